What follows belongs to an exercise in optimizing a design on an open flow for a short achievable clock period and few clock cycles; a production flow would make more cautious choices. In this exercise RTL edits were held to simulation tests only and were not proved equivalent to the original. The runs stand in the order in which they began. Some may have run side by side, so a run need not build on the results above it, and the first need not be the original design. Some runs may be left out. An edit can pass the tests and still lose a function that they never use. The clock cells of runs 4 to 15 come from the design's own scripts or RTL, not from TritonCTS. The flow treats the clock pin as an ideal source. Dropping or thinning the clock tree relies on that and would not hold on a real chip. No activity file was given, so power comes from the tool's default toggle rates.

==> flow/design.v <==
`default_nettype none
package game_pkg;
	localparam int board_size = 10;
	localparam int run_length = 4;
	typedef logic [3:0] coord_t;
	typedef enum logic
	{
		cell_empty    = 1'b0,  
		cell_triangle = 1'b1   
	} cell_t;
	typedef logic [3:0] digit_t;
endpackage
`default_nettype wire
`timescale 1ns/10ps
`default_nettype none
module move_entry #(
	parameter int hold_cycles        = 1,   
	parameter int error_phase_cycles = 2,   
	parameter int win_phase_cycles   = 4    
)
(
	input  logic       clock_builtin_50MHZ,
	input  logic       reset,
	input  logic       not_logic_0,   
	input  logic       not_logic_1,   
	input  logic       not_activity,  
	output logic [7:0] in_shift_reg,  
	input  logic       verdict_valid,  
	input  logic       verdict_error,
	input  logic       verdict_win,
	input  logic       verdict_place,
	output logic       go_place,       
	output logic       go_win,
	output logic       entry_changed   
);
	localparam int max_hold_err = (hold_cycles > error_phase_cycles) ?
		hold_cycles : error_phase_cycles;
	localparam int max_cycles = (max_hold_err > win_phase_cycles) ?
		max_hold_err : win_phase_cycles;
	localparam int cnt_w = $clog2(max_cycles + 1);
	typedef enum logic [4:0]
	{
		st_collecting  = 5'b00001,  
		st_holding     = 5'b00010,  
		st_waiting     = 5'b00100,  
		st_error_blink = 5'b01000,
		st_win_blink   = 5'b10000
	} state_t;
	state_t           state;
	logic [cnt_w-1:0] cnt;             
	logic [1:0]       phase;           
	logic [cnt_w-1:0] phase_len;       
	logic [7:0]       echo;            
	logic             take;            
	logic             judge;           
	logic             go_error;
	assign echo = {in_shift_reg[4], in_shift_reg[5], in_shift_reg[6], in_shift_reg[7],
	               in_shift_reg[0], in_shift_reg[1], in_shift_reg[2], in_shift_reg[3]};
	assign take  = (state == st_collecting) && not_logic_0 && not_logic_1 && !not_activity;
	assign judge = verdict_valid && (take || (state == st_waiting));
	assign go_error = judge && verdict_error;
	assign go_win   = judge && verdict_win;
	assign go_place = judge && verdict_place;
	assign entry_changed = reset
		|| (state == st_error_blink) || (state == st_win_blink)
		|| ((state == st_collecting) && (!not_logic_0 || !not_logic_1))
		|| judge;
	assign phase_len = (state == st_win_blink) ?
		cnt_w'(win_phase_cycles - 1) : cnt_w'(error_phase_cycles - 1);
	always_ff @(posedge clock_builtin_50MHZ)
	begin
		if (reset)
		begin
			state        <= st_collecting;
			cnt          <= '0;
			phase        <= '0;
			in_shift_reg <= '0;
		end
		else
		begin
			if (go_error)
			begin
				in_shift_reg <= 8'hff;  
				phase        <= '0;
				cnt          <= cnt_w'(error_phase_cycles - 1);
				state        <= st_error_blink;
			end
			else if (go_win)
			begin
				in_shift_reg <= echo;  
				phase        <= '0;
				cnt          <= cnt_w'(win_phase_cycles - 1);
				state        <= st_win_blink;
			end
			else if (go_place)
			begin
				in_shift_reg <= echo;  
				state        <= st_collecting;
			end
			else
			begin
				case (state)
					st_collecting:
					begin
						if (!not_logic_0)  
						begin
							in_shift_reg <= {in_shift_reg[6:0], 1'b0};
							cnt          <= cnt_w'(hold_cycles);
							state        <= st_holding;
						end
						else if (!not_logic_1)
						begin
							in_shift_reg <= {in_shift_reg[6:0], 1'b1};
							cnt          <= cnt_w'(hold_cycles);
							state        <= st_holding;
						end
						else if (!not_activity)
						begin
							state <= st_waiting;  
						end
					end
					st_holding:
					begin
						if (cnt == '0)
						begin
							state <= st_collecting;
						end
						else
						begin
							cnt <= cnt - cnt_w'(1);
						end
					end
					st_waiting:
					begin
						state <= st_waiting;
					end
					st_error_blink, st_win_blink:
					begin
						if (cnt == '0)
						begin
							if (phase == 2'd3)
							begin
								in_shift_reg <= '0;  
								state        <= st_collecting;
							end
							else
							begin
								phase        <= phase + 2'd1;
								cnt          <= phase_len;
								in_shift_reg <= phase[0] ? 8'hff : 8'h00;  
							end
						end
						else
						begin
							cnt          <= cnt - cnt_w'(1);
							in_shift_reg <= phase[0] ? 8'h00 : 8'hff;  
						end
					end
					default:
					begin
						state <= st_collecting;
					end
				endcase
			end
		end
	end
endmodule
`default_nettype wire
`timescale 1ns/10ps
`default_nettype none
module board_keeper
(
	input  logic       clock_builtin_50MHZ,
	input  logic       reset,
	input  logic [7:0] entry,          
	input  logic       entry_changed,  
	input  logic       go_place,       
	input  logic       go_win,
	output logic       verdict_valid,  
	output logic       verdict_error,
	output logic       verdict_win,
	output logic       verdict_place
);
	localparam int n = game_pkg::board_size;
	localparam int rl = game_pkg::run_length;
	localparam int cells = n * n;
	logic [cells-1:0] grid;       
	logic [cells-1:0] win_at;     
	logic [cells-1:0] win_at_c;
	logic             pend_place;  
	logic             pend_win;
	logic             grid_changed;
	assign win_at_c[0] = (grid[1] & grid[2] & grid[3])
		| (grid[10] & grid[20] & grid[30])
		| (grid[11] & grid[22] & grid[33]);
	assign win_at_c[1] = (grid[2] & grid[3] & grid[4])
		| (grid[0] & grid[2] & grid[3])
		| (grid[11] & grid[21] & grid[31])
		| (grid[12] & grid[23] & grid[34]);
	assign win_at_c[2] = (grid[3] & grid[4] & grid[5])
		| (grid[1] & grid[3] & grid[4])
		| (grid[0] & grid[1] & grid[3])
		| (grid[12] & grid[22] & grid[32])
		| (grid[13] & grid[24] & grid[35]);
	assign win_at_c[3] = (grid[4] & grid[5] & grid[6])
		| (grid[2] & grid[4] & grid[5])
		| (grid[1] & grid[2] & grid[4])
		| (grid[0] & grid[1] & grid[2])
		| (grid[13] & grid[23] & grid[33])
		| (grid[14] & grid[25] & grid[36])
		| (grid[12] & grid[21] & grid[30]);
	assign win_at_c[4] = (grid[5] & grid[6] & grid[7])
		| (grid[3] & grid[5] & grid[6])
		| (grid[2] & grid[3] & grid[5])
		| (grid[1] & grid[2] & grid[3])
		| (grid[14] & grid[24] & grid[34])
		| (grid[15] & grid[26] & grid[37])
		| (grid[13] & grid[22] & grid[31]);
	assign win_at_c[5] = (grid[6] & grid[7] & grid[8])
		| (grid[4] & grid[6] & grid[7])
		| (grid[3] & grid[4] & grid[6])
		| (grid[2] & grid[3] & grid[4])
		| (grid[15] & grid[25] & grid[35])
		| (grid[16] & grid[27] & grid[38])
		| (grid[14] & grid[23] & grid[32]);
	assign win_at_c[6] = (grid[7] & grid[8] & grid[9])
		| (grid[5] & grid[7] & grid[8])
		| (grid[4] & grid[5] & grid[7])
		| (grid[3] & grid[4] & grid[5])
		| (grid[16] & grid[26] & grid[36])
		| (grid[17] & grid[28] & grid[39])
		| (grid[15] & grid[24] & grid[33]);
	assign win_at_c[7] = (grid[6] & grid[8] & grid[9])
		| (grid[5] & grid[6] & grid[8])
		| (grid[4] & grid[5] & grid[6])
		| (grid[17] & grid[27] & grid[37])
		| (grid[16] & grid[25] & grid[34]);
	assign win_at_c[8] = (grid[6] & grid[7] & grid[9])
		| (grid[5] & grid[6] & grid[7])
		| (grid[18] & grid[28] & grid[38])
		| (grid[17] & grid[26] & grid[35]);
	assign win_at_c[9] = (grid[6] & grid[7] & grid[8])
		| (grid[19] & grid[29] & grid[39])
		| (grid[18] & grid[27] & grid[36]);
	assign win_at_c[10] = (grid[11] & grid[12] & grid[13])
		| (grid[20] & grid[30] & grid[40])
		| (grid[0] & grid[20] & grid[30])
		| (grid[21] & grid[32] & grid[43]);
	assign win_at_c[11] = (grid[12] & grid[13] & grid[14])
		| (grid[10] & grid[12] & grid[13])
		| (grid[21] & grid[31] & grid[41])
		| (grid[1] & grid[21] & grid[31])
		| (grid[22] & grid[33] & grid[44])
		| (grid[0] & grid[22] & grid[33]);
	assign win_at_c[12] = (grid[13] & grid[14] & grid[15])
		| (grid[11] & grid[13] & grid[14])
		| (grid[10] & grid[11] & grid[13])
		| (grid[22] & grid[32] & grid[42])
		| (grid[2] & grid[22] & grid[32])
		| (grid[23] & grid[34] & grid[45])
		| (grid[1] & grid[23] & grid[34])
		| (grid[3] & grid[21] & grid[30]);
	assign win_at_c[13] = (grid[14] & grid[15] & grid[16])
		| (grid[12] & grid[14] & grid[15])
		| (grid[11] & grid[12] & grid[14])
		| (grid[10] & grid[11] & grid[12])
		| (grid[23] & grid[33] & grid[43])
		| (grid[3] & grid[23] & grid[33])
		| (grid[24] & grid[35] & grid[46])
		| (grid[2] & grid[24] & grid[35])
		| (grid[22] & grid[31] & grid[40])
		| (grid[4] & grid[22] & grid[31]);
	assign win_at_c[14] = (grid[15] & grid[16] & grid[17])
		| (grid[13] & grid[15] & grid[16])
		| (grid[12] & grid[13] & grid[15])
		| (grid[11] & grid[12] & grid[13])
		| (grid[24] & grid[34] & grid[44])
		| (grid[4] & grid[24] & grid[34])
		| (grid[25] & grid[36] & grid[47])
		| (grid[3] & grid[25] & grid[36])
		| (grid[23] & grid[32] & grid[41])
		| (grid[5] & grid[23] & grid[32]);
	assign win_at_c[15] = (grid[16] & grid[17] & grid[18])
		| (grid[14] & grid[16] & grid[17])
		| (grid[13] & grid[14] & grid[16])
		| (grid[12] & grid[13] & grid[14])
		| (grid[25] & grid[35] & grid[45])
		| (grid[5] & grid[25] & grid[35])
		| (grid[26] & grid[37] & grid[48])
		| (grid[4] & grid[26] & grid[37])
		| (grid[24] & grid[33] & grid[42])
		| (grid[6] & grid[24] & grid[33]);
	assign win_at_c[16] = (grid[17] & grid[18] & grid[19])
		| (grid[15] & grid[17] & grid[18])
		| (grid[14] & grid[15] & grid[17])
		| (grid[13] & grid[14] & grid[15])
		| (grid[26] & grid[36] & grid[46])
		| (grid[6] & grid[26] & grid[36])
		| (grid[27] & grid[38] & grid[49])
		| (grid[5] & grid[27] & grid[38])
		| (grid[25] & grid[34] & grid[43])
		| (grid[7] & grid[25] & grid[34]);
	assign win_at_c[17] = (grid[16] & grid[18] & grid[19])
		| (grid[15] & grid[16] & grid[18])
		| (grid[14] & grid[15] & grid[16])
		| (grid[27] & grid[37] & grid[47])
		| (grid[7] & grid[27] & grid[37])
		| (grid[6] & grid[28] & grid[39])
		| (grid[26] & grid[35] & grid[44])
		| (grid[8] & grid[26] & grid[35]);
	assign win_at_c[18] = (grid[16] & grid[17] & grid[19])
		| (grid[15] & grid[16] & grid[17])
		| (grid[28] & grid[38] & grid[48])
		| (grid[8] & grid[28] & grid[38])
		| (grid[27] & grid[36] & grid[45])
		| (grid[9] & grid[27] & grid[36]);
	assign win_at_c[19] = (grid[16] & grid[17] & grid[18])
		| (grid[29] & grid[39] & grid[49])
		| (grid[9] & grid[29] & grid[39])
		| (grid[28] & grid[37] & grid[46]);
	assign win_at_c[20] = (grid[21] & grid[22] & grid[23])
		| (grid[30] & grid[40] & grid[50])
		| (grid[10] & grid[30] & grid[40])
		| (grid[0] & grid[10] & grid[30])
		| (grid[31] & grid[42] & grid[53]);
	assign win_at_c[21] = (grid[22] & grid[23] & grid[24])
		| (grid[20] & grid[22] & grid[23])
		| (grid[31] & grid[41] & grid[51])
		| (grid[11] & grid[31] & grid[41])
		| (grid[1] & grid[11] & grid[31])
		| (grid[32] & grid[43] & grid[54])
		| (grid[10] & grid[32] & grid[43])
		| (grid[3] & grid[12] & grid[30]);
	assign win_at_c[22] = (grid[23] & grid[24] & grid[25])
		| (grid[21] & grid[23] & grid[24])
		| (grid[20] & grid[21] & grid[23])
		| (grid[32] & grid[42] & grid[52])
		| (grid[12] & grid[32] & grid[42])
		| (grid[2] & grid[12] & grid[32])
		| (grid[33] & grid[44] & grid[55])
		| (grid[11] & grid[33] & grid[44])
		| (grid[0] & grid[11] & grid[33])
		| (grid[13] & grid[31] & grid[40])
		| (grid[4] & grid[13] & grid[31]);
	assign win_at_c[23] = (grid[24] & grid[25] & grid[26])
		| (grid[22] & grid[24] & grid[25])
		| (grid[21] & grid[22] & grid[24])
		| (grid[20] & grid[21] & grid[22])
		| (grid[33] & grid[43] & grid[53])
		| (grid[13] & grid[33] & grid[43])
		| (grid[3] & grid[13] & grid[33])
		| (grid[34] & grid[45] & grid[56])
		| (grid[12] & grid[34] & grid[45])
		| (grid[1] & grid[12] & grid[34])
		| (grid[32] & grid[41] & grid[50])
		| (grid[14] & grid[32] & grid[41])
		| (grid[5] & grid[14] & grid[32]);
	assign win_at_c[24] = (grid[25] & grid[26] & grid[27])
		| (grid[23] & grid[25] & grid[26])
		| (grid[22] & grid[23] & grid[25])
		| (grid[21] & grid[22] & grid[23])
		| (grid[34] & grid[44] & grid[54])
		| (grid[14] & grid[34] & grid[44])
		| (grid[4] & grid[14] & grid[34])
		| (grid[35] & grid[46] & grid[57])
		| (grid[13] & grid[35] & grid[46])
		| (grid[2] & grid[13] & grid[35])
		| (grid[33] & grid[42] & grid[51])
		| (grid[15] & grid[33] & grid[42])
		| (grid[6] & grid[15] & grid[33]);
	assign win_at_c[25] = (grid[26] & grid[27] & grid[28])
		| (grid[24] & grid[26] & grid[27])
		| (grid[23] & grid[24] & grid[26])
		| (grid[22] & grid[23] & grid[24])
		| (grid[35] & grid[45] & grid[55])
		| (grid[15] & grid[35] & grid[45])
		| (grid[5] & grid[15] & grid[35])
		| (grid[36] & grid[47] & grid[58])
		| (grid[14] & grid[36] & grid[47])
		| (grid[3] & grid[14] & grid[36])
		| (grid[34] & grid[43] & grid[52])
		| (grid[16] & grid[34] & grid[43])
		| (grid[7] & grid[16] & grid[34]);
	assign win_at_c[26] = (grid[27] & grid[28] & grid[29])
		| (grid[25] & grid[27] & grid[28])
		| (grid[24] & grid[25] & grid[27])
		| (grid[23] & grid[24] & grid[25])
		| (grid[36] & grid[46] & grid[56])
		| (grid[16] & grid[36] & grid[46])
		| (grid[6] & grid[16] & grid[36])
		| (grid[37] & grid[48] & grid[59])
		| (grid[15] & grid[37] & grid[48])
		| (grid[4] & grid[15] & grid[37])
		| (grid[35] & grid[44] & grid[53])
		| (grid[17] & grid[35] & grid[44])
		| (grid[8] & grid[17] & grid[35]);
	assign win_at_c[27] = (grid[26] & grid[28] & grid[29])
		| (grid[25] & grid[26] & grid[28])
		| (grid[24] & grid[25] & grid[26])
		| (grid[37] & grid[47] & grid[57])
		| (grid[17] & grid[37] & grid[47])
		| (grid[7] & grid[17] & grid[37])
		| (grid[16] & grid[38] & grid[49])
		| (grid[5] & grid[16] & grid[38])
		| (grid[36] & grid[45] & grid[54])
		| (grid[18] & grid[36] & grid[45])
		| (grid[9] & grid[18] & grid[36]);
	assign win_at_c[28] = (grid[26] & grid[27] & grid[29])
		| (grid[25] & grid[26] & grid[27])
		| (grid[38] & grid[48] & grid[58])
		| (grid[18] & grid[38] & grid[48])
		| (grid[8] & grid[18] & grid[38])
		| (grid[6] & grid[17] & grid[39])
		| (grid[37] & grid[46] & grid[55])
		| (grid[19] & grid[37] & grid[46]);
	assign win_at_c[29] = (grid[26] & grid[27] & grid[28])
		| (grid[39] & grid[49] & grid[59])
		| (grid[19] & grid[39] & grid[49])
		| (grid[9] & grid[19] & grid[39])
		| (grid[38] & grid[47] & grid[56]);
	assign win_at_c[30] = (grid[31] & grid[32] & grid[33])
		| (grid[40] & grid[50] & grid[60])
		| (grid[20] & grid[40] & grid[50])
		| (grid[10] & grid[20] & grid[40])
		| (grid[0] & grid[10] & grid[20])
		| (grid[41] & grid[52] & grid[63])
		| (grid[3] & grid[12] & grid[21]);
	assign win_at_c[31] = (grid[32] & grid[33] & grid[34])
		| (grid[30] & grid[32] & grid[33])
		| (grid[41] & grid[51] & grid[61])
		| (grid[21] & grid[41] & grid[51])
		| (grid[11] & grid[21] & grid[41])
		| (grid[1] & grid[11] & grid[21])
		| (grid[42] & grid[53] & grid[64])
		| (grid[20] & grid[42] & grid[53])
		| (grid[13] & grid[22] & grid[40])
		| (grid[4] & grid[13] & grid[22]);
	assign win_at_c[32] = (grid[33] & grid[34] & grid[35])
		| (grid[31] & grid[33] & grid[34])
		| (grid[30] & grid[31] & grid[33])
		| (grid[42] & grid[52] & grid[62])
		| (grid[22] & grid[42] & grid[52])
		| (grid[12] & grid[22] & grid[42])
		| (grid[2] & grid[12] & grid[22])
		| (grid[43] & grid[54] & grid[65])
		| (grid[21] & grid[43] & grid[54])
		| (grid[10] & grid[21] & grid[43])
		| (grid[23] & grid[41] & grid[50])
		| (grid[14] & grid[23] & grid[41])
		| (grid[5] & grid[14] & grid[23]);
	assign win_at_c[33] = (grid[34] & grid[35] & grid[36])
		| (grid[32] & grid[34] & grid[35])
		| (grid[31] & grid[32] & grid[34])
		| (grid[30] & grid[31] & grid[32])
		| (grid[43] & grid[53] & grid[63])
		| (grid[23] & grid[43] & grid[53])
		| (grid[13] & grid[23] & grid[43])
		| (grid[3] & grid[13] & grid[23])
		| (grid[44] & grid[55] & grid[66])
		| (grid[22] & grid[44] & grid[55])
		| (grid[11] & grid[22] & grid[44])
		| (grid[0] & grid[11] & grid[22])
		| (grid[42] & grid[51] & grid[60])
		| (grid[24] & grid[42] & grid[51])
		| (grid[15] & grid[24] & grid[42])
		| (grid[6] & grid[15] & grid[24]);
	assign win_at_c[34] = (grid[35] & grid[36] & grid[37])
		| (grid[33] & grid[35] & grid[36])
		| (grid[32] & grid[33] & grid[35])
		| (grid[31] & grid[32] & grid[33])
		| (grid[44] & grid[54] & grid[64])
		| (grid[24] & grid[44] & grid[54])
		| (grid[14] & grid[24] & grid[44])
		| (grid[4] & grid[14] & grid[24])
		| (grid[45] & grid[56] & grid[67])
		| (grid[23] & grid[45] & grid[56])
		| (grid[12] & grid[23] & grid[45])
		| (grid[1] & grid[12] & grid[23])
		| (grid[43] & grid[52] & grid[61])
		| (grid[25] & grid[43] & grid[52])
		| (grid[16] & grid[25] & grid[43])
		| (grid[7] & grid[16] & grid[25]);
	assign win_at_c[35] = (grid[36] & grid[37] & grid[38])
		| (grid[34] & grid[36] & grid[37])
		| (grid[33] & grid[34] & grid[36])
		| (grid[32] & grid[33] & grid[34])
		| (grid[45] & grid[55] & grid[65])
		| (grid[25] & grid[45] & grid[55])
		| (grid[15] & grid[25] & grid[45])
		| (grid[5] & grid[15] & grid[25])
		| (grid[46] & grid[57] & grid[68])
		| (grid[24] & grid[46] & grid[57])
		| (grid[13] & grid[24] & grid[46])
		| (grid[2] & grid[13] & grid[24])
		| (grid[44] & grid[53] & grid[62])
		| (grid[26] & grid[44] & grid[53])
		| (grid[17] & grid[26] & grid[44])
		| (grid[8] & grid[17] & grid[26]);
	assign win_at_c[36] = (grid[37] & grid[38] & grid[39])
		| (grid[35] & grid[37] & grid[38])
		| (grid[34] & grid[35] & grid[37])
		| (grid[33] & grid[34] & grid[35])
		| (grid[46] & grid[56] & grid[66])
		| (grid[26] & grid[46] & grid[56])
		| (grid[16] & grid[26] & grid[46])
		| (grid[6] & grid[16] & grid[26])
		| (grid[47] & grid[58] & grid[69])
		| (grid[25] & grid[47] & grid[58])
		| (grid[14] & grid[25] & grid[47])
		| (grid[3] & grid[14] & grid[25])
		| (grid[45] & grid[54] & grid[63])
		| (grid[27] & grid[45] & grid[54])
		| (grid[18] & grid[27] & grid[45])
		| (grid[9] & grid[18] & grid[27]);
	assign win_at_c[37] = (grid[36] & grid[38] & grid[39])
		| (grid[35] & grid[36] & grid[38])
		| (grid[34] & grid[35] & grid[36])
		| (grid[47] & grid[57] & grid[67])
		| (grid[27] & grid[47] & grid[57])
		| (grid[17] & grid[27] & grid[47])
		| (grid[7] & grid[17] & grid[27])
		| (grid[26] & grid[48] & grid[59])
		| (grid[15] & grid[26] & grid[48])
		| (grid[4] & grid[15] & grid[26])
		| (grid[46] & grid[55] & grid[64])
		| (grid[28] & grid[46] & grid[55])
		| (grid[19] & grid[28] & grid[46]);
	assign win_at_c[38] = (grid[36] & grid[37] & grid[39])
		| (grid[35] & grid[36] & grid[37])
		| (grid[48] & grid[58] & grid[68])
		| (grid[28] & grid[48] & grid[58])
		| (grid[18] & grid[28] & grid[48])
		| (grid[8] & grid[18] & grid[28])
		| (grid[16] & grid[27] & grid[49])
		| (grid[5] & grid[16] & grid[27])
		| (grid[47] & grid[56] & grid[65])
		| (grid[29] & grid[47] & grid[56]);
	assign win_at_c[39] = (grid[36] & grid[37] & grid[38])
		| (grid[49] & grid[59] & grid[69])
		| (grid[29] & grid[49] & grid[59])
		| (grid[19] & grid[29] & grid[49])
		| (grid[9] & grid[19] & grid[29])
		| (grid[6] & grid[17] & grid[28])
		| (grid[48] & grid[57] & grid[66]);
	assign win_at_c[40] = (grid[41] & grid[42] & grid[43])
		| (grid[50] & grid[60] & grid[70])
		| (grid[30] & grid[50] & grid[60])
		| (grid[20] & grid[30] & grid[50])
		| (grid[10] & grid[20] & grid[30])
		| (grid[51] & grid[62] & grid[73])
		| (grid[13] & grid[22] & grid[31]);
	assign win_at_c[41] = (grid[42] & grid[43] & grid[44])
		| (grid[40] & grid[42] & grid[43])
		| (grid[51] & grid[61] & grid[71])
		| (grid[31] & grid[51] & grid[61])
		| (grid[21] & grid[31] & grid[51])
		| (grid[11] & grid[21] & grid[31])
		| (grid[52] & grid[63] & grid[74])
		| (grid[30] & grid[52] & grid[63])
		| (grid[23] & grid[32] & grid[50])
		| (grid[14] & grid[23] & grid[32]);
	assign win_at_c[42] = (grid[43] & grid[44] & grid[45])
		| (grid[41] & grid[43] & grid[44])
		| (grid[40] & grid[41] & grid[43])
		| (grid[52] & grid[62] & grid[72])
		| (grid[32] & grid[52] & grid[62])
		| (grid[22] & grid[32] & grid[52])
		| (grid[12] & grid[22] & grid[32])
		| (grid[53] & grid[64] & grid[75])
		| (grid[31] & grid[53] & grid[64])
		| (grid[20] & grid[31] & grid[53])
		| (grid[33] & grid[51] & grid[60])
		| (grid[24] & grid[33] & grid[51])
		| (grid[15] & grid[24] & grid[33]);
	assign win_at_c[43] = (grid[44] & grid[45] & grid[46])
		| (grid[42] & grid[44] & grid[45])
		| (grid[41] & grid[42] & grid[44])
		| (grid[40] & grid[41] & grid[42])
		| (grid[53] & grid[63] & grid[73])
		| (grid[33] & grid[53] & grid[63])
		| (grid[23] & grid[33] & grid[53])
		| (grid[13] & grid[23] & grid[33])
		| (grid[54] & grid[65] & grid[76])
		| (grid[32] & grid[54] & grid[65])
		| (grid[21] & grid[32] & grid[54])
		| (grid[10] & grid[21] & grid[32])
		| (grid[52] & grid[61] & grid[70])
		| (grid[34] & grid[52] & grid[61])
		| (grid[25] & grid[34] & grid[52])
		| (grid[16] & grid[25] & grid[34]);
	assign win_at_c[44] = (grid[45] & grid[46] & grid[47])
		| (grid[43] & grid[45] & grid[46])
		| (grid[42] & grid[43] & grid[45])
		| (grid[41] & grid[42] & grid[43])
		| (grid[54] & grid[64] & grid[74])
		| (grid[34] & grid[54] & grid[64])
		| (grid[24] & grid[34] & grid[54])
		| (grid[14] & grid[24] & grid[34])
		| (grid[55] & grid[66] & grid[77])
		| (grid[33] & grid[55] & grid[66])
		| (grid[22] & grid[33] & grid[55])
		| (grid[11] & grid[22] & grid[33])
		| (grid[53] & grid[62] & grid[71])
		| (grid[35] & grid[53] & grid[62])
		| (grid[26] & grid[35] & grid[53])
		| (grid[17] & grid[26] & grid[35]);
	assign win_at_c[45] = (grid[46] & grid[47] & grid[48])
		| (grid[44] & grid[46] & grid[47])
		| (grid[43] & grid[44] & grid[46])
		| (grid[42] & grid[43] & grid[44])
		| (grid[55] & grid[65] & grid[75])
		| (grid[35] & grid[55] & grid[65])
		| (grid[25] & grid[35] & grid[55])
		| (grid[15] & grid[25] & grid[35])
		| (grid[56] & grid[67] & grid[78])
		| (grid[34] & grid[56] & grid[67])
		| (grid[23] & grid[34] & grid[56])
		| (grid[12] & grid[23] & grid[34])
		| (grid[54] & grid[63] & grid[72])
		| (grid[36] & grid[54] & grid[63])
		| (grid[27] & grid[36] & grid[54])
		| (grid[18] & grid[27] & grid[36]);
	assign win_at_c[46] = (grid[47] & grid[48] & grid[49])
		| (grid[45] & grid[47] & grid[48])
		| (grid[44] & grid[45] & grid[47])
		| (grid[43] & grid[44] & grid[45])
		| (grid[56] & grid[66] & grid[76])
		| (grid[36] & grid[56] & grid[66])
		| (grid[26] & grid[36] & grid[56])
		| (grid[16] & grid[26] & grid[36])
		| (grid[57] & grid[68] & grid[79])
		| (grid[35] & grid[57] & grid[68])
		| (grid[24] & grid[35] & grid[57])
		| (grid[13] & grid[24] & grid[35])
		| (grid[55] & grid[64] & grid[73])
		| (grid[37] & grid[55] & grid[64])
		| (grid[28] & grid[37] & grid[55])
		| (grid[19] & grid[28] & grid[37]);
	assign win_at_c[47] = (grid[46] & grid[48] & grid[49])
		| (grid[45] & grid[46] & grid[48])
		| (grid[44] & grid[45] & grid[46])
		| (grid[57] & grid[67] & grid[77])
		| (grid[37] & grid[57] & grid[67])
		| (grid[27] & grid[37] & grid[57])
		| (grid[17] & grid[27] & grid[37])
		| (grid[36] & grid[58] & grid[69])
		| (grid[25] & grid[36] & grid[58])
		| (grid[14] & grid[25] & grid[36])
		| (grid[56] & grid[65] & grid[74])
		| (grid[38] & grid[56] & grid[65])
		| (grid[29] & grid[38] & grid[56]);
	assign win_at_c[48] = (grid[46] & grid[47] & grid[49])
		| (grid[45] & grid[46] & grid[47])
		| (grid[58] & grid[68] & grid[78])
		| (grid[38] & grid[58] & grid[68])
		| (grid[28] & grid[38] & grid[58])
		| (grid[18] & grid[28] & grid[38])
		| (grid[26] & grid[37] & grid[59])
		| (grid[15] & grid[26] & grid[37])
		| (grid[57] & grid[66] & grid[75])
		| (grid[39] & grid[57] & grid[66]);
	assign win_at_c[49] = (grid[46] & grid[47] & grid[48])
		| (grid[59] & grid[69] & grid[79])
		| (grid[39] & grid[59] & grid[69])
		| (grid[29] & grid[39] & grid[59])
		| (grid[19] & grid[29] & grid[39])
		| (grid[16] & grid[27] & grid[38])
		| (grid[58] & grid[67] & grid[76]);
	assign win_at_c[50] = (grid[51] & grid[52] & grid[53])
		| (grid[60] & grid[70] & grid[80])
		| (grid[40] & grid[60] & grid[70])
		| (grid[30] & grid[40] & grid[60])
		| (grid[20] & grid[30] & grid[40])
		| (grid[61] & grid[72] & grid[83])
		| (grid[23] & grid[32] & grid[41]);
	assign win_at_c[51] = (grid[52] & grid[53] & grid[54])
		| (grid[50] & grid[52] & grid[53])
		| (grid[61] & grid[71] & grid[81])
		| (grid[41] & grid[61] & grid[71])
		| (grid[31] & grid[41] & grid[61])
		| (grid[21] & grid[31] & grid[41])
		| (grid[62] & grid[73] & grid[84])
		| (grid[40] & grid[62] & grid[73])
		| (grid[33] & grid[42] & grid[60])
		| (grid[24] & grid[33] & grid[42]);
	assign win_at_c[52] = (grid[53] & grid[54] & grid[55])
		| (grid[51] & grid[53] & grid[54])
		| (grid[50] & grid[51] & grid[53])
		| (grid[62] & grid[72] & grid[82])
		| (grid[42] & grid[62] & grid[72])
		| (grid[32] & grid[42] & grid[62])
		| (grid[22] & grid[32] & grid[42])
		| (grid[63] & grid[74] & grid[85])
		| (grid[41] & grid[63] & grid[74])
		| (grid[30] & grid[41] & grid[63])
		| (grid[43] & grid[61] & grid[70])
		| (grid[34] & grid[43] & grid[61])
		| (grid[25] & grid[34] & grid[43]);
	assign win_at_c[53] = (grid[54] & grid[55] & grid[56])
		| (grid[52] & grid[54] & grid[55])
		| (grid[51] & grid[52] & grid[54])
		| (grid[50] & grid[51] & grid[52])
		| (grid[63] & grid[73] & grid[83])
		| (grid[43] & grid[63] & grid[73])
		| (grid[33] & grid[43] & grid[63])
		| (grid[23] & grid[33] & grid[43])
		| (grid[64] & grid[75] & grid[86])
		| (grid[42] & grid[64] & grid[75])
		| (grid[31] & grid[42] & grid[64])
		| (grid[20] & grid[31] & grid[42])
		| (grid[62] & grid[71] & grid[80])
		| (grid[44] & grid[62] & grid[71])
		| (grid[35] & grid[44] & grid[62])
		| (grid[26] & grid[35] & grid[44]);
	assign win_at_c[54] = (grid[55] & grid[56] & grid[57])
		| (grid[53] & grid[55] & grid[56])
		| (grid[52] & grid[53] & grid[55])
		| (grid[51] & grid[52] & grid[53])
		| (grid[64] & grid[74] & grid[84])
		| (grid[44] & grid[64] & grid[74])
		| (grid[34] & grid[44] & grid[64])
		| (grid[24] & grid[34] & grid[44])
		| (grid[65] & grid[76] & grid[87])
		| (grid[43] & grid[65] & grid[76])
		| (grid[32] & grid[43] & grid[65])
		| (grid[21] & grid[32] & grid[43])
		| (grid[63] & grid[72] & grid[81])
		| (grid[45] & grid[63] & grid[72])
		| (grid[36] & grid[45] & grid[63])
		| (grid[27] & grid[36] & grid[45]);
	assign win_at_c[55] = (grid[56] & grid[57] & grid[58])
		| (grid[54] & grid[56] & grid[57])
		| (grid[53] & grid[54] & grid[56])
		| (grid[52] & grid[53] & grid[54])
		| (grid[65] & grid[75] & grid[85])
		| (grid[45] & grid[65] & grid[75])
		| (grid[35] & grid[45] & grid[65])
		| (grid[25] & grid[35] & grid[45])
		| (grid[66] & grid[77] & grid[88])
		| (grid[44] & grid[66] & grid[77])
		| (grid[33] & grid[44] & grid[66])
		| (grid[22] & grid[33] & grid[44])
		| (grid[64] & grid[73] & grid[82])
		| (grid[46] & grid[64] & grid[73])
		| (grid[37] & grid[46] & grid[64])
		| (grid[28] & grid[37] & grid[46]);
	assign win_at_c[56] = (grid[57] & grid[58] & grid[59])
		| (grid[55] & grid[57] & grid[58])
		| (grid[54] & grid[55] & grid[57])
		| (grid[53] & grid[54] & grid[55])
		| (grid[66] & grid[76] & grid[86])
		| (grid[46] & grid[66] & grid[76])
		| (grid[36] & grid[46] & grid[66])
		| (grid[26] & grid[36] & grid[46])
		| (grid[67] & grid[78] & grid[89])
		| (grid[45] & grid[67] & grid[78])
		| (grid[34] & grid[45] & grid[67])
		| (grid[23] & grid[34] & grid[45])
		| (grid[65] & grid[74] & grid[83])
		| (grid[47] & grid[65] & grid[74])
		| (grid[38] & grid[47] & grid[65])
		| (grid[29] & grid[38] & grid[47]);
	assign win_at_c[57] = (grid[56] & grid[58] & grid[59])
		| (grid[55] & grid[56] & grid[58])
		| (grid[54] & grid[55] & grid[56])
		| (grid[67] & grid[77] & grid[87])
		| (grid[47] & grid[67] & grid[77])
		| (grid[37] & grid[47] & grid[67])
		| (grid[27] & grid[37] & grid[47])
		| (grid[46] & grid[68] & grid[79])
		| (grid[35] & grid[46] & grid[68])
		| (grid[24] & grid[35] & grid[46])
		| (grid[66] & grid[75] & grid[84])
		| (grid[48] & grid[66] & grid[75])
		| (grid[39] & grid[48] & grid[66]);
	assign win_at_c[58] = (grid[56] & grid[57] & grid[59])
		| (grid[55] & grid[56] & grid[57])
		| (grid[68] & grid[78] & grid[88])
		| (grid[48] & grid[68] & grid[78])
		| (grid[38] & grid[48] & grid[68])
		| (grid[28] & grid[38] & grid[48])
		| (grid[36] & grid[47] & grid[69])
		| (grid[25] & grid[36] & grid[47])
		| (grid[67] & grid[76] & grid[85])
		| (grid[49] & grid[67] & grid[76]);
	assign win_at_c[59] = (grid[56] & grid[57] & grid[58])
		| (grid[69] & grid[79] & grid[89])
		| (grid[49] & grid[69] & grid[79])
		| (grid[39] & grid[49] & grid[69])
		| (grid[29] & grid[39] & grid[49])
		| (grid[26] & grid[37] & grid[48])
		| (grid[68] & grid[77] & grid[86]);
	assign win_at_c[60] = (grid[61] & grid[62] & grid[63])
		| (grid[70] & grid[80] & grid[90])
		| (grid[50] & grid[70] & grid[80])
		| (grid[40] & grid[50] & grid[70])
		| (grid[30] & grid[40] & grid[50])
		| (grid[71] & grid[82] & grid[93])
		| (grid[33] & grid[42] & grid[51]);
	assign win_at_c[61] = (grid[62] & grid[63] & grid[64])
		| (grid[60] & grid[62] & grid[63])
		| (grid[71] & grid[81] & grid[91])
		| (grid[51] & grid[71] & grid[81])
		| (grid[41] & grid[51] & grid[71])
		| (grid[31] & grid[41] & grid[51])
		| (grid[72] & grid[83] & grid[94])
		| (grid[50] & grid[72] & grid[83])
		| (grid[43] & grid[52] & grid[70])
		| (grid[34] & grid[43] & grid[52]);
	assign win_at_c[62] = (grid[63] & grid[64] & grid[65])
		| (grid[61] & grid[63] & grid[64])
		| (grid[60] & grid[61] & grid[63])
		| (grid[72] & grid[82] & grid[92])
		| (grid[52] & grid[72] & grid[82])
		| (grid[42] & grid[52] & grid[72])
		| (grid[32] & grid[42] & grid[52])
		| (grid[73] & grid[84] & grid[95])
		| (grid[51] & grid[73] & grid[84])
		| (grid[40] & grid[51] & grid[73])
		| (grid[53] & grid[71] & grid[80])
		| (grid[44] & grid[53] & grid[71])
		| (grid[35] & grid[44] & grid[53]);
	assign win_at_c[63] = (grid[64] & grid[65] & grid[66])
		| (grid[62] & grid[64] & grid[65])
		| (grid[61] & grid[62] & grid[64])
		| (grid[60] & grid[61] & grid[62])
		| (grid[73] & grid[83] & grid[93])
		| (grid[53] & grid[73] & grid[83])
		| (grid[43] & grid[53] & grid[73])
		| (grid[33] & grid[43] & grid[53])
		| (grid[74] & grid[85] & grid[96])
		| (grid[52] & grid[74] & grid[85])
		| (grid[41] & grid[52] & grid[74])
		| (grid[30] & grid[41] & grid[52])
		| (grid[72] & grid[81] & grid[90])
		| (grid[54] & grid[72] & grid[81])
		| (grid[45] & grid[54] & grid[72])
		| (grid[36] & grid[45] & grid[54]);
	assign win_at_c[64] = (grid[65] & grid[66] & grid[67])
		| (grid[63] & grid[65] & grid[66])
		| (grid[62] & grid[63] & grid[65])
		| (grid[61] & grid[62] & grid[63])
		| (grid[74] & grid[84] & grid[94])
		| (grid[54] & grid[74] & grid[84])
		| (grid[44] & grid[54] & grid[74])
		| (grid[34] & grid[44] & grid[54])
		| (grid[75] & grid[86] & grid[97])
		| (grid[53] & grid[75] & grid[86])
		| (grid[42] & grid[53] & grid[75])
		| (grid[31] & grid[42] & grid[53])
		| (grid[73] & grid[82] & grid[91])
		| (grid[55] & grid[73] & grid[82])
		| (grid[46] & grid[55] & grid[73])
		| (grid[37] & grid[46] & grid[55]);
	assign win_at_c[65] = (grid[66] & grid[67] & grid[68])
		| (grid[64] & grid[66] & grid[67])
		| (grid[63] & grid[64] & grid[66])
		| (grid[62] & grid[63] & grid[64])
		| (grid[75] & grid[85] & grid[95])
		| (grid[55] & grid[75] & grid[85])
		| (grid[45] & grid[55] & grid[75])
		| (grid[35] & grid[45] & grid[55])
		| (grid[76] & grid[87] & grid[98])
		| (grid[54] & grid[76] & grid[87])
		| (grid[43] & grid[54] & grid[76])
		| (grid[32] & grid[43] & grid[54])
		| (grid[74] & grid[83] & grid[92])
		| (grid[56] & grid[74] & grid[83])
		| (grid[47] & grid[56] & grid[74])
		| (grid[38] & grid[47] & grid[56]);
	assign win_at_c[66] = (grid[67] & grid[68] & grid[69])
		| (grid[65] & grid[67] & grid[68])
		| (grid[64] & grid[65] & grid[67])
		| (grid[63] & grid[64] & grid[65])
		| (grid[76] & grid[86] & grid[96])
		| (grid[56] & grid[76] & grid[86])
		| (grid[46] & grid[56] & grid[76])
		| (grid[36] & grid[46] & grid[56])
		| (grid[77] & grid[88] & grid[99])
		| (grid[55] & grid[77] & grid[88])
		| (grid[44] & grid[55] & grid[77])
		| (grid[33] & grid[44] & grid[55])
		| (grid[75] & grid[84] & grid[93])
		| (grid[57] & grid[75] & grid[84])
		| (grid[48] & grid[57] & grid[75])
		| (grid[39] & grid[48] & grid[57]);
	assign win_at_c[67] = (grid[66] & grid[68] & grid[69])
		| (grid[65] & grid[66] & grid[68])
		| (grid[64] & grid[65] & grid[66])
		| (grid[77] & grid[87] & grid[97])
		| (grid[57] & grid[77] & grid[87])
		| (grid[47] & grid[57] & grid[77])
		| (grid[37] & grid[47] & grid[57])
		| (grid[56] & grid[78] & grid[89])
		| (grid[45] & grid[56] & grid[78])
		| (grid[34] & grid[45] & grid[56])
		| (grid[76] & grid[85] & grid[94])
		| (grid[58] & grid[76] & grid[85])
		| (grid[49] & grid[58] & grid[76]);
	assign win_at_c[68] = (grid[66] & grid[67] & grid[69])
		| (grid[65] & grid[66] & grid[67])
		| (grid[78] & grid[88] & grid[98])
		| (grid[58] & grid[78] & grid[88])
		| (grid[48] & grid[58] & grid[78])
		| (grid[38] & grid[48] & grid[58])
		| (grid[46] & grid[57] & grid[79])
		| (grid[35] & grid[46] & grid[57])
		| (grid[77] & grid[86] & grid[95])
		| (grid[59] & grid[77] & grid[86]);
	assign win_at_c[69] = (grid[66] & grid[67] & grid[68])
		| (grid[79] & grid[89] & grid[99])
		| (grid[59] & grid[79] & grid[89])
		| (grid[49] & grid[59] & grid[79])
		| (grid[39] & grid[49] & grid[59])
		| (grid[36] & grid[47] & grid[58])
		| (grid[78] & grid[87] & grid[96]);
	assign win_at_c[70] = (grid[71] & grid[72] & grid[73])
		| (grid[60] & grid[80] & grid[90])
		| (grid[50] & grid[60] & grid[80])
		| (grid[40] & grid[50] & grid[60])
		| (grid[43] & grid[52] & grid[61]);
	assign win_at_c[71] = (grid[72] & grid[73] & grid[74])
		| (grid[70] & grid[72] & grid[73])
		| (grid[61] & grid[81] & grid[91])
		| (grid[51] & grid[61] & grid[81])
		| (grid[41] & grid[51] & grid[61])
		| (grid[60] & grid[82] & grid[93])
		| (grid[53] & grid[62] & grid[80])
		| (grid[44] & grid[53] & grid[62]);
	assign win_at_c[72] = (grid[73] & grid[74] & grid[75])
		| (grid[71] & grid[73] & grid[74])
		| (grid[70] & grid[71] & grid[73])
		| (grid[62] & grid[82] & grid[92])
		| (grid[52] & grid[62] & grid[82])
		| (grid[42] & grid[52] & grid[62])
		| (grid[61] & grid[83] & grid[94])
		| (grid[50] & grid[61] & grid[83])
		| (grid[63] & grid[81] & grid[90])
		| (grid[54] & grid[63] & grid[81])
		| (grid[45] & grid[54] & grid[63]);
	assign win_at_c[73] = (grid[74] & grid[75] & grid[76])
		| (grid[72] & grid[74] & grid[75])
		| (grid[71] & grid[72] & grid[74])
		| (grid[70] & grid[71] & grid[72])
		| (grid[63] & grid[83] & grid[93])
		| (grid[53] & grid[63] & grid[83])
		| (grid[43] & grid[53] & grid[63])
		| (grid[62] & grid[84] & grid[95])
		| (grid[51] & grid[62] & grid[84])
		| (grid[40] & grid[51] & grid[62])
		| (grid[64] & grid[82] & grid[91])
		| (grid[55] & grid[64] & grid[82])
		| (grid[46] & grid[55] & grid[64]);
	assign win_at_c[74] = (grid[75] & grid[76] & grid[77])
		| (grid[73] & grid[75] & grid[76])
		| (grid[72] & grid[73] & grid[75])
		| (grid[71] & grid[72] & grid[73])
		| (grid[64] & grid[84] & grid[94])
		| (grid[54] & grid[64] & grid[84])
		| (grid[44] & grid[54] & grid[64])
		| (grid[63] & grid[85] & grid[96])
		| (grid[52] & grid[63] & grid[85])
		| (grid[41] & grid[52] & grid[63])
		| (grid[65] & grid[83] & grid[92])
		| (grid[56] & grid[65] & grid[83])
		| (grid[47] & grid[56] & grid[65]);
	assign win_at_c[75] = (grid[76] & grid[77] & grid[78])
		| (grid[74] & grid[76] & grid[77])
		| (grid[73] & grid[74] & grid[76])
		| (grid[72] & grid[73] & grid[74])
		| (grid[65] & grid[85] & grid[95])
		| (grid[55] & grid[65] & grid[85])
		| (grid[45] & grid[55] & grid[65])
		| (grid[64] & grid[86] & grid[97])
		| (grid[53] & grid[64] & grid[86])
		| (grid[42] & grid[53] & grid[64])
		| (grid[66] & grid[84] & grid[93])
		| (grid[57] & grid[66] & grid[84])
		| (grid[48] & grid[57] & grid[66]);
	assign win_at_c[76] = (grid[77] & grid[78] & grid[79])
		| (grid[75] & grid[77] & grid[78])
		| (grid[74] & grid[75] & grid[77])
		| (grid[73] & grid[74] & grid[75])
		| (grid[66] & grid[86] & grid[96])
		| (grid[56] & grid[66] & grid[86])
		| (grid[46] & grid[56] & grid[66])
		| (grid[65] & grid[87] & grid[98])
		| (grid[54] & grid[65] & grid[87])
		| (grid[43] & grid[54] & grid[65])
		| (grid[67] & grid[85] & grid[94])
		| (grid[58] & grid[67] & grid[85])
		| (grid[49] & grid[58] & grid[67]);
	assign win_at_c[77] = (grid[76] & grid[78] & grid[79])
		| (grid[75] & grid[76] & grid[78])
		| (grid[74] & grid[75] & grid[76])
		| (grid[67] & grid[87] & grid[97])
		| (grid[57] & grid[67] & grid[87])
		| (grid[47] & grid[57] & grid[67])
		| (grid[66] & grid[88] & grid[99])
		| (grid[55] & grid[66] & grid[88])
		| (grid[44] & grid[55] & grid[66])
		| (grid[68] & grid[86] & grid[95])
		| (grid[59] & grid[68] & grid[86]);
	assign win_at_c[78] = (grid[76] & grid[77] & grid[79])
		| (grid[75] & grid[76] & grid[77])
		| (grid[68] & grid[88] & grid[98])
		| (grid[58] & grid[68] & grid[88])
		| (grid[48] & grid[58] & grid[68])
		| (grid[56] & grid[67] & grid[89])
		| (grid[45] & grid[56] & grid[67])
		| (grid[69] & grid[87] & grid[96]);
	assign win_at_c[79] = (grid[76] & grid[77] & grid[78])
		| (grid[69] & grid[89] & grid[99])
		| (grid[59] & grid[69] & grid[89])
		| (grid[49] & grid[59] & grid[69])
		| (grid[46] & grid[57] & grid[68]);
	assign win_at_c[80] = (grid[81] & grid[82] & grid[83])
		| (grid[60] & grid[70] & grid[90])
		| (grid[50] & grid[60] & grid[70])
		| (grid[53] & grid[62] & grid[71]);
	assign win_at_c[81] = (grid[82] & grid[83] & grid[84])
		| (grid[80] & grid[82] & grid[83])
		| (grid[61] & grid[71] & grid[91])
		| (grid[51] & grid[61] & grid[71])
		| (grid[63] & grid[72] & grid[90])
		| (grid[54] & grid[63] & grid[72]);
	assign win_at_c[82] = (grid[83] & grid[84] & grid[85])
		| (grid[81] & grid[83] & grid[84])
		| (grid[80] & grid[81] & grid[83])
		| (grid[62] & grid[72] & grid[92])
		| (grid[52] & grid[62] & grid[72])
		| (grid[60] & grid[71] & grid[93])
		| (grid[64] & grid[73] & grid[91])
		| (grid[55] & grid[64] & grid[73]);
	assign win_at_c[83] = (grid[84] & grid[85] & grid[86])
		| (grid[82] & grid[84] & grid[85])
		| (grid[81] & grid[82] & grid[84])
		| (grid[80] & grid[81] & grid[82])
		| (grid[63] & grid[73] & grid[93])
		| (grid[53] & grid[63] & grid[73])
		| (grid[61] & grid[72] & grid[94])
		| (grid[50] & grid[61] & grid[72])
		| (grid[65] & grid[74] & grid[92])
		| (grid[56] & grid[65] & grid[74]);
	assign win_at_c[84] = (grid[85] & grid[86] & grid[87])
		| (grid[83] & grid[85] & grid[86])
		| (grid[82] & grid[83] & grid[85])
		| (grid[81] & grid[82] & grid[83])
		| (grid[64] & grid[74] & grid[94])
		| (grid[54] & grid[64] & grid[74])
		| (grid[62] & grid[73] & grid[95])
		| (grid[51] & grid[62] & grid[73])
		| (grid[66] & grid[75] & grid[93])
		| (grid[57] & grid[66] & grid[75]);
	assign win_at_c[85] = (grid[86] & grid[87] & grid[88])
		| (grid[84] & grid[86] & grid[87])
		| (grid[83] & grid[84] & grid[86])
		| (grid[82] & grid[83] & grid[84])
		| (grid[65] & grid[75] & grid[95])
		| (grid[55] & grid[65] & grid[75])
		| (grid[63] & grid[74] & grid[96])
		| (grid[52] & grid[63] & grid[74])
		| (grid[67] & grid[76] & grid[94])
		| (grid[58] & grid[67] & grid[76]);
	assign win_at_c[86] = (grid[87] & grid[88] & grid[89])
		| (grid[85] & grid[87] & grid[88])
		| (grid[84] & grid[85] & grid[87])
		| (grid[83] & grid[84] & grid[85])
		| (grid[66] & grid[76] & grid[96])
		| (grid[56] & grid[66] & grid[76])
		| (grid[64] & grid[75] & grid[97])
		| (grid[53] & grid[64] & grid[75])
		| (grid[68] & grid[77] & grid[95])
		| (grid[59] & grid[68] & grid[77]);
	assign win_at_c[87] = (grid[86] & grid[88] & grid[89])
		| (grid[85] & grid[86] & grid[88])
		| (grid[84] & grid[85] & grid[86])
		| (grid[67] & grid[77] & grid[97])
		| (grid[57] & grid[67] & grid[77])
		| (grid[65] & grid[76] & grid[98])
		| (grid[54] & grid[65] & grid[76])
		| (grid[69] & grid[78] & grid[96]);
	assign win_at_c[88] = (grid[86] & grid[87] & grid[89])
		| (grid[85] & grid[86] & grid[87])
		| (grid[68] & grid[78] & grid[98])
		| (grid[58] & grid[68] & grid[78])
		| (grid[66] & grid[77] & grid[99])
		| (grid[55] & grid[66] & grid[77]);
	assign win_at_c[89] = (grid[86] & grid[87] & grid[88])
		| (grid[69] & grid[79] & grid[99])
		| (grid[59] & grid[69] & grid[79])
		| (grid[56] & grid[67] & grid[78]);
	assign win_at_c[90] = (grid[91] & grid[92] & grid[93])
		| (grid[60] & grid[70] & grid[80])
		| (grid[63] & grid[72] & grid[81]);
	assign win_at_c[91] = (grid[92] & grid[93] & grid[94])
		| (grid[90] & grid[92] & grid[93])
		| (grid[61] & grid[71] & grid[81])
		| (grid[64] & grid[73] & grid[82]);
	assign win_at_c[92] = (grid[93] & grid[94] & grid[95])
		| (grid[91] & grid[93] & grid[94])
		| (grid[90] & grid[91] & grid[93])
		| (grid[62] & grid[72] & grid[82])
		| (grid[65] & grid[74] & grid[83]);
	assign win_at_c[93] = (grid[94] & grid[95] & grid[96])
		| (grid[92] & grid[94] & grid[95])
		| (grid[91] & grid[92] & grid[94])
		| (grid[90] & grid[91] & grid[92])
		| (grid[63] & grid[73] & grid[83])
		| (grid[60] & grid[71] & grid[82])
		| (grid[66] & grid[75] & grid[84]);
	assign win_at_c[94] = (grid[95] & grid[96] & grid[97])
		| (grid[93] & grid[95] & grid[96])
		| (grid[92] & grid[93] & grid[95])
		| (grid[91] & grid[92] & grid[93])
		| (grid[64] & grid[74] & grid[84])
		| (grid[61] & grid[72] & grid[83])
		| (grid[67] & grid[76] & grid[85]);
	assign win_at_c[95] = (grid[96] & grid[97] & grid[98])
		| (grid[94] & grid[96] & grid[97])
		| (grid[93] & grid[94] & grid[96])
		| (grid[92] & grid[93] & grid[94])
		| (grid[65] & grid[75] & grid[85])
		| (grid[62] & grid[73] & grid[84])
		| (grid[68] & grid[77] & grid[86]);
	assign win_at_c[96] = (grid[97] & grid[98] & grid[99])
		| (grid[95] & grid[97] & grid[98])
		| (grid[94] & grid[95] & grid[97])
		| (grid[93] & grid[94] & grid[95])
		| (grid[66] & grid[76] & grid[86])
		| (grid[63] & grid[74] & grid[85])
		| (grid[69] & grid[78] & grid[87]);
	assign win_at_c[97] = (grid[96] & grid[98] & grid[99])
		| (grid[95] & grid[96] & grid[98])
		| (grid[94] & grid[95] & grid[96])
		| (grid[67] & grid[77] & grid[87])
		| (grid[64] & grid[75] & grid[86]);
	assign win_at_c[98] = (grid[96] & grid[97] & grid[99])
		| (grid[95] & grid[96] & grid[97])
		| (grid[68] & grid[78] & grid[88])
		| (grid[65] & grid[76] & grid[87]);
	assign win_at_c[99] = (grid[96] & grid[97] & grid[98])
		| (grid[69] & grid[79] & grid[89])
		| (grid[66] & grid[77] & grid[88]);
	always_ff @(posedge clock_builtin_50MHZ)
	begin
		win_at <= win_at_c;
	end
	logic [3:0]   dec_x;
	logic [3:0]   dec_y;
	logic [n-1:0] hot_x;
	logic [n-1:0] hot_y;
	logic         in_range;
	logic [n-1:0] row_win_c;
	logic [n-1:0] row_taken_c;
	assign dec_x = {entry[0], entry[1], entry[2], entry[3]};
	assign dec_y = {entry[4], entry[5], entry[6], entry[7]};
	assign in_range = (dec_x < 4'(n)) && (dec_y < 4'(n));
	for (genvar gi = 0; gi < n; gi++)
	begin : g_row
		logic [n-1:0] col_win;
		logic [n-1:0] col_taken;
		assign hot_x[gi] = (dec_x == 4'(gi));
		assign hot_y[gi] = (dec_y == 4'(gi));
		for (genvar gj = 0; gj < n; gj++)
		begin : g_col
			assign col_win[gj]   = hot_y[gj] & win_at[gj * n + gi];
			assign col_taken[gj] = hot_y[gj] & grid[gj * n + gi];
		end
		assign row_win_c[gi]   = |col_win;
		assign row_taken_c[gi] = |col_taken;
	end
	logic [n-1:0] s1_hot_x;
	logic [n-1:0] s1_hot_y;
	logic         s1_in_range;
	logic [n-1:0] s1_row_win;
	logic [n-1:0] s1_row_taken;
	always_ff @(posedge clock_builtin_50MHZ)
	begin
		s1_hot_x     <= hot_x;
		s1_hot_y     <= hot_y;
		s1_in_range  <= in_range;
		s1_row_win   <= row_win_c;
		s1_row_taken <= row_taken_c;
	end
	logic taken;
	logic wins;
	assign taken = |(s1_hot_x & s1_row_taken);
	assign wins  = |(s1_hot_x & s1_row_win);
	always_ff @(posedge clock_builtin_50MHZ)
	begin
		verdict_error <= !s1_in_range || taken;
		verdict_win   <= s1_in_range && !taken && wins;
		verdict_place <= s1_in_range && !taken && !wins;
	end
	logic entry_ok1;
	logic entry_ok2;
	logic grid_ok1;
	logic grid_ok2;
	logic grid_ok3;
	assign grid_changed = reset || pend_place || pend_win;
	always_ff @(posedge clock_builtin_50MHZ)
	begin
		entry_ok1 <= !entry_changed;
		entry_ok2 <= !entry_changed && entry_ok1;
		grid_ok1  <= !grid_changed;
		grid_ok2  <= !grid_changed && grid_ok1;
		grid_ok3  <= !grid_changed && grid_ok2;
	end
	assign verdict_valid = entry_ok2 && grid_ok3;
	always_ff @(posedge clock_builtin_50MHZ)
	begin
		if (reset)
		begin
			pend_place <= 1'b0;
			pend_win   <= 1'b0;
		end
		else
		begin
			pend_place <= go_place;
			pend_win   <= go_win;
		end
	end
	for (genvar gc = 0; gc < cells; gc++)
	begin : g_grid
		always_ff @(posedge clock_builtin_50MHZ)
		begin
			if (reset || pend_win)
			begin
				grid[gc] <= 1'b0;
			end
			else if (pend_place && s1_hot_x[gc % n] && s1_hot_y[gc / n])
			begin
				grid[gc] <= 1'b1;  
			end
		end
	end
endmodule
`default_nettype wire
`timescale 1ns/10ps
`default_nettype none
module score_board
(
	input  logic             clock_builtin_50MHZ,
	input  logic             reset,
	input  logic [7:0]       entry,     
	input  logic             go_place,  
	input  logic             go_win,
	output game_pkg::digit_t move_count_tens,
	output game_pkg::digit_t move_count_ones,
	output game_pkg::digit_t win_count_tens,
	output game_pkg::digit_t win_count_ones,
	output game_pkg::coord_t last_x,
	output game_pkg::coord_t last_y
);
	localparam game_pkg::digit_t top_digit = 4'd9;
	function automatic logic [7:0] dec_inc(input game_pkg::digit_t tens,
	                                       input game_pkg::digit_t ones);
		logic [7:0] result;
		if (ones != top_digit)
		begin
			result = {tens, ones + 4'd1};
		end
		else if (tens != top_digit)
		begin
			result = {tens + 4'd1, 4'd0};  
		end
		else
		begin
			result = 8'h00;
		end
		dec_inc = result;
	endfunction
	always_ff @(posedge clock_builtin_50MHZ)
	begin
		if (reset)
		begin
			move_count_tens <= '0;
			move_count_ones <= '0;
			win_count_tens  <= '0;
			win_count_ones  <= '0;
			last_x          <= '0;
			last_y          <= '0;
		end
		else if (go_win)
		begin
			move_count_tens <= '0;
			move_count_ones <= '0;
			{win_count_tens, win_count_ones} <= dec_inc(win_count_tens, win_count_ones);
		end
		else if (go_place)
		begin
			last_x <= {entry[0], entry[1], entry[2], entry[3]};
			last_y <= {entry[4], entry[5], entry[6], entry[7]};
			{move_count_tens, move_count_ones} <= dec_inc(move_count_tens, move_count_ones);
		end
	end
endmodule
`default_nettype wire
`timescale 1ns/10ps
`default_nettype none
module game_top #(
	parameter int hold_cycles        = 1,   
	parameter int error_phase_cycles = 2,   
	parameter int win_phase_cycles   = 4    
)
(
	input  logic             clock_builtin_50MHZ,
	input  logic             reset,
	input  logic             not_logic_0,
	input  logic             not_logic_1,
	input  logic             not_activity,
	output logic [7:0]       in_shift_reg,
	output game_pkg::digit_t move_count_tens,
	output game_pkg::digit_t move_count_ones,
	output game_pkg::digit_t win_count_tens,
	output game_pkg::digit_t win_count_ones,
	output game_pkg::coord_t last_x,
	output game_pkg::coord_t last_y
);
	logic verdict_valid;
	logic verdict_error;
	logic verdict_win;
	logic verdict_place;
	logic go_place;
	logic go_win;
	logic entry_changed;
	move_entry #(
		.hold_cycles        (hold_cycles),
		.error_phase_cycles (error_phase_cycles),
		.win_phase_cycles   (win_phase_cycles)
	) u_entry (
		.clock_builtin_50MHZ (clock_builtin_50MHZ),
		.reset               (reset),
		.not_logic_0         (not_logic_0),
		.not_logic_1         (not_logic_1),
		.not_activity        (not_activity),
		.in_shift_reg        (in_shift_reg),
		.verdict_valid       (verdict_valid),
		.verdict_error       (verdict_error),
		.verdict_win         (verdict_win),
		.verdict_place       (verdict_place),
		.go_place            (go_place),
		.go_win              (go_win),
		.entry_changed       (entry_changed)
	);
	board_keeper u_board (
		.clock_builtin_50MHZ (clock_builtin_50MHZ),
		.reset               (reset),
		.entry               (in_shift_reg),
		.entry_changed       (entry_changed),
		.go_place            (go_place),
		.go_win              (go_win),
		.verdict_valid       (verdict_valid),
		.verdict_error       (verdict_error),
		.verdict_win         (verdict_win),
		.verdict_place       (verdict_place)
	);
	score_board u_score (
		.clock_builtin_50MHZ (clock_builtin_50MHZ),
		.reset               (reset),
		.entry               (in_shift_reg),
		.go_place            (go_place),
		.go_win              (go_win),
		.move_count_tens     (move_count_tens),
		.move_count_ones     (move_count_ones),
		.win_count_tens      (win_count_tens),
		.win_count_ones      (win_count_ones),
		.last_x              (last_x),
		.last_y              (last_y)
	);
endmodule
`default_nettype wire
==> flow/flow/run.sh <==
#!/bin/bash
# The standard layout (standard.sh), with cell sizing free to change a cell's
# footprint and the port buffers made from buf_4 instead of the smallest buffer.
set -euo pipefail
extra='MATCH_CELL_FOOTPRINT=0 "BUFFER_PORTS_ARGS=-buffer_cell sky130_fd_sc_hd__buf_4"'
sed -e "s|\"\${@:-finish}\"|$extra \"\${@:-finish}\"|" standard.sh > standard_mod.sh
grep -q MATCH_CELL_FOOTPRINT=0 standard_mod.sh
bash standard_mod.sh finish > flow_make.log 2>&1
==> flow/standard.sh <==
#!/bin/bash
# synth_recipe.tcl (not shown) runs the flow's synth.tcl, then flattens the netlist and writes it again
# the make line also repeats each setting of config.mk as NAME=value (left out here)
make -C /OpenROAD-flow-scripts/flow DESIGN_CONFIG=/design/flow/config.mk WORK_HOME=/design/flow/orfs CLKGATE_MAP_FILE= SYNTH_SCRIPT=/design/flow/synth_recipe.tcl "${@:-finish}"
==> flow/config.mk <==
export PLATFORM = sky130hd
export DESIGN_NAME = game_top
export DESIGN_NICKNAME = game_top
export VERILOG_FILES = /design/flow/design.v
export SDC_FILE = /design/flow/constraint.sdc
export NUM_CORES = 4
export LEC_CHECK = 0
export ABC_CLOCK_PERIOD_IN_PS = 2000
export CAP_MARGIN = 20
export CORE_MARGIN = 2
export CORE_UTILIZATION = 25
export PLACE_DENSITY = 0.4
export SETUP_SLACK_MARGIN = 5
export SLEW_MARGIN = 20
export TNS_END_PERCENT = 100
==> flow/constraint.sdc <==
create_clock -name core_clock -period 8.0 [get_ports {clock_builtin_50MHZ}]
set_input_delay 1.6000 -clock core_clock [delete_from_list [all_inputs] [get_ports {clock_builtin_50MHZ}]]
set_output_delay 1.6000 -clock core_clock [all_outputs]
set_load 0.01 [all_outputs]
==> results.py, run 1 <==
metrics = {
    "outcome": {
        "status": "finished clean",
    },
    "sta": {
        "finClkSkew_ps": 25.3,
        "finalSetupViolCount": 0,
        "fmax_ghz": 0.342,
        "whs_ps": 424,
        "worst_pin_slew_ps": 1190,
        "slew_headroom": 0.207,
        "slew_viol_final": 0,
        "rsz0062_at_grt": "no",
        "min_period_ps": 2930,
        "setup-tns-final_ps": 0,
        "period_share": 0.366,
        "finalHoldViolCount": 0,
    },
    "clock_network": {
        "cts_sinks": 293,
        "cts_buffers": 36,
        "h-tree-depth": 2,
        "cts_root_buffer": "clkbuf_16",
        "clock_latency_ps": 570,
        "clk_pin_slew_ps": 60,
        "clockBufferDepth": 3,
        "ctsHoldBuffers": 0,
        "cts_tree": "done",
    },
    "critical_path": {
        "reg2reg_to": "u_entry.phase[1]",
        "cp_top_family": "flip-flops",
        "cp.required_ps": 6400,
        "cp_slowest_cell": "dfxtp_1",
        "start_kind": "flip-flop",
        "path_class": "flip-flop to output pin",
        "cp_num_cells": 1,
        "critPathMaxStageDelay_ps": 580,
        "crit_arrival_ps": 1330,
        "end_kind": "output pin",
        "critPathBufInv": 1,
        "crit_path_max_fanout": 10,
        "r2r_cells": 5,
        "r2r_slack_ps": 5390,
        "crit_chain": "buf_4",
        "r2r_start": "u_entry.state[4]",
    },
    "finish": {
        "largestRegisters": "u_board.grid: 100 flops, u_board.win_at: 100 flops",
        "finalNonFillerCells": 2633,
        "final_layout_size_suffix_gt1_frac": 0.0862,
        "syn2layout_area_growth_pct": 12.6,
        "nNetsFinal": 1853,
        "final_area_um2": 16500,
    },
    "global_routing": {
        "grt_use_total": 0.233,
        "grt_max_degree": 101,
        "grt_pass1_wl_mm": 106,
        "antenna_found_initial": 4,
        "grt-ovfl-total": 0,
        "grt_pass1_vias": 14907,
    },
    "min_path": {
        "hold-path-cell-count": 1,
        "hp-class": "flip-flop to flip-flop",
        "min_from": "u_board.entry_ok1",
        "holdPathEnd": "u_board.entry_ok2",
    },
    "routing": {
        "met2_length_mm": 31.3,
        "dr_wl_met3_mm": 7.84,
        "ant_nets": 0,
        "drc_errors": 0,
        "wire_per_inst_um": 27.3,
        "finalWirelength_mm": 71.8,
        "dr.pass1.iters": 7,
        "routed_via_density": 5.98,
        "first_iter_violations": 2240,
        "dr_total_vias": 15735,
        "maxUsedRoutingLayer": "met5",
        "wl_met1_mm": 30.7,
    },
    "logic_synthesis": {
        "seq_area_frac_synth": 0.400,
        "syn-instance-count": 1963,
        "syn_nets": 1972,
        "mappedNetlistArea_um2": 14700,
        "yosysWarnings": 3,
        "synth-edff-count": 0,
        "async_reset_ff_frac": 0,
        "yosysTopAreaCell": "dfxtp_1",
        "avgSynthCellArea_um2": 7.47,
        "ys_ff_latch": 293,
        "synth_top_area_frac": 0.400,
        "ys_types": 64,
        "synth.area.top_cells": "dfxtp_1, nand2_1, nor2_1",
        "synth_common_cells": "dfxtp_1, nand2_1, nor2_1",
        "ys.flop_type": "dfxtp_1",
        "synth_most_common_cell": "dfxtp_1",
    },
    "pwr": {
        "ir_worst_vdd_mv": 0.113,
        "p_leak_nw": 6.02,
        "finalPower_w": 0.00336,
        "power_density_nw_per_um2": 203,
    },
    "place": {
        "place_inst": 2570,
        "port_buffers": 36,
        "placed_area_um2": 15300,
        "gp_congestion": 0.872,
        "detailed_place_hpwl_mm": 43.9,
    },
    "flow_run": {
        "maxCapViolations": 0,
    },
    "floorplan": {
        "core_um2": 57800,
        "die_area_um2": 60600,
        "chipHeight_um": 246,
        "die_w_um": 246,
        "start_util": 0.254,
        "rows": 88,
        "num_io_pins": 37,
    },
}
[repair_timing]
item | 4_1_cts | 5_1_grt
pin swaps | 0 | 1
setup buffers | 0 | 1
cloned | 0 | 0
endpoints found under the setup margin | 4 | 8
resized for setup | 4 | 0
[cell type report]
class,count,area (um^2)
diodes,1,2.50
clock buffers,51,1010
clock inverters,10,118
fillers,6295,41300
inverters,21,78.8
multi-input cells,1415,7870
flip-flops and latches,293,5880
well taps,765,957
repair buffers,77,594
[report_power, final]
part | switching (W) | total, W | internal (W)
registers | 0.0000662 | 0.00156 | 0.00149
logic | 0.000143 | 0.000197 | 0.0000540
clock network | 0.000662 | 0.00160 | 0.000941
total | 0.000871 | 0.00336 | 0.00248
[routing by layer]
layer | global-route usage | vias to the layer above
li1 | - | 6845
met3 | 0.0549 | 151
met2 | 0.360 | 1044
met4 | 0.0676 | 2
met1 | 0.322 | 7693
met5 | 0 | -
[cell usage in the layout, fill, tap and decap left out, types with 32 or more instances in the layout]
cell type    n
nand3_1    158
nand4_1     59
nand2_1    264
o21ai_0     94
o211ai_1    74
nor2_1     227
dfxtp_1    284
a21oi_1    169
clkbuf_16   36
a221oi_1    32
a22oi_1     83
buf_4       75
[worst max path at each step]
stage / start / to / slack (ps)
final: u_entry.in_shift_reg[0] / in_shift_reg[0] / 5070
after CTS: not_activity / u_score.last_y[1] / 5020
after global placement: not_activity / u_score.last_y[0] / 4490
after global routing: u_entry.in_shift_reg[0] / in_shift_reg[0] / 5000
after floorplan: not_activity / u_entry.in_shift_reg[0] / 5010
after detailed placement: not_activity / u_score.last_y[1] / 4420
[per-stage QoR]
step / util / setup slack [ps]
floorplan: - / 5010
global placement: 0.265 / 4490
detailed placement: 0.265 / 4420
CTS: 0.285 / 5020
global route: 0.285 / 5000
finish: 0.285 / 5070
[cell families (layout without fill, tap and decap cells)]
family | after synthesis | count (layout) | share of synthesized area
fa+ha+maj | 4 | 4 | 0.00341
simple gates | 800 | 800 | 0.245
xor+xnor | 9 | 9 | 0.00538
flops | 293 | 293 | 0.400
other cells | 0 | 1 | 0
buf+inv | 255 | 159 | 0.0665
mux | 19 | 19 | 0.0131
compound gates | 583 | 583 | 0.266
Testbench counts, summed over its fixed seeds: cycles 65,736.
==> run 2: changes to the inputs <==
==> flow/flow/run.sh (replaced) <==
#!/bin/bash
set -euo pipefail
extra='MATCH_CELL_FOOTPRINT=0 "BUFFER_PORTS_ARGS=-buffer_cell sky130_fd_sc_hd__buf_4"'
sed -e "s|\"\${@:-finish}\"|$extra \"\${@:-finish}\"|" \
    -e "s|SETUP_SLACK_MARGIN=[0-9.]*|SETUP_SLACK_MARGIN=6|" standard.sh > standard_mod.sh
grep -q MATCH_CELL_FOOTPRINT=0 standard_mod.sh
grep -q SETUP_SLACK_MARGIN=6 standard_mod.sh
bash standard_mod.sh finish > flow_make.log 2>&1
==> run 2 against run 1 <==
Effect of this change: cell count grew 2.6%; via count up 1.4%; sequential power hardly changed; wire length is 3.5% higher; clock skew rose by 3.7 ps; sequential share of layout area down 2.7 points; still clean on timing, DRC and antenna; critical endpoint is now move_count_ones[3]; final area is 9.4% higher; global-route usage increased by 0.71 points; critical path depth unchanged; sequential cell count did not move; clock power is 11% higher; worst setup slack gained 280 ps.
==> results.py, run 2 <==
metrics = {
    "logic_synthesis": {
        "ys_types": 64,
        "ys.flop_type": "dfxtp_1",
        "avgSynthCellArea_um2": 7.47,
        "syn_nets": 1972,
        "synth_common_cells": "dfxtp_1, nand2_1, nor2_1",
        "synth_most_common_cell": "dfxtp_1",
        "synth-edff-count": 0,
        "synth.area.top_cells": "dfxtp_1, nand2_1, nor2_1",
        "syn-instance-count": 1963,
        "yosysTopAreaCell": "dfxtp_1",
        "seq_area_frac_synth": 0.400,
        "mappedNetlistArea_um2": 14700,
        "async_reset_ff_frac": 0,
        "yosysWarnings": 3,
        "synth_top_area_frac": 0.400,
        "ys_ff_latch": 293,
    },
    "clock_network": {
        "cts_sinks": 293,
        "clock_latency_ps": 580,
        "clockBufferDepth": 3,
        "cts_buffers": 37,
        "clk_pin_slew_ps": 60,
        "ctsHoldBuffers": 0,
        "cts_tree": "done",
        "cts_root_buffer": "clkbuf_16",
        "h-tree-depth": 2,
    },
    "critical_path": {
        "crit_arrival_ps": 1040,
        "cp_slowest_cell": "dfxtp_4",
        "end_kind": "output pin",
        "start_kind": "flip-flop",
        "crit_chain": "buf_6",
        "critPathMaxStageDelay_ps": 360,
        "cp.required_ps": 6400,
        "critPathBufInv": 1,
        "cp_top_family": "flip-flops",
        "path_class": "flip-flop to output pin",
        "crit_path_max_fanout": 6,
    },
    "pwr": {
        "pwr-share-seq": 0.427,
        "switching_power_w": 0.000957,
        "p_leak_nw": 6.53,
        "p_int_w": 0.00265,
        "pwr-share-comb": 0.082,
        "ir_worst_vdd_mv": 0.144,
        "power_density_nw_per_um2": 200,
        "pwr-share-clk": 0.491,
        "swShare": 0.265,
    },
    "sta": {
        "slew_viol_final": 0,
        "period_share": 0.330,
        "finalSetupViolCount": 0,
        "min_period_ps": 2640,
        "slew_headroom": 0.246,
        "finalHoldViolCount": 0,
        "worst_pin_slew_ps": 1130,
        "fmax_ghz": 0.379,
        "finClkSkew_ps": 29.0,
        "rsz0062_at_grt": "yes",
        "setup-tns-final_ps": 0,
    },
    "finish": {
        "final_util": 0.312,
        "largestRegisters": "u_board.grid: 100 flops, u_board.win_at: 100 flops",
        "final_area_um2": 18100,
        "fill_cells": 6144,
        "final_layout_size_suffix_gt1_frac": 0.169,
        "nNetsFinal": 1916,
        "seq_area_um2": 5950,
        "layout_commonest_cell": "nand2_1",
        "mostFrequentLayoutCells": "nand2_1, dfxtp_1, nor2_1, a21oi_1, nand3_1",
        "syn2layout_area_growth_pct": 23.2,
        "multi_input_area_um2": 8410,
    },
    "global_routing": {
        "grt_pass1_wl_mm": 109,
        "grt_pass1_vias": 15311,
        "grt_use_total": 0.240,
        "antenna_found_initial": 3,
        "grt_max_degree": 39,
        "grt-ovfl-total": 0,
    },
    "min_path": {
        "hp-class": "flip-flop to flip-flop",
    },
    "routing": {
        "wire_per_inst_um": 27.5,
        "dr_total_vias": 15962,
        "drc_errors": 0,
        "finalWirelength_mm": 74.3,
        "first_iter_violations": 2072,
        "routed_via_density": 5.91,
        "dr.pass1.iters": 10,
        "ant_nets": 0,
    },
    "floorplan": {
        "core_um2": 57800,
        "start_util": 0.254,
        "die_area_um2": 60600,
        "num_io_pins": 37,
        "rows": 88,
        "chipHeight_um": 246,
        "die_w_um": 246,
    },
    "place": {
        "port_buffers": 36,
        "gp_congestion": 0.865,
        "placed_area_um2": 15400,
        "detailed_place_hpwl_mm": 43.9,
    },
    "flow_run": {
        "maxCapViolations": 0,
    },
    "outcome": {
        "status": "finished clean",
    },
}
-- run 2: cell counts after synthesis --
Identical to the previous run, type by type.
-- run 2: layout make-up --
cell class | instances | area share
sequential | 293 | 0.330
antenna | 2 | 0.000277
clock inverter | 11 | 0.00797
clock buffer | 55 | 0.0634
inverter | 21 | 0.00436
timing repair buffer | 137 | 0.0755
multi-input combinational | 1417 | 0.466
tap | 765 | 0.0530
-- run 2: routing by layer --
layer	part of all wire	wire (um)	vias to the layer above	global-route usage
li1	-	-	6985	-
met1	0.43	32000	7818	0.330
met2	0.43	32000	952	0.363
met3	0.10	7680	205	0.0574
met4	0.035	2570	2	0.0886
met5	0.00048	36	-	0
-- run 2: final timing paths --
| kind | startpoint | endpoint | slack, ps | cells after the start |
|---|---|---|---|---|
| worst min-delay path | u_board.grid_ok2 | u_board.grid_ok3 | 420 | 1 |
| worst max-delay path | u_score.move_count_ones[3] | move_count_ones[3] | 5360 | 1 |
| worst max register to register | u_entry.state[3] | u_score.last_x[0] | 5570 | 6 |
| worst min register to register | u_board.grid_ok2 | u_board.grid_ok3 | 420 | 1 |
-- run 2: cell families (layout without fill, tap and decap cells) --
family	count (synthesis)	count (layout)	synth area share
flip-flops	293	293	0.400
AND/OR/NAND/NOR	800	802	0.245
XOR/XNOR	9	9	0.00538
buffers and inverters	255	224	0.0665
AO/OA/AOI/OAI	583	583	0.266
adder cells (fa/ha/maj)	4	4	0.00341
other	0	2	0
multiplexers	19	19	0.0131
-- run 2: timing repair --
action,4_1_cts,5_1_grt
cloned,3,1
resized for setup,164,42
setup endpoints to repair,178,94
setup buffers,43,13
pin swaps,42,21
-- run 2: per-stage QoR --
step           std cells  total power (W)  hold WS, ps  setup WS, ps
2_1_floorplan       1963          0.00168          406          5060
3_3_place_gp        2573          0.00178          418          4460
3_5_place_dp        2573          0.00178          412          4450
4_1_cts             2685          0.00362          420          5340
5_1_grt             2699          0.00373          433          5330
6_report            2701          0.00361          423          5360
-- run 2: power by group through the flow --
stage | clock network [W] | logic [W] | registers, W
floorplan | 0 | 0.000145 | 0.00154
global placement | 0 | 0.000195 | 0.00159
detailed placement | 0 | 0.000195 | 0.00159
CTS | 0.00181 | 0.000273 | 0.00154
global route | 0.00187 | 0.000311 | 0.00154
finish | 0.00177 | 0.000295 | 0.00154
==> run 3: changes to the inputs <==
--- a/flow/design.v
+++ b/flow/design.v
@@ -27,9 +27,9 @@
 	output logic [7:0] in_shift_reg,  
-	input  logic       verdict_valid,  
-	input  logic       verdict_error,
-	input  logic       verdict_win,
-	input  logic       verdict_place,
-	output logic       go_place,       
+	input  logic       valid_next,    
+	input  logic       error_next,    
+	input  logic       win_next,
+	input  logic       place_next,
+	output logic       go_place,      
 	output logic       go_win,
-	output logic       entry_changed   
+	output logic       entry_changed  
 );
@@ -40,31 +40,121 @@
 	localparam int cnt_w = $clog2(max_cycles + 1);
-	typedef enum logic [4:0]
-	{
-		st_collecting  = 5'b00001,  
-		st_holding     = 5'b00010,  
-		st_waiting     = 5'b00100,  
-		st_error_blink = 5'b01000,
-		st_win_blink   = 5'b10000
-	} state_t;
-	state_t           state;
-	logic [cnt_w-1:0] cnt;             
-	logic [1:0]       phase;           
-	logic [cnt_w-1:0] phase_len;       
-	logic [7:0]       echo;            
-	logic             take;            
-	logic             judge;           
-	logic             go_error;
+	logic st_collecting;   
+	logic st_holding;      
+	logic st_waiting;      
+	logic st_error_blink;
+	logic st_win_blink;
+	logic [cnt_w-1:0] cnt;        
+	logic [1:0]       phase;      
+	logic [cnt_w-1:0] phase_len;  
+	logic [7:0]       echo;       
+	logic arm_error_c;
+	logic arm_win_c;
+	logic arm_place_c;
+	logic arm_error_w;
+	logic arm_win_w;
+	logic arm_place_w;
+	logic press_0;
+	logic press_1;
+	logic press_act;  
+	logic shift_0;
+	logic shift_1;
+	logic go_error;
+	logic judge;
+	logic blinking;
+	logic blink_done;
+	logic blink_lit;
 	assign echo = {in_shift_reg[4], in_shift_reg[5], in_shift_reg[6], in_shift_reg[7],
 	               in_shift_reg[0], in_shift_reg[1], in_shift_reg[2], in_shift_reg[3]};
-	assign take  = (state == st_collecting) && not_logic_0 && not_logic_1 && !not_activity;
-	assign judge = verdict_valid && (take || (state == st_waiting));
-	assign go_error = judge && verdict_error;
-	assign go_win   = judge && verdict_win;
-	assign go_place = judge && verdict_place;
-	assign entry_changed = reset
-		|| (state == st_error_blink) || (state == st_win_blink)
-		|| ((state == st_collecting) && (!not_logic_0 || !not_logic_1))
-		|| judge;
-	assign phase_len = (state == st_win_blink) ?
+	assign press_0   = !not_logic_0;
+	assign press_1   = !not_logic_1;
+	assign press_act = not_logic_0 && not_logic_1 && !not_activity;
+	assign go_error = arm_error_w || (arm_error_c && press_act);
+	assign go_win   = arm_win_w   || (arm_win_c   && press_act);
+	assign go_place = arm_place_w || (arm_place_c && press_act);
+	assign judge    = go_error || go_win || go_place;
+	assign shift_0 = st_collecting && press_0;
+	assign shift_1 = st_collecting && !press_0 && press_1;
+	assign blinking   = st_error_blink || st_win_blink;
+	assign blink_done = (cnt == '0) && (phase == 2'd3);
+	assign blink_lit  = (cnt == '0) ? (!blink_done && phase[0]) : !phase[0];
+	assign entry_changed = reset || blinking || shift_0 || shift_1 || judge;
+	assign phase_len = st_win_blink ?
 		cnt_w'(win_phase_cycles - 1) : cnt_w'(error_phase_cycles - 1);
+	logic n_collecting;
+	logic n_holding;
+	logic n_waiting;
+	logic n_error_blink;
+	logic n_win_blink;
+	always_comb
+	begin
+		n_collecting  = 1'b0;
+		n_holding     = 1'b0;
+		n_waiting     = 1'b0;
+		n_error_blink = 1'b0;
+		n_win_blink   = 1'b0;
+		if (reset)
+		begin
+			n_collecting = 1'b1;
+		end
+		else if (go_error)
+		begin
+			n_error_blink = 1'b1;
+		end
+		else if (go_win)
+		begin
+			n_win_blink = 1'b1;
+		end
+		else if (go_place)
+		begin
+			n_collecting = 1'b1;
+		end
+		else if (st_collecting)
+		begin
+			if (shift_0 || shift_1)
+			begin
+				n_holding = 1'b1;
+			end
+			else if (press_act)
+			begin
+				n_waiting = 1'b1;  
+			end
+			else
+			begin
+				n_collecting = 1'b1;
+			end
+		end
+		else if (st_holding)
+		begin
+			n_holding    = (cnt != '0);
+			n_collecting = (cnt == '0);
+		end
+		else if (st_waiting)
+		begin
+			n_waiting = 1'b1;
+		end
+		else if (blinking)
+		begin
+			n_collecting  = blink_done;
+			n_error_blink = st_error_blink && !blink_done;
+			n_win_blink   = st_win_blink && !blink_done;
+		end
+		else
+		begin
+			n_collecting = 1'b1;
+		end
+	end
+	always_ff @(posedge clock_builtin_50MHZ)
+	begin
+		st_collecting  <= n_collecting;
+		st_holding     <= n_holding;
+		st_waiting     <= n_waiting;
+		st_error_blink <= n_error_blink;
+		st_win_blink   <= n_win_blink;
+		arm_error_c    <= n_collecting && valid_next && error_next;
+		arm_win_c      <= n_collecting && valid_next && win_next;
+		arm_place_c    <= n_collecting && valid_next && place_next;
+		arm_error_w    <= n_waiting && valid_next && error_next;
+		arm_win_w      <= n_waiting && valid_next && win_next;
+		arm_place_w    <= n_waiting && valid_next && place_next;
+	end
 	always_ff @(posedge clock_builtin_50MHZ)
@@ -73,3 +163,2 @@
 		begin
-			state        <= st_collecting;
 			cnt          <= '0;
@@ -78,22 +167,33 @@
 		end
-		else
+		else if (go_error)
 		begin
-			if (go_error)
-			begin
-				in_shift_reg <= 8'hff;  
-				phase        <= '0;
-				cnt          <= cnt_w'(error_phase_cycles - 1);
-				state        <= st_error_blink;
-			end
-			else if (go_win)
+			in_shift_reg <= 8'hff;  
+			phase        <= '0;
+			cnt          <= cnt_w'(error_phase_cycles - 1);
+		end
+		else if (go_win || go_place)
+		begin
+			in_shift_reg <= echo;  
+			phase        <= '0;
+			cnt          <= cnt_w'(win_phase_cycles - 1);
+		end
+		else if (shift_0 || shift_1)
+		begin
+			in_shift_reg <= {in_shift_reg[6:0], shift_1};
+			cnt          <= cnt_w'(hold_cycles);
+		end
+		else if (st_holding)
+		begin
+			if (cnt != '0)
 			begin
-				in_shift_reg <= echo;  
-				phase        <= '0;
-				cnt          <= cnt_w'(win_phase_cycles - 1);
-				state        <= st_win_blink;
+				cnt <= cnt - cnt_w'(1);
 			end
-			else if (go_place)
+		end
+		else if (blinking)
+		begin
+			in_shift_reg <= {8{blink_lit}};
+			if (cnt == '0)
 			begin
-				in_shift_reg <= echo;  
-				state        <= st_collecting;
+				phase <= phase + 2'd1;
+				cnt   <= phase_len;
 			end
@@ -101,64 +201,3 @@
 			begin
-				case (state)
-					st_collecting:
-					begin
-						if (!not_logic_0)  
-						begin
-							in_shift_reg <= {in_shift_reg[6:0], 1'b0};
-							cnt          <= cnt_w'(hold_cycles);
-							state        <= st_holding;
-						end
-						else if (!not_logic_1)
-						begin
-							in_shift_reg <= {in_shift_reg[6:0], 1'b1};
-							cnt          <= cnt_w'(hold_cycles);
-							state        <= st_holding;
-						end
-						else if (!not_activity)
-						begin
-							state <= st_waiting;  
-						end
-					end
-					st_holding:
-					begin
-						if (cnt == '0)
-						begin
-							state <= st_collecting;
-						end
-						else
-						begin
-							cnt <= cnt - cnt_w'(1);
-						end
-					end
-					st_waiting:
-					begin
-						state <= st_waiting;
-					end
-					st_error_blink, st_win_blink:
-					begin
-						if (cnt == '0)
-						begin
-							if (phase == 2'd3)
-							begin
-								in_shift_reg <= '0;  
-								state        <= st_collecting;
-							end
-							else
-							begin
-								phase        <= phase + 2'd1;
-								cnt          <= phase_len;
-								in_shift_reg <= phase[0] ? 8'hff : 8'h00;  
-							end
-						end
-						else
-						begin
-							cnt          <= cnt - cnt_w'(1);
-							in_shift_reg <= phase[0] ? 8'h00 : 8'hff;  
-						end
-					end
-					default:
-					begin
-						state <= st_collecting;
-					end
-				endcase
+				cnt <= cnt - cnt_w'(1);
 			end
@@ -178,6 +217,6 @@
 	input  logic       go_win,
-	output logic       verdict_valid,  
-	output logic       verdict_error,
-	output logic       verdict_win,
-	output logic       verdict_place
+	output logic       valid_next,     
+	output logic       error_next,     
+	output logic       win_next,
+	output logic       place_next
 );
@@ -1189,13 +1228,8 @@
 	assign wins  = |(s1_hot_x & s1_row_win);
-	always_ff @(posedge clock_builtin_50MHZ)
-	begin
-		verdict_error <= !s1_in_range || taken;
-		verdict_win   <= s1_in_range && !taken && wins;
-		verdict_place <= s1_in_range && !taken && !wins;
-	end
+	assign error_next = !s1_in_range || taken;
+	assign win_next   = s1_in_range && !taken && wins;
+	assign place_next = s1_in_range && !taken && !wins;
 	logic entry_ok1;
-	logic entry_ok2;
 	logic grid_ok1;
 	logic grid_ok2;
-	logic grid_ok3;
 	assign grid_changed = reset || pend_place || pend_win;
@@ -1204,8 +1238,6 @@
 		entry_ok1 <= !entry_changed;
-		entry_ok2 <= !entry_changed && entry_ok1;
 		grid_ok1  <= !grid_changed;
 		grid_ok2  <= !grid_changed && grid_ok1;
-		grid_ok3  <= !grid_changed && grid_ok2;
 	end
-	assign verdict_valid = entry_ok2 && grid_ok3;
+	assign valid_next = !entry_changed && entry_ok1 && !grid_changed && grid_ok2;
 	always_ff @(posedge clock_builtin_50MHZ)
@@ -1320,6 +1352,6 @@
 );
-	logic verdict_valid;
-	logic verdict_error;
-	logic verdict_win;
-	logic verdict_place;
+	logic valid_next;
+	logic error_next;
+	logic win_next;
+	logic place_next;
 	logic go_place;
@@ -1338,6 +1370,6 @@
 		.in_shift_reg        (in_shift_reg),
-		.verdict_valid       (verdict_valid),
-		.verdict_error       (verdict_error),
-		.verdict_win         (verdict_win),
-		.verdict_place       (verdict_place),
+		.valid_next    (valid_next),
+		.error_next    (error_next),
+		.win_next      (win_next),
+		.place_next    (place_next),
 		.go_place            (go_place),
@@ -1353,6 +1385,6 @@
 		.go_win              (go_win),
-		.verdict_valid       (verdict_valid),
-		.verdict_error       (verdict_error),
-		.verdict_win         (verdict_win),
-		.verdict_place       (verdict_place)
+		.valid_next    (valid_next),
+		.error_next    (error_next),
+		.win_next      (win_next),
+		.place_next    (place_next)
 	);
==> run 3 against run 2 <==
Effect of this change: area after synthesis rose by 2.3%; critical endpoint is now in_shift_reg[5]; largest power group unchanged; non-clock buffer count rose by 31; combinational power fell by 21%; die area rose by 2.3%; still clean; critical path type unchanged; cell count rose by 2.3%; via count rose by 3.0%; hold slack improved by 1.7 ps; sequential power barely moved; total power fell by 4.9%; final area rose by 3.8%; critical path depth rose by 1.
==> results.py, run 3 <==
metrics = {
    "sta": {
        "slew_viol_final": 0,
        "min_period_ps": 2740,
        "period_share": 0.342,
        "finClkSkew_ps": 35.7,
        "finalHoldViolCount": 0,
        "rsz0062_at_grt": "yes",
        "slew_headroom": 0.274,
        "fmax_ghz": 0.366,
        "finalSetupViolCount": 0,
        "worst_pin_slew_ps": 1090,
        "setup-tns-final_ps": 0,
    },
    "routing": {
        "ant_nets": 0,
        "first_iter_violations": 2520,
        "wire_per_inst_um": 28.7,
        "drc_errors": 0,
        "dr.pass1.iters": 11,
        "dr_total_vias": 16436,
        "routed_via_density": 5.95,
        "finalWirelength_mm": 79.3,
    },
    "finish": {
        "final_util": 0.317,
        "nNetsFinal": 1968,
        "multi_input_area_um2": 8690,
        "seq_area_um2": 5980,
        "largestRegisters": "u_board.grid: 100 flops, u_board.win_at: 100 flops",
        "mostFrequentLayoutCells": "nand2_1, dfxtp_1, nor2_1, nand3_1, a21oi_1",
        "fill_cells": 6228,
        "final_layout_size_suffix_gt1_frac": 0.192,
        "layout_commonest_cell": "nand2_1",
        "syn2layout_area_growth_pct": 25.0,
    },
    "logic_synthesis": {
        "ys_types": 62,
        "yosysWarnings": 3,
        "synth_common_cells": "dfxtp_1, nand2_1, nor2_1",
        "ys_ff_latch": 294,
        "ys.flop_type": "dfxtp_1",
        "syn_nets": 2002,
        "async_reset_ff_frac": 0,
        "synth-edff-count": 0,
        "synth_most_common_cell": "dfxtp_1",
        "seq_area_frac_synth": 0.392,
        "syn-instance-count": 1994,
        "synth.area.top_cells": "dfxtp_1, nand2_1, nand3_1",
        "synth_top_area_frac": 0.392,
        "avgSynthCellArea_um2": 7.52,
        "mappedNetlistArea_um2": 15000,
        "yosysTopAreaCell": "dfxtp_1",
    },
    "pwr": {
        "swShare": 0.254,
        "pwr-share-clk": 0.491,
        "pwr-share-comb": 0.068,
        "pwr-share-seq": 0.440,
        "ir_worst_vdd_mv": 0.129,
        "switching_power_w": 0.000871,
        "p_int_w": 0.00256,
        "p_leak_nw": 6.91,
        "power_density_nw_per_um2": 183,
    },
    "global_routing": {
        "grt_pass1_wl_mm": 114,
        "antenna_found_initial": 3,
        "grt_use_total": 0.245,
        "grt_max_degree": 51,
        "grt-ovfl-total": 0,
        "grt_pass1_vias": 15713,
    },
    "critical_path": {
        "crit_path_max_fanout": 2,
        "start_kind": "flip-flop",
        "crit_arrival_ps": 1140,
        "cp.required_ps": 6400,
        "cp_top_family": "flip-flops",
        "end_kind": "output pin",
        "critPathBufInv": 2,
        "critPathMaxStageDelay_ps": 350,
        "cp_slowest_cell": "dfxtp_4",
        "crit_chain": "buf_12, buf_6",
        "path_class": "flip-flop to output pin",
    },
    "place": {
        "gp_congestion": 0.915,
        "detailed_place_hpwl_mm": 46.2,
        "port_buffers": 36,
    },
    "clock_network": {
        "cts_root_buffer": "clkbuf_16",
        "cts_buffers": 37,
        "h-tree-depth": 2,
        "clk_pin_slew_ps": 60,
        "ctsHoldBuffers": 0,
        "clock_latency_ps": 570,
        "cts_sinks": 294,
        "clockBufferDepth": 3,
        "cts_tree": "done",
    },
    "floorplan": {
        "chipHeight_um": 249,
        "die_area_um2": 62000,
        "num_io_pins": 37,
        "core_um2": 59100,
        "start_util": 0.254,
        "die_w_um": 249,
        "rows": 89,
    },
    "flow_run": {
        "maxCapViolations": 0,
    },
    "min_path": {
        "hp-class": "flip-flop to flip-flop",
    },
    "outcome": {
        "status": "finished clean",
    },
}
==> run 3: cell types whose count changed after synthesis, sizes merged, moves of 16 or more <==
| cell | delta |
|---|---|
| mux2i | +30 |
| nand3 | +17 |
| a221oi | -16 |
| a22oi | -58 |
| a222oi | +29 |
==> run 3: layout make-up <==
type,instances,area share
diodes,1,0.000134
multi-input cells,1438,0.464
clock inverters,13,0.00588
clock buffers,54,0.0588
well taps,773,0.0516
repair buffers,168,0.0967
flip-flops and latches,294,0.319
inverters,21,0.00421
==> run 3: per-stage QoR <==
stage / std cells / hold WS [ps] / setup WS [ps] / power, W / area [um^2]
after floorplan: 1994 / 402 / 5190 / 0.00163 / 15200
after detailed placement: 2613 / 415 / 4520 / 0.00170 / 15800
after global routing: 2762 / 456 / 5230 / 0.00354 / 18700
after CTS: 2743 / 429 / 5240 / 0.00343 / 18100
final: 2762 / 425 / 5260 / 0.00343 / 18700
after global placement: 2613 / 426 / 4530 / 0.00170 / 15800
==> run 3: layer usage <==
metal / track usage / share of wire / up-vias
met3: 0.0580 / 0.10 / 186
met5: 0.00232 / 0.00029 / -
li1: - / - / 7158
met1: 0.328 / 0.42 / 8066
met2: 0.380 / 0.44 / 1022
met4: 0.0932 / 0.035 / 4
==> run 3: worst paths after layout <==
check / from / to / slack (ps) / cells after the start
setup / recovery: u_entry.in_shift_reg[5] / in_shift_reg[5] / 5260 / 2
hold / removal: u_board.grid_ok1 / u_board.grid_ok2 / 420 / 1
setup reg to reg: u_entry.in_shift_reg[5] / u_board.s1_row_win[6] / 5900 / 7
hold reg to reg: u_board.grid_ok1 / u_board.grid_ok2 / 420 / 1
==> run 3: what timing repair did <==
action                                  CTS  global route
gates cloned                              8             5
endpoints found under the hold margin     0             0
endpoints found under the setup margin  204           190
pin swaps                                32            26
setup buffers                            55            13
resized for setup                       145           105
==> run 3: power groups by stage <==
stage          combinational (W)  clock [W]  sequential [W]
6_report                0.000234    0.00168         0.00151
3_3_place_gp            0.000144          0         0.00156
2_1_floorplan           0.000106          0         0.00152
5_1_grt                 0.000243    0.00178         0.00151
4_1_cts                 0.000205    0.00172         0.00151
3_5_place_dp            0.000144          0         0.00156
==> run 3: cells by family (layout without fill, tap and decap cells) <==
group,count (synthesis),count (layout),share of synthesized area
buffers and inverters,262,256,0.0678
xor gates and xnor gates,8,8,0.00467
adders and majority gates,3,3,0.00250
DFF,294,294,0.392
other,0,1,0
and+or+nand+nor,828,828,0.254
muxes,47,47,0.0314
AOI/OAI and AO/OA,552,552,0.247
Testbench counts for the RTL of run 3, summed over its fixed seeds: cycles 65,736.
==> run 4: changes to the inputs <==
--- a/flow/design.v
+++ b/flow/design.v
@@ -27,2 +27,3 @@
 	output logic [7:0] in_shift_reg,  
+	output logic [7:0] entry,         
 	input  logic       valid_next,    
@@ -49,2 +50,4 @@
 	logic [7:0]       echo;       
+	logic [7:0]       entry_next;
+	logic [7:0]       entry_inv;  
 	logic arm_error_c;
@@ -65,4 +68,4 @@
 	logic blink_lit;
-	assign echo = {in_shift_reg[4], in_shift_reg[5], in_shift_reg[6], in_shift_reg[7],
-	               in_shift_reg[0], in_shift_reg[1], in_shift_reg[2], in_shift_reg[3]};
+	assign entry = ~entry_inv;
+	assign echo  = {entry[4], entry[5], entry[6], entry[7], entry[0], entry[1], entry[2], entry[3]};
 	assign press_0   = !not_logic_0;
@@ -159,2 +162,34 @@
 	end
+	always_comb
+	begin
+		if (reset)
+		begin
+			entry_next = '0;
+		end
+		else if (go_error)
+		begin
+			entry_next = 8'hff;  
+		end
+		else if (go_win || go_place)
+		begin
+			entry_next = echo;  
+		end
+		else if (shift_0 || shift_1)
+		begin
+			entry_next = {entry[6:0], shift_1};
+		end
+		else if (blinking)
+		begin
+			entry_next = {8{blink_lit}};
+		end
+		else
+		begin
+			entry_next = entry;
+		end
+	end
+	always_ff @(posedge clock_builtin_50MHZ)
+	begin
+		in_shift_reg <= entry_next;
+		entry_inv    <= ~entry_next;
+	end
 	always_ff @(posedge clock_builtin_50MHZ)
@@ -163,5 +198,4 @@
 		begin
-			cnt          <= '0;
-			phase        <= '0;
-			in_shift_reg <= '0;
+			cnt   <= '0;
+			phase <= '0;
 		end
@@ -169,5 +203,4 @@
 		begin
-			in_shift_reg <= 8'hff;  
-			phase        <= '0;
-			cnt          <= cnt_w'(error_phase_cycles - 1);
+			phase <= '0;
+			cnt   <= cnt_w'(error_phase_cycles - 1);
 		end
@@ -175,5 +208,4 @@
 		begin
-			in_shift_reg <= echo;  
-			phase        <= '0;
-			cnt          <= cnt_w'(win_phase_cycles - 1);
+			phase <= '0;
+			cnt   <= cnt_w'(win_phase_cycles - 1);
 		end
@@ -181,4 +213,3 @@
 		begin
-			in_shift_reg <= {in_shift_reg[6:0], shift_1};
-			cnt          <= cnt_w'(hold_cycles);
+			cnt <= cnt_w'(hold_cycles);
 		end
@@ -193,3 +224,2 @@
 		begin
-			in_shift_reg <= {8{blink_lit}};
 			if (cnt == '0)
@@ -1305,12 +1335,18 @@
 	endfunction
-	always_ff @(posedge clock_builtin_50MHZ)
+	logic [7:0] moves_inv;
+	logic [7:0] wins_inv;
+	logic [7:0] moves;
+	logic [7:0] wins;
+	logic [7:0] moves_next;
+	logic [7:0] wins_next;
+	assign moves = ~moves_inv;
+	assign wins  = ~wins_inv;
+	always_comb
 	begin
+		moves_next = moves;
+		wins_next  = wins;
 		if (reset)
 		begin
-			move_count_tens <= '0;
-			move_count_ones <= '0;
-			win_count_tens  <= '0;
-			win_count_ones  <= '0;
-			last_x          <= '0;
-			last_y          <= '0;
+			moves_next = '0;
+			wins_next  = '0;
 		end
@@ -1318,5 +1354,4 @@
 		begin
-			move_count_tens <= '0;
-			move_count_ones <= '0;
-			{win_count_tens, win_count_ones} <= dec_inc(win_count_tens, win_count_ones);
+			moves_next = '0;  
+			wins_next  = dec_inc(wins[7:4], wins[3:0]);
 		end
@@ -1324,5 +1359,23 @@
 		begin
+			moves_next = dec_inc(moves[7:4], moves[3:0]);
+		end
+	end
+	always_ff @(posedge clock_builtin_50MHZ)
+	begin
+		{move_count_tens, move_count_ones} <= moves_next;
+		{win_count_tens, win_count_ones}   <= wins_next;
+		moves_inv <= ~moves_next;
+		wins_inv  <= ~wins_next;
+	end
+	always_ff @(posedge clock_builtin_50MHZ)
+	begin
+		if (reset)
+		begin
+			last_x <= '0;
+			last_y <= '0;
+		end
+		else if (go_place && !go_win)
+		begin
 			last_x <= {entry[0], entry[1], entry[2], entry[3]};
 			last_y <= {entry[4], entry[5], entry[6], entry[7]};
-			{move_count_tens, move_count_ones} <= dec_inc(move_count_tens, move_count_ones);
 		end
@@ -1359,2 +1412,3 @@
 	logic entry_changed;
+	logic [7:0] entry;  
 	move_entry #(
@@ -1370,2 +1424,3 @@
 		.in_shift_reg        (in_shift_reg),
+		.entry               (entry),
 		.valid_next    (valid_next),
@@ -1381,3 +1436,3 @@
 		.reset               (reset),
-		.entry               (in_shift_reg),
+		.entry               (entry),
 		.entry_changed       (entry_changed),
@@ -1393,3 +1448,3 @@
 		.reset               (reset),
-		.entry               (in_shift_reg),
+		.entry               (entry),
 		.go_place            (go_place),
--- a/flow/flow/run.sh
+++ b/flow/flow/run.sh
@@ -2,3 +2,4 @@
 set -euo pipefail
-extra='MATCH_CELL_FOOTPRINT=0 "BUFFER_PORTS_ARGS=-buffer_cell sky130_fd_sc_hd__buf_4"'
+here=$(pwd)
+extra="MATCH_CELL_FOOTPRINT=0 \"BUFFER_PORTS_ARGS=-buffer_cell sky130_fd_sc_hd__buf_4\" PRE_CTS_TCL=$here/flow/pre_cts.tcl"
 sed -e "s|\"\${@:-finish}\"|$extra \"\${@:-finish}\"|" \
==> flow/flow/clock_tree.tcl (new file) <==
# Two-level clock tree: clock port -> R root clock buffers -> K leaf clock
# buffers, each at the centre of a cluster of flip-flops -> flip-flop clock pins.
# Clusters: capacity-limited k-means (Manhattan distance).
proc ct_kmeans { xs ys k slack } {
  set n [llength $xs]
  set x0 [tcl::mathfunc::min {*}$xs]; set x1 [tcl::mathfunc::max {*}$xs]
  set y0 [tcl::mathfunc::min {*}$ys]; set y1 [tcl::mathfunc::max {*}$ys]
  set g [expr {int(ceil(sqrt($k)))}]
  set gy [expr {int(ceil(double($k) / $g))}]
  set cxs {}; set cys {}
  for {set j 0} {$j < $k} {incr j} {
    lappend cxs [expr {$x0 + ($x1 - $x0) * (($j % $g) + 0.5) / $g}]
    lappend cys [expr {$y0 + ($y1 - $y0) * (int($j / $g) + 0.5) / $gy}]
  }
  set cap [expr {int(ceil($slack * $n / $k))}]
  for {set iter 0} {$iter < 25} {incr iter} {
    set order {}
    for {set i 0} {$i < $n} {incr i} {
      set best 1e30
      for {set j 0} {$j < $k} {incr j} {
        set d [expr {abs([lindex $xs $i] - [lindex $cxs $j]) + abs([lindex $ys $i] - [lindex $cys $j])}]
        if {$d < $best} { set best $d }
      }
      lappend order [list $i $best]
    }
    set order [lsort -real -decreasing -index 1 $order]
    set count [lrepeat $k 0]
    set assign [lrepeat $n 0]
    foreach o $order {
      set i [lindex $o 0]
      set bestj -1; set best 1e30
      for {set j 0} {$j < $k} {incr j} {
        if {[lindex $count $j] >= $cap} { continue }
        set d [expr {abs([lindex $xs $i] - [lindex $cxs $j]) + abs([lindex $ys $i] - [lindex $cys $j])}]
        if {$d < $best} { set best $d; set bestj $j }
      }
      lset assign $i $bestj
      lset count $bestj [expr {[lindex $count $bestj] + 1}]
    }
    set sx [lrepeat $k 0.0]; set sy [lrepeat $k 0.0]
    for {set i 0} {$i < $n} {incr i} {
      set j [lindex $assign $i]
      lset sx $j [expr {[lindex $sx $j] + [lindex $xs $i]}]
      lset sy $j [expr {[lindex $sy $j] + [lindex $ys $i]}]
    }
    for {set j 0} {$j < $k} {incr j} {
      set c [lindex $count $j]
      if {$c > 0} {
        lset cxs $j [expr {[lindex $sx $j] / $c}]
        lset cys $j [expr {[lindex $sy $j] / $c}]
      }
    }
  }
  return [list $assign $cxs $cys $count]
}

proc build_clock_tree3 { clkport k r leafmaster rootmaster } {
  set db [ord::get_db]
  set block [ord::get_db_block]
  set clknet [[$block findBTerm $clkport] getNet]
  set lm [$db findMaster $leafmaster]
  set rm [$db findMaster $rootmaster]
  set sinks [$clknet getITerms]
  set n [llength $sinks]
  set xs {}; set ys {}
  foreach it $sinks {
    set bb [[$it getInst] getBBox]
    lappend xs [expr {([$bb xMin] + [$bb xMax]) / 2.0}]
    lappend ys [expr {([$bb yMin] + [$bb yMax]) / 2.0}]
  }
  lassign [ct_kmeans $xs $ys $k 1.1] assign cxs cys count
  lassign [ct_kmeans $cxs $cys $r 1.0] rassign rxs rys rcount
  set rootnets {}
  for {set j 0} {$j < $r} {incr j} {
    set rootnet [odb::dbNet_create $block clknet_root_$j]
    $rootnet setSigType CLOCK
    set root [odb::dbInst_create $block $rm clkbuf_root_$j]
    [$root findITerm A] connect $clknet
    [$root findITerm X] connect $rootnet
    $root setLocation [expr {int([lindex $rxs $j])}] [expr {int([lindex $rys $j])}]
    $root setPlacementStatus PLACED
    lappend rootnets $rootnet
  }
  set leaves {}
  for {set j 0} {$j < $k} {incr j} {
    set leaf [odb::dbInst_create $block $lm clkbuf_leaf_$j]
    set leafnet [odb::dbNet_create $block clknet_leaf_$j]
    $leafnet setSigType CLOCK
    [$leaf findITerm A] connect [lindex $rootnets [lindex $rassign $j]]
    [$leaf findITerm X] connect $leafnet
    $leaf setLocation [expr {int([lindex $cxs $j])}] [expr {int([lindex $cys $j])}]
    $leaf setPlacementStatus PLACED
    lappend leaves $leafnet
  }
  for {set i 0} {$i < $n} {incr i} {
    set it [lindex $sinks $i]
    $it disconnect
    $it connect [lindex $leaves [lindex $assign $i]]
  }
  puts "clock tree: $n sinks, $k leaves ($count), $r roots ($rcount)"
}
==> flow/flow/pre_cts.tcl (new file) <==
# Hook run by ORFS before its CTS step (PRE_CTS_TCL). It replaces the
# clock_tree_synthesis command with a two-level tree: the clock port drives up
# to 4 root clock buffers, each drives a few leaf clock buffers, and each leaf
# buffer drives the flip-flops of one cluster. The tree is balanced: every
# flip-flop is two clkbuf_16 stages from the port.
source [file join [file dirname [info script]] clock_tree.tcl]

rename clock_tree_synthesis orfs_clock_tree_synthesis
proc clock_tree_synthesis { args } {
  set clk [lindex [all_clocks] 0]
  set port [get_full_name [lindex [get_property $clk sources] 0]]
  set block [ord::get_db_block]
  set nsinks [llength [[[$block findBTerm $port] getNet] getITerms]]
  set k [expr {max(4, int(ceil($nsinks / 20.0)))}]
  build_clock_tree3 $port $k 4 sky130_fd_sc_hd__clkbuf_16 sky130_fd_sc_hd__clkbuf_16
  set_propagated_clock [all_clocks]
}
==> run 4 against run 3 <==
Effect of this change: global-route usage rose by 0.83 points; critical endpoint is now u_score.moves_inv[7]; largest power group is now sequential cells; die area rose by 3.8%; cell count rose by 6.0%; final area rose by 6.9%; sequential power rose by 9%; maximum frequency rose by 2.8%; hold slack improved by 36 ps; register-to-register slack got worse by 130 ps; highest routed layer unchanged; via count rose by 6.6%; wire length rose by 7.9%; critical path depth rose by 4.
==> results.py, run 4 <==
metrics = {
    "finish": {
        "layout_commonest_cell": "nand2_1",
        "nNetsFinal": 2105,
        "final_layout_size_suffix_gt1_frac": 0.233,
        "syn2layout_area_growth_pct": 28.7,
        "final_area_um2": 20000,
        "final_util": 0.325,
        "fill_cells": 6444,
        "largestRegisters": "u_board.grid: 100 flops, u_board.win_at: 100 flops",
        "mostFrequentLayoutCells": "nand2_1, dfxtp_1, a21oi_1, nand3_1, nor2_1",
    },
    "global_routing": {
        "grt-ovfl-total": 0,
        "antenna_found_initial": 1,
        "grt_pass1_vias": 16136,
        "grt_max_degree": 31,
        "grt_use_total": 0.253,
        "grt_pass1_wl_mm": 120,
    },
    "logic_synthesis": {
        "avgSynthCellArea_um2": 7.51,
        "ys_types": 68,
        "mappedNetlistArea_um2": 15600,
        "seq_area_frac_synth": 0.409,
        "ys.flop_type": "dfxtp_1",
        "synth-edff-count": 0,
        "synth_top_area_frac": 0.409,
        "synth.area.top_cells": "dfxtp_1, nand2_1, nor2_1",
        "syn_nets": 2090,
        "yosysWarnings": 3,
        "async_reset_ff_frac": 0,
        "synth_most_common_cell": "nand2_1",
        "yosysTopAreaCell": "dfxtp_1",
        "syn-instance-count": 2074,
        "synth_common_cells": "nand2_1, dfxtp_1, nor2_1",
        "ys_ff_latch": 318,
    },
    "outcome": {
        "status": "finished clean",
    },
    "sta": {
        "slew_headroom": 0.152,
        "finalSetupViolCount": 0,
        "rsz0062_at_grt": "yes",
        "finClkSkew_ps": 61.4,
        "whs_ps": 460,
        "fin_ws_ps": 5340,
        "worst_pin_slew_ps": 1270,
        "finalHoldViolCount": 0,
        "slew_viol_final": 0,
        "min_period_ps": 2660,
        "fmax_ghz": 0.376,
        "period_share": 0.333,
        "setup-tns-final_ps": 0,
    },
    "routing": {
        "first_iter_violations": 2423,
        "dr_total_vias": 17524,
        "dr.pass1.iters": 7,
        "drc_errors": 0,
        "wire_per_inst_um": 29.2,
        "routed_via_density": 5.99,
        "finalWirelength_mm": 85.6,
        "ant_nets": 0,
    },
    "floorplan": {
        "start_util": 0.253,
        "rows": 91,
        "num_io_pins": 37,
        "die_w_um": 254,
        "chipHeight_um": 254,
        "die_area_um2": 64300,
        "core_um2": 61600,
    },
    "critical_path": {
        "reg2reg_to": "u_entry.in_shift_reg[4]",
        "end_kind": "flip-flop",
        "crit_chain": "buf_8, nand4b_1, buf_6, a21o_4, o41ai_4, o311ai_2",
        "path_class": "input port to flip-flop",
        "r2r_cells": 7,
        "crit_arrival_ps": 2850,
        "crit_path_max_fanout": 5,
        "cp.required_ps": 8180,
        "r2r_start": "u_entry.cnt[0]",
        "cp_slowest_cell": "nand4b_1",
        "r2r_slack_ps": 5770,
        "start_kind": "input port",
        "critPathMaxStageDelay_ps": 260,
    },
    "clock_network": {
        "clock_latency_ps": 360,
        "clk_pin_slew_ps": 90,
        "ctsHoldBuffers": 0,
    },
    "min_path": {
        "hp-class": "flip-flop to flip-flop",
        "min_from": "u_board.grid_ok1",
        "holdPathEnd": "u_board.grid_ok2",
        "hold-path-cell-count": 1,
    },
    "pwr": {
        "p_leak_nw": 7.59,
        "power_density_nw_per_um2": 148,
        "ir_worst_vdd_mv": 0.113,
    },
    "place": {
        "place_ws_ps": 4620,
        "detailed_place_hpwl_mm": 48.4,
        "placed_area_um2": 16500,
        "gp_congestion": 0.920,
        "port_buffers": 36,
    },
    "flow_run": {
        "maxCapViolations": 0,
    },
}
[run 4: changes by cell type after synthesis, moves of 15 or more]
cell      change
nand2_1      +47
mux2i_1      -34
a22oi_1      +28
o21ai_0      +28
dfxtp_1      +24
clkbuf_1     -20
o211ai_1     -18
nand3_1      -15
[run 4: worst max-delay path, delay by kind of cell]
family / cells / cell delay (ps)
compound gates: 3 / 680
buf+inv: 2 / 300
simple gates: 1 / 260
[run 4: how the worst max path moves through the flow]
stage / startpoint / to / slack (ps) / depth (start not counted)
after global routing: not_logic_1 / u_score.last_y[2] / 5270 / 10
final: not_activity / u_score.moves_inv[7] / 5340 / 6
after global placement: reset / u_board.grid[34] / 4660 / 4
after detailed placement: reset / u_board.grid[33] / 4620 / 4
after floorplan: not_activity / u_score.move_count_tens[2] / 5270 / 5
after CTS: not_logic_1 / u_entry.arm_win_c / 5340 / 6
[run 4: per-layer routing]
layer  GRT usage  routed length [um]  part of all wire  vias up
met2       0.386               37000              0.43     1153
met5           0                  12           0.00014        -
met1       0.337               34800              0.41     8648
li1            -                   -                 -     7459
met4       0.118                4510             0.053        2
met3      0.0598                9220              0.11      262
[run 4: kinds of logic after synthesis]
kind of cell / share of synthesized area
flip-flops: 0.409
AND/OR/NAND/NOR: 0.251
adder cells (fa/ha/maj): 0.00884
AO/OA/AOI/OAI: 0.255
multiplexers: 0.0134
XOR/XNOR: 0.00225
buffers and inverters: 0.0610
[run 4: power by group]
group / switching, W / internal, W
logic: 0.000174 / 0.000131
registers: 0.0000425 / 0.00160
clock network: 0.000562 / 0.000451
[run 4: final cells by class]
cell class	instances	area, um^2	share of cell area
antenna	3	7.51	0.000375
buffer	20	500	0.0250
inverter	18	71.3	0.00356
multi-input combinational	1508	9440	0.471
sequential	318	6420	0.321
tap	837	1050	0.0523
timing repair buffer	223	2540	0.127
[run 4: metrics by stage]
| step | total power (W) | std cells |
|---|---|---|
| 3_5_place_dp | 0.00183 | 2763 |
| 6_report | 0.00296 | 2927 |
| 4_1_cts | 0.00294 | 2877 |
| 2_1_floorplan | 0.00176 | 2074 |
| 5_1_grt | 0.00304 | 2924 |
| 3_3_place_gp | 0.00183 | 2763 |
[run 4: repair_timing]
action                                  4_1_cts  5_1_grt
resized for setup                           250      195
cloned                                       23        0
setup buffers                                71       47
endpoints found under the setup margin      229      216
pin swaps                                    44       38
Testbench counts for the RTL of run 4, summed over its fixed seeds: cycles 65,736.
==> run 5: changes to the inputs <==
--- a/flow/design.v
+++ b/flow/design.v
@@ -28,3 +28,3 @@
 	output logic [7:0] entry,         
-	input  logic       valid_next,    
+	input  logic       steady,        
 	input  logic       error_next,    
@@ -34,2 +34,7 @@
 	output logic       go_win,
+	output logic       press_act,     
+	output logic       arm_win_c,     
+	output logic       arm_place_c,
+	output logic       arm_win_w,
+	output logic       arm_place_w,
 	output logic       entry_changed  
@@ -50,15 +55,9 @@
 	logic [7:0]       echo;       
-	logic [7:0]       entry_next;
 	logic [7:0]       entry_inv;  
 	logic arm_error_c;
-	logic arm_win_c;
-	logic arm_place_c;
 	logic arm_error_w;
-	logic arm_win_w;
-	logic arm_place_w;
-	logic press_0;
-	logic press_1;
-	logic press_act;  
-	logic shift_0;
-	logic shift_1;
+	logic arm_any_c;
+	logic arm_any_w;
+	logic press_bit;   
+	logic idle_in;     
 	logic go_error;
@@ -66,2 +65,3 @@
 	logic blinking;
+	logic cnt_zero;
 	logic blink_done;
@@ -70,5 +70,7 @@
 	assign echo  = {entry[4], entry[5], entry[6], entry[7], entry[0], entry[1], entry[2], entry[3]};
-	assign press_0   = !not_logic_0;
-	assign press_1   = !not_logic_1;
+	assign press_bit = !(not_logic_0 && not_logic_1);
 	assign press_act = not_logic_0 && not_logic_1 && !not_activity;
+	assign idle_in   = not_logic_0 && not_logic_1 && not_activity;
+	assign arm_any_c = arm_error_c || arm_win_c || arm_place_c;
+	assign arm_any_w = arm_error_w || arm_win_w || arm_place_w;
 	assign go_error = arm_error_w || (arm_error_c && press_act);
@@ -76,9 +78,8 @@
 	assign go_place = arm_place_w || (arm_place_c && press_act);
-	assign judge    = go_error || go_win || go_place;
-	assign shift_0 = st_collecting && press_0;
-	assign shift_1 = st_collecting && !press_0 && press_1;
+	assign judge    = arm_any_w   || (arm_any_c   && press_act);
 	assign blinking   = st_error_blink || st_win_blink;
-	assign blink_done = (cnt == '0) && (phase == 2'd3);
-	assign blink_lit  = (cnt == '0) ? (!blink_done && phase[0]) : !phase[0];
-	assign entry_changed = reset || blinking || shift_0 || shift_1 || judge;
+	assign cnt_zero   = (cnt == '0);
+	assign blink_done = cnt_zero && (phase == 2'd3);
+	assign blink_lit  = cnt_zero ? (!blink_done && phase[0]) : !phase[0];
+	assign entry_changed = reset || blinking || (st_collecting && press_bit) || judge;
 	assign phase_len = st_win_blink ?
@@ -90,60 +91,14 @@
 	logic n_win_blink;
-	always_comb
-	begin
-		n_collecting  = 1'b0;
-		n_holding     = 1'b0;
-		n_waiting     = 1'b0;
-		n_error_blink = 1'b0;
-		n_win_blink   = 1'b0;
-		if (reset)
-		begin
-			n_collecting = 1'b1;
-		end
-		else if (go_error)
-		begin
-			n_error_blink = 1'b1;
-		end
-		else if (go_win)
-		begin
-			n_win_blink = 1'b1;
-		end
-		else if (go_place)
-		begin
-			n_collecting = 1'b1;
-		end
-		else if (st_collecting)
-		begin
-			if (shift_0 || shift_1)
-			begin
-				n_holding = 1'b1;
-			end
-			else if (press_act)
-			begin
-				n_waiting = 1'b1;  
-			end
-			else
-			begin
-				n_collecting = 1'b1;
-			end
-		end
-		else if (st_holding)
-		begin
-			n_holding    = (cnt != '0);
-			n_collecting = (cnt == '0);
-		end
-		else if (st_waiting)
-		begin
-			n_waiting = 1'b1;
-		end
-		else if (blinking)
-		begin
-			n_collecting  = blink_done;
-			n_error_blink = st_error_blink && !blink_done;
-			n_win_blink   = st_win_blink && !blink_done;
-		end
-		else
-		begin
-			n_collecting = 1'b1;
-		end
-	end
+	logic stay_collecting;  
+	logic stay_waiting;     
+	assign n_collecting = reset || (arm_place_w || (st_holding && cnt_zero) || (blinking && blink_done)
+		|| (st_collecting && idle_in) || (arm_place_c && press_act));
+	assign n_holding = !reset && ((st_holding && !cnt_zero) || (st_collecting && press_bit));
+	assign n_waiting = !reset && ((st_waiting && !arm_any_w) || (st_collecting && press_act && !arm_any_c));
+	assign n_error_blink = !reset && (arm_error_w || (arm_error_c && press_act)
+		|| (st_error_blink && !blink_done));
+	assign n_win_blink = !reset && (arm_win_w || (arm_win_c && press_act)
+		|| (st_win_blink && !blink_done));
+	assign stay_collecting = !reset && ((st_collecting && idle_in) || (st_holding && cnt_zero));
+	assign stay_waiting    = n_waiting;
 	always_ff @(posedge clock_builtin_50MHZ)
@@ -155,9 +110,16 @@
 		st_win_blink   <= n_win_blink;
-		arm_error_c    <= n_collecting && valid_next && error_next;
-		arm_win_c      <= n_collecting && valid_next && win_next;
-		arm_place_c    <= n_collecting && valid_next && place_next;
-		arm_error_w    <= n_waiting && valid_next && error_next;
-		arm_win_w      <= n_waiting && valid_next && win_next;
-		arm_place_w    <= n_waiting && valid_next && place_next;
+		arm_error_c    <= stay_collecting && steady && error_next;
+		arm_win_c      <= stay_collecting && steady && win_next;
+		arm_place_c    <= stay_collecting && steady && place_next;
+		arm_error_w    <= stay_waiting && steady && error_next;
+		arm_win_w      <= stay_waiting && steady && win_next;
+		arm_place_w    <= stay_waiting && steady && place_next;
 	end
+	logic [7:0] verdict_c;  
+	logic [7:0] verdict_w;  
+	logic [7:0] other;      
+	logic [7:0] entry_next;
+	assign verdict_c = arm_error_c ? 8'hff : (arm_any_c ? echo : entry);
+	assign verdict_w = arm_error_w ? 8'hff : (arm_any_w ? echo : entry);
+	assign other     = blinking ? {8{blink_lit}} : (st_waiting ? verdict_w : entry);
 	always_comb
@@ -168,17 +130,17 @@
 		end
-		else if (go_error)
+		else if (!st_collecting)
 		begin
-			entry_next = 8'hff;  
+			entry_next = other;
 		end
-		else if (go_win || go_place)
+		else if (!not_logic_0)
 		begin
-			entry_next = echo;  
+			entry_next = {entry[6:0], 1'b0};
 		end
-		else if (shift_0 || shift_1)
+		else if (!not_logic_1)
 		begin
-			entry_next = {entry[6:0], shift_1};
+			entry_next = {entry[6:0], 1'b1};
 		end
-		else if (blinking)
+		else if (!not_activity)
 		begin
-			entry_next = {8{blink_lit}};
+			entry_next = verdict_c;
 		end
@@ -211,3 +173,3 @@
 		end
-		else if (shift_0 || shift_1)
+		else if (st_collecting && press_bit)
 		begin
@@ -217,3 +179,3 @@
 		begin
-			if (cnt != '0)
+			if (!cnt_zero)
 			begin
@@ -224,3 +186,3 @@
 		begin
-			if (cnt == '0)
+			if (cnt_zero)
 			begin
@@ -247,3 +209,3 @@
 	input  logic       go_win,
-	output logic       valid_next,     
+	output logic       steady,         
 	output logic       error_next,     
@@ -1271,3 +1233,3 @@
 	end
-	assign valid_next = !entry_changed && entry_ok1 && !grid_changed && grid_ok2;
+	assign steady = entry_ok1 && grid_ok2 && !pend_place && !pend_win;
 	always_ff @(posedge clock_builtin_50MHZ)
@@ -1308,4 +1270,7 @@
 	input  logic [7:0]       entry,     
-	input  logic             go_place,  
-	input  logic             go_win,
+	input  logic             press_act,    
+	input  logic             arm_win_c,    
+	input  logic             arm_place_c,  
+	input  logic             arm_win_w,    
+	input  logic             arm_place_w,
 	output game_pkg::digit_t move_count_tens,
@@ -1343,6 +1308,29 @@
 	assign wins  = ~wins_inv;
+	logic [7:0] moves_inc;
+	logic [7:0] wins_inc;
+	logic [7:0] moves_0;  
+	logic [7:0] wins_0;
+	logic [7:0] moves_1;  
+	logic [7:0] wins_1;
+	logic [3:0] entry_x;
+	logic [3:0] entry_y;
+	logic [3:0] last_x_0;
+	logic [3:0] last_y_0;
+	logic [3:0] last_x_1;
+	logic [3:0] last_y_1;
+	assign moves_inc = dec_inc(moves[7:4], moves[3:0]);
+	assign wins_inc  = dec_inc(wins[7:4], wins[3:0]);
+	assign entry_x   = {entry[0], entry[1], entry[2], entry[3]};
+	assign entry_y   = {entry[4], entry[5], entry[6], entry[7]};
+	assign moves_0 = arm_win_w ? 8'h00 : (arm_place_w ? moves_inc : moves);
+	assign wins_0  = arm_win_w ? wins_inc : wins;
+	assign moves_1 = (arm_win_w || arm_win_c) ? 8'h00 :
+		((arm_place_w || arm_place_c) ? moves_inc : moves);
+	assign wins_1  = (arm_win_w || arm_win_c) ? wins_inc : wins;
+	assign last_x_0 = arm_place_w ? entry_x : last_x;
+	assign last_y_0 = arm_place_w ? entry_y : last_y;
+	assign last_x_1 = (arm_place_w || arm_place_c) ? entry_x : last_x;
+	assign last_y_1 = (arm_place_w || arm_place_c) ? entry_y : last_y;
 	always_comb
 	begin
-		moves_next = moves;
-		wins_next  = wins;
 		if (reset)
@@ -1352,10 +1340,11 @@
 		end
-		else if (go_win)
+		else if (press_act)
 		begin
-			moves_next = '0;  
-			wins_next  = dec_inc(wins[7:4], wins[3:0]);
+			moves_next = moves_1;
+			wins_next  = wins_1;
 		end
-		else if (go_place)
+		else
 		begin
-			moves_next = dec_inc(moves[7:4], moves[3:0]);
+			moves_next = moves_0;
+			wins_next  = wins_0;
 		end
@@ -1376,6 +1365,11 @@
 		end
-		else if (go_place && !go_win)
+		else if (press_act)
+		begin
+			last_x <= last_x_1;
+			last_y <= last_y_1;
+		end
+		else
 		begin
-			last_x <= {entry[0], entry[1], entry[2], entry[3]};
-			last_y <= {entry[4], entry[5], entry[6], entry[7]};
+			last_x <= last_x_0;
+			last_y <= last_y_0;
 		end
@@ -1405,3 +1399,3 @@
 );
-	logic valid_next;
+	logic steady;
 	logic error_next;
@@ -1411,2 +1405,7 @@
 	logic go_win;
+	logic press_act;    
+	logic arm_win_c;    
+	logic arm_place_c;
+	logic arm_win_w;
+	logic arm_place_w;
 	logic entry_changed;
@@ -1425,3 +1424,3 @@
 		.entry               (entry),
-		.valid_next    (valid_next),
+		.steady        (steady),
 		.error_next    (error_next),
@@ -1431,2 +1430,7 @@
 		.go_win              (go_win),
+		.press_act           (press_act),
+		.arm_win_c           (arm_win_c),
+		.arm_place_c         (arm_place_c),
+		.arm_win_w           (arm_win_w),
+		.arm_place_w         (arm_place_w),
 		.entry_changed       (entry_changed)
@@ -1440,3 +1444,3 @@
 		.go_win              (go_win),
-		.valid_next    (valid_next),
+		.steady        (steady),
 		.error_next    (error_next),
@@ -1449,4 +1453,7 @@
 		.entry               (entry),
-		.go_place            (go_place),
-		.go_win              (go_win),
+		.press_act           (press_act),
+		.arm_win_c           (arm_win_c),
+		.arm_place_c         (arm_place_c),
+		.arm_win_w           (arm_win_w),
+		.arm_place_w         (arm_place_w),
 		.move_count_tens     (move_count_tens),
==> run 5 against run 4 <==
Effect of this change: still clean; cell count is essentially flat; global-route usage shrank 0.96 points; die area grew 3.6%; register-to-register slack gained 20 ps; clock skew shrank 40 ps; core utilization shrank 1.1 points; maximum frequency grew 7.9%; worst setup slack gained 190 ps; hold slack lost 29 ps.
==> results.py, run 5 <==
metrics = {
    "sta": {
        "slew_headroom": 0.212,
        "worst_pin_slew_ps": 1180,
        "whs_ps": 431,
        "finClkSkew_ps": 21.3,
        "min_period_ps": 2470,
        "fmax_ghz": 0.405,
        "slew_viol_final": 0,
        "finalSetupViolCount": 0,
        "setup-tns-final_ps": 0,
        "finalHoldViolCount": 0,
        "period_share": 0.308,
        "rsz0062_at_grt": "yes",
    },
    "flow_run": {
        "maxCapViolations": 0,
    },
    "floorplan": {
        "num_io_pins": 37,
        "die_w_um": 258,
        "rows": 93,
        "die_area_um2": 66600,
        "start_util": 0.252,
        "core_um2": 64100,
        "chipHeight_um": 258,
    },
    "logic_synthesis": {
        "synth_top_area_frac": 0.395,
        "async_reset_ff_frac": 0,
        "seq_area_frac_synth": 0.395,
        "yosysTopAreaCell": "dfxtp_1",
        "synthXorXnorAreaFrac": 0.00163,
        "synth_common_cells": "dfxtp_1, nand2_1, nor2_1",
        "synth-edff-count": 0,
        "synth.area.mux_share": 0.0143,
        "synthAdderAreaFrac": 0.00853,
        "avgSynthCellArea_um2": 7.59,
        "ys_ff_latch": 318,
        "ys_types": 76,
        "synth_compound_area_frac": 0.257,
        "synth_most_common_cell": "dfxtp_1",
        "mappedNetlistArea_um2": 16100,
        "synth_comb_area_leader": "compound AO/OA/AOI/OAI gates",
        "syn_nets": 2143,
        "syn-instance-count": 2127,
        "yosysWarnings": 3,
        "yosys.area_share.simple": 0.252,
        "synth.area.top_cells": "dfxtp_1, nand2_1, nand3_1",
        "ys.flop_type": "dfxtp_1",
    },
    "critical_path": {
        "path_class": "input port to flip-flop",
        "end_kind": "flip-flop",
        "cp_num_cells": 5,
        "cp_top_family": "simple AND/OR/NAND/NOR gates",
        "cp_slowest_cell": "or3_4",
        "cp.required_ps": 8210,
        "crit_path_max_fanout": 7,
        "crit_chain": "buf_12, and4b_4, o21ai_4, or3_4, o311a_1",
        "start_kind": "input port",
        "r2r_cells": 4,
        "critPathMaxStageDelay_ps": 400,
        "critPathBufInv": 1,
        "crit_arrival_ps": 2680,
    },
    "place": {
        "detailed_place_hpwl_mm": 48.7,
        "port_buffers": 36,
        "placed_area_um2": 17000,
        "gp_congestion": 0.880,
    },
    "routing": {
        "wire_per_inst_um": 29.0,
        "dr.pass1.iters": 7,
        "drc_errors": 0,
        "ant_nets": 0,
        "dr_total_vias": 17552,
        "first_iter_violations": 2383,
        "routed_via_density": 5.99,
        "finalWirelength_mm": 84.8,
    },
    "pwr": {
        "ir_worst_vdd_mv": 0.101,
        "power_density_nw_per_um2": 147,
        "p_leak_nw": 7.41,
        "finalPower_w": 0.00297,
    },
    "global_routing": {
        "antenna_found_initial": 2,
        "grt_pass1_vias": 17171,
        "grt_pass1_wl_mm": 123,
        "grt_use_total": 0.244,
        "grt_max_degree": 38,
        "grt-ovfl-total": 0,
    },
    "finish": {
        "final_area_um2": 20200,
        "fill_cells": 6778,
        "final_util": 0.315,
        "layout_commonest_cell": "nand2_1",
        "largestRegisters": "u_board.grid: 100 flops, u_board.win_at: 100 flops",
        "mostFrequentLayoutCells": "nand2_1, dfxtp_1, nand3_1, a21oi_1, nor2_1",
        "nNetsFinal": 2090,
        "final_layout_size_suffix_gt1_frac": 0.217,
        "seq_area_um2": 6420,
        "multi_input_area_um2": 9990,
        "syn2layout_area_growth_pct": 25.0,
    },
    "min_path": {
        "hp-class": "flip-flop to flip-flop",
        "hold-path-cell-count": 1,
    },
    "outcome": {
        "status": "finished clean",
    },
    "clock_network": {
        "clock_latency_ps": 340,
        "clk_pin_slew_ps": 90,
    },
}
## run 5: cell types whose count changed in the layout (fill, tap and decap cells not counted), sizes merged, moves of 7 or more
cell | before | now
nand3 | 161 | 190
and2 | 30 | 19
nor3 | 12 | 21
a2111o | 0 | 7
o21ai | 127 | 104
buf | 210 | 165
nand2 | 324 | 283
a32oi | 22 | 6
o211ai | 69 | 87
a22o | 26 | 38
a222oi | 40 | 33
a22oi | 53 | 73
## run 5: where the power goes
part / total [W] / leakage, nW / switching (W) / internal [W]
clock: 0.000987 / 0.246 / 0.000537 / 0.000450
combinational: 0.000327 / 4.58 / 0.000195 / 0.000131
sequential: 0.00166 / 2.59 / 0.0000502 / 0.00161
total: 0.00297 / 7.41 / 0.000783 / 0.00219
## run 5: timing repair
| action | CTS | global route |
|---|---|---|
| gates cloned | 21 | 2 |
| setup buffers | 62 | 16 |
| endpoints found under the setup margin | 232 | 225 |
| pin swaps | 48 | 35 |
| hold buffers | 0 | 0 |
| resized for setup | 228 | 190 |
## run 5: kinds of logic after synthesis
logic type / after synthesis
adders and majority gates: 11
buffers and inverters: 274
muxes: 22
and+or+nand+nor: 884
AOI/OAI and AO/OA: 615
DFF: 318
xor gates and xnor gates: 3
## run 5: metal layers
layer	track usage	routed length, um
met5	0	15
met2	0.383	37200
met1	0.325	35500
met4	0.125	5100
met3	0.0356	7100
## run 5: cell type report
class	instances	share of cell area
multi-input combinational	1538	0.495
buffer	20	0.0248
timing repair buffer	178	0.104
antenna	1	0.000124
sequential	318	0.319
inverter	18	0.00478
tap	855	0.0530
## run 5: path summary, 6_finish.rpt
kind | startpoint | end | slack, ps
min reg2reg | u_board.grid_ok1 | u_board.grid_ok2 | 430
max | not_activity | u_score.wins_inv[7] | 5530
max reg2reg | u_entry.arm_win_w | u_entry.entry_inv[6] | 5790
min | u_board.grid_ok1 | u_board.grid_ok2 | 430
## run 5: stage by stage
| stage | setup slack, ps | instances |
|---|---|---|
| floorplan | 5310 | 2127 |
| global placement | 4610 | 2806 |
| detailed placement | 4570 | 2806 |
| CTS | 5550 | 2909 |
| global route | 5510 | 2927 |
| finish | 5530 | 2928 |
Testbench counts for the RTL of run 5, summed over its fixed seeds: cycles 65,736.
==> run 6: changes to the inputs <==
--- a/flow/flow/pre_cts.tcl
+++ b/flow/flow/pre_cts.tcl
@@ -13,3 +13,3 @@
   set nsinks [llength [[[$block findBTerm $port] getNet] getITerms]]
-  set k [expr {max(4, int(ceil($nsinks / 20.0)))}]
+  set k [expr {max(4, int(ceil($nsinks / 15.0)))}]
   build_clock_tree3 $port $k 4 sky130_fd_sc_hd__clkbuf_16 sky130_fd_sc_hd__clkbuf_16
==> run 6 against run 5 <==
Effect of this change: critical path type unchanged; worst setup slack gained 16 ps; global-route usage increased by 0.17 points; first-iteration DRC count down 3.1%; largest cell class unchanged; critical endpoint unchanged; sequential power about the same.
==> results.py, run 6 <==
metrics = {
    "floorplan": {
        "num_io_pins": 37,
        "chipHeight_um": 258,
        "die_w_um": 258,
        "start_util": 0.252,
        "rows": 93,
        "die_area_um2": 66600,
        "core_um2": 64100,
    },
    "min_path": {
        "hp-class": "flip-flop to flip-flop",
        "hold-path-cell-count": 1,
        "min_from": "u_board.grid_ok1",
        "holdPathEnd": "u_board.grid_ok2",
    },
    "logic_synthesis": {
        "async_reset_ff_frac": 0,
        "ys.flop_type": "dfxtp_1",
        "synth_most_common_cell": "dfxtp_1",
        "yosysWarnings": 3,
        "yosysTopAreaCell": "dfxtp_1",
        "synth.area.top_cells": "dfxtp_1, nand2_1, nand3_1",
        "synth_top_area_frac": 0.395,
        "mappedNetlistArea_um2": 16100,
        "ys_ff_latch": 318,
        "seq_area_frac_synth": 0.395,
        "ys_types": 76,
        "syn-instance-count": 2127,
        "synth-edff-count": 0,
        "avgSynthCellArea_um2": 7.59,
        "syn_nets": 2143,
        "synth_common_cells": "dfxtp_1, nand2_1, nor2_1",
    },
    "critical_path": {
        "crit_chain": "buf_12, and4b_4, o21ai_4, or3_4, o311a_1",
        "r2r_slack_ps": 5770,
        "critPathBufInv": 1,
        "critPathMaxStageDelay_ps": 400,
        "crit_path_max_fanout": 7,
        "reg2reg_to": "u_entry.entry_inv[2]",
        "r2r_cells": 4,
        "cp_slowest_cell": "or3_4",
        "start_kind": "input port",
        "end_kind": "flip-flop",
        "path_class": "input port to flip-flop",
        "crit_arrival_ps": 2680,
        "cp_top_family": "simple AND/OR/NAND/NOR gates",
        "r2r_start": "u_entry.arm_win_w",
        "cp.required_ps": 8230,
    },
    "finish": {
        "syn2layout_area_growth_pct": 25.7,
        "final_area_um2": 20300,
        "largestRegisters": "u_board.grid: 100 flops, u_board.win_at: 100 flops",
        "mostFrequentLayoutCells": "nand2_1, dfxtp_1, nand3_1, a21oi_1, nor2_1",
        "nNetsFinal": 2093,
        "layout_commonest_cell": "nand2_1",
        "final_layout_size_suffix_gt1_frac": 0.220,
    },
    "flow_run": {
        "maxCapViolations": 0,
    },
    "pwr": {
        "pwr-share-seq": 0.527,
        "swShare": 0.264,
        "p_int_w": 0.00231,
        "p_leak_nw": 7.47,
        "ir_worst_vdd_mv": 0.122,
        "pwr-share-comb": 0.103,
        "power_density_nw_per_um2": 155,
        "pwr-share-clk": 0.369,
        "finalPower_w": 0.00314,
        "switching_power_w": 0.000830,
    },
    "sta": {
        "min_period_ps": 2450,
        "slew_viol_final": 0,
        "slew_headroom": 0.199,
        "setup-tns-final_ps": 0,
        "worst_pin_slew_ps": 1200,
        "period_share": 0.306,
        "finClkSkew_ps": 32.9,
        "finalSetupViolCount": 0,
        "fin_ws_ps": 5550,
        "rsz0062_at_grt": "yes",
        "fmax_ghz": 0.408,
        "finalHoldViolCount": 0,
    },
    "global_routing": {
        "met3_usage": 0.0406,
        "grt_max_degree": 38,
        "grt_use_total": 0.245,
        "grt_pass1_vias": 17131,
        "grt_pass1_wl_mm": 123,
        "antenna_found_initial": 3,
        "top_usage_layer": "met2",
        "grt_util_met2": 0.387,
        "grt-ovfl-total": 0,
        "use_met1": 0.322,
    },
    "routing": {
        "dr_total_vias": 17451,
        "ant_nets": 0,
        "routed_via_density": 5.95,
        "finalWirelength_mm": 85.8,
        "wire_per_inst_um": 29.3,
        "first_iter_violations": 2310,
        "dr.pass1.iters": 6,
        "drc_errors": 0,
    },
    "outcome": {
        "status": "finished clean",
    },
    "clock_network": {
        "clock_latency_ps": 350,
        "clk_pin_slew_ps": 70,
    },
    "place": {
        "place_ws_ps": 4570,
        "gp_congestion": 0.880,
        "detailed_place_hpwl_mm": 48.7,
        "placed_area_um2": 17000,
        "port_buffers": 36,
    },
}
-- run 6: cell counts after synthesis --
No cell type changed its count.
-- run 6: area by class of cell --
type	count	area, um^2
Buffer	26	651
Tap cell	855	1070
Antenna cell	1	2.50
Inverter	18	100
Timing Repair Buffer	175	2060
Sequential cell	318	6430
Fill cell	6773	43800
Multi-Input combinational cell	1538	9970
-- run 6: stage by stage --
step / hold WS, ps / cells / util
after floorplan: 406 / 2127 / -
after global placement: 411 / 2806 / 0.265
after detailed placement: 410 / 2806 / 0.265
after CTS: 428 / 2906 / 0.300
after global routing: 453 / 2930 / 0.316
final: 428 / 2931 / 0.316
-- run 6: how the worst max path moves through the flow --
stage | slack (ps) | from | end | depth (start not counted)
finish | 5550 | not_activity | u_score.wins_inv[7] | 5
global route | 5530 | not_activity | u_score.wins_inv[7] | 5
CTS | 5560 | not_activity | u_score.wins_inv[7] | 5
detailed placement | 4570 | reset | u_board.grid[19] | 4
global placement | 4610 | reset | u_board.grid[11] | 4
floorplan | 5310 | not_activity | u_entry.entry_inv[2] | 5
-- run 6: cells by family after synthesis --
kind of cell    count (synthesis)  synth area share
mux                            22            0.0143
flops                         318             0.395
simple gates                  884             0.252
buf+inv                       274            0.0715
compound gates                615             0.257
fa+ha+maj                      11           0.00853
xor+xnor                        3           0.00163
-- run 6: what timing repair did --
item	CTS	global route
gates resized for setup	219	198
pin swaps	50	32
setup buffers	54	20
cloned	20	4
hold buffers	0	0
endpoints found under the setup margin	233	225
-- run 6: power by group through the flow --
stage               combinational [W]  sequential [W]  clock (W)
floorplan                    0.000149         0.00165          0
global placement             0.000186         0.00169          0
detailed placement           0.000186         0.00169          0
CTS                          0.000278         0.00165    0.00119
global route                 0.000336         0.00166    0.00124
finish                       0.000325         0.00166    0.00116
-- run 6: routing by layer --
metal | up-vias | routed length, um
met5 | - | 23
met4 | 4 | 5110
met3 | 256 | 7650
met2 | 1049 | 37800
met1 | 8556 | 35200
li1 | 7586 | -
==> run 7: changes to the inputs <==
--- a/flow/config.mk
+++ b/flow/config.mk
@@ -10,4 +10,4 @@
 export CORE_MARGIN = 2
-export CORE_UTILIZATION = 25
-export PLACE_DENSITY = 0.4
+export CORE_UTILIZATION = 35
+export PLACE_DENSITY = 0.5
 export SETUP_SLACK_MARGIN = 5
==> run 7 against run 6 <==
Effect of this change: register-to-register slack got worse by 80 ps; still clean; maximum frequency shrank 0.65%; sequential cell count stayed put; via count grew 1.3%; sequential power barely moved.
==> results.py, run 7 <==
metrics = {
    "logic_synthesis": {
        "synth_compound_area_frac": 0.257,
        "synthXorXnorAreaFrac": 0.00163,
        "synth-edff-count": 0,
        "mappedNetlistArea_um2": 16100,
        "synth.area.top_cells": "dfxtp_1, nand2_1, nand3_1",
        "seq_area_frac_synth": 0.395,
        "syn-instance-count": 2127,
        "ys_types": 76,
        "async_reset_ff_frac": 0,
        "synth_comb_area_leader": "compound AO/OA/AOI/OAI gates",
        "ys_ff_latch": 318,
        "yosysWarnings": 3,
        "synth.area.mux_share": 0.0143,
        "yosysTopAreaCell": "dfxtp_1",
        "synth_top_area_frac": 0.395,
        "synth_most_common_cell": "dfxtp_1",
        "syn_nets": 2143,
        "ys.flop_type": "dfxtp_1",
        "avgSynthCellArea_um2": 7.59,
        "synth_common_cells": "dfxtp_1, nand2_1, nor2_1",
        "synthAdderAreaFrac": 0.00853,
        "yosys.area_share.simple": 0.252,
    },
    "routing": {
        "dr_total_vias": 17672,
        "finalWirelength_mm": 78.4,
        "drc_errors": 0,
        "first_iter_violations": 2969,
        "ant_nets": 0,
        "wire_per_inst_um": 29.5,
        "routed_via_density": 6.64,
        "dr.pass1.iters": 9,
    },
    "global_routing": {
        "use_met1": 0.429,
        "grt_pass1_vias": 16483,
        "grt_pass1_wl_mm": 113,
        "grt_max_degree": 43,
        "grt_util_met2": 0.458,
        "grt-ovfl-total": 0,
        "met3_usage": 0.0651,
        "antenna_found_initial": 2,
        "grt_use_total": 0.315,
        "top_usage_layer": "met2",
    },
    "sta": {
        "fmax_ghz": 0.405,
        "slew_viol_final": 0,
        "finClkSkew_ps": 61.0,
        "rsz0062_at_grt": "yes",
        "finalHoldViolCount": 0,
        "fin_ws_ps": 5530,
        "setup-tns-final_ps": 0,
        "worst_pin_slew_ps": 1200,
        "period_share": 0.308,
        "min_period_ps": 2470,
        "slew_headroom": 0.199,
        "finalSetupViolCount": 0,
    },
    "outcome": {
        "status": "finished clean",
    },
    "finish": {
        "final_layout_size_suffix_gt1_frac": 0.209,
        "nNetsFinal": 2080,
        "largestRegisters": "u_board.grid: 100 flops, u_board.win_at: 100 flops",
        "seq_area_um2": 6430,
        "multi_input_area_um2": 9860,
        "syn2layout_area_growth_pct": 22.3,
        "mostFrequentLayoutCells": "nand2_1, dfxtp_1, nand3_1, a21oi_1, nor2_1",
        "layout_commonest_cell": "nand2_1",
        "fill_cells": 4557,
    },
    "critical_path": {
        "crit_path_max_fanout": 7,
        "critPathMaxStageDelay_ps": 390,
        "crit_chain": "buf_12, and4b_4, o21ai_4, or3_4, o311a_1",
        "path_class": "input port to flip-flop",
        "crit_arrival_ps": 2670,
        "end_kind": "flip-flop",
        "critPathBufInv": 1,
        "cp_top_family": "simple AND/OR/NAND/NOR gates",
        "start_kind": "input port",
        "cp_slowest_cell": "and4b_4",
        "cp.required_ps": 8210,
    },
    "place": {
        "detailed_place_hpwl_mm": 44.2,
        "port_buffers": 36,
        "gp_congestion": 0.900,
        "place_ws_ps": 4410,
    },
    "floorplan": {
        "die_area_um2": 47800,
        "num_io_pins": 37,
        "core_um2": 45500,
        "chipHeight_um": 219,
        "start_util": 0.355,
        "rows": 78,
        "die_w_um": 219,
    },
    "pwr": {
        "ir_worst_vdd_mv": 0.132,
        "p_leak_nw": 7.37,
        "power_density_nw_per_um2": 157,
    },
    "flow_run": {
        "maxCapViolations": 0,
    },
    "clock_network": {
        "ctsHoldBuffers": 0,
        "clock_latency_ps": 360,
        "clk_pin_slew_ps": 70,
    },
    "min_path": {
        "hp-class": "flip-flop to flip-flop",
    },
}
-- run 7: logic make-up (layout without fill, tap and decap cells) --
kind of cell,after synthesis,after routing
simple gates,884,886
flops,318,318
fa+ha+maj,11,11
other cells,0,1
xor+xnor,3,3
compound gates,615,616
buf+inv,274,206
mux,22,22
-- run 7: final timing paths --
check,from,endpoint,slack (ps),cells past startpoint
max reg2reg,u_entry.cnt[0],u_entry.in_shift_reg[7],5690,7
min reg2reg,u_board.grid_ok1,u_board.grid_ok2,440,1
min,u_board.grid_ok1,u_board.grid_ok2,440,1
max,not_activity,u_score.wins_inv[7],5530,5
-- run 7: what timing repair did --
item	in CTS	in global routing
gates resized for setup	214	195
setup buffers	43	27
cloned	20	1
pin swaps	38	32
setup endpoints to repair	231	223
-- run 7: routing by layer --
metal	wire length (um)	part of all wire
met5	0	0
met4	5080	0.065
met3	8940	0.11
met2	33300	0.43
met1	31100	0.40
-- run 7: area by class of cell --
cell class	count	area share
diodes	1	0.000127
plain buffers	26	0.0330
inverters	18	0.00406
multi-input cells	1538	0.499
flip-flops and latches	318	0.326
well taps	600	0.0380
repair buffers	162	0.0997
-- run 7: metrics by stage --
stage / util / cell area [um^2] / total power (W) / hold WS, ps / std cells
after CTS: 0.411 / 18700 / 0.00307 / 443 / 2633
final: 0.434 / 19700 / 0.00310 / 445 / 2663
after global routing: 0.434 / 19700 / 0.00319 / 456 / 2662
after global placement: 0.365 / 16600 / 0.00187 / 428 / 2544
after floorplan: - / 16500 / 0.00180 / 406 / 2127
after detailed placement: 0.365 / 16600 / 0.00187 / 416 / 2544
-- run 7: power by group --
group          internal (W)  switching [W]  total [W]
Sequential          0.00161      0.0000529    0.00166
Clock              0.000578       0.000563    0.00114
Combinational      0.000124       0.000180   0.000304
Total               0.00231       0.000796    0.00310
==> run 8: changes to the inputs <==
--- a/flow/design.v
+++ b/flow/design.v
@@ -121,2 +121,7 @@
 	logic [7:0] entry_next;
+	logic [7:0] entry_inv_next;
+	logic [7:0] if_idle;    
+	logic [7:0] if_act;
+	logic [7:0] if_one;
+	logic [7:0] if_zero;
 	assign verdict_c = arm_error_c ? 8'hff : (arm_any_c ? echo : entry);
@@ -124,29 +129,28 @@
 	assign other     = blinking ? {8{blink_lit}} : (st_waiting ? verdict_w : entry);
-	always_comb
-	begin
-		if (reset)
-		begin
-			entry_next = '0;
-		end
-		else if (!st_collecting)
-		begin
-			entry_next = other;
-		end
-		else if (!not_logic_0)
-		begin
-			entry_next = {entry[6:0], 1'b0};
-		end
-		else if (!not_logic_1)
-		begin
-			entry_next = {entry[6:0], 1'b1};
-		end
-		else if (!not_activity)
-		begin
-			entry_next = verdict_c;
-		end
-		else
-		begin
-			entry_next = entry;
-		end
-	end
+	assign if_idle   = st_collecting ? entry : other;
+	assign if_act    = st_collecting ? verdict_c : other;
+	assign if_one    = st_collecting ? {entry[6:0], 1'b1} : other;
+	assign if_zero   = st_collecting ? {entry[6:0], 1'b0} : other;
+	button_mux #(.width(8), .reset_value(8'h00)) u_entry_mux (
+		.reset        (reset),
+		.not_logic_0  (not_logic_0),
+		.not_logic_1  (not_logic_1),
+		.not_activity (not_activity),
+		.if_idle      (if_idle),
+		.if_act       (if_act),
+		.if_one       (if_one),
+		.if_zero      (if_zero),
+		.y            (entry_next)
+	);
+	button_mux #(.width(8), .reset_value(8'hff)) u_entry_inv_mux (
+		.reset        (reset),
+		.not_logic_0  (not_logic_0),
+		.not_logic_1  (not_logic_1),
+		.not_activity (not_activity),
+		.if_idle      (~if_idle),
+		.if_act       (~if_act),
+		.if_one       (~if_one),
+		.if_zero      (~if_zero),
+		.y            (entry_inv_next)
+	);
 	always_ff @(posedge clock_builtin_50MHZ)
@@ -154,3 +158,3 @@
 		in_shift_reg <= entry_next;
-		entry_inv    <= ~entry_next;
+		entry_inv    <= entry_inv_next;
 	end
@@ -199,2 +203,22 @@
 `default_nettype wire
+`default_nettype none
+module button_mux #(
+	parameter int              width       = 8,
+	parameter logic [width-1:0] reset_value = '0
+)
+(
+	input  logic             reset,
+	input  logic             not_logic_0,
+	input  logic             not_logic_1,
+	input  logic             not_activity,
+	input  logic [width-1:0] if_idle,
+	input  logic [width-1:0] if_act,
+	input  logic [width-1:0] if_one,
+	input  logic [width-1:0] if_zero,
+	output logic [width-1:0] y
+);
+	assign y = reset ? reset_value :
+		(!not_logic_0 ? if_zero : (!not_logic_1 ? if_one : (!not_activity ? if_act : if_idle)));
+endmodule
+`default_nettype wire
 `timescale 1ns/10ps
@@ -1333,20 +1357,20 @@
 	assign last_y_1 = (arm_place_w || arm_place_c) ? entry_y : last_y;
-	always_comb
-	begin
-		if (reset)
-		begin
-			moves_next = '0;
-			wins_next  = '0;
-		end
-		else if (press_act)
-		begin
-			moves_next = moves_1;
-			wins_next  = wins_1;
-		end
-		else
-		begin
-			moves_next = moves_0;
-			wins_next  = wins_0;
-		end
-	end
+	logic [3:0] last_x_next;
+	logic [3:0] last_y_next;
+	logic [7:0] moves_inv_next;
+	logic [7:0] wins_inv_next;
+	press_mux #(.width(24), .reset_value(24'h0)) u_port_mux (
+		.reset     (reset),
+		.press     (press_act),
+		.if_press  ({moves_1, wins_1, last_x_1, last_y_1}),
+		.if_none   ({moves_0, wins_0, last_x_0, last_y_0}),
+		.y         ({moves_next, wins_next, last_x_next, last_y_next})
+	);
+	press_mux #(.width(16), .reset_value(16'hffff)) u_inv_mux (
+		.reset     (reset),
+		.press     (press_act),
+		.if_press  (~{moves_1, wins_1}),
+		.if_none   (~{moves_0, wins_0}),
+		.y         ({moves_inv_next, wins_inv_next})
+	);
 	always_ff @(posedge clock_builtin_50MHZ)
@@ -1355,24 +1379,23 @@
 		{win_count_tens, win_count_ones}   <= wins_next;
-		moves_inv <= ~moves_next;
-		wins_inv  <= ~wins_next;
-	end
-	always_ff @(posedge clock_builtin_50MHZ)
-	begin
-		if (reset)
-		begin
-			last_x <= '0;
-			last_y <= '0;
-		end
-		else if (press_act)
-		begin
-			last_x <= last_x_1;
-			last_y <= last_y_1;
-		end
-		else
-		begin
-			last_x <= last_x_0;
-			last_y <= last_y_0;
-		end
+		moves_inv <= moves_inv_next;
+		wins_inv  <= wins_inv_next;
+		last_x    <= last_x_next;
+		last_y    <= last_y_next;
 	end
 endmodule
+`default_nettype wire
+`default_nettype none
+module press_mux #(
+	parameter int               width       = 8,
+	parameter logic [width-1:0] reset_value = '0
+)
+(
+	input  logic             reset,
+	input  logic             press,
+	input  logic [width-1:0] if_press,
+	input  logic [width-1:0] if_none,
+	output logic [width-1:0] y
+);
+	assign y = reset ? reset_value : (press ? if_press : if_none);
+endmodule
 `default_nettype wire
--- a/flow/config.mk
+++ b/flow/config.mk
@@ -10,6 +10,8 @@
 export CORE_MARGIN = 2
-export CORE_UTILIZATION = 35
-export PLACE_DENSITY = 0.5
+export CORE_UTILIZATION = 25
+export PLACE_DENSITY = 0.4
 export SETUP_SLACK_MARGIN = 5
 export SLEW_MARGIN = 20
+export SYNTH_HIERARCHICAL = 1
+export SYNTH_MINIMUM_KEEP_SIZE = 0
 export TNS_END_PERCENT = 100
==> run 8 against run 7 <==
Effect of this change: still clean; via count increased by 11%; final area increased by 12%; critical path depth increased by 2; register-to-register slack improved by 130 ps; area after synthesis increased by 13%; core utilization decreased by 13 points; die area increased by 57%.
==> results.py, run 8 <==
metrics = {
    "min_path": {
        "holdPathEnd": "u_board.grid_ok2",
        "hold-path-cell-count": 1,
        "hp-class": "flip-flop to flip-flop",
        "min_from": "u_board.grid_ok1",
    },
    "logic_synthesis": {
        "synth.area.top_cells": "dfxtp_1, nand2_1, nor2_1",
        "avgSynthCellArea_um2": 7.62,
        "yosysWarnings": 9,
        "synth_common_cells": "dfxtp_1, nand2_1, nor2_1",
        "syn-instance-count": 2399,
        "mappedNetlistArea_um2": 18300,
        "synth-edff-count": 0,
        "ys.flop_type": "dfxtp_1",
        "synth_most_common_cell": "dfxtp_1",
        "ys_types": 103,
        "yosysTopAreaCell": "dfxtp_1",
        "async_reset_ff_frac": 0,
        "seq_area_frac_synth": 0.348,
        "syn_nets": 2413,
        "synth_top_area_frac": 0.348,
        "ys_ff_latch": 318,
    },
    "finish": {
        "mostFrequentLayoutCells": "nand2_1, dfxtp_1, nor2_1, a21oi_1, nand3_1",
        "largestRegisters": "u_board.grid: 100 flops, u_board.win_at: 100 flops",
        "nNetsFinal": 2353,
        "syn2layout_area_growth_pct": 21.0,
        "final_area_um2": 22100,
        "antenna_cells": 0,
        "final_layout_size_suffix_gt1_frac": 0.190,
        "layout_commonest_cell": "nand2_1",
    },
    "sta": {
        "finClkSkew_ps": 31.8,
        "finalHoldViolCount": 0,
        "worst_pin_slew_ps": 1210,
        "rsz0062_at_grt": "yes",
        "setup-tns-final_ps": 0,
        "min_period_ps": 2450,
        "slew_headroom": 0.189,
        "period_share": 0.306,
        "fmax_ghz": 0.409,
        "whs_ps": 449,
        "slew_viol_final": 0,
        "finalSetupViolCount": 0,
    },
    "flow_run": {
        "maxCapViolations": 0,
    },
    "routing": {
        "dr_total_vias": 19552,
        "wire_per_inst_um": 27.9,
        "finalWirelength_mm": 91.8,
        "dr.pass1.iters": 7,
        "drc_errors": 0,
        "ant_nets": 0,
        "routed_via_density": 5.93,
        "first_iter_violations": 2732,
    },
    "clock_network": {
        "clk_pin_slew_ps": 80,
        "clock_latency_ps": 360,
        "ctsHoldBuffers": 0,
    },
    "critical_path": {
        "start_kind": "input port",
        "r2r_start": "u_entry.cnt[1]",
        "crit_path_max_fanout": 3,
        "path_class": "input port to flip-flop",
        "cp.required_ps": 8210,
        "end_kind": "flip-flop",
        "reg2reg_to": "u_entry.in_shift_reg[3]",
        "r2r_cells": 8,
        "crit_arrival_ps": 2650,
        "r2r_slack_ps": 5820,
    },
    "floorplan": {
        "core_um2": 72700,
        "start_util": 0.251,
        "num_io_pins": 37,
        "die_w_um": 274,
        "rows": 99,
        "die_area_um2": 75300,
        "chipHeight_um": 274,
    },
    "outcome": {
        "status": "finished clean",
    },
    "global_routing": {
        "antenna_found_initial": 2,
        "grt_pass1_wl_mm": 133,
        "grt_max_degree": 43,
        "grt_use_total": 0.233,
        "grt_pass1_vias": 18729,
        "grt-ovfl-total": 0,
    },
    "pwr": {
        "p_leak_nw": 8.24,
        "finalPower_w": 0.00329,
        "ir_worst_vdd_mv": 0.107,
        "power_density_nw_per_um2": 149,
    },
    "place": {
        "gp_congestion": 0.894,
        "detailed_place_hpwl_mm": 52.6,
        "port_buffers": 36,
        "placed_area_um2": 18900,
    },
}
## run 8: cell types whose count changed after synthesis, moves of 11 or more
| cell | change |
|---|---|
| a21oi_1 | +31 |
| a211o_1 | +29 |
| o21a_1 | +11 |
| nor2b_1 | +27 |
| nand2_1 | +18 |
| clkbuf_1 | -11 |
| a22o_1 | -11 |
| nor2_1 | +41 |
| mux2i_1 | +54 |
| buf_6 | +17 |
| buf_2 | +12 |
| or3b_1 | +11 |
| nand3_1 | -11 |
| a22oi_1 | -28 |
## run 8: routing by layer
layer	GRT usage	part of all wire
met4	0.0764	0.032
met5	0	0.00015
met3	0.0401	0.094
met1	0.311	0.41
met2	0.378	0.46
## run 8: what timing repair did
action,in CTS,in global routing
cloned,25,3
setup buffers,52,21
pin swaps,32,28
gates resized for setup,236,140
endpoints found under the setup margin,236,210
## run 8: worst max path at each step
stage,end,slack (ps),from,cells after the start
after global placement,u_board.grid[26],4110,reset,4
after global routing,u_entry.st_collecting,5540,not_logic_0,7
final,u_entry.st_collecting,5550,not_logic_0,7
after detailed placement,u_board.grid[5],4080,reset,4
after floorplan,u_score.move_count_tens[1],5460,not_logic_0,6
after CTS,last_y[0],5570,u_score.last_y[0],1
## run 8: cell families (layout without fill, tap and decap cells)
kind of cell,after synthesis,count (layout),synth area share
flops,318,318,0.348
buf+inv,296,233,0.0739
fa+ha+maj,9,9,0.00616
mux,85,85,0.0483
xor+xnor,6,6,0.00288
compound gates,697,697,0.262
simple gates,988,989,0.258
## run 8: worst max-delay path, cell delays in order
cell	delay, ps
buf_16	120
nand2_8	70
nor2_4	40
buf_12	120
buf_12	120
a21o_1	180
or4_1	410
## run 8: report_power, final
group / leakage (nW) / internal, W / switching [W]
Combinational: 5.32 / 0.000203 / 0.000251
Sequential: 2.59 / 0.00161 / 0.0000523
Clock: 0.320 / 0.000579 / 0.000592
## run 8: area by class of cell
cell class,count,area (um^2)
Inverter,27,118
Buffer,26,651
Fill cell,7707,50600
Tap cell,959,1200
Timing Repair Buffer,180,2320
Multi-Input combinational cell,1786,11400
Sequential cell,318,6440
## run 8: Yosys stat by module, one instance, submodules excluded, a selection
module	cells inside	flops+latches	cell area, um^2
board_keeper	1751	246	12800
score_board	247	40	2250
## run 8: through the flow
step	cells	util	setup slack (ps)
floorplan	2399	-	5460
global placement	3169	0.260	4110
detailed placement	3169	0.260	4080
CTS	3272	0.294	5570
global route	3296	0.304	5540
finish	3296	0.304	5550
Testbench counts for the RTL of run 8, summed over its fixed seeds: cycles 65,736.
==> run 9: changes to the inputs <==
--- a/flow/design.v
+++ b/flow/design.v
@@ -32,4 +32,4 @@
 	input  logic       place_next,
-	output logic       go_place,      
-	output logic       go_win,
+	output logic       pend_place_next,  
+	output logic       pend_win_next,
 	output logic       press_act,     
@@ -39,3 +39,3 @@
 	output logic       arm_place_w,
-	output logic       entry_changed  
+	output logic       entry_kept     
 );
@@ -60,6 +60,2 @@
 	logic arm_any_w;
-	logic press_bit;   
-	logic idle_in;     
-	logic go_error;
-	logic judge;
 	logic blinking;
@@ -70,11 +66,5 @@
 	assign echo  = {entry[4], entry[5], entry[6], entry[7], entry[0], entry[1], entry[2], entry[3]};
-	assign press_bit = !(not_logic_0 && not_logic_1);
 	assign press_act = not_logic_0 && not_logic_1 && !not_activity;
-	assign idle_in   = not_logic_0 && not_logic_1 && not_activity;
 	assign arm_any_c = arm_error_c || arm_win_c || arm_place_c;
 	assign arm_any_w = arm_error_w || arm_win_w || arm_place_w;
-	assign go_error = arm_error_w || (arm_error_c && press_act);
-	assign go_win   = arm_win_w   || (arm_win_c   && press_act);
-	assign go_place = arm_place_w || (arm_place_c && press_act);
-	assign judge    = arm_any_w   || (arm_any_c   && press_act);
 	assign blinking   = st_error_blink || st_win_blink;
@@ -83,36 +73,79 @@
 	assign blink_lit  = cnt_zero ? (!blink_done && phase[0]) : !phase[0];
-	assign entry_changed = reset || blinking || (st_collecting && press_bit) || judge;
 	assign phase_len = st_win_blink ?
 		cnt_w'(win_phase_cycles - 1) : cnt_w'(error_phase_cycles - 1);
-	logic n_collecting;
-	logic n_holding;
-	logic n_waiting;
-	logic n_error_blink;
-	logic n_win_blink;
-	logic stay_collecting;  
-	logic stay_waiting;     
-	assign n_collecting = reset || (arm_place_w || (st_holding && cnt_zero) || (blinking && blink_done)
-		|| (st_collecting && idle_in) || (arm_place_c && press_act));
-	assign n_holding = !reset && ((st_holding && !cnt_zero) || (st_collecting && press_bit));
-	assign n_waiting = !reset && ((st_waiting && !arm_any_w) || (st_collecting && press_act && !arm_any_c));
-	assign n_error_blink = !reset && (arm_error_w || (arm_error_c && press_act)
-		|| (st_error_blink && !blink_done));
-	assign n_win_blink = !reset && (arm_win_w || (arm_win_c && press_act)
-		|| (st_win_blink && !blink_done));
-	assign stay_collecting = !reset && ((st_collecting && idle_in) || (st_holding && cnt_zero));
-	assign stay_waiting    = n_waiting;
+	logic base_col;    
+	logic base_hold;
+	logic base_wait;
+	logic base_err;
+	logic base_win;
+	logic stay_col;    
+	logic [cnt_w-1:0] cnt_base;
+	logic [1:0]       phase_base;
+	logic [cnt_w-1:0] cnt_act;
+	logic [cnt_w-1:0] cnt_bit;
+	logic [1:0]       phase_act;
+	logic             act_col;   
+	localparam int    sw = 11 + cnt_w + 2;  
+	logic [sw-1:0]    s_idle;
+	logic [sw-1:0]    s_act;
+	logic [sw-1:0]    s_bit;
+	logic [sw-1:0]    s_next;
+	assign base_col  = (st_holding && cnt_zero) || (blinking && blink_done) || arm_place_w;
+	assign base_hold = st_holding && !cnt_zero;
+	assign base_wait = st_waiting && !arm_any_w;
+	assign base_err  = arm_error_w || (st_error_blink && !blink_done);
+	assign base_win  = arm_win_w || (st_win_blink && !blink_done);
+	assign stay_col  = st_holding && cnt_zero;
+	assign act_col   = st_collecting && !arm_any_c;
+	assign cnt_base = arm_error_w ? cnt_w'(error_phase_cycles - 1) :
+		((arm_win_w || arm_place_w) ? cnt_w'(win_phase_cycles - 1) :
+		(st_holding ? (cnt_zero ? cnt : cnt - cnt_w'(1)) :
+		(blinking ? (cnt_zero ? phase_len : cnt - cnt_w'(1)) : cnt)));
+	assign cnt_act = arm_error_c ? cnt_w'(error_phase_cycles - 1) :
+		((arm_win_c || arm_place_c) ? cnt_w'(win_phase_cycles - 1) : cnt_base);
+	assign cnt_bit = st_collecting ? cnt_w'(hold_cycles) : cnt_base;
+	assign phase_base = arm_any_w ? 2'd0 : ((blinking && cnt_zero) ? phase + 2'd1 : phase);
+	assign phase_act  = arm_any_c ? 2'd0 : phase_base;
+	assign s_idle = {base_col || st_collecting, base_hold, base_wait, base_err, base_win,
+		{3{stay_col || st_collecting}} & {error_next, win_next, place_next} & {3{steady}},
+		{3{base_wait}} & {error_next, win_next, place_next} & {3{steady}},
+		cnt_base, phase_base};
+	assign s_act = {base_col || arm_place_c, base_hold, base_wait || act_col,
+		base_err || arm_error_c, base_win || arm_win_c,
+		{3{stay_col}} & {error_next, win_next, place_next} & {3{steady}},
+		{3{base_wait || act_col}} & {error_next, win_next, place_next} & {3{steady}},
+		cnt_act, phase_act};
+	assign s_bit = {base_col, base_hold || st_collecting, base_wait, base_err, base_win,
+		{3{stay_col}} & {error_next, win_next, place_next} & {3{steady}},
+		{3{base_wait}} & {error_next, win_next, place_next} & {3{steady}},
+		cnt_bit, phase_base};
+	button_mux #(.width(sw), .reset_value({1'b1, {(sw - 1){1'b0}}})) u_state_mux (
+		.reset        (reset),
+		.not_logic_0  (not_logic_0),
+		.not_logic_1  (not_logic_1),
+		.not_activity (not_activity),
+		.if_idle      (s_idle),
+		.if_act       (s_act),
+		.if_one       (s_bit),
+		.if_zero      (s_bit),
+		.y            (s_next)
+	);
 	always_ff @(posedge clock_builtin_50MHZ)
 	begin
-		st_collecting  <= n_collecting;
-		st_holding     <= n_holding;
-		st_waiting     <= n_waiting;
-		st_error_blink <= n_error_blink;
-		st_win_blink   <= n_win_blink;
-		arm_error_c    <= stay_collecting && steady && error_next;
-		arm_win_c      <= stay_collecting && steady && win_next;
-		arm_place_c    <= stay_collecting && steady && place_next;
-		arm_error_w    <= stay_waiting && steady && error_next;
-		arm_win_w      <= stay_waiting && steady && win_next;
-		arm_place_w    <= stay_waiting && steady && place_next;
+		{st_collecting, st_holding, st_waiting, st_error_blink, st_win_blink,
+		 arm_error_c, arm_win_c, arm_place_c, arm_error_w, arm_win_w, arm_place_w,
+		 cnt, phase} <= s_next;
 	end
+	button_mux #(.width(3), .reset_value(3'b000)) u_flag_mux (
+		.reset        (reset),
+		.not_logic_0  (not_logic_0),
+		.not_logic_1  (not_logic_1),
+		.not_activity (not_activity),
+		.if_idle      ({!(blinking || arm_any_w), arm_place_w, arm_win_w}),
+		.if_act       ({!(blinking || arm_any_w || arm_any_c), arm_place_w || arm_place_c,
+		                arm_win_w || arm_win_c}),
+		.if_one       ({!(blinking || arm_any_w || st_collecting), arm_place_w, arm_win_w}),
+		.if_zero      ({!(blinking || arm_any_w || st_collecting), arm_place_w, arm_win_w}),
+		.y            ({entry_kept, pend_place_next, pend_win_next})
+	);
 	logic [7:0] verdict_c;  
@@ -160,43 +193,2 @@
 	end
-	always_ff @(posedge clock_builtin_50MHZ)
-	begin
-		if (reset)
-		begin
-			cnt   <= '0;
-			phase <= '0;
-		end
-		else if (go_error)
-		begin
-			phase <= '0;
-			cnt   <= cnt_w'(error_phase_cycles - 1);
-		end
-		else if (go_win || go_place)
-		begin
-			phase <= '0;
-			cnt   <= cnt_w'(win_phase_cycles - 1);
-		end
-		else if (st_collecting && press_bit)
-		begin
-			cnt <= cnt_w'(hold_cycles);
-		end
-		else if (st_holding)
-		begin
-			if (!cnt_zero)
-			begin
-				cnt <= cnt - cnt_w'(1);
-			end
-		end
-		else if (blinking)
-		begin
-			if (cnt_zero)
-			begin
-				phase <= phase + 2'd1;
-				cnt   <= phase_len;
-			end
-			else
-			begin
-				cnt <= cnt - cnt_w'(1);
-			end
-		end
-	end
 endmodule
@@ -230,5 +222,5 @@
 	input  logic [7:0] entry,          
-	input  logic       entry_changed,  
-	input  logic       go_place,       
-	input  logic       go_win,
+	input  logic       entry_kept,     
+	input  logic       pend_place_next,  
+	input  logic       pend_win_next,
 	output logic       steady,         
@@ -1253,3 +1245,3 @@
 	begin
-		entry_ok1 <= !entry_changed;
+		entry_ok1 <= entry_kept;
 		grid_ok1  <= !grid_changed;
@@ -1267,4 +1259,4 @@
 		begin
-			pend_place <= go_place;
-			pend_win   <= go_win;
+			pend_place <= pend_place_next;
+			pend_win   <= pend_win_next;
 		end
@@ -1426,4 +1418,4 @@
 	logic place_next;
-	logic go_place;
-	logic go_win;
+	logic pend_place_next;
+	logic pend_win_next;
 	logic press_act;    
@@ -1433,3 +1425,3 @@
 	logic arm_place_w;
-	logic entry_changed;
+	logic entry_kept;
 	logic [7:0] entry;  
@@ -1448,7 +1440,7 @@
 		.steady        (steady),
-		.error_next    (error_next),
-		.win_next      (win_next),
-		.place_next    (place_next),
-		.go_place            (go_place),
-		.go_win              (go_win),
+		.error_next          (error_next),
+		.win_next            (win_next),
+		.place_next          (place_next),
+		.pend_place_next     (pend_place_next),
+		.pend_win_next       (pend_win_next),
 		.press_act           (press_act),
@@ -1458,3 +1450,3 @@
 		.arm_place_w         (arm_place_w),
-		.entry_changed       (entry_changed)
+		.entry_kept          (entry_kept)
 	);
@@ -1464,9 +1456,9 @@
 		.entry               (entry),
-		.entry_changed       (entry_changed),
-		.go_place            (go_place),
-		.go_win              (go_win),
-		.steady        (steady),
-		.error_next    (error_next),
-		.win_next      (win_next),
-		.place_next    (place_next)
+		.entry_kept          (entry_kept),
+		.pend_place_next     (pend_place_next),
+		.pend_win_next       (pend_win_next),
+		.steady              (steady),
+		.error_next          (error_next),
+		.win_next            (win_next),
+		.place_next          (place_next)
 	);
==> run 9 against run 8 <==
Effect of this change: first-iteration DRC count is 5.5% higher; clock skew is 45 ps higher; critical path depth is 6 lower; die area is 4.4% higher; largest power group unchanged; total power is 2.8% higher; hold slack worse by 16 ps; sequential power hardly changed; largest cell class unchanged; clock power hardly changed; register-to-register slack worse by 30 ps; area after synthesis is 4.5% higher; cell count is 2.8% higher; synthesized cell count is 2.8% higher.
==> results.py, run 9 <==
metrics = {
    "pwr": {
        "pwr-share-seq": 0.492,
        "swShare": 0.282,
        "pwr-share-comb": 0.159,
        "finalPower_w": 0.00338,
        "ir_worst_vdd_mv": 0.106,
        "switching_power_w": 0.000953,
        "p_int_w": 0.00243,
        "p_leak_nw": 8.52,
        "pwr-share-clk": 0.348,
        "power_density_nw_per_um2": 146,
    },
    "place": {
        "placed_area_um2": 19700,
        "detailed_place_hpwl_mm": 54.5,
        "place_inst": 3245,
        "port_buffers": 36,
        "gp_congestion": 0.886,
    },
    "routing": {
        "dr.pass1.iters": 9,
        "first_iter_violations": 2881,
        "wire_per_inst_um": 28.6,
        "dr_total_vias": 20415,
        "ant_nets": 0,
        "finalWirelength_mm": 96.8,
        "routed_via_density": 6.03,
        "drc_errors": 0,
    },
    "finish": {
        "final_layout_size_suffix_gt1_frac": 0.206,
        "syn2layout_area_growth_pct": 21.5,
        "finalNonFillerCells": 3388,
        "final_util": 0.306,
        "mostFrequentLayoutCells": "nand2_1, dfxtp_1, nor2_1, a21oi_1, nand3_1",
        "nNetsFinal": 2426,
        "final_area_um2": 23200,
        "multi_input_area_um2": 12200,
        "largestRegisters": "u_board.grid: 100 flops, u_board.win_at: 100 flops",
        "seq_area_um2": 6440,
        "fill_cells": 7998,
        "layout_commonest_cell": "nand2_1",
    },
    "floorplan": {
        "start_util": 0.252,
        "die_w_um": 280,
        "core_um2": 75800,
        "chipHeight_um": 280,
        "num_io_pins": 37,
        "die_area_um2": 78600,
        "rows": 101,
    },
    "sta": {
        "slew_viol_final": 0,
        "worst_pin_slew_ps": 1160,
        "period_share": 0.304,
        "rsz0062_at_grt": "yes",
        "finClkSkew_ps": 77.2,
        "min_period_ps": 2430,
        "finalSetupViolCount": 0,
        "slew_headroom": 0.223,
        "setup-tns-final_ps": 0,
        "finalHoldViolCount": 0,
        "fmax_ghz": 0.411,
    },
    "global_routing": {
        "antenna_found_initial": 2,
        "grt_pass1_wl_mm": 138,
        "grt_pass1_vias": 19405,
        "grt_max_degree": 40,
        "grt-ovfl-total": 0,
        "grt_use_total": 0.233,
    },
    "logic_synthesis": {
        "synthXorXnorAreaFrac": 0.00275,
        "synth_most_common_cell": "dfxtp_1",
        "synth.area.top_cells": "dfxtp_1, nand2_1, nor2_1",
        "seq_area_frac_synth": 0.333,
        "mappedNetlistArea_um2": 19100,
        "syn-instance-count": 2466,
        "yosysTopAreaCell": "dfxtp_1",
        "synth-edff-count": 0,
        "ys.flop_type": "dfxtp_1",
        "synth_compound_area_frac": 0.259,
        "avgSynthCellArea_um2": 7.74,
        "synth_comb_area_leader": "simple AND/OR/NAND/NOR gates",
        "ys_types": 103,
        "yosys.area_share.simple": 0.270,
        "synth_common_cells": "dfxtp_1, nand2_1, nor2_1",
        "ys_ff_latch": 318,
        "synth.area.mux_share": 0.0527,
        "yosysWarnings": 9,
        "synth_top_area_frac": 0.333,
        "syn_nets": 2481,
        "synthAdderAreaFrac": 0.00655,
        "async_reset_ff_frac": 0,
    },
    "critical_path": {
        "crit_path_max_fanout": 3,
        "critPathBufInv": 1,
        "critPathMaxStageDelay_ps": 360,
        "cp_slowest_cell": "dfxtp_2",
        "cp_top_family": "flip-flops",
        "cp.required_ps": 6400,
        "crit_arrival_ps": 830,
        "path_class": "flip-flop to output pin",
        "end_kind": "output pin",
        "crit_chain": "buf_6",
        "start_kind": "flip-flop",
    },
    "min_path": {
        "hp-class": "flip-flop to flip-flop",
    },
    "clock_network": {
        "clk_pin_slew_ps": 80,
        "clock_latency_ps": 360,
    },
    "flow_run": {
        "maxCapViolations": 0,
    },
    "outcome": {
        "status": "finished clean",
    },
}
## run 9: modules after synthesis (local to each module, per instance), excerpt
module        copies in the design  cells inside  cell area [um^2]
score_board                      1           247              2250
board_keeper                     1          1720             12700
## run 9: repair_timing
action,4_1_cts,5_1_grt
endpoints found under the setup margin,237,206
gates cloned,39,5
pin swaps,57,30
setup buffers,54,18
hold buffers,0,0
hold endpoints to repair,0,0
gates resized for setup,253,153
## run 9: power by group through the flow
stage / sequential [W] / clock, W / combinational (W)
floorplan: 0.00166 / 0 / 0.000284
finish: 0.00166 / 0.00118 / 0.000538
CTS: 0.00166 / 0.00121 / 0.000487
global route: 0.00167 / 0.00126 / 0.000563
global placement: 0.00170 / 0 / 0.000358
detailed placement: 0.00170 / 0 / 0.000360
## run 9: worst paths after layout
path	from	endpoint	slack, ps	depth (start not counted)
setup / recovery	u_score.last_x[2]	last_x[2]	5570	1
hold / removal	u_board.grid_ok1	u_board.grid_ok2	430	1
hold reg to reg	u_board.grid_ok1	u_board.grid_ok2	430	1
setup reg to reg	u_entry.cnt[0]	u_entry.entry_inv[2]	5790	11
## run 9: through the flow
step / hold WS, ps / setup slack (ps)
after floorplan: 406 / 5560
after global placement: 422 / 4580
after detailed placement: 415 / 4500
after CTS: 442 / 5540
after global routing: 448 / 5520
final: 433 / 5570
## run 9: cells by family after synthesis
kind of cell,after synthesis
buffers and inverters,310
muxes,98
adders and majority gates,10
xor gates and xnor gates,6
and+or+nand+nor,1022
DFF,318
AOI/OAI and AO/OA,702
## run 9: worst register-to-register path: stages (launching register included)
cell and delay (ps):
dfxtp_2 360, inv_2 60, ha_4 150, and2b_2 220
o211ai_4 200, buf_12 160, nor2b_4 240, buf_6 160
a2bb2oi_1 70, mux2i_1 160, a21oi_1 90, a211o_1 220
## run 9: metal layers
metal	global-route usage	vias up	wire length, um
met5	0	-	9
met4	0.0887	2	3650
met2	0.366	1195	42600
li1	-	8854	-
met1	0.318	10128	40900
met3	0.0393	236	9650
## run 9: area by class of cell
cell class | count | share of cell area
flip-flops and latches | 318 | 0.278
multi-input cells | 1848 | 0.527
plain buffers | 26 | 0.0280
well taps | 978 | 0.0528
diodes | 1 | 0.000108
inverters | 28 | 0.00507
repair buffers | 189 | 0.109
Testbench counts for the RTL of run 9, summed over its fixed seeds: cycles 65,736.
==> run 10: changes to the inputs <==
--- a/flow/flow/pre_cts.tcl
+++ b/flow/flow/pre_cts.tcl
@@ -4,3 +4,3 @@
 # buffer drives the flip-flops of one cluster. The tree is balanced: every
-# flip-flop is two clkbuf_16 stages from the port.
+# flip-flop is two buffer stages (buf_16 root, buf_12 leaf) from the port.
 source [file join [file dirname [info script]] clock_tree.tcl]
@@ -14,3 +14,3 @@
   set k [expr {max(4, int(ceil($nsinks / 15.0)))}]
-  build_clock_tree3 $port $k 4 sky130_fd_sc_hd__clkbuf_16 sky130_fd_sc_hd__clkbuf_16
+  build_clock_tree3 $port $k 4 sky130_fd_sc_hd__buf_12 sky130_fd_sc_hd__buf_16
   set_propagated_clock [all_clocks]
==> run 10 against run 9 <==
Effect of this change: still clean; worst setup slack better by 46 ps; clock power hardly changed; register-to-register slack worse by 40 ps; area after synthesis stayed put; sequential share of layout area is 0.43 points higher; total power is 1.0% lower; global-route usage is 0.060 points lower; first-iteration DRC count is 6.3% lower; hold slack hardly changed; wire length is 0.62% lower; critical endpoint unchanged; largest power group unchanged; highest routed layer unchanged.
==> results.py, run 10 <==
metrics = {
    "pwr": {
        "p_leak_nw": 8.38,
        "ir_worst_vdd_mv": 0.108,
        "finalPower_w": 0.00334,
        "power_density_nw_per_um2": 146,
    },
    "finish": {
        "largestRegisters": "u_board.grid: 100 flops, u_board.win_at: 100 flops",
        "mostFrequentLayoutCells": "nand2_1, dfxtp_1, nor2_1, a21oi_1, nand3_1",
        "fill_cells": 8048,
        "syn2layout_area_growth_pct": 19.6,
        "final_layout_size_suffix_gt1_frac": 0.195,
        "finalNonFillerCells": 3374,
        "nNetsFinal": 2413,
        "layout_commonest_cell": "nand2_1",
        "antenna_cells": 0,
    },
    "logic_synthesis": {
        "mappedNetlistArea_um2": 19100,
        "synthAdderAreaFrac": 0.00655,
        "async_reset_ff_frac": 0,
        "synth.area.top_cells": "dfxtp_1, nand2_1, nor2_1",
        "synth-edff-count": 0,
        "synth_top_area_frac": 0.333,
        "ys_types": 103,
        "synth_compound_area_frac": 0.259,
        "seq_area_frac_synth": 0.333,
        "synth_most_common_cell": "dfxtp_1",
        "synthXorXnorAreaFrac": 0.00275,
        "syn-instance-count": 2466,
        "yosysTopAreaCell": "dfxtp_1",
        "synth_comb_area_leader": "simple AND/OR/NAND/NOR gates",
        "syn_nets": 2481,
        "yosys.area_share.simple": 0.270,
        "synth.area.mux_share": 0.0527,
        "synth_common_cells": "dfxtp_1, nand2_1, nor2_1",
        "ys.flop_type": "dfxtp_1",
        "yosysWarnings": 9,
        "ys_ff_latch": 318,
        "avgSynthCellArea_um2": 7.74,
    },
    "floorplan": {
        "rows": 101,
        "die_area_um2": 78600,
        "chipHeight_um": 280,
        "die_w_um": 280,
        "num_io_pins": 37,
        "start_util": 0.252,
        "core_um2": 75800,
    },
    "global_routing": {
        "grt_pass1_wl_mm": 138,
        "grt_use_total": 0.232,
        "grt_pass1_vias": 19484,
        "grt-ovfl-total": 0,
        "antenna_found_initial": 2,
        "grt_max_degree": 40,
    },
    "critical_path": {
        "path_class": "flip-flop to output pin",
        "crit_arrival_ps": 790,
        "cp.required_ps": 6400,
        "crit_path_max_fanout": 3,
        "start_kind": "flip-flop",
        "end_kind": "output pin",
        "cp_slowest_cell": "dfxtp_2",
        "critPathBufInv": 1,
        "critPathMaxStageDelay_ps": 360,
        "cp_top_family": "flip-flops",
        "crit_chain": "buf_6",
    },
    "sta": {
        "slew_viol_final": 0,
        "min_period_ps": 2390,
        "finalSetupViolCount": 0,
        "finalHoldViolCount": 0,
        "rsz0062_at_grt": "yes",
        "fin_ws_ps": 5610,
        "fmax_ghz": 0.419,
        "worst_pin_slew_ps": 1230,
        "slew_headroom": 0.179,
        "finClkSkew_ps": 75.4,
        "period_share": 0.299,
        "setup-tns-final_ps": 0,
    },
    "min_path": {
        "hp-class": "flip-flop to flip-flop",
    },
    "routing": {
        "finalWirelength_mm": 96.2,
        "ant_nets": 0,
        "routed_via_density": 6.05,
        "dr.pass1.iters": 9,
        "drc_errors": 0,
        "dr_total_vias": 20420,
        "wire_per_inst_um": 28.5,
        "first_iter_violations": 2700,
    },
    "outcome": {
        "status": "finished clean",
    },
    "flow_run": {
        "maxCapViolations": 0,
    },
    "clock_network": {
        "ctsHoldBuffers": 0,
        "clock_latency_ps": 310,
        "clk_pin_slew_ps": 80,
    },
    "place": {
        "port_buffers": 36,
        "detailed_place_hpwl_mm": 54.5,
        "place_ws_ps": 4500,
        "place_inst": 3245,
        "gp_congestion": 0.886,
    },
}
[run 10: cell counts after synthesis]
Identical to the previous run, type by type.
[run 10: routing by layer]
| metal | vias up | track usage | wire, um |
|---|---|---|---|
| met4 | 4 | 0.0868 | 3760 |
| met1 | 10074 | 0.317 | 40500 |
| met5 | - | 0 | 21 |
| met2 | 1271 | 0.366 | 42300 |
| met3 | 243 | 0.0395 | 9680 |
| li1 | 8828 | - | - |
[run 10: repair_timing]
action                     4_1_cts  5_1_grt
gates cloned                    40        3
hold endpoints to repair         0        0
setup buffers                   47       13
resized for setup              238      134
setup endpoints to repair      237      204
pin swaps                       54       28
[run 10: power breakdown]
group | internal, W | switching [W]
combinational | 0.000224 | 0.000295
sequential | 0.00161 | 0.0000519
clock | 0.000542 | 0.000616
total | 0.00238 | 0.000963
[run 10: kinds of logic after synthesis]
family,Yosys count
simple gates,1022
compound gates,702
mux,98
flops,318
xor+xnor,6
buf+inv,310
fa+ha+maj,10
[run 10: Yosys stat by module, one instance, submodules excluded, a selection]
module	cells inside	flops+latches	area [um^2]	times used
board_keeper	1720	246	12700	1
score_board	247	40	2250	1
[run 10: area by class of cell]
type	count	area (um^2)	share of cell area
well taps	978	1220	0.0536
inverters	28	118	0.00515
repair buffers	177	2410	0.105
plain buffers	26	551	0.0241
flip-flops and latches	318	6440	0.282
multi-input cells	1847	12100	0.530
[run 10: per-stage QoR]
stage	util	hold WS [ps]	instance area, um^2
global route	0.301	448	22800
CTS	0.293	442	22200
floorplan	-	406	19300
global placement	0.260	422	19700
detailed placement	0.260	415	19700
finish	0.301	433	22800
[run 10: path summary, 6_finish.rpt]
check	startpoint	endpoint	slack, ps	cells after the start
setup / recovery	u_score.last_x[2]	last_x[2]	5610	1
hold / removal	u_board.grid_ok1	u_board.grid_ok2	430	1
setup reg to reg	u_entry.arm_place_w	u_score.moves_inv[6]	5750	5
hold reg to reg	u_board.grid_ok1	u_board.grid_ok2	430	1
==> run 11: changes to the inputs <==
--- a/flow/design.v
+++ b/flow/design.v
@@ -1324,2 +1324,6 @@
 	assign wins  = ~wins_inv;
+	logic [7:0] last_inv;
+	logic [3:0] last_x_q;
+	logic [3:0] last_y_q;
+	assign {last_x_q, last_y_q} = ~last_inv;
 	logic [7:0] moves_inc;
@@ -1345,6 +1349,6 @@
 	assign wins_1  = (arm_win_w || arm_win_c) ? wins_inc : wins;
-	assign last_x_0 = arm_place_w ? entry_x : last_x;
-	assign last_y_0 = arm_place_w ? entry_y : last_y;
-	assign last_x_1 = (arm_place_w || arm_place_c) ? entry_x : last_x;
-	assign last_y_1 = (arm_place_w || arm_place_c) ? entry_y : last_y;
+	assign last_x_0 = arm_place_w ? entry_x : last_x_q;
+	assign last_y_0 = arm_place_w ? entry_y : last_y_q;
+	assign last_x_1 = (arm_place_w || arm_place_c) ? entry_x : last_x_q;
+	assign last_y_1 = (arm_place_w || arm_place_c) ? entry_y : last_y_q;
 	logic [3:0] last_x_next;
@@ -1353,2 +1357,3 @@
 	logic [7:0] wins_inv_next;
+	logic [7:0] last_inv_next;
 	press_mux #(.width(24), .reset_value(24'h0)) u_port_mux (
@@ -1360,8 +1365,8 @@
 	);
-	press_mux #(.width(16), .reset_value(16'hffff)) u_inv_mux (
+	press_mux #(.width(24), .reset_value(24'hffffff)) u_inv_mux (
 		.reset     (reset),
 		.press     (press_act),
-		.if_press  (~{moves_1, wins_1}),
-		.if_none   (~{moves_0, wins_0}),
-		.y         ({moves_inv_next, wins_inv_next})
+		.if_press  (~{moves_1, wins_1, last_x_1, last_y_1}),
+		.if_none   (~{moves_0, wins_0, last_x_0, last_y_0}),
+		.y         ({moves_inv_next, wins_inv_next, last_inv_next})
 	);
@@ -1373,2 +1378,3 @@
 		wins_inv  <= wins_inv_next;
+		last_inv  <= last_inv_next;
 		last_x    <= last_x_next;
==> run 11 against run 10 <==
Effect of this change: maximum frequency is 0.47% higher; combinational power up 18%; global-route usage is 0.36 points higher; highest routed layer unchanged; hold slack lost 5.6 ps; critical path type unchanged; area after synthesis up 2.2%; die area up 2.2%; wire length rose by 5.2%.
==> results.py, run 11 <==
metrics = {
    "global_routing": {
        "grt_max_degree": 41,
        "antenna_found_initial": 5,
        "grt_pass1_wl_mm": 144,
        "grt_use_total": 0.236,
        "grt_pass1_vias": 20156,
        "grt-ovfl-total": 0,
    },
    "critical_path": {
        "path_class": "flip-flop to output pin",
        "cp_slowest_cell": "dfxtp_4",
        "crit_path_max_fanout": 1,
        "cp.required_ps": 6400,
        "critPathBufInv": 1,
        "critPathMaxStageDelay_ps": 360,
        "start_kind": "flip-flop",
        "crit_chain": "buf_6",
        "end_kind": "output pin",
        "crit_arrival_ps": 780,
        "cp_top_family": "flip-flops",
    },
    "place": {
        "gp_congestion": 0.887,
        "placed_area_um2": 20200,
        "place_inst": 3351,
        "detailed_place_hpwl_mm": 55.7,
        "port_buffers": 36,
    },
    "sta": {
        "finalHoldViolCount": 0,
        "setup-tns-final_ps": 0,
        "min_period_ps": 2380,
        "finClkSkew_ps": 35.8,
        "whs_ps": 427,
        "slew_viol_final": 0,
        "worst_pin_slew_ps": 1170,
        "rsz0062_at_grt": "yes",
        "slew_headroom": 0.221,
        "fmax_ghz": 0.421,
        "period_share": 0.297,
        "finalSetupViolCount": 0,
    },
    "pwr": {
        "swShare": 0.287,
        "p_leak_nw": 8.88,
        "pwr-share-comb": 0.176,
        "switching_power_w": 0.000997,
        "p_int_w": 0.00248,
        "ir_worst_vdd_mv": 0.110,
        "pwr-share-seq": 0.492,
        "pwr-share-clk": 0.331,
        "power_density_nw_per_um2": 145,
    },
    "finish": {
        "syn2layout_area_growth_pct": 23.2,
        "largestRegisters": "u_board.grid: 100 flops, u_board.win_at: 100 flops",
        "layout_commonest_cell": "dfxtp_1",
        "mostFrequentLayoutCells": "dfxtp_1, nand2_1, nor2_1, a21oi_1, nand3_1",
        "finalNonFillerCells": 3521,
        "final_area_um2": 24000,
        "nNetsFinal": 2498,
        "final_layout_size_suffix_gt1_frac": 0.213,
        "antenna_cells": 0,
    },
    "logic_synthesis": {
        "syn_nets": 2524,
        "synth_top_area_frac": 0.335,
        "synth_common_cells": "dfxtp_1, nor2_1, nand2_1",
        "async_reset_ff_frac": 0,
        "ys_ff_latch": 326,
        "avgSynthCellArea_um2": 7.78,
        "synth.area.top_cells": "dfxtp_1, nor2_1, nand2_1",
        "ys_types": 103,
        "seq_area_frac_synth": 0.335,
        "yosysWarnings": 9,
        "syn-instance-count": 2509,
        "ys.flop_type": "dfxtp_1",
        "synth_most_common_cell": "dfxtp_1",
        "yosysTopAreaCell": "dfxtp_1",
        "synth-edff-count": 0,
        "mappedNetlistArea_um2": 19500,
    },
    "flow_run": {
        "maxCapViolations": 0,
    },
    "floorplan": {
        "rows": 102,
        "chipHeight_um": 283,
        "num_io_pins": 37,
        "die_area_um2": 80300,
        "die_w_um": 283,
        "core_um2": 77300,
        "start_util": 0.252,
    },
    "routing": {
        "first_iter_violations": 2856,
        "dr.pass1.iters": 6,
        "dr_total_vias": 20981,
        "drc_errors": 0,
        "wire_per_inst_um": 28.8,
        "finalWirelength_mm": 101,
        "routed_via_density": 5.96,
        "ant_nets": 0,
    },
    "outcome": {
        "status": "finished clean",
    },
    "clock_network": {
        "clk_pin_slew_ps": 70,
        "clock_latency_ps": 310,
        "ctsHoldBuffers": 0,
    },
    "min_path": {
        "hp-class": "flip-flop to flip-flop",
    },
}
-- run 11: cell count changes after synthesis, sizes merged, moves of 4 or more --
cell | before | now
a211o | 35 | 43
a21boi | 4 | 12
buf | 82 | 86
dfxtp | 318 | 326
inv | 28 | 44
nand2 | 285 | 269
nor2b | 26 | 35
o21ai | 114 | 122
-- run 11: worst paths after layout --
path / start / to / slack [ps] / depth (start not counted)
worst max register to register: u_entry.cnt[0] / u_entry.entry_inv[3] / 5800 / 10
worst min register to register: u_board.grid_ok1 / u_board.grid_ok2 / 430 / 1
worst min-delay path: u_board.grid_ok1 / u_board.grid_ok2 / 430 / 1
worst max-delay path: u_score.last_x[2] / last_x[2] / 5620 / 1
-- run 11: worst reg2reg max path, delay by kind of cell, from the launching register on --
family | cells | cell delay [ps]
AOI/OAI and AO/OA | 3 | 510
adders and majority gates | 1 | 160
buffers and inverters | 2 | 220
DFF | 1 | 350
muxes | 1 | 170
and+or+nand+nor | 3 | 690
-- run 11: power by group through the flow --
stage               Sequential [W]  Combinational [W]  Clock, W
global placement           0.00174           0.000381         0
finish                     0.00171           0.000613   0.00115
floorplan                  0.00171           0.000296         0
detailed placement         0.00174           0.000386         0
CTS                        0.00171           0.000541   0.00118
global route               0.00171           0.000642   0.00124
-- run 11: Yosys stat by module (local to each module, per instance), a selection --
| module | cell area, um^2 | cells inside | copies in the design |
|---|---|---|---|
| board_keeper | 12700 | 1720 | 1 |
| score_board | 2530 | 272 | 1 |
-- run 11: cell families after synthesis --
group,share of synthesized area
adder cells (fa/ha/maj),0.00641
buffers and inverters,0.0783
XOR/XNOR,0.00269
flip-flops,0.335
AO/OA/AOI/OAI,0.263
multiplexers,0.0516
AND/OR/NAND/NOR,0.264
-- run 11: metal layers --
layer / global-route usage / part of all wire
met1: 0.311 / 0.41
met5: 0 / 0.00030
met2: 0.381 / 0.45
met4: 0.0870 / 0.042
met3: 0.0471 / 0.099
-- run 11: timing repair --
action	CTS	global route
resized for setup	244	161
cloned	52	8
pin swaps	74	47
setup buffers	61	23
setup endpoints to repair	243	220
-- run 11: through the flow --
stage	util	power [W]	setup slack (ps)
final	0.311	0.00347	5620
after floorplan	-	0.00201	5600
after global placement	0.261	0.00212	4460
after detailed placement	0.261	0.00213	4380
after CTS	0.299	0.00343	5590
after global routing	0.311	0.00359	5590
-- run 11: layout make-up --
class                   instances  area, um^2
inverters                      44         180
repair buffers                223        3050
flip-flops and latches        326        6610
fillers                      8259       53300
multi-input cells            1862       12400
well taps                    1040        1300
plain buffers                  26         551
Testbench counts for the RTL of run 11, summed over its fixed seeds: cycles 65,736.
==> run 12: changes to the inputs <==
--- a/flow/flow/pre_cts.tcl
+++ b/flow/flow/pre_cts.tcl
@@ -5,3 +5,7 @@
 # flip-flop is two buffer stages (buf_16 root, buf_12 leaf) from the port.
+# Before the tree is built, each output port's buffer is moved next to its pin
+# and the flip-flop driving it next to the buffer (flow/pull_outputs.tcl); the
+# legalizer in the CTS step then settles them.
 source [file join [file dirname [info script]] clock_tree.tcl]
+source [file join [file dirname [info script]] pull_outputs.tcl]
 
@@ -9,2 +13,3 @@
 proc clock_tree_synthesis { args } {
+  pull_output_flops
   set clk [lindex [all_clocks] 0]
==> flow/flow/pull_outputs.tcl (new file) <==
# Move each output port's buffer next to its pin and the flip-flop that drives
# the buffer next to the buffer, so the flip-flop drives a short wire.
proc pull_output_flops { } {
  set block [ord::get_db_block]
  set core [$block getCoreArea]
  set cx0 [$core xMin]; set cy0 [$core yMin]; set cx1 [$core xMax]; set cy1 [$core yMax]
  set moved 0
  foreach bt [$block getBTerms] {
    if {[$bt getIoType] != "OUTPUT"} { continue }
    set net [$bt getNet]
    if {$net == "NULL"} { continue }
    set pbb [$bt getBBox]
    set px [expr {([$pbb xMin] + [$pbb xMax]) / 2}]
    set py [expr {([$pbb yMin] + [$pbb yMax]) / 2}]
    set buf ""
    foreach it [$net getITerms] {
      if {[$it isOutputSignal]} { set buf [$it getInst] }
    }
    if {$buf == ""} { continue }
    set a [$buf findITerm A]
    if {$a == "NULL"} { continue }
    set n2 [$a getNet]
    set ff ""
    foreach it [$n2 getITerms] {
      if {[$it isOutputSignal]} { set ff [$it getInst] }
    }
    if {$ff == "" || ![string match "*df*" [[$ff getMaster] getName]]} { continue }
    # step from the pin into the core: the buffer first, then the flip-flop
    set bx [expr {min($cx1 - 8000, max($cx0 + 2000, $px))}]
    set by [expr {min($cy1 - 8000, max($cy0 + 2000, $py))}]
    set fx $bx; set fy $by
    if {$px <= $cx0} { set fx [expr {$bx + 6000}] }
    if {$px >= $cx1} { set fx [expr {$bx - 12000}] }
    if {$py <= $cy0} { set fy [expr {$by + 6000}] }
    if {$py >= $cy1} { set fy [expr {$by - 6000}] }
    $buf setLocation $bx $by
    $ff setLocation $fx $fy
    incr moved
  }
  puts "pulled $moved output flip-flops to their ports"
}
==> run 12 against run 11 <==
Effect of this change: worst setup slack better by 33 ps; critical path depth increased by 6; maximum frequency increased by 1.4%; register-to-register slack about the same; sequential power about the same; sequential share of layout area grew 0.076 points; hold slack got worse by 0.60 ps; cell count decreased by 0.34%; wire length shrank 1.2%; critical path type is now input port to flip-flop; largest power group unchanged; highest routed layer is now met4.
==> results.py, run 12 <==
metrics = {
    "sta": {
        "fin_ws_ps": 5650,
        "period_share": 0.293,
        "slew_viol_final": 0,
        "rsz0062_at_grt": "yes",
        "fmax_ghz": 0.426,
        "min_period_ps": 2350,
        "finalHoldViolCount": 0,
        "setup-tns-final_ps": 0,
        "worst_pin_slew_ps": 1170,
        "slew_headroom": 0.221,
        "finalSetupViolCount": 0,
        "finClkSkew_ps": 60.9,
    },
    "routing": {
        "dr_total_vias": 20794,
        "finalWirelength_mm": 100,
        "ant_nets": 0,
        "dr.pass1.iters": 9,
        "wire_per_inst_um": 28.5,
        "drc_errors": 0,
        "first_iter_violations": 2707,
        "routed_via_density": 5.93,
    },
    "global_routing": {
        "grt_use_total": 0.233,
        "grt_pass1_wl_mm": 143,
        "grt_max_degree": 41,
        "grt-ovfl-total": 0,
        "grt_pass1_vias": 19943,
        "antenna_found_initial": 2,
    },
    "finish": {
        "nNetsFinal": 2485,
        "mostFrequentLayoutCells": "dfxtp_1, nand2_1, a21oi_1, nor2_1, nand3_1",
        "finalNonFillerCells": 3509,
        "syn2layout_area_growth_pct": 22.8,
        "final_layout_size_suffix_gt1_frac": 0.214,
        "layout_commonest_cell": "dfxtp_1",
        "fill_cells": 8214,
        "largestRegisters": "u_board.grid: 100 flops, u_board.win_at: 100 flops",
    },
    "pwr": {
        "p_leak_nw": 8.76,
        "ir_worst_vdd_mv": 0.125,
        "power_density_nw_per_um2": 145,
        "finalPower_w": 0.00347,
    },
    "critical_path": {
        "crit_path_max_fanout": 9,
        "end_kind": "flip-flop",
        "start_kind": "input port",
        "crit_arrival_ps": 2550,
        "cp.required_ps": 8200,
        "path_class": "input port to flip-flop",
    },
    "logic_synthesis": {
        "syn-instance-count": 2509,
        "synth.area.top_cells": "dfxtp_1, nor2_1, nand2_1",
        "synth_most_common_cell": "dfxtp_1",
        "ys.flop_type": "dfxtp_1",
        "seq_area_frac_synth": 0.335,
        "syn_nets": 2524,
        "synth_common_cells": "dfxtp_1, nor2_1, nand2_1",
        "mappedNetlistArea_um2": 19500,
        "ys_types": 103,
        "synth-edff-count": 0,
        "yosysTopAreaCell": "dfxtp_1",
        "synth_top_area_frac": 0.335,
        "async_reset_ff_frac": 0,
        "yosysWarnings": 9,
        "avgSynthCellArea_um2": 7.78,
        "ys_ff_latch": 326,
    },
    "floorplan": {
        "start_util": 0.252,
        "rows": 102,
        "chipHeight_um": 283,
        "core_um2": 77300,
        "num_io_pins": 37,
        "die_w_um": 283,
        "die_area_um2": 80300,
    },
    "flow_run": {
        "maxCapViolations": 0,
    },
    "clock_network": {
        "ctsHoldBuffers": 0,
        "clk_pin_slew_ps": 80,
        "clock_latency_ps": 310,
    },
    "outcome": {
        "status": "finished clean",
    },
    "min_path": {
        "hp-class": "flip-flop to flip-flop",
    },
    "place": {
        "port_buffers": 36,
        "place_inst": 3351,
        "detailed_place_hpwl_mm": 55.7,
        "place_ws_ps": 4380,
        "gp_congestion": 0.887,
    },
}
[run 12: cell counts after synthesis]
Identical to the previous run, type by type.
[run 12: cells by family (layout without fill, tap and decap cells)]
kind of cell	count (synthesis)	count (layout)	share of synthesized area
flip-flops	326	326	0.335
adder cells (fa/ha/maj)	10	10	0.00641
XOR/XNOR	6	6	0.00269
AND/OR/NAND/NOR	1014	1019	0.264
other	0	1	0
AO/OA/AOI/OAI	726	726	0.263
buffers and inverters	329	283	0.0783
multiplexers	98	98	0.0516
[run 12: what timing repair did]
| action | 4_1_cts | 5_1_grt |
|---|---|---|
| endpoints found under the setup margin | 243 | 218 |
| gates resized for setup | 248 | 172 |
| pin swaps | 51 | 28 |
| gates cloned | 43 | 8 |
| setup buffers | 48 | 32 |
[run 12: critical path, cell delays in order]
cell and delay [ps]:
buf_16 110, nand2_8 50, nor2_4 90, buf_12 170, clkbuf_16 190, nor2b_1 50
a211o_1 260
[run 12: path summary, 6_finish.rpt]
| check | slack, ps | startpoint | cells after the start | to |
|---|---|---|---|---|
| worst max-delay path | 5650 | not_logic_0 | 7 | u_score.last_inv[7] |
| worst min-delay path | 430 | u_board.grid_ok1 | 1 | u_board.grid_ok2 |
| worst max register to register | 5810 | u_entry.cnt[0] | 9 | u_entry.in_shift_reg[2] |
| worst min register to register | 430 | u_board.grid_ok1 | 1 | u_board.grid_ok2 |
[run 12: cell type report]
| class | instances | area [um^2] | share of cell area |
|---|---|---|---|
| plain buffers | 26 | 551 | 0.0230 |
| diodes | 1 | 2.50 | 0.000104 |
| flip-flops and latches | 326 | 6600 | 0.275 |
| inverters | 44 | 174 | 0.00726 |
| repair buffers | 213 | 2880 | 0.120 |
| well taps | 1040 | 1300 | 0.0543 |
| multi-input cells | 1859 | 12400 | 0.520 |
[run 12: stage by stage]
step	util	hold slack (ps)	area, um^2
2_1_floorplan	-	406	19700
3_3_place_gp	0.261	412	20200
3_5_place_dp	0.261	410	20200
4_1_cts	0.296	425	22900
5_1_grt	0.310	435	23900
6_report	0.310	427	24000
[run 12: metal layers]
layer / wire (um) / GRT usage
met2: 45000 / 0.372
met1: 41900 / 0.313
met4: 4140 / 0.0832
met5: 0 / 0
met3: 8930 / 0.0415
[run 12: per-module statistics from Yosys (local to each module, per instance), a selection]
module / area, um^2 / copies in the design
board_keeper: 12700 / 1
score_board: 2530 / 1
[run 12: power by group]
part	internal (W)	total, W	switching [W]
logic	0.000269	0.000604	0.000336
registers	0.00166	0.00171	0.0000516
clock network	0.000542	0.00116	0.000614
==> run 13: changes to the inputs <==
--- a/flow/config.mk
+++ b/flow/config.mk
@@ -10,4 +10,4 @@
 export CORE_MARGIN = 2
-export CORE_UTILIZATION = 25
-export PLACE_DENSITY = 0.4
+export CORE_UTILIZATION = 35
+export PLACE_DENSITY = 0.5
 export SETUP_SLACK_MARGIN = 5
==> run 13 against run 12 <==
Effect of this change: still clean on timing, DRC and antenna; cell count decreased by 8.3%; synthesized cell count did not move; area after synthesis is the same; core utilization increased by 12 points; sequential power about the same; register-to-register slack got worse by 120 ps; wire length down 7.7%; final area down 1.6%; sequential cell count unchanged; critical path depth unchanged; total power shrank 0.19%; hold slack gained 23 ps; largest cell class unchanged; largest power group unchanged.
==> results.py, run 13 <==
metrics = {
    "pwr": {
        "pwr-share-seq": 0.493,
        "swShare": 0.288,
        "power_density_nw_per_um2": 147,
        "pwr-share-comb": 0.172,
        "ir_worst_vdd_mv": 0.137,
        "p_int_w": 0.00247,
        "switching_power_w": 0.000997,
        "p_leak_nw": 8.71,
        "pwr-share-clk": 0.334,
    },
    "logic_synthesis": {
        "synth_top_area_frac": 0.335,
        "syn-instance-count": 2509,
        "async_reset_ff_frac": 0,
        "ys.flop_type": "dfxtp_1",
        "syn_nets": 2524,
        "mappedNetlistArea_um2": 19500,
        "seq_area_frac_synth": 0.335,
        "synth.area.top_cells": "dfxtp_1, nor2_1, nand2_1",
        "yosysWarnings": 9,
        "ys_ff_latch": 326,
        "avgSynthCellArea_um2": 7.78,
        "synth-edff-count": 0,
        "synth_common_cells": "dfxtp_1, nor2_1, nand2_1",
        "synth_most_common_cell": "dfxtp_1",
        "yosysTopAreaCell": "dfxtp_1",
        "ys_types": 103,
    },
    "routing": {
        "ant_nets": 0,
        "first_iter_violations": 3017,
        "finalWirelength_mm": 92.3,
        "wire_per_inst_um": 28.7,
        "drc_errors": 0,
        "dr_total_vias": 21009,
        "routed_via_density": 6.53,
        "dr.pass1.iters": 10,
    },
    "place": {
        "detailed_place_hpwl_mm": 49.5,
        "port_buffers": 36,
        "placed_area_um2": 19800,
        "gp_congestion": 0.955,
    },
    "critical_path": {
        "r2r_start": "u_entry.cnt[0]",
        "end_kind": "flip-flop",
        "cp.required_ps": 8180,
        "crit_arrival_ps": 2530,
        "path_class": "input port to flip-flop",
        "start_kind": "input port",
        "startpoint": "not_logic_0",
        "crit_path_max_fanout": 9,
    },
    "finish": {
        "mostFrequentLayoutCells": "dfxtp_1, nand2_1, a21oi_1, nor2_1, nand3_1",
        "final_layout_size_suffix_gt1_frac": 0.217,
        "final_area_um2": 23600,
        "multi_input_area_um2": 12500,
        "largestRegisters": "u_board.grid: 100 flops, u_board.win_at: 100 flops",
        "fill_cells": 5487,
        "syn2layout_area_growth_pct": 20.7,
        "layout_commonest_cell": "dfxtp_1",
        "seq_area_um2": 6590,
        "nNetsFinal": 2486,
    },
    "sta": {
        "slew_headroom": 0.152,
        "worst_pin_slew_ps": 1270,
        "finalHoldViolCount": 0,
        "rsz0062_at_grt": "yes",
        "fmax_ghz": 0.426,
        "slew_viol_final": 0,
        "setup-tns-final_ps": 0,
        "min_period_ps": 2350,
        "finalSetupViolCount": 0,
        "finClkSkew_ps": 43.1,
        "period_share": 0.293,
    },
    "min_path": {
        "min_from": "u_board.grid_ok1",
        "hp-class": "flip-flop to flip-flop",
    },
    "clock_network": {
        "clock_latency_ps": 310,
        "ctsHoldBuffers": 0,
        "clk_pin_slew_ps": 80,
    },
    "global_routing": {
        "grt_pass1_vias": 20332,
        "grt_use_total": 0.306,
        "grt_max_degree": 40,
        "antenna_found_initial": 5,
        "grt_pass1_wl_mm": 134,
        "grt-ovfl-total": 0,
    },
    "floorplan": {
        "core_um2": 55100,
        "num_io_pins": 37,
        "start_util": 0.354,
        "rows": 86,
        "die_area_um2": 57600,
        "die_w_um": 240,
        "chipHeight_um": 240,
    },
    "flow_run": {
        "maxCapViolations": 0,
    },
    "outcome": {
        "status": "finished clean",
    },
}
## run 13: cell counts after synthesis
No cell type changed its count.
## run 13: per-module statistics from Yosys, one instance, submodules excluded, excerpt
| module | cell area, um^2 | times used | flops+latches |
|---|---|---|---|
| board_keeper | 12700 | 1 | 246 |
| score_board | 2530 | 1 | 48 |
## run 13: critical path: stages
cell	delay [ps]
buf_16	130
nand2_8	70
nor2_4	30
buf_12	140
buf_6	140
clkbuf_16	150
a211o_1	250
## run 13: final timing paths
check,end,slack [ps],cells after the start
worst max-delay path,u_score.last_inv[0],5650,7
worst min-delay path,u_board.grid_ok2,450,1
worst max register to register,u_entry.in_shift_reg[2],5690,12
worst min register to register,u_board.grid_ok2,450,1
## run 13: per-stage QoR
step	hold WS, ps	setup WS, ps	instances	total power [W]	utilization
finish	449	5650	3218	0.00346	0.428
global route	460	5630	3217	0.00357	0.428
CTS	443	5660	3183	0.00340	0.411
detailed placement	421	4390	3055	0.00211	0.359
global placement	417	4490	3055	0.00210	0.359
floorplan	406	5600	2509	0.00201	-
## run 13: final cells by class
cell class              count  area share
multi-input cells        1863       0.532
repair buffers            210       0.118
diodes                      1    0.000106
flip-flops and latches    326       0.280
plain buffers              26      0.0234
well taps                 748      0.0397
inverters                  44     0.00744
## run 13: cell families after synthesis
group	share of synthesized area
compound gates	0.263
fa+ha+maj	0.00641
xor+xnor	0.00269
simple gates	0.264
flops	0.335
mux	0.0516
buf+inv	0.0783
## run 13: what timing repair did
| item | CTS | global route |
|---|---|---|
| cloned | 52 | 3 |
| gates resized for setup | 268 | 169 |
| setup buffers | 50 | 31 |
| pin swaps | 55 | 32 |
| endpoints found under the setup margin | 240 | 230 |
## run 13: power by group through the flow
stage	clock, W	combinational, W	sequential [W]
after floorplan	0	0.000296	0.00171
after global placement	0	0.000363	0.00174
after detailed placement	0	0.000370	0.00174
after CTS	0.00117	0.000520	0.00171
after global routing	0.00123	0.000621	0.00171
final	0.00116	0.000597	0.00171
## run 13: routing by layer
layer	GRT usage	part of all wire	vias up	wire (um)
li1	-	-	9035	-
met5	0	0.00026	-	24
met4	0.165	0.058	4	5370
met1	0.392	0.38	10103	35200
met2	0.482	0.44	1516	41100
met3	0.0630	0.12	351	10700
==> run 14: changes to the inputs <==
--- a/flow/design.v
+++ b/flow/design.v
@@ -1318,12 +1318,12 @@
 	logic [7:0] wins_inv;
-	logic [7:0] moves;
+	logic [7:0] moves;      
 	logic [7:0] wins;
+	logic [7:0] moves_out;  
+	logic [7:0] wins_out;
 	logic [7:0] moves_next;
 	logic [7:0] wins_next;
-	assign moves = ~moves_inv;
-	assign wins  = ~wins_inv;
-	logic [7:0] last_inv;
-	logic [3:0] last_x_q;
-	logic [3:0] last_y_q;
-	assign {last_x_q, last_y_q} = ~last_inv;
+	assign moves     = ~moves_inv;
+	assign wins      = ~wins_inv;
+	assign moves_out = {move_count_tens, move_count_ones};
+	assign wins_out  = {win_count_tens, win_count_ones};
 	logic [7:0] moves_inc;
@@ -1344,16 +1344,13 @@
 	assign entry_y   = {entry[4], entry[5], entry[6], entry[7]};
-	assign moves_0 = arm_win_w ? 8'h00 : (arm_place_w ? moves_inc : moves);
-	assign wins_0  = arm_win_w ? wins_inc : wins;
+	assign moves_0 = arm_win_w ? 8'h00 : (arm_place_w ? moves_inc : moves_out);
+	assign wins_0  = arm_win_w ? wins_inc : wins_out;
 	assign moves_1 = (arm_win_w || arm_win_c) ? 8'h00 :
-		((arm_place_w || arm_place_c) ? moves_inc : moves);
-	assign wins_1  = (arm_win_w || arm_win_c) ? wins_inc : wins;
-	assign last_x_0 = arm_place_w ? entry_x : last_x_q;
-	assign last_y_0 = arm_place_w ? entry_y : last_y_q;
-	assign last_x_1 = (arm_place_w || arm_place_c) ? entry_x : last_x_q;
-	assign last_y_1 = (arm_place_w || arm_place_c) ? entry_y : last_y_q;
+		((arm_place_w || arm_place_c) ? moves_inc : moves_out);
+	assign wins_1  = (arm_win_w || arm_win_c) ? wins_inc : wins_out;
+	assign last_x_0 = arm_place_w ? entry_x : last_x;
+	assign last_y_0 = arm_place_w ? entry_y : last_y;
+	assign last_x_1 = (arm_place_w || arm_place_c) ? entry_x : last_x;
+	assign last_y_1 = (arm_place_w || arm_place_c) ? entry_y : last_y;
 	logic [3:0] last_x_next;
 	logic [3:0] last_y_next;
-	logic [7:0] moves_inv_next;
-	logic [7:0] wins_inv_next;
-	logic [7:0] last_inv_next;
 	press_mux #(.width(24), .reset_value(24'h0)) u_port_mux (
@@ -1365,9 +1362,2 @@
 	);
-	press_mux #(.width(24), .reset_value(24'hffffff)) u_inv_mux (
-		.reset     (reset),
-		.press     (press_act),
-		.if_press  (~{moves_1, wins_1, last_x_1, last_y_1}),
-		.if_none   (~{moves_0, wins_0, last_x_0, last_y_0}),
-		.y         ({moves_inv_next, wins_inv_next, last_inv_next})
-	);
 	always_ff @(posedge clock_builtin_50MHZ)
@@ -1376,7 +1366,6 @@
 		{win_count_tens, win_count_ones}   <= wins_next;
-		moves_inv <= moves_inv_next;
-		wins_inv  <= wins_inv_next;
-		last_inv  <= last_inv_next;
 		last_x    <= last_x_next;
 		last_y    <= last_y_next;
+		moves_inv <= ~moves_out;
+		wins_inv  <= ~wins_out;
 	end
--- a/flow/flow/clock_tree.tcl
+++ b/flow/flow/clock_tree.tcl
@@ -78,3 +78,3 @@
     [$root findITerm A] connect $clknet
-    [$root findITerm X] connect $rootnet
+    [$root findITerm [ct_out_pin $rm]] connect $rootnet
     $root setLocation [expr {int([lindex $rxs $j])}] [expr {int([lindex $rys $j])}]
@@ -89,3 +89,3 @@
     [$leaf findITerm A] connect [lindex $rootnets [lindex $rassign $j]]
-    [$leaf findITerm X] connect $leafnet
+    [$leaf findITerm [ct_out_pin $lm]] connect $leafnet
     $leaf setLocation [expr {int([lindex $cxs $j])}] [expr {int([lindex $cys $j])}]
@@ -101 +101,8 @@
 }
+
+# output pin of a buffer (X) or an inverter (Y)
+proc ct_out_pin { master } {
+  foreach mt [$master getMTerms] {
+    if {[$mt getIoType] == "OUTPUT"} { return [$mt getName] }
+  }
+}
--- a/flow/flow/pre_cts.tcl
+++ b/flow/flow/pre_cts.tcl
@@ -1,6 +1,7 @@
 # Hook run by ORFS before its CTS step (PRE_CTS_TCL). It replaces the
-# clock_tree_synthesis command with a two-level tree: the clock port drives up
-# to 4 root clock buffers, each drives a few leaf clock buffers, and each leaf
-# buffer drives the flip-flops of one cluster. The tree is balanced: every
-# flip-flop is two buffer stages (buf_16 root, buf_12 leaf) from the port.
+# clock_tree_synthesis command with a two-level tree: the clock port drives 4
+# root inverters, each drives a few leaf inverters, and each leaf inverter
+# drives the flip-flops of one cluster. The tree is balanced: every flip-flop
+# is two inverter stages (inv_16 root, inv_12 leaf) from the port, so it sees
+# the clock with its own polarity.
 # Before the tree is built, each output port's buffer is moved next to its pin
@@ -19,3 +20,3 @@
   set k [expr {max(4, int(ceil($nsinks / 15.0)))}]
-  build_clock_tree3 $port $k 4 sky130_fd_sc_hd__buf_12 sky130_fd_sc_hd__buf_16
+  build_clock_tree3 $port $k 4 sky130_fd_sc_hd__inv_12 sky130_fd_sc_hd__inv_16
   set_propagated_clock [all_clocks]
--- a/flow/config.mk
+++ b/flow/config.mk
@@ -10,4 +10,4 @@
 export CORE_MARGIN = 2
-export CORE_UTILIZATION = 35
-export PLACE_DENSITY = 0.5
+export CORE_UTILIZATION = 25
+export PLACE_DENSITY = 0.4
 export SETUP_SLACK_MARGIN = 5
==> run 14 against run 13 <==
Effect of this change: cell count increased by 3.3%; final area decreased by 6.8%; total power decreased by 12%; core utilization decreased by 13 points; worst setup slack got worse by 78 ps; hold slack got worse by 4.2 ps; register-to-register slack improved by 50 ps; sequential power decreased by 4%; clock skew increased by 6.5 ps; die area increased by 32%; sequential cell count decreased by 8; combinational power decreased by 22%.
==> results.py, run 14 <==
metrics = {
    "floorplan": {
        "die_area_um2": 76200,
        "start_util": 0.253,
        "num_io_pins": 37,
        "die_w_um": 276,
        "rows": 99,
        "core_um2": 73100,
        "chipHeight_um": 276,
    },
    "clock_network": {
        "clk_pin_slew_ps": 70,
        "ctsHoldBuffers": 0,
        "clock_latency_ps": 180,
    },
    "finish": {
        "nNetsFinal": 2378,
        "finalNonFillerCells": 3324,
        "antenna_cells": 0,
        "mostFrequentLayoutCells": "nand2_1, dfxtp_1, nor2_1, a21oi_1, nand3_1",
        "syn2layout_area_growth_pct": 18.7,
        "layout_commonest_cell": "nand2_1",
        "largestRegisters": "u_board.grid: 100 flops, u_board.win_at: 100 flops",
        "final_util": 0.301,
        "final_layout_size_suffix_gt1_frac": 0.190,
    },
    "logic_synthesis": {
        "syn_nets": 2419,
        "ys_ff_latch": 318,
        "synth.area.mux_share": 0.0525,
        "avgSynthCellArea_um2": 7.69,
        "synth_common_cells": "dfxtp_1, nand2_1, nor2_1",
        "yosys.area_share.simple": 0.268,
        "synth_most_common_cell": "dfxtp_1",
        "synth_compound_area_frac": 0.256,
        "synth.area.top_cells": "dfxtp_1, nand2_1, nor2_1",
        "synthAdderAreaFrac": 0.00406,
        "ys_types": 96,
        "synthXorXnorAreaFrac": 0.00189,
        "synth_comb_area_leader": "simple AND/OR/NAND/NOR gates",
        "mappedNetlistArea_um2": 18500,
        "yosysTopAreaCell": "dfxtp_1",
        "yosysWarnings": 9,
        "synth_top_area_frac": 0.344,
        "async_reset_ff_frac": 0,
        "seq_area_frac_synth": 0.344,
        "synth-edff-count": 0,
        "syn-instance-count": 2408,
        "ys.flop_type": "dfxtp_1",
    },
    "global_routing": {
        "grt_max_degree": 36,
        "antenna_found_initial": 0,
        "grt-ovfl-total": 0,
        "grt_use_total": 0.237,
        "grt_pass1_vias": 19396,
        "grt_pass1_wl_mm": 138,
    },
    "place": {
        "gp_congestion": 0.878,
        "place_inst": 3181,
        "place_ws_ps": 4460,
        "port_buffers": 36,
        "detailed_place_hpwl_mm": 54.6,
    },
    "sta": {
        "fin_ws_ps": 5580,
        "setup-tns-final_ps": 0,
        "fmax_ghz": 0.413,
        "min_period_ps": 2420,
        "finClkSkew_ps": 49.6,
        "rsz0062_at_grt": "yes",
        "slew_viol_final": 0,
        "whs_ps": 445,
        "period_share": 0.303,
        "worst_pin_slew_ps": 1220,
        "finalSetupViolCount": 0,
        "slew_headroom": 0.184,
        "finalHoldViolCount": 0,
    },
    "critical_path": {
        "r2r_start": "u_entry.arm_win_w",
        "r2r_cells": 7,
        "r2r_slack_ps": 5740,
        "end_kind": "flip-flop",
        "path_class": "input port to flip-flop",
        "crit_arrival_ps": 2470,
        "cp.required_ps": 8050,
        "start_kind": "input port",
        "reg2reg_to": "u_entry.in_shift_reg[4]",
        "crit_path_max_fanout": 6,
    },
    "routing": {
        "dr_total_vias": 19915,
        "wire_per_inst_um": 28.7,
        "dr.pass1.iters": 17,
        "finalWirelength_mm": 95.5,
        "ant_nets": 0,
        "drc_errors": 0,
        "first_iter_violations": 2961,
        "routed_via_density": 5.99,
    },
    "min_path": {
        "holdPathEnd": "u_board.grid_ok2",
        "hp-class": "flip-flop to flip-flop",
        "hold-path-cell-count": 1,
        "min_from": "u_board.grid_ok1",
    },
    "flow_run": {
        "maxCapViolations": 0,
    },
    "pwr": {
        "ir_worst_vdd_mv": 0.141,
        "power_density_nw_per_um2": 139,
        "p_leak_nw": 7.98,
    },
    "outcome": {
        "status": "finished clean",
    },
}
run 14: cell types whose count changed in the layout (fill, tap and decap cells not counted), sizes merged, moves of 10 or more:
cell,change
buf,-33
a211o,-28
inv,+22
nor2b,-20
nand2,+19
clkbuf,-12
a21boi,-10
run 14: per-module statistics from Yosys, one instance, submodules excluded, a selection:
module / flops+latches / cells / area [um^2] / times used
board_keeper: 246 / 1720 / 12700 / 1
score_board: 40 / 226 / 1950 / 1
run 14: logic make-up (layout without fill, tap and decap cells):
kind of cell	Yosys count	count (layout)
buf+inv	311	258
flops	318	318
simple gates	999	1009
fa+ha+maj	6	6
xor+xnor	4	4
compound gates	675	675
mux	95	95
run 14: worst max-delay path by stage:
stage                                      end  slack (ps)        start
detailed placement  u_score.move_count_tens[0]        4460  not_logic_0
global placement              u_board.grid_ok2        4480        reset
global route                 u_score.last_x[0]        5580  not_logic_0
finish                       u_score.last_x[0]        5580  not_logic_0
floorplan           u_score.move_count_ones[0]        5650  not_logic_0
CTS                      u_entry.st_collecting        5600        reset
run 14: power breakdown:
group | internal, W | switching, W
Sequential | 0.00160 | 0.0000427
Combinational | 0.000194 | 0.000269
Clock | 0.000179 | 0.000768
run 14: final cells by class:
cell class / instances / area, um^2
repair buffers: 191 / 2290
flip-flops and latches: 318 / 6450
inverters: 67 / 612
well taps: 959 / 1200
multi-input cells: 1789 / 11400
fillers: 7855 / 51100
run 14: timing repair:
item,4_1_cts,5_1_grt
cloned,31,0
resized for setup,212,89
setup buffers,69,17
endpoints found under the setup margin,218,205
pin swaps,53,26
hold endpoints to repair,0,0
run 14: stage by stage:
stage          total power, W  cell area [um^2]
2_1_floorplan         0.00190             18700
4_1_cts               0.00307             21500
6_report              0.00306             22000
3_3_place_gp          0.00200             19200
5_1_grt               0.00317             22000
3_5_place_dp          0.00200             19200
run 14: worst max-delay path, stage by stage:
cell and delay, ps:
buf_16 110, nand2_8 60, nor2_4 180, buf_12 170, mux2i_2 240, nor2_2 80
run 14: routing by layer:
metal | vias up | GRT usage | part of all wire
li1 | 8622 | - | -
met1 | 9704 | 0.313 | 0.41
met2 | 1295 | 0.374 | 0.44
met3 | 294 | 0.0496 | 0.10
met4 | 0 | 0.101 | 0.049
met5 | - | 0 | 0
Testbench counts for the RTL of run 14, summed over its fixed seeds: cycles 65,736.
==> run 15: changes to the inputs <==
--- a/flow/flow/pre_cts.tcl
+++ b/flow/flow/pre_cts.tcl
@@ -1,7 +1,6 @@
 # Hook run by ORFS before its CTS step (PRE_CTS_TCL). It replaces the
-# clock_tree_synthesis command with a two-level tree: the clock port drives 4
-# root inverters, each drives a few leaf inverters, and each leaf inverter
-# drives the flip-flops of one cluster. The tree is balanced: every flip-flop
-# is two inverter stages (inv_16 root, inv_12 leaf) from the port, so it sees
-# the clock with its own polarity.
+# clock_tree_synthesis command with a two-level tree: the clock port drives up
+# to 4 root clock buffers, each drives a few leaf clock buffers, and each leaf
+# buffer drives the flip-flops of one cluster. The tree is balanced: every
+# flip-flop is two buffer stages (buf_16 root, buf_12 leaf) from the port.
 # Before the tree is built, each output port's buffer is moved next to its pin
@@ -20,3 +19,3 @@
   set k [expr {max(4, int(ceil($nsinks / 15.0)))}]
-  build_clock_tree3 $port $k 4 sky130_fd_sc_hd__inv_12 sky130_fd_sc_hd__inv_16
+  build_clock_tree3 $port $k 4 sky130_fd_sc_hd__buf_12 sky130_fd_sc_hd__buf_16
   set_propagated_clock [all_clocks]
==> run 15 against run 14 <==
Effect of this change: hold slack better by 27 ps; combinational power increased by 5.2%; register-to-register slack improved by 50 ps; total power grew 7.9%; sequential power about the same; first-iteration DRC count is 0.47% higher; die area stayed put.
==> results.py, run 15 <==
metrics = {
    "outcome": {
        "status": "finished clean",
    },
    "critical_path": {
        "cp_slowest_cell": "dfxtp_4",
        "r2r_slack_ps": 5790,
        "cp_top_family": "flip-flops",
        "crit_arrival_ps": 790,
        "cp.required_ps": 6400,
        "crit_chain": "buf_6",
        "path_class": "flip-flop to output pin",
        "start_kind": "flip-flop",
        "startpoint": "u_score.move_count_ones[3]",
        "reg2reg_to": "u_entry.in_shift_reg[3]",
        "end_kind": "output pin",
        "critPathBufInv": 1,
        "r2r_start": "u_entry.cnt[0]",
        "r2r_cells": 11,
        "crit_path_max_fanout": 2,
        "critPathMaxStageDelay_ps": 360,
    },
    "min_path": {
        "min_from": "u_board.grid_ok1",
        "hold-path-cell-count": 1,
        "holdPathEnd": "u_board.grid_ok2",
        "hp-class": "flip-flop to flip-flop",
    },
    "finish": {
        "fill_cells": 7780,
        "final_area_um2": 22600,
        "nNetsFinal": 2394,
        "layout_commonest_cell": "nand2_1",
        "multi_input_area_um2": 11700,
        "final_util": 0.310,
        "finalNonFillerCells": 3341,
        "final_layout_size_suffix_gt1_frac": 0.218,
        "mostFrequentLayoutCells": "nand2_1, dfxtp_1, nor2_1, a21oi_1, nand3_1",
        "syn2layout_area_growth_pct": 22.3,
        "largestRegisters": "u_board.grid: 100 flops, u_board.win_at: 100 flops",
        "seq_area_um2": 6450,
    },
    "floorplan": {
        "chipHeight_um": 276,
        "die_area_um2": 76200,
        "core_um2": 73100,
        "die_w_um": 276,
        "rows": 99,
        "num_io_pins": 37,
        "start_util": 0.253,
    },
    "global_routing": {
        "grt_max_degree": 36,
        "grt_pass1_vias": 19414,
        "grt-ovfl-total": 0,
        "antenna_found_initial": 0,
        "grt_pass1_wl_mm": 139,
        "grt_use_total": 0.239,
    },
    "sta": {
        "period_share": 0.299,
        "worst_pin_slew_ps": 1240,
        "rsz0062_at_grt": "yes",
        "finalSetupViolCount": 0,
        "setup-tns-final_ps": 0,
        "min_period_ps": 2390,
        "slew_viol_final": 0,
        "whs_ps": 472,
        "slew_headroom": 0.169,
        "fmax_ghz": 0.418,
        "finalHoldViolCount": 0,
        "finClkSkew_ps": 52.6,
    },
    "logic_synthesis": {
        "ys_ff_latch": 318,
        "synth_most_common_cell": "dfxtp_1",
        "yosysWarnings": 9,
        "async_reset_ff_frac": 0,
        "syn_nets": 2419,
        "ys.flop_type": "dfxtp_1",
        "yosysTopAreaCell": "dfxtp_1",
        "avgSynthCellArea_um2": 7.69,
        "syn-instance-count": 2408,
        "ys_types": 96,
        "synth-edff-count": 0,
        "mappedNetlistArea_um2": 18500,
        "synth_top_area_frac": 0.344,
        "synth_common_cells": "dfxtp_1, nand2_1, nor2_1",
        "seq_area_frac_synth": 0.344,
        "synth.area.top_cells": "dfxtp_1, nand2_1, nor2_1",
    },
    "routing": {
        "drc_errors": 0,
        "wire_per_inst_um": 28.9,
        "first_iter_violations": 2975,
        "dr.pass1.iters": 19,
        "dr_total_vias": 19983,
        "finalWirelength_mm": 96.5,
        "ant_nets": 0,
        "routed_via_density": 5.98,
    },
    "place": {
        "detailed_place_hpwl_mm": 54.6,
        "place_inst": 3181,
        "gp_congestion": 0.878,
        "placed_area_um2": 19200,
        "port_buffers": 36,
    },
    "pwr": {
        "p_leak_nw": 8.17,
        "ir_worst_vdd_mv": 0.103,
        "power_density_nw_per_um2": 146,
    },
    "clock_network": {
        "clk_pin_slew_ps": 80,
        "clock_latency_ps": 320,
        "ctsHoldBuffers": 0,
    },
    "flow_run": {
        "maxCapViolations": 0,
    },
}
run 15: cell counts after synthesis:
Identical to the previous run, type by type.
run 15: per-layer routing:
| metal | vias up | global-route usage | wire length [um] |
|---|---|---|---|
| li1 | 8644 | - | - |
| met1 | 9780 | 0.316 | 39600 |
| met3 | 292 | 0.0476 | 9510 |
| met5 | - | 0 | 0 |
| met2 | 1267 | 0.378 | 42700 |
| met4 | 0 | 0.0993 | 4710 |
run 15: logic make-up (layout without fill, tap and decap cells):
group	count (synthesis)	after routing	share of synthesized area
other	0	1	0
flip-flops	318	318	0.344
AND/OR/NAND/NOR	999	1008	0.268
multiplexers	95	95	0.0525
adder cells (fa/ha/maj)	6	6	0.00406
buffers and inverters	311	275	0.0741
XOR/XNOR	4	4	0.00189
AO/OA/AOI/OAI	675	675	0.256
run 15: worst max-delay path by stage:
stage / end / cells after the start
2_1_floorplan: u_score.move_count_ones[0] / 6
3_5_place_dp: u_score.move_count_tens[0] / 5
4_1_cts: move_count_ones[3] / 1
3_3_place_gp: u_board.grid_ok2 / 5
5_1_grt: move_count_ones[3] / 1
6_report: move_count_ones[3] / 1
run 15: per-stage QoR:
stage               worst slack (ps)  power (W)
detailed placement              4460    0.00200
CTS                             5610    0.00329
global route                    5590    0.00340
finish                          5610    0.00330
global placement                4480    0.00200
floorplan                       5650    0.00190
run 15: repair_timing:
action | 4_1_cts | 5_1_grt
setup buffers | 83 | 17
setup endpoints to repair | 218 | 202
cloned | 31 | 2
gates resized for setup | 243 | 152
pin swaps | 58 | 38
run 15: power breakdown:
part	total [W]	internal, W	switching, W	leakage (nW)
combinational	0.000487	0.000208	0.000279	5.32
clock	0.00116	0.000541	0.000621	0.257
sequential	0.00165	0.00161	0.0000434	2.59
total	0.00330	0.00236	0.000942	8.17
run 15: area by class of cell:
cell class	count	area share
flip-flops and latches	318	0.285
plain buffers	26	0.0243
multi-input cells	1788	0.517
inverters	41	0.00768
repair buffers	208	0.113
diodes	1	0.000111
well taps	959	0.0530
run 15: per-module statistics from Yosys (local to each module, per instance), excerpt:
module / area [um^2] / copies in the design / cells
score_board: 1950 / 1 / 226
board_keeper: 12700 / 1 / 1720

==> static timing again, ports no longer ideal <==
The flow's constraints put no driver on any port. The routed layouts listed below were extracted and timed again, unchanged, in two steps. Step 1, drivers: a clkbuf_16 drives clock_builtin_50MHZ and a buf_2 each remaining input, both assumed. Step 2, shift: input delay + t, output delay - t, t = (earliest + latest rising clock arrival at the registers) / 2. This alone moves slack from input paths to output paths. Slacks: ideal ports / drivers / drivers and shift; pairs: ideal ports / drivers.
| run | t (ns) | slack for setup (ns) | worst setup path at the end | slew at the worst register clock pin (ns) | pins driven straight from the clock port |
|---|---|---|---|---|---|
| run 1 | 0.611 | 5.075 / 5.017 / 4.663 | input to register | 0.06 / 0.06 | 1 |
| run 2 | 0.623 | 5.358 / 5.299 / 4.861 | input to register | 0.06 / 0.06 | 1 |
| run 3 | 0.608 | 5.264 / 5.202 / 4.950 | input to register | 0.07 / 0.07 | 1 |
| run 4 | 0.464 | 5.338 / 5.429 / 4.965 | input to register | 0.11 / 0.11 | 4 |
| run 5 | 0.463 | 5.533 / 5.460 / 5.154 | input to register | 0.09 / 0.09 | 4 |
| run 6 | 0.468 | 5.549 / 5.449 / 5.164 | input to register | 0.09 / 0.09 | 4 |
| run 7 | 0.448 | 5.532 / 5.485 / 5.093 | input to register | 0.09 / 0.09 | 4 |
| run 8 | 0.468 | 5.554 / 5.450 / 5.111 | input to register | 0.08 / 0.08 | 4 |
| run 9 | 0.455 | 5.565 / 5.429 / 5.167 | input to register | 0.08 / 0.08 | 4 |
| run 10 | 0.423 | 5.611 / 5.460 / 5.231 | input to register | 0.09 / 0.09 | 4 |
| run 11 | 0.437 | 5.622 / 5.474 / 5.098 | input to register | 0.08 / 0.08 | 4 |
| run 12 | 0.427 | 5.655 / 5.509 / 5.120 | input to register | 0.08 / 0.08 | 4 |
| run 13 | 0.428 | 5.655 / 5.520 / 5.096 | input to register | 0.09 / 0.09 | 4 |
| run 14 | 0.393 | 5.577 / 5.514 / 5.190 | input to register | 0.08 / 0.09 | 4 |
| run 15 | 0.445 | 5.610 / 5.461 / 5.204 | input to register | 0.09 / 0.09 | 4 |
After both steps setup and hold are still met in every run listed. For run 13, which loses most, drivers alone change the setup slack by -0.135 ns; drivers and shift together by -0.559 ns.
